What follows belongs to an exercise in optimizing a design on an open flow for small area, a short achievable clock period and few clock cycles per item; a production flow would make more cautious choices. Where RTL was checked, it was by simulation tests only, not by an equivalence proof against the original. Runs are listed by start time; runs that overlapped did not see each other's results, and the first one shown may already differ from the original design. Not every run is shown, and edits may drop behaviour that the tests do not exercise. No functional check of the RTL was part of runs 3 to 5, 8 to 11, 14 and 16. Power is estimated from default activity; no workload was simulated.

`flow/design.v`:
```
package pps_pkg;
   localparam int MAX_TASKS = 16;
   localparam int SLOT_W    = (MAX_TASKS > 1) ? $clog2(MAX_TASKS) : 1;
   localparam int CNT_W     = $clog2(MAX_TASKS + 1);
   localparam int TIME_W    = 16;
   localparam int PRIO_W    = 8;
   localparam int SUM_W     = 20;
   localparam int FCNT_W    = 5;
   localparam int SLOTF_W   = 4;
   localparam logic [TIME_W-1:0] TIME_MAX  = '1;
   localparam logic [FCNT_W-1:0] COUNT_MAX = '1;
   localparam logic OP_LOAD = 1'b0;
   localparam logic OP_TICK = 1'b1;
   typedef enum logic [2:0] {
      ST_IDLE,
      ST_SCAN,
      ST_STEP,
      ST_ACCUM,
      ST_FINISH
   } state_type;
   typedef struct packed {
      logic [TIME_W-1:0] arrival;
      logic [TIME_W-1:0] burst;
      logic [PRIO_W-1:0] prio;
      logic [TIME_W-1:0] remain;
   } entry_type;
   localparam int ENTRY_W = 3 * TIME_W + PRIO_W;
   typedef struct packed {
      logic              rd_en;
      logic [SLOT_W-1:0] rd_addr;
      logic              wr_en;
      logic [SLOT_W-1:0] wr_addr;
      entry_type         wr_data;
   } ram_ctl_type;
endpackage
module pps_ram #(
   parameter int WIDTH = 8,
   parameter int DEPTH = 16
) (
   input  logic                             clock,
   input  logic                             wr_en,
   input  logic [$clog2(DEPTH)-1:0]         wr_addr,
   input  logic [WIDTH-1:0]                 wr_data,
   input  logic                             rd_en,
   input  logic [$clog2(DEPTH)-1:0]         rd_addr,
   output logic [WIDTH-1:0]                 rd_data
);
   logic [WIDTH-1:0] mem_ff [DEPTH];
   logic [WIDTH-1:0] rd_data_ff;
   always_ff @(posedge clock) begin
      if (wr_en) begin
         mem_ff[wr_addr] <= wr_data;
      end
      if (rd_en) begin
         rd_data_ff <= mem_ff[rd_addr];
      end
   end
   assign rd_data = rd_data_ff;
endmodule
module preemptive_priority_scheduler (
   input  logic                        clock,
   input  logic                        reset,
   input  logic                        req_valid,
   output logic                        req_ready,
   input  logic                        req_opcode,
   input  logic [pps_pkg::SLOTF_W-1:0] req_slot,
   input  logic [pps_pkg::TIME_W-1:0]  req_arrival_time,
   input  logic [pps_pkg::TIME_W-1:0]  req_burst_time,
   input  logic [pps_pkg::PRIO_W-1:0]  req_priority,
   output logic                        rsp_valid,
   input  logic                        rsp_ready,
   output logic                        rsp_ran,
   output logic [pps_pkg::SLOTF_W-1:0] rsp_ran_slot,
   output logic                        rsp_new_slice,
   output logic [pps_pkg::TIME_W-1:0]  rsp_slice_time,
   output logic                        rsp_finished,
   output logic [pps_pkg::TIME_W-1:0]  rsp_completion_time,
   output logic [pps_pkg::TIME_W-1:0]  rsp_turnaround,
   output logic [pps_pkg::TIME_W-1:0]  rsp_waiting,
   output logic [pps_pkg::SUM_W-1:0]   rsp_waiting_sum,
   output logic [pps_pkg::SUM_W-1:0]   rsp_turnaround_sum,
   output logic                        rsp_all_done,
   input  logic                        csr_wr_en,
   input  logic [pps_pkg::FCNT_W-1:0]  csr_wr_data
);
   pps_pkg::state_type state_ff, state_in;
   logic [pps_pkg::CNT_W-1:0]   cnt_ff, cnt_in;
   logic [pps_pkg::SLOT_W-1:0]  eidx_ff, eidx_in;
   logic                        evld_ff, evld_in;
   logic                        pick_vld_ff, pick_vld_in;
   logic [pps_pkg::SLOT_W-1:0]  pick_ff, pick_in;
   logic [pps_pkg::PRIO_W-1:0]  best_ff, best_in;
   logic [pps_pkg::TIME_W-1:0]  pk_arr_ff, pk_arr_in;
   logic [pps_pkg::TIME_W-1:0]  pk_burst_ff, pk_burst_in;
   logic [pps_pkg::TIME_W-1:0]  pk_rem_ff, pk_rem_in;
   logic [pps_pkg::MAX_TASKS-1:0] run_ff, run_in;
   logic [pps_pkg::TIME_W-1:0]    now_ff, now_in;
   logic [pps_pkg::FCNT_W-1:0]    fin_cnt_ff, fin_cnt_in;
   logic [pps_pkg::SLOT_W-1:0]    last_slot_ff, last_slot_in;
   logic                          last_vld_ff, last_vld_in;
   logic [pps_pkg::SUM_W-1:0]     wait_total_ff, wait_total_in;
   logic [pps_pkg::SUM_W-1:0]     turn_total_ff, turn_total_in;
   logic [pps_pkg::FCNT_W-1:0]    task_count_ff, task_count_in;
   logic                          tick_ff, tick_in;
   logic                          newsl_ff, newsl_in;
   logic                          fin_ff, fin_in;
   logic [pps_pkg::TIME_W-1:0]    slice_ff, slice_in;
   logic [pps_pkg::TIME_W-1:0]    tat_ff, tat_in;
   logic [pps_pkg::TIME_W-1:0]    wt_ff, wt_in;
   logic                          rsp_valid_ff, rsp_valid_in;
   logic                          o_ran_ff, o_ran_in;
   logic [pps_pkg::SLOTF_W-1:0]   o_slot_ff, o_slot_in;
   logic                          o_newsl_ff, o_newsl_in;
   logic [pps_pkg::TIME_W-1:0]    o_slice_ff, o_slice_in;
   logic                          o_fin_ff, o_fin_in;
   logic [pps_pkg::TIME_W-1:0]    o_comp_ff, o_comp_in;
   logic [pps_pkg::TIME_W-1:0]    o_tat_ff, o_tat_in;
   logic [pps_pkg::TIME_W-1:0]    o_wt_ff, o_wt_in;
   logic [pps_pkg::SUM_W-1:0]     o_wsum_ff, o_wsum_in;
   logic [pps_pkg::SUM_W-1:0]     o_tsum_ff, o_tsum_in;
   logic                          o_done_ff, o_done_in;
   pps_pkg::ram_ctl_type        ram_ctl;
   pps_pkg::entry_type          rd_entry;
   logic [pps_pkg::ENTRY_W-1:0] rd_raw;
   logic                        req_xfer;
   logic                        load_ok;
   logic [pps_pkg::SLOT_W-1:0]  ld_idx;
   logic                        scan_busy;
   logic                        cand;
   logic                        out_free;
   logic [pps_pkg::TIME_W-1:0]  rem_dec;
   logic [pps_pkg::TIME_W-1:0]  now_inc;
   logic [pps_pkg::SUM_W:0]     wsum_raw;
   logic [pps_pkg::SUM_W:0]     tsum_raw;
   assign req_ready    = (state_ff == pps_pkg::ST_IDLE);
   assign req_xfer     = req_valid && req_ready;
   assign ld_idx       = pps_pkg::SLOT_W'(req_slot);
   assign load_ok      = (32'(req_slot) < pps_pkg::MAX_TASKS);
   assign scan_busy    = (cnt_ff < pps_pkg::CNT_W'(pps_pkg::MAX_TASKS));
   assign out_free     = !rsp_valid_ff || rsp_ready;
   assign rd_entry     = pps_pkg::entry_type'(rd_raw);
   assign cand = evld_ff && run_ff[eidx_ff] && (rd_entry.arrival <= now_ff) &&
                 (!pick_vld_ff || (rd_entry.prio < best_ff));
   assign rem_dec = pk_rem_ff - 1'b1;
   assign now_inc = (now_ff != pps_pkg::TIME_MAX) ? now_ff + 1'b1 : now_ff;
   always_comb begin
      state_in = state_ff;
      case (state_ff)
         pps_pkg::ST_IDLE: begin
            if (req_xfer) begin
               state_in = (req_opcode == pps_pkg::OP_TICK) ? pps_pkg::ST_SCAN
                                                              : pps_pkg::ST_FINISH;
            end
         end
         pps_pkg::ST_SCAN: begin
            if (!scan_busy) begin
               state_in = pps_pkg::ST_STEP;
            end
         end
         pps_pkg::ST_STEP:  state_in = pps_pkg::ST_ACCUM;
         pps_pkg::ST_ACCUM: state_in = pps_pkg::ST_FINISH;
         pps_pkg::ST_FINISH: begin
            if (out_free) begin
               state_in = pps_pkg::ST_IDLE;
            end
         end
         default: state_in = pps_pkg::ST_IDLE;
      endcase
   end
   always_comb begin
      ram_ctl = '0;
      case (state_ff)
         pps_pkg::ST_IDLE: begin
            ram_ctl.wr_en   = req_xfer && (req_opcode == pps_pkg::OP_LOAD) && load_ok;
            ram_ctl.wr_addr = ld_idx;
            ram_ctl.wr_data = {req_arrival_time, req_burst_time, req_priority,
                               req_burst_time};
         end
         pps_pkg::ST_SCAN: begin
            ram_ctl.rd_en   = scan_busy;
            ram_ctl.rd_addr = cnt_ff[pps_pkg::SLOT_W-1:0];
         end
         pps_pkg::ST_STEP: begin
            ram_ctl.wr_en   = pick_vld_ff;
            ram_ctl.wr_addr = pick_ff;
            ram_ctl.wr_data = {pk_arr_ff, pk_burst_ff, best_ff, rem_dec};
         end
         default: ram_ctl = '0;
      endcase
   end
   always_comb begin
      cnt_in        = cnt_ff;
      eidx_in       = eidx_ff;
      evld_in       = 1'b0;
      pick_vld_in   = pick_vld_ff;
      pick_in       = pick_ff;
      best_in       = best_ff;
      pk_arr_in     = pk_arr_ff;
      pk_burst_in   = pk_burst_ff;
      pk_rem_in     = pk_rem_ff;
      run_in        = run_ff;
      now_in        = now_ff;
      fin_cnt_in    = fin_cnt_ff;
      last_slot_in  = last_slot_ff;
      last_vld_in   = last_vld_ff;
      wait_total_in = wait_total_ff;
      turn_total_in = turn_total_ff;
      task_count_in = csr_wr_en ? csr_wr_data : task_count_ff;
      tick_in       = tick_ff;
      newsl_in      = newsl_ff;
      fin_in        = fin_ff;
      slice_in      = slice_ff;
      tat_in        = tat_ff;
      wt_in         = wt_ff;
      wsum_raw      = {1'b0, wait_total_ff} + pps_pkg::SUM_W'(wt_ff);
      tsum_raw      = {1'b0, turn_total_ff} + pps_pkg::SUM_W'(tat_ff);
      case (state_ff)
         pps_pkg::ST_IDLE: begin
            if (req_xfer) begin
               tick_in     = (req_opcode == pps_pkg::OP_TICK);
               cnt_in      = '0;
               pick_vld_in = 1'b0;
               if ((req_opcode == pps_pkg::OP_LOAD) && load_ok) begin
                  run_in[ld_idx] = (req_burst_time != '0);
               end
            end
         end
         pps_pkg::ST_SCAN: begin
            if (scan_busy) begin
               cnt_in  = cnt_ff + 1'b1;
               eidx_in = cnt_ff[pps_pkg::SLOT_W-1:0];
               evld_in = 1'b1;
            end
            if (cand) begin
               pick_vld_in = 1'b1;
               pick_in     = eidx_ff;
               best_in     = rd_entry.prio;
               pk_arr_in   = rd_entry.arrival;
               pk_burst_in = rd_entry.burst;
               pk_rem_in   = rd_entry.remain;
            end
         end
         pps_pkg::ST_STEP: begin
            now_in   = now_inc;
            slice_in = now_ff;
            newsl_in = !last_vld_ff || (last_slot_ff != pick_ff);
            fin_in   = pick_vld_ff && (rem_dec == '0);
            tat_in   = now_inc - pk_arr_ff;
            if (pick_vld_ff) begin
               last_slot_in = pick_ff;
               last_vld_in  = 1'b1;
               if (rem_dec == '0) begin
                  run_in[pick_ff] = 1'b0;
               end
            end
         end
         pps_pkg::ST_ACCUM: begin
            wt_in = (tat_ff >= pk_burst_ff) ? tat_ff - pk_burst_ff : '0;
            if (fin_ff) begin
               wsum_raw      = {1'b0, wait_total_ff} + pps_pkg::SUM_W'(wt_in);
               wait_total_in = wsum_raw[pps_pkg::SUM_W] ? '1
                                                        : wsum_raw[pps_pkg::SUM_W-1:0];
               turn_total_in = tsum_raw[pps_pkg::SUM_W] ? '1
                                                        : tsum_raw[pps_pkg::SUM_W-1:0];
               if (fin_cnt_ff != pps_pkg::COUNT_MAX) begin
                  fin_cnt_in = fin_cnt_ff + 1'b1;
               end
            end
         end
         default: begin
         end
      endcase
   end
   always_comb begin
      rsp_valid_in = rsp_valid_ff && !rsp_ready;
      o_ran_in     = o_ran_ff;
      o_slot_in    = o_slot_ff;
      o_newsl_in   = o_newsl_ff;
      o_slice_in   = o_slice_ff;
      o_fin_in     = o_fin_ff;
      o_comp_in    = o_comp_ff;
      o_tat_in     = o_tat_ff;
      o_wt_in      = o_wt_ff;
      o_wsum_in    = o_wsum_ff;
      o_tsum_in    = o_tsum_ff;
      o_done_in    = o_done_ff;
      if ((state_ff == pps_pkg::ST_FINISH) && out_free) begin
         rsp_valid_in = 1'b1;
         o_ran_in     = tick_ff && pick_vld_ff;
         o_slot_in    = o_ran_in ? pps_pkg::SLOTF_W'(pick_ff) : '0;
         o_newsl_in   = o_ran_in && newsl_ff;
         o_slice_in   = o_ran_in ? slice_ff : '0;
         o_fin_in     = o_ran_in && fin_ff;
         o_comp_in    = o_fin_in ? now_ff : '0;
         o_tat_in     = o_fin_in ? tat_ff : '0;
         o_wt_in      = o_fin_in ? wt_ff : '0;
         o_wsum_in    = wait_total_ff;
         o_tsum_in    = turn_total_ff;
         o_done_in    = (fin_cnt_ff == task_count_ff);
      end
   end
   always_ff @(posedge clock) begin
      if (reset) begin
         state_ff      <= pps_pkg::ST_IDLE;
         cnt_ff        <= '0;
         evld_ff       <= 1'b0;
         pick_vld_ff   <= 1'b0;
         run_ff        <= '0;
         now_ff        <= '0;
         fin_cnt_ff    <= '0;
         last_slot_ff  <= '0;
         last_vld_ff   <= 1'b0;
         wait_total_ff <= '0;
         turn_total_ff <= '0;
         task_count_ff <= '0;
         tick_ff       <= 1'b0;
         rsp_valid_ff  <= 1'b0;
      end else begin
         state_ff      <= state_in;
         cnt_ff        <= cnt_in;
         evld_ff       <= evld_in;
         pick_vld_ff   <= pick_vld_in;
         run_ff        <= run_in;
         now_ff        <= now_in;
         fin_cnt_ff    <= fin_cnt_in;
         last_slot_ff  <= last_slot_in;
         last_vld_ff   <= last_vld_in;
         wait_total_ff <= wait_total_in;
         turn_total_ff <= turn_total_in;
         task_count_ff <= task_count_in;
         tick_ff       <= tick_in;
         rsp_valid_ff  <= rsp_valid_in;
      end
   end
   always_ff @(posedge clock) begin
      eidx_ff     <= eidx_in;
      pick_ff     <= pick_in;
      best_ff     <= best_in;
      pk_arr_ff   <= pk_arr_in;
      pk_burst_ff <= pk_burst_in;
      pk_rem_ff   <= pk_rem_in;
      newsl_ff    <= newsl_in;
      fin_ff      <= fin_in;
      slice_ff    <= slice_in;
      tat_ff      <= tat_in;
      wt_ff       <= wt_in;
      o_ran_ff    <= o_ran_in;
      o_slot_ff   <= o_slot_in;
      o_newsl_ff  <= o_newsl_in;
      o_slice_ff  <= o_slice_in;
      o_fin_ff    <= o_fin_in;
      o_comp_ff   <= o_comp_in;
      o_tat_ff    <= o_tat_in;
      o_wt_ff     <= o_wt_in;
      o_wsum_ff   <= o_wsum_in;
      o_tsum_ff   <= o_tsum_in;
      o_done_ff   <= o_done_in;
   end
   pps_ram #(
      .WIDTH (pps_pkg::ENTRY_W),
      .DEPTH (pps_pkg::MAX_TASKS)
   ) u_task_ram (
      .clock   (clock),
      .wr_en   (ram_ctl.wr_en),
      .wr_addr (ram_ctl.wr_addr),
      .wr_data (ram_ctl.wr_data),
      .rd_en   (ram_ctl.rd_en),
      .rd_addr (ram_ctl.rd_addr),
      .rd_data (rd_raw)
   );
   assign rsp_valid           = rsp_valid_ff;
   assign rsp_ran             = o_ran_ff;
   assign rsp_ran_slot        = o_slot_ff;
   assign rsp_new_slice       = o_newsl_ff;
   assign rsp_slice_time      = o_slice_ff;
   assign rsp_finished        = o_fin_ff;
   assign rsp_completion_time = o_comp_ff;
   assign rsp_turnaround      = o_tat_ff;
   assign rsp_waiting         = o_wt_ff;
   assign rsp_waiting_sum     = o_wsum_ff;
   assign rsp_turnaround_sum  = o_tsum_ff;
   assign rsp_all_done        = o_done_ff;
endmodule
```
`flow/run.sh`:
```
#!/bin/bash
# synth_recipe.tcl (not shown) runs the flow's synth.tcl, then flattens the netlist and writes it again
# the make line also repeats each setting of config.mk as NAME=value (left out here)
make -C /OpenROAD-flow-scripts/flow DESIGN_CONFIG=/design/flow/config.mk WORK_HOME=/design/flow/orfs CLKGATE_MAP_FILE= SYNTH_SCRIPT=/design/flow/synth_recipe.tcl finish
```
`flow/config.mk`:
```
export PLATFORM = sky130hd
export DESIGN_NAME = preemptive_priority_scheduler
export DESIGN_NICKNAME = preemptive_priority_scheduler
export VERILOG_FILES = /design/flow/design.v
export SDC_FILE = /design/flow/constraint.sdc
export NUM_CORES = 4
export LEC_CHECK = 0
export CAP_MARGIN = 20
export CORE_MARGIN = 2
export CORE_UTILIZATION = 40
export SLEW_MARGIN = 20
```
`flow/constraint.sdc`:
```
create_clock -name core_clock -period 6.0 [get_ports {clock}]
set_input_delay 1.2000 -clock core_clock [delete_from_list [all_inputs] [get_ports {clock}]]
set_output_delay 1.2000 -clock core_clock [all_outputs]
set_load 0.01 [all_outputs]
```
==> summary.txt, run 1 <==
post-synthesis xor/xnor area fraction: 1.532%
vias in the first global route: 32050
Pleak: 20.02 nW
Hold Crit Class: reg -> reg
Final Util: 46.44%
top_reg_cell synth: edfxtp_1
synth unique cells: 72
Startpoint Class: flop
number of CTS-inserted buffers: 138
Starting DRT DRC Count: 3671
sequential share of power: 51.9%
global-route wire length before repair: 218300 µm
Synth area leader: edfxtp_1
Final Hold Vio Count: 0
HP Start: u_task_ram.rd_data_ff[6]$_DFFE_PP_
Place WS: 0.8755 ns
multiplexer area fraction after synthesis: 6.735%
internal power: 15.03 mW
largest family of logic cells by synthesized area: compound AO/OA/AOI/OAI gates
Clock Latency Late Sink: 0.77 ns
P_sw: 4.283 mW
Post-CTS Setup Inserts: 0
DP HPWL: 86050 µm
compound-gate portion of the synthesized area: 11.76%
RSZ-0062 raised after global routing: false
nets@finish: 4122
metal3 WL: 9809 µm
global route total overflow: 0
CTS clk-pin slew, worst paths: 0.06 ns
Remaining DRCs: 0
max_cap viols: 0
Tcrit/Tclk final: 87.54%
post-route setup slack: 0.7474 ns
Critical R2R Launch: pk_burst_ff[0]$_DFFE_PP_
Setup crit start: pk_burst_ff[0]$_DFFE_PP_
wire length on met1: 67080 µm
dpl cell area: 58300 µm²
# fillers: 11740
DIE HEIGHT: 372.5 µm
Post-synth EDFFs: 1178
most common cell in the netlist: edfxtp_1
Slew HR: 22.85%
fin crit period: 5.253 ns
Seq cells post-synth: 1277
Final Max Slew Viols: 0
Bufs on Longest Clock Path: 3
Clock Skew: 0.03001 ns
Mean Syn Cell Area: 14.22 µm²
Syn. warnings: 2
P&R area growth vs syn: 15.56%
Adder-Cell Fraction of Synth Area: 2.452%
Power Density: 307.7 nW/µm²
VDD IR max: 0.3202 mV
top cell type's share of synthesized area: 65.14%
cell count after synthesis: 3820
Total GRT Usage: 21.30%
Final Wtd Congestion: 0.8741
Crit Path Max Fanout: 16
drt pass-1 iters: 5
port bufs: 168
register area share after synthesis: 68.79%
final setup violating endpoints: 0
clock network power share: 43.2%
Synth Net Count: 3979
Simple-Gate Fraction of Synth Area: 6.475%
Die ar.: 138700 µm²
Logic pwr share: 5.0%
PostCTS Resize Cnt: 0
Clock Sinks: 1277
fin area: 62750 µm²
Slew @ Worst Pin: 1.153 ns
Antenna diodes: 0
Commonest cells post-synth: 1178 x edfxtp_1, 302 x a21oi_1, 228 x nor2_1, 205 x clkbuf_1, 164 x mux2_2
largest net degree at the start of global routing: 162
maximum clock frequency: 190.4 MHz
post-synth design cell area: 54300 µm²
fraction of layout cells with a size suffix above 1: 11.87%
DR vias: 33530
Hold Slack: 0.4184 ns
core area: 135100 µm²
Hold Crit Depth: 0
met2 WL: 69640 µm
root buffer cell: clkbuf_16
vias per cell: 5.725
CTS tree: done
# IOs: 169
Fin Setup TNS: 0 ns
Cell Rows: 135
Critical Path Sink Type: flop
R2R cell count: 21
Die Wd: 372.5 µm
Top Metal Used: met5
fraction of registers with async set/reset: 0%
CTS Hold Bufs: 0
Initial Utilization: 40.19%
WS Path Type: reg -> reg
WL final: 149700 µm
Sw Share: 22.18%
run status: no timing/DRC/antenna violations
ranking of synthesized cells by area: edfxtp_1 65%, dfxtp_1 3.6%, mux2_2 3.4%
htree depth: 4
ANT nets after route: 0
antenna violations before repair: 2
CP arrival: 5.86 ns
routed len/inst: 25.56 µm
WP data required: 6.61 ns
[metal layers]
layer / vias to the layer above / global-route usage, %
met5: - / 0
met4: 2 / 5.677
met3: 196 / 3.635
met2: 1197 / 33.67
met1: 16980 / 30.38
li1: 15150 / -
[final cells by class]
cell class	instances	area, µm²	area share [%]
Timing Repair Buffer	244	2479	3.950
Sequential cell	1277	37370	59.55
Tap cell	1781	2228	3.551
Inverter	83	311.5	0.4965
Clock inverter	69	640.6	1.021
Multi-Input combinational cell	2219	15930	25.38
Clock buffer	184	3792	6.044
[path summary, 6_finish.rpt]
check	endpoint	slack, ns
setup / recovery	wait_total_ff[0]$_SDFFE_PP0P_	0.75
hold / removal	pk_rem_ff[6]$_DFFE_PP_	0.42
setup reg to reg	wait_total_ff[0]$_SDFFE_PP0P_	0.75
hold reg to reg	pk_rem_ff[6]$_DFFE_PP_	0.42
[power groups by stage]
stage	sequential, mW	combinational, mW	clock [mW]
2_1_floorplan	10.2	0.530	0
3_3_place_gp	10.2	0.939	0
3_5_place_dp	10.2	0.955	0
4_1_cts	10.0	0.957	8.47
5_1_grt	10.0	1.03	8.83
6_report	10.0	0.959	8.34
[kinds of logic after synthesis]
| group | after synthesis |
|---|---|
| flip-flops | 1277 |
| multiplexers | 331 |
| XOR/XNOR | 95 |
| AND/OR/NAND/NOR | 701 |
| AO/OA/AOI/OAI | 988 |
| adder cells (fa/ha/maj) | 104 |
| buffers and inverters | 324 |
[worst max-delay path, stage by stage, from the launching register on]
cell,delay [ns]
edfxtp_1,0.41
ha_1,0.26
fa_1,0.38
nor2b_1,0.21
o221ai_1,0.20
a21oi_1,0.27
nand4_1,0.13
nand4b_1,0.13
nor4_1,0.05
or3_1,0.37
buf_4,0.21
nor3_1,0.27
ha_1,0.35
a211oi_1,0.27
nor2_1,0.10
o41ai_1,0.49
o211ai_1,0.28
nand2_1,0.12
nand2_1,0.06
a31oi_1,0.16
buf_4,0.25
a211oi_1,0.11
[registers in the layout (all words and copies together) (netlist names), 5 cells and up]
register and flops:
pk_arr_ff 16, best_ff 8, o_tat_ff 16, pk_rem_ff 16, u_task_ram.rd_data_ff 56, run_ff 16
now_ff 16, o_comp_ff 16, tat_ff 16, slice_ff 16, o_tsum_ff 20, o_wt_ff 16
wt_ff 16, cnt_ff 5, o_slice_ff 16, pk_burst_ff 16, wait_total_ff 20, o_wsum_ff 20
task_count_ff 5, fin_cnt_ff 5, u_task_ram.mem_ff 896, turn_total_ff 20
[cell usage in the layout (no fill, tap or decap), drive strengths merged, types with 20 or more instances in the layout]
master / count
ha: 100
nor2: 228
mux2i: 101
o211ai: 58
mux2: 225
nand3: 29
inv: 89
a21oi: 302
and3: 32
o22ai: 58
xor2: 42
nand2: 108
dfxtp: 99
a22oi: 57
buf: 77
and2: 54
nor2b: 122
clkinv: 53
clkdlybuf4s50: 167
a211oi: 122
edfxtp: 1178
o21ai: 112
clkbuf: 184
a221oi: 58
o31ai: 63
xnor2: 53
a21o: 20
a31oi: 68
nor3: 37
[per-stage QoR]
step / cells / total power [mW]
floorplan: 3820 / 10.72
global route: 5857 / 19.88
finish: 5857 / 19.31
CTS: 5857 / 19.44
global placement: 5604 / 11.14
detailed placement: 5604 / 11.16
Testbench counts, summed over its fixed seeds: cycles 275,618, items 16,072.
==> run 2: changes to the inputs <==
==> flow/design.v (replaced) <==
package pps_pkg;
   localparam int MAX_TASKS = 16;
   localparam int SLOT_W    = (MAX_TASKS > 1) ? $clog2(MAX_TASKS) : 1;
   localparam int CNT_W     = $clog2(MAX_TASKS + 1);
   localparam int TIME_W    = 16;
   localparam int PRIO_W    = 8;
   localparam int SUM_W     = 20;
   localparam int FCNT_W    = 5;
   localparam int SLOTF_W   = 4;
   localparam logic [TIME_W-1:0] TIME_MAX  = '1;
   localparam logic [FCNT_W-1:0] COUNT_MAX = '1;
   localparam logic OP_LOAD = 1'b0;
   localparam logic OP_TICK = 1'b1;
   typedef enum logic [2:0] {
      ST_IDLE,
      ST_SCAN,
      ST_STEP,
      ST_ACCUM,
      ST_FINISH
   } state_type;
   typedef struct packed {
      logic [TIME_W-1:0] arrival;
      logic [TIME_W-1:0] burst;
      logic [PRIO_W-1:0] prio;
      logic [TIME_W-1:0] remain;
   } entry_type;
   localparam int ENTRY_W = 3 * TIME_W + PRIO_W;
   typedef struct packed {
      logic              rd_en;
      logic [SLOT_W-1:0] rd_addr;
      logic              wr_en;
      logic [SLOT_W-1:0] wr_addr;
      entry_type         wr_data;
   } ram_ctl_type;
endpackage
module pps_ram #(
   parameter int WIDTH = 8,
   parameter int DEPTH = 16
) (
   input  logic                             clock,
   input  logic                             wr_en,
   input  logic [$clog2(DEPTH)-1:0]         wr_addr,
   input  logic [WIDTH-1:0]                 wr_data,
   input  logic                             rd_en,
   input  logic [$clog2(DEPTH)-1:0]         rd_addr,
   output logic [WIDTH-1:0]                 rd_data
);
   logic [WIDTH-1:0] mem_ff [DEPTH];
   logic [WIDTH-1:0] rd_data_ff;
   always_ff @(posedge clock) begin
      if (wr_en) begin
         mem_ff[wr_addr] <= wr_data;
      end
      if (rd_en) begin
         rd_data_ff <= mem_ff[rd_addr];
      end
   end
   assign rd_data = rd_data_ff;
endmodule
module preemptive_priority_scheduler (
   input  logic                        clock,
   input  logic                        reset,
   input  logic                        req_valid,
   output logic                        req_ready,
   input  logic                        req_opcode,
   input  logic [pps_pkg::SLOTF_W-1:0] req_slot,
   input  logic [pps_pkg::TIME_W-1:0]  req_arrival_time,
   input  logic [pps_pkg::TIME_W-1:0]  req_burst_time,
   input  logic [pps_pkg::PRIO_W-1:0]  req_priority,
   output logic                        rsp_valid,
   input  logic                        rsp_ready,
   output logic                        rsp_ran,
   output logic [pps_pkg::SLOTF_W-1:0] rsp_ran_slot,
   output logic                        rsp_new_slice,
   output logic [pps_pkg::TIME_W-1:0]  rsp_slice_time,
   output logic                        rsp_finished,
   output logic [pps_pkg::TIME_W-1:0]  rsp_completion_time,
   output logic [pps_pkg::TIME_W-1:0]  rsp_turnaround,
   output logic [pps_pkg::TIME_W-1:0]  rsp_waiting,
   output logic [pps_pkg::SUM_W-1:0]   rsp_waiting_sum,
   output logic [pps_pkg::SUM_W-1:0]   rsp_turnaround_sum,
   output logic                        rsp_all_done,
   input  logic                        csr_wr_en,
   input  logic [pps_pkg::FCNT_W-1:0]  csr_wr_data
);
   localparam int N  = pps_pkg::MAX_TASKS;
   localparam int SW = pps_pkg::SLOT_W;
   localparam int TW = pps_pkg::TIME_W;
   localparam int PW = pps_pkg::PRIO_W;
   localparam int UW = pps_pkg::SUM_W;
   localparam int FW = pps_pkg::FCNT_W;
   logic [TW-1:0] arr_q  [N];
   logic [TW:0]   ab_q   [N];
   logic [PW-1:0] prio_q [N];
   logic [TW-1:0] rem_q  [N];
   logic [N-1:0]  run_q;
   logic [N-1:0]  arrv_q;
   logic [N-1:0]  rem1_q;
   logic          beat_q [N][N];
   logic [TW-1:0] now_q;
   logic [SW-1:0] last_q;
   logic          last_vld_q;
   logic [FW-1:0] fin_cnt_q;
   logic [FW-1:0] task_q;
   logic          v1_q;
   logic          r1_ran_q;
   logic [SW-1:0] r1_slot_q;
   logic          r1_newsl_q;
   logic          r1_fin_q;
   logic          r1_nsat_q;
   logic          v2_q;
   logic          o_ran_q;
   logic [SW-1:0] o_slot_q;
   logic          o_newsl_q;
   logic [TW-1:0] o_now_q;
   logic          o_nsat_q;
   logic          o_fin_q;
   logic [TW-1:0] o_tat_q;
   logic [TW-1:0] o_wt_q;
   logic [UW-1:0] o_wsum_q;
   logic [UW-1:0] o_tsum_q;
   logic          o_done_q;
   logic          adv;
   logic          acc;
   logic          acc_tick;
   logic          acc_load;
   assign adv      = !v2_q || rsp_ready;
   assign req_ready = adv;
   assign acc      = req_valid && adv;
   assign acc_tick = acc && (req_opcode == pps_pkg::OP_TICK);
   assign acc_load = acc && (req_opcode == pps_pkg::OP_LOAD);
   logic [N-1:0]  ready;
   logic [N-1:0]  win;
   logic          ran;
   logic          fin;
   logic [SW-1:0] slot_enc;
   logic [TW-1:0] rem_w;
   logic [TW-1:0] rem_dec;
   logic [TW-1:0] now_inc;
   assign ready = run_q & arrv_q;
   always_comb begin
      for (int i = 0; i < N; i++) begin
         win[i] = ready[i];
         for (int j = 0; j < N; j++) begin
            if (j < i) win[i] = win[i] & (!ready[j] | !beat_q[j][i]);
            if (j > i) win[i] = win[i] & (!ready[j] | beat_q[i][j]);
         end
      end
   end
   always_comb begin
      slot_enc = '0;
      rem_w    = '0;
      for (int i = 0; i < N; i++) begin
         if (win[i]) slot_enc = slot_enc | SW'(i);
         rem_w = rem_w | (rem_q[i] & {TW{win[i]}});
      end
   end
   assign ran     = |ready;
   assign fin     = |(win & rem1_q);
   assign rem_dec = rem_w - 1'b1;
   assign now_inc = (now_q != pps_pkg::TIME_MAX) ? now_q + 1'b1 : now_q;
   logic [N-1:0]  lt;    
   logic [N-1:0]  le;    
   logic [TW:0]   ld_ab;
   logic          ld_arrv;
   always_comb begin
      for (int j = 0; j < N; j++) begin
         lt[j] = prio_q[j] <  req_priority;
         le[j] = prio_q[j] <= req_priority;
      end
   end
   assign ld_ab   = {1'b0, req_arrival_time} + {1'b0, req_burst_time};
   assign ld_arrv = req_arrival_time <= now_q;
   logic [N-1:0] ld_sel;
   always_comb begin
      for (int i = 0; i < N; i++) ld_sel[i] = acc_load && (req_slot == SW'(i));
   end
   always_ff @(posedge clock) begin
      for (int i = 0; i < N; i++) begin
         if (ld_sel[i]) begin
            arr_q[i]  <= req_arrival_time;
            ab_q[i]   <= ld_ab;
            prio_q[i] <= req_priority;
         end
         if (ld_sel[i]) begin
            rem_q[i]  <= req_burst_time;
            rem1_q[i] <= (req_burst_time == TW'(1));
         end else if (acc_tick && win[i]) begin
            rem_q[i]  <= rem_dec;
            rem1_q[i] <= (rem_w == TW'(2));
         end
         if (ld_sel[i]) begin
            arrv_q[i] <= ld_arrv;
         end else if (acc_tick && (arr_q[i] == now_inc)) begin
            arrv_q[i] <= 1'b1;
         end
         for (int j = 0; j < N; j++) begin
            if (j > i) begin
               if (ld_sel[i]) beat_q[i][j] <= !lt[j];
               else if (ld_sel[j]) beat_q[i][j] <= le[i];
            end
         end
      end
   end
   always_ff @(posedge clock) begin
      if (reset) begin
         run_q <= '0;
      end else begin
         for (int i = 0; i < N; i++) begin
            if (ld_sel[i]) run_q[i] <= (req_burst_time != '0);
            else if (acc_tick && win[i] && rem1_q[i]) run_q[i] <= 1'b0;
         end
      end
   end
   always_ff @(posedge clock) begin
      if (reset) begin
         now_q      <= '0;
         last_q     <= '0;
         last_vld_q <= 1'b0;
         fin_cnt_q  <= '0;
         task_q     <= '0;
         v1_q       <= 1'b0;
      end else begin
         if (csr_wr_en) task_q <= csr_wr_data;
         if (acc_tick) begin
            now_q <= now_inc;
            if (ran) begin
               last_q     <= slot_enc;
               last_vld_q <= 1'b1;
            end
            if (fin && (fin_cnt_q != pps_pkg::COUNT_MAX)) fin_cnt_q <= fin_cnt_q + 1'b1;
         end
         if (adv) v1_q <= acc;
      end
   end
   always_ff @(posedge clock) begin
      if (adv) begin
         r1_ran_q   <= acc_tick && ran;
         r1_slot_q  <= (acc_tick && ran) ? slot_enc : '0;
         r1_newsl_q <= acc_tick && ran && (!last_vld_q || (last_q != slot_enc));
         r1_fin_q   <= acc_tick && fin;
         r1_nsat_q  <= (now_q != pps_pkg::TIME_MAX);
      end
   end
   logic [TW-1:0] arr_w;
   logic [TW:0]   ab_w;
   logic [TW-1:0] tat;
   logic [TW:0]   wt_raw;
   logic [TW-1:0] wt;
   logic [UW:0]   wsum_raw;
   logic [UW:0]   tsum_raw;
   logic          add1;
   assign arr_w    = arr_q[r1_slot_q];
   assign ab_w     = ab_q[r1_slot_q];
   assign tat      = now_q - arr_w;
   assign wt_raw   = {1'b0, now_q} - ab_w;
   assign wt       = wt_raw[TW] ? '0 : wt_raw[TW-1:0];
   assign wsum_raw = {1'b0, o_wsum_q} + (UW+1)'(wt);
   assign tsum_raw = {1'b0, o_tsum_q} + (UW+1)'(tat);
   assign add1     = v1_q && r1_fin_q;
   always_ff @(posedge clock) begin
      if (reset) begin
         v2_q     <= 1'b0;
         o_wsum_q <= '0;
         o_tsum_q <= '0;
      end else if (adv) begin
         v2_q <= v1_q;
         if (add1) begin
            o_wsum_q <= wsum_raw[UW] ? '1 : wsum_raw[UW-1:0];
            o_tsum_q <= tsum_raw[UW] ? '1 : tsum_raw[UW-1:0];
         end
      end
   end
   always_ff @(posedge clock) begin
      if (adv) begin
         o_ran_q   <= r1_ran_q;
         o_slot_q  <= r1_slot_q;
         o_newsl_q <= r1_newsl_q;
         o_now_q   <= now_q;
         o_nsat_q  <= r1_nsat_q;
         o_fin_q   <= r1_fin_q;
         o_tat_q   <= r1_fin_q ? tat : '0;
         o_wt_q    <= r1_fin_q ? wt : '0;
         o_done_q  <= (fin_cnt_q == task_q);
      end
   end
   assign rsp_valid           = v2_q;
   assign rsp_ran             = o_ran_q;
   assign rsp_ran_slot        = o_slot_q;
   assign rsp_new_slice       = o_newsl_q;
   assign rsp_slice_time      = o_ran_q ? (o_now_q - TW'(o_nsat_q)) : '0;
   assign rsp_finished        = o_fin_q;
   assign rsp_completion_time = o_fin_q ? o_now_q : '0;
   assign rsp_turnaround      = o_tat_q;
   assign rsp_waiting         = o_wt_q;
   assign rsp_waiting_sum     = o_wsum_q;
   assign rsp_turnaround_sum  = o_tsum_q;
   assign rsp_all_done        = o_done_q;
endmodule
==> run 2 against run 1 <==
Compared with the run above:
- now fails the layout checks on setup timing
- clock power increased by 2.4%
- sequential share of layout area shrank 9.5 points
- clock skew grew 0.0030 ns
- core utilization up 1.7 points
- count of clock-buffer cells in the layout fell by 8
==> summary.txt, run 2 <==
vias in the first global route: 44790
WS Path Type: reg -> reg
Synth area leader: edfxtp_1
total power: 19.91 mW
htree depth: 4
Startpoint Class: flop
Bufs on Longest Clock Path: 3
Starting DRT DRC Count: 6675
Remaining DRCs: 0
Die Wd: 390.1 µm
Die ar.: 152200 µm²
DIE HEIGHT: 390.1 µm
flop2flop setup slack: -0.06 ns
Cell Rows: 141
sequential share of power: 47.9%
core area: 147800 µm²
WP data required: 6.68 ns
Failing Checks: setup timing
DR vias: 46390
Critical Path Sink Type: flop
Slew @ Worst Pin: 1.256 ns
port bufs: 168
global-route wire length before repair: 319000 µm
ANT nets after route: 0
worst path bufs/invs: 2
Hold Crit Class: reg -> reg
Power Density: 279.5 nW/µm²
Slew HR: 15.57%
internal power: 15.05 mW
Hold Crit Depth: 0
drt pass-1 iters: 8
Final Max Slew Viols: 0
Worst path depth: 26
DP HPWL: 149100 µm
CP max stage cell: or4_4
Logic pwr share: 9.2%
root buffer cell: clkbuf_16
CTS clk-pin slew, worst paths: 0.06 ns
routed len/inst: 30.12 µm
most common cell in the netlist: edfxtp_1
Place WS: -0.2601 ns
Clock Skew: 0.03301 ns
fraction of registers with async set/reset: 0%
P&R area growth vs syn: 19.45%
cell count after synthesis: 5005
WL final: 224300 µm
dpl cell area: 66000 µm²
register area share after synthesis: 59.84%
final setup violating endpoints: 15
slowest stage delay, CP: 0.53 ns
Clock Sinks: 1218
nets@finish: 5686
Mean Syn Cell Area: 11.91 µm²
Final Hold Vio Count: 0
top cell type's share of synthesized area: 56.86%
Biggest register: ab_q
post-route setup slack: -0.06153 ns
# IOs: 169
Seq cells post-synth: 1218
global route total overflow: 0
maximum clock frequency: 165.0 MHz
fin crit period: 6.062 ns
ranking of synthesized cells by area: edfxtp_1 57%, ha_1 4.8%, nand2_1 3.3%
CTS Hold Bufs: 0
HP Start: r1_newsl_q$_DFFE_PN_
Placed Cells: 7167
Total GRT Usage: 28.91%
Fin Setup TNS: -0.5005 ns
top_reg_cell synth: edfxtp_1
CP arrival: 6.74 ns
Crit path top cell by count: a211o_1
Tcrit/Tclk final: 101.0%
commonest non-fill, non-tap cell in the layout: edfxtp_1
Sw Share: 24.39%
RSZ-0062 raised after global routing: true
largest net degree at the start of global routing: 75
run status: complete, but fails checks
fraction of layout cells with a size suffix above 1: 15.33%
clock network power share: 42.9%
Crit Path Max Fanout: 5
max reg flops: 272
Crit path max-delay family: compound AO/OA/AOI/OAI gates
Pleak: 24.94 nW
biggest regs: ab_q (272), arr_q (256), rem_q (256)
Clock Latency Late Sink: 0.80 ns
antenna violations before repair: 15
post-synth design cell area: 59630 µm²
Initial Utilization: 40.33%
Layout Cells excl Fill: 7448
Setup crit start: r1_slot_q[2]$_SDFFCE_PN0N_
Syn. warnings: 6
number of CTS-inserted buffers: 141
P_sw: 4.856 mW
commonest cells after routing, fill and taps aside: 1129 x edfxtp_1, 528 x nand2_1, 380 x buf_4, 277 x a21oi_1, 245 x nand3_1
Synth Net Count: 5294
vias per cell: 6.228
R2R cell count: 26
fin area: 71230 µm²
VDD IR max: 0.2985 mV
# fillers: 13040
synth unique cells: 73
CTS tree: done
Final Wtd Congestion: 1.007
Critical R2R Launch: r1_slot_q[2]$_SDFFCE_PN0N_
Commonest cells post-synth: 1129 x edfxtp_1, 529 x nand2_1, 286 x a21oi_1, 246 x nand3_1, 229 x ha_1
max_cap viols: 0
Post-synth EDFFs: 1129
==> run 2: cell types whose count changed in the layout (fill, tap and decap cells not counted), moves of 106 or more <==
cell,previous run,this run
ha_1,100,224
buf_4,58,380
o21ai_0,33,215
mux2_2,164,40
nand3_1,29,245
a22oi_1,57,208
nand2_1,106,528
xor2_1,42,148
xnor2_1,53,175
==> run 2: final cells by class <==
class	instances	area, µm²	share of cell area, %
sequential	1218	35680	50.10
multi-input combinational	3347	22940	32.21
timing repair buffer	591	5225	7.336
clock buffer	176	3795	5.328
tap	1930	2415	3.390
clock inverter	82	745.7	1.047
inverter	98	406.6	0.5709
antenna	6	15.01	0.02108
==> run 2: stage by stage <==
stage,hold WS (ns),utilization (%)
floorplan,0.4003,-
global placement,0.4022,44.62
detailed placement,0.4070,44.64
CTS,0.4220,47.80
global route,0.4306,48.17
finish,0.4230,48.18
==> run 2: cell families after synthesis <==
family	Yosys count	synth area share [%]
AND/OR/NAND/NOR	1518	12.59
flip-flops	1218	59.84
AO/OA/AOI/OAI	1194	13.30
buffers and inverters	440	3.143
XOR/XNOR	342	5.061
adder cells (fa/ha/maj)	234	4.973
multiplexers	59	1.095
==> run 2: per-layer routing <==
layer | up-vias | global-route usage, % | routed length (µm)
met5 | - | 0 | 100
met4 | 16 | 13.08 | 11540
met3 | 643 | 6.043 | 24150
met2 | 3062 | 45.35 | 101200
met1 | 22830 | 38.54 | 87290
li1 | 19840 | - | -
==> run 2: path summary, 6_finish.rpt <==
| kind | end |
|---|---|
| max reg2reg | o_wsum_q[19]$_SDFFE_PP0P_ |
| max | o_wsum_q[19]$_SDFFE_PP0P_ |
| min reg2reg | o_newsl_q$_DFFE_PN_ |
| min | o_newsl_q$_DFFE_PN_ |
==> run 2: timing repair <==
action	4_1_cts	5_1_grt
setup buffers	2	15
pin swaps	12	42
gates resized for setup	22	83
endpoints found under the setup margin	38	40
==> run 2: power by group through the flow <==
stage,Clock [mW],Combinational [mW],Sequential [mW]
2_1_floorplan,0,0.920,9.70
3_3_place_gp,0,1.71,9.72
3_5_place_dp,0,1.74,9.72
4_1_cts,8.61,1.75,9.54
5_1_grt,8.94,1.96,9.55
6_report,8.54,1.82,9.54
Testbench counts for the RTL of run 2, summed over its fixed seeds: cycles 16,088, items 16,072.
==> run 3: changes to the inputs <==
--- a/flow/design.v
+++ b/flow/design.v
@@ -11,27 +11,36 @@
    localparam logic [FCNT_W-1:0] COUNT_MAX = '1;
    localparam logic OP_LOAD = 1'b0;
    localparam logic OP_TICK = 1'b1;
-   typedef enum logic [2:0] {
-      ST_IDLE,
-      ST_SCAN,
-      ST_STEP,
-      ST_ACCUM,
-      ST_FINISH
-   } state_type;
-   typedef struct packed {
-      logic [TIME_W-1:0] arrival;
-      logic [TIME_W-1:0] burst;
-      logic [PRIO_W-1:0] prio;
-      logic [TIME_W-1:0] remain;
-   } entry_type;
-   localparam int ENTRY_W = 3 * TIME_W + PRIO_W;
-   typedef struct packed {
-      logic              rd_en;
-      logic [SLOT_W-1:0] rd_addr;
-      logic              wr_en;
-      logic [SLOT_W-1:0] wr_addr;
-      entry_type         wr_data;
-   } ram_ctl_type;
+   localparam int AW = 24;
+   function automatic logic [AW-1:0] add(input logic [AW-1:0] a, input logic [AW-1:0] b,
+                                         input logic cin);
+      logic [AW-1:0] g, p, gg, pp, s;
+      int            k;
+      g     = a & b;
+      p     = a ^ b;
+      gg    = g;
+      pp    = p;
+      gg[0] = g[0] | (p[0] & cin);
+      for (int l = 0; l < $clog2(AW); l++) begin
+         for (int i = 0; i < AW; i++) begin
+            if (((i >> l) & 1) == 1) begin
+               k     = ((i >> l) << l) - 1;
+               gg[i] = gg[i] | (pp[i] & gg[k]);
+               pp[i] = pp[i] & pp[k];
+            end
+         end
+      end
+      s[0] = p[0] ^ cin;
+      for (int i = 1; i < AW; i++) s[i] = p[i] ^ gg[i-1];
+      add = s;
+   endfunction
+   function automatic logic [AW-1:0] add3(input logic [AW-1:0] a, input logic [AW-1:0] b,
+                                          input logic [AW-1:0] c, input logic cin);
+      logic [AW-1:0] s, cy;
+      s  = a ^ b ^ c;
+      cy = ((a & b) | (a & c) | (b & c)) << 1;
+      add3 = add(s, cy, cin);
+   endfunction
 endpackage
 module pps_ram #(
    parameter int WIDTH = 8,
@@ -89,13 +98,14 @@
    localparam int PW = pps_pkg::PRIO_W;
    localparam int UW = pps_pkg::SUM_W;
    localparam int FW = pps_pkg::FCNT_W;
+   localparam int AW = pps_pkg::AW;
    logic [TW-1:0] arr_q  [N];
    logic [TW:0]   ab_q   [N];
    logic [PW-1:0] prio_q [N];
    logic [TW-1:0] rem_q  [N];
    logic [N-1:0]  run_q;
    logic [N-1:0]  arrv_q;
-   logic [N-1:0]  rem1_q;
+   logic [N-1:0]  dec_q;
    logic          beat_q [N][N];
    logic [TW-1:0] now_q;
    logic [SW-1:0] last_q;
@@ -107,14 +117,16 @@
    logic [SW-1:0] r1_slot_q;
    logic          r1_newsl_q;
    logic          r1_fin_q;
-   logic          r1_nsat_q;
+   logic [TW-1:0] r1_slice_q;
+   logic [TW-1:0] r1_arr_q;
+   logic [TW:0]   r1_ab_q;
    logic          v2_q;
    logic          o_ran_q;
    logic [SW-1:0] o_slot_q;
    logic          o_newsl_q;
-   logic [TW-1:0] o_now_q;
-   logic          o_nsat_q;
+   logic [TW-1:0] o_slice_q;
    logic          o_fin_q;
+   logic [TW-1:0] o_comp_q;
    logic [TW-1:0] o_tat_q;
    logic [TW-1:0] o_wt_q;
    logic [UW-1:0] o_wsum_q;
@@ -124,18 +136,19 @@
    logic          acc;
    logic          acc_tick;
    logic          acc_load;
-   assign adv      = !v2_q || rsp_ready;
+   assign adv       = !v2_q || rsp_ready;
    assign req_ready = adv;
-   assign acc      = req_valid && adv;
-   assign acc_tick = acc && (req_opcode == pps_pkg::OP_TICK);
-   assign acc_load = acc && (req_opcode == pps_pkg::OP_LOAD);
+   assign acc       = req_valid && adv;
+   assign acc_tick  = acc && (req_opcode == pps_pkg::OP_TICK);
+   assign acc_load  = acc && (req_opcode == pps_pkg::OP_LOAD);
    logic [N-1:0]  ready;
    logic [N-1:0]  win;
+   logic [N-1:0]  one;
    logic          ran;
    logic          fin;
    logic [SW-1:0] slot_enc;
-   logic [TW-1:0] rem_w;
-   logic [TW-1:0] rem_dec;
+   logic [TW-1:0] arr_w;
+   logic [TW:0]   ab_w;
    logic [TW-1:0] now_inc;
    assign ready = run_q & arrv_q;
    always_comb begin
@@ -145,36 +158,47 @@
             if (j < i) win[i] = win[i] & (!ready[j] | !beat_q[j][i]);
             if (j > i) win[i] = win[i] & (!ready[j] | beat_q[i][j]);
          end
+         one[i] = dec_q[i] ? (rem_q[i] == TW'(2)) : (rem_q[i] == TW'(1));
       end
    end
    always_comb begin
       slot_enc = '0;
-      rem_w    = '0;
+      arr_w    = '0;
+      ab_w     = '0;
       for (int i = 0; i < N; i++) begin
          if (win[i]) slot_enc = slot_enc | SW'(i);
-         rem_w = rem_w | (rem_q[i] & {TW{win[i]}});
+         arr_w = arr_w | (arr_q[i] & {TW{win[i]}});
+         ab_w  = ab_w  | (ab_q[i]  & {(TW+1){win[i]}});
       end
    end
    assign ran     = |ready;
-   assign fin     = |(win & rem1_q);
-   assign rem_dec = rem_w - 1'b1;
-   assign now_inc = (now_q != pps_pkg::TIME_MAX) ? now_q + 1'b1 : now_q;
-   logic [N-1:0]  lt;    
-   logic [N-1:0]  le;    
+   assign fin     = |(win & one);
+   assign now_inc = (now_q != pps_pkg::TIME_MAX) ? TW'(pps_pkg::add(AW'(now_q), '0, 1'b1))
+                                                 : now_q;
+   logic [N-1:0]  kl;
    logic [TW:0]   ld_ab;
+   logic [AW-1:0] ld_diff;
    logic          ld_arrv;
+   logic [N-1:0]  ld_sel;
    always_comb begin
       for (int j = 0; j < N; j++) begin
-         lt[j] = prio_q[j] <  req_priority;
-         le[j] = prio_q[j] <= req_priority;
+         kl[j]     = {prio_q[j], SW'(j)} < {req_priority, req_slot};
+         ld_sel[j] = acc_load && (req_slot == SW'(j));
       end
    end
-   assign ld_ab   = {1'b0, req_arrival_time} + {1'b0, req_burst_time};
-   assign ld_arrv = req_arrival_time <= now_q;
-   logic [N-1:0] ld_sel;
+   assign ld_ab   = (TW+1)'(pps_pkg::add(AW'(req_arrival_time), AW'(req_burst_time), 1'b0));
+   assign ld_diff = pps_pkg::add(AW'(now_q), (~(AW'(req_arrival_time))), 1'b1);
+   assign ld_arrv = !ld_diff[AW-1];
+   logic [TW-1:0] rem_p;
+   logic [TW-1:0] rem_wd;
+   logic [N-1:0]  rem_we;
    always_comb begin
-      for (int i = 0; i < N; i++) ld_sel[i] = acc_load && (req_slot == SW'(i));
+      rem_p = '0;
+      for (int i = 0; i < N; i++) rem_p = rem_p | (rem_q[i] & {TW{dec_q[i]}});
    end
+   assign rem_wd = acc_load ? req_burst_time
+                            : TW'(pps_pkg::add(AW'(rem_p), AW'({TW{1'b1}}), 1'b0));
+   assign rem_we = acc_load ? ld_sel : dec_q;
    always_ff @(posedge clock) begin
       for (int i = 0; i < N; i++) begin
          if (ld_sel[i]) begin
@@ -182,13 +206,7 @@
             ab_q[i]   <= ld_ab;
             prio_q[i] <= req_priority;
          end
-         if (ld_sel[i]) begin
-            rem_q[i]  <= req_burst_time;
-            rem1_q[i] <= (req_burst_time == TW'(1));
-         end else if (acc_tick && win[i]) begin
-            rem_q[i]  <= rem_dec;
-            rem1_q[i] <= (rem_w == TW'(2));
-         end
+         if (rem_we[i]) rem_q[i] <= rem_wd;
          if (ld_sel[i]) begin
             arrv_q[i] <= ld_arrv;
          end else if (acc_tick && (arr_q[i] == now_inc)) begin
@@ -196,8 +214,8 @@
          end
          for (int j = 0; j < N; j++) begin
             if (j > i) begin
-               if (ld_sel[i]) beat_q[i][j] <= !lt[j];
-               else if (ld_sel[j]) beat_q[i][j] <= le[i];
+               if (ld_sel[i]) beat_q[i][j] <= !kl[j];
+               else if (ld_sel[j]) beat_q[i][j] <= kl[i];
             end
          end
       end
@@ -205,11 +223,15 @@
    always_ff @(posedge clock) begin
       if (reset) begin
          run_q <= '0;
+         dec_q <= '0;
       end else begin
          for (int i = 0; i < N; i++) begin
             if (ld_sel[i]) run_q[i] <= (req_burst_time != '0);
-            else if (acc_tick && win[i] && rem1_q[i]) run_q[i] <= 1'b0;
+            else if (acc_tick && win[i] && one[i]) run_q[i] <= 1'b0;
          end
+         if (acc_load) dec_q <= dec_q & ~ld_sel;
+         else if (acc_tick) dec_q <= win;
+         else dec_q <= '0;
       end
    end
    always_ff @(posedge clock) begin
@@ -239,25 +261,23 @@
          r1_slot_q  <= (acc_tick && ran) ? slot_enc : '0;
          r1_newsl_q <= acc_tick && ran && (!last_vld_q || (last_q != slot_enc));
          r1_fin_q   <= acc_tick && fin;
-         r1_nsat_q  <= (now_q != pps_pkg::TIME_MAX);
+         r1_slice_q <= (acc_tick && ran) ? now_q : '0;
+         r1_arr_q   <= arr_w;
+         r1_ab_q    <= ab_w;
       end
    end
-   logic [TW-1:0] arr_w;
-   logic [TW:0]   ab_w;
-   logic [TW-1:0] tat;
-   logic [TW:0]   wt_raw;
-   logic [TW-1:0] wt;
-   logic [UW:0]   wsum_raw;
-   logic [UW:0]   tsum_raw;
+   logic [AW-1:0] tat_d;
+   logic [AW-1:0] wt_d;
+   logic [AW-1:0] tsum_d;
+   logic [AW-1:0] wsum_d;
+   logic          wt_pos;
    logic          add1;
-   assign arr_w    = arr_q[r1_slot_q];
-   assign ab_w     = ab_q[r1_slot_q];
-   assign tat      = now_q - arr_w;
-   assign wt_raw   = {1'b0, now_q} - ab_w;
-   assign wt       = wt_raw[TW] ? '0 : wt_raw[TW-1:0];
-   assign wsum_raw = {1'b0, o_wsum_q} + (UW+1)'(wt);
-   assign tsum_raw = {1'b0, o_tsum_q} + (UW+1)'(tat);
-   assign add1     = v1_q && r1_fin_q;
+   assign tat_d  = pps_pkg::add(AW'(now_q), (~(AW'(r1_arr_q))), 1'b1);
+   assign wt_d   = pps_pkg::add(AW'(now_q), (~(AW'(r1_ab_q))), 1'b1);
+   assign wt_pos = !wt_d[AW-1];
+   assign tsum_d = pps_pkg::add3(AW'(o_tsum_q), AW'(now_q), (~(AW'(r1_arr_q))), 1'b1);
+   assign wsum_d = pps_pkg::add3(AW'(o_wsum_q), AW'(now_q), (~(AW'(r1_ab_q))), 1'b1);
+   assign add1   = v1_q && r1_fin_q;
    always_ff @(posedge clock) begin
       if (reset) begin
          v2_q     <= 1'b0;
@@ -266,8 +286,8 @@
       end else if (adv) begin
          v2_q <= v1_q;
          if (add1) begin
-            o_wsum_q <= wsum_raw[UW] ? '1 : wsum_raw[UW-1:0];
-            o_tsum_q <= tsum_raw[UW] ? '1 : tsum_raw[UW-1:0];
+            o_tsum_q <= tsum_d[UW] ? '1 : tsum_d[UW-1:0];
+            if (wt_pos) o_wsum_q <= wsum_d[UW] ? '1 : wsum_d[UW-1:0];
          end
       end
    end
@@ -276,11 +296,11 @@
          o_ran_q   <= r1_ran_q;
          o_slot_q  <= r1_slot_q;
          o_newsl_q <= r1_newsl_q;
-         o_now_q   <= now_q;
-         o_nsat_q  <= r1_nsat_q;
+         o_slice_q <= r1_slice_q;
          o_fin_q   <= r1_fin_q;
-         o_tat_q   <= r1_fin_q ? tat : '0;
-         o_wt_q    <= r1_fin_q ? wt : '0;
+         o_comp_q  <= r1_fin_q ? now_q : '0;
+         o_tat_q   <= r1_fin_q ? tat_d[TW-1:0] : '0;
+         o_wt_q    <= (r1_fin_q && wt_pos) ? wt_d[TW-1:0] : '0;
          o_done_q  <= (fin_cnt_q == task_q);
       end
    end
@@ -288,9 +308,9 @@
    assign rsp_ran             = o_ran_q;
    assign rsp_ran_slot        = o_slot_q;
    assign rsp_new_slice       = o_newsl_q;
-   assign rsp_slice_time      = o_ran_q ? (o_now_q - TW'(o_nsat_q)) : '0;
+   assign rsp_slice_time      = o_slice_q;
    assign rsp_finished        = o_fin_q;
-   assign rsp_completion_time = o_fin_q ? o_now_q : '0;
+   assign rsp_completion_time = o_comp_q;
    assign rsp_turnaround      = o_tat_q;
    assign rsp_waiting         = o_wt_q;
    assign rsp_waiting_sum     = o_wsum_q;
==> run 3 against run 2 <==
Compared with the run above:
- non-clock buffer count is 212 lower
- via count is 5.4% lower
- final area is 1.2% lower
- critical path type unchanged
- highest routed layer unchanged
- cell count is 5.9% lower
- synthesized area is 1.4% higher
- the run now finishes clean
==> summary.txt, run 3 <==
commonest non-fill, non-tap cell in the layout: edfxtp_1
crit path cell chain: ha_1 -> nand3_1 -> nor4_1 -> ha_1 -> nor2_2 -> buf_4 -> xor2_1 -> nand3_1 -> a2111oi_0 -> o2111ai_1 -> o21ai_0
WL final: 224600 µm
Power Density: 291.1 nW/µm²
Clock Sinks: 1281
Startpoint Class: flop
WP data required: 6.47 ns
vias in the first global route: 41950
Syn. warnings: 6
fin crit period: 5.249 ns
CP arrival: 5.72 ns
maximum clock frequency: 190.5 MHz
PostCTS Resize Cnt: 0
biggest regs: ab_q (272), arr_q (256), rem_q (256)
Crit Path Max Fanout: 11
top_reg_cell synth: edfxtp_1
Final Util: 46.92%
Antenna diodes: 0
global-route wire length before repair: 315300 µm
Post-CTS Setup Inserts: 0
sequential share of power: 48.9%
Seq cells post-synth: 1281
fraction of registers with async set/reset: 0%
run status: no timing/DRC/antenna violations
ANT nets after route: 0
WS Path Type: reg -> reg
number of CTS-inserted buffers: 141
global route total overflow: 0
CTS clk-pin slew, worst paths: 0.06 ns
cell count after synthesis: 4624
most common cell in the netlist: edfxtp_1
DR vias: 43880
drt pass-1 iters: 6
DP HPWL: 152400 µm
routed len/inst: 32.03 µm
Fin Setup TNS: 0 ns
Bufs on Longest Clock Path: 3
Tcrit/Tclk final: 87.48%
Critical Path Sink Type: flop
largest net degree at the start of global routing: 67
Commonest cells post-synth: 1176 x edfxtp_1, 266 x ha_1, 254 x nand2_1, 222 x inv_1, 221 x clkbuf_1
# IOs: 169
Starting DRT DRC Count: 6505
P&R area growth vs syn: 16.40%
Die ar.: 154200 µm²
RSZ-0062 raised after global routing: false
Final Hold Vio Count: 0
root buffer cell: clkbuf_16
Initial Utilization: 40.31%
Total GRT Usage: 28.79%
port bufs: 168
clock network power share: 44.1%
Slew HR: 18.25%
CTS Hold Bufs: 0
CP max stage cell: a2111oi_0
max reg flops: 272
vias per cell: 6.258
Mean Syn Cell Area: 13.07 µm²
Synth Net Count: 4999
Final Wtd Congestion: 1.019
Synth area leader: edfxtp_1
DIE HEIGHT: 392.7 µm
nets@finish: 5255
Clock Skew: 0.05580 ns
internal power: 15.65 mW
P_sw: 4.837 mW
ranking of synthesized cells by area: edfxtp_1 58%, ha_1 5.5%, dfxtp_1 3.5%
# fillers: 13290
synth unique cells: 79
register area share after synthesis: 61.90%
VDD IR max: 0.2673 mV
slowest stage delay, CP: 0.70 ns
Biggest register: ab_q
Remaining DRCs: 0
commonest cells after routing, fill and taps aside: 1176 x edfxtp_1, 266 x ha_1, 254 x nand2_1, 207 x inv_1, 203 x a221oi_1
Hold Crit Class: reg -> reg
Die Wd: 392.7 µm
Sw Share: 23.61%
post-synth design cell area: 60450 µm²
Clock Latency Late Sink: 0.82 ns
Cell Rows: 142
htree depth: 4
Logic pwr share: 7.0%
antenna violations before repair: 16
max_cap viols: 0
Pleak: 24.97 nW
Final Max Slew Viols: 0
Post-synth EDFFs: 1176
CTS tree: done
Slew @ Worst Pin: 1.215 ns
top cell type's share of synthesized area: 58.42%
final setup violating endpoints: 0
fraction of layout cells with a size suffix above 1: 9.848%
core area: 150000 µm²
## run 3: cell count changes after synthesis, moves of 37 or more
cell / previous run / this run
edfxtp_1: 1129 / 1176
a21oi_1: 286 / 148
a221oi_1: 79 / 203
a22oi_1: 211 / 32
inv_1: 91 / 222
nand2_1: 529 / 254
a22o_1: 78 / 177
mux2_2: 40 / 3
nand3_1: 246 / 192
ha_1: 229 / 266
buf_2: 68 / 23
nor4_1: 41 / 93
nand4_1: 121 / 81
fa_1: 5 / 54
## run 3: kinds of logic (layout without fill, tap and decap cells)
group                    after synthesis  after routing  share of synthesized area (%)
multiplexers                          16             16                         0.2918
AO/OA/AOI/OAI                       1069           1069                          12.86
flip-flops                          1281           1281                          61.90
XOR/XNOR                             322            322                          4.703
AND/OR/NAND/NOR                     1119           1119                          9.749
buffers and inverters                495            867                          3.177
adder cells (fa/ha/maj)              322            322                          7.327
## run 3: area by class of cell
cell class | count | area (µm²) | area share (%)
clock buffer | 173 | 3700 | 5.258
clock inverter | 86 | 1127 | 1.602
inverter | 229 | 860.8 | 1.223
multi-input combinational | 2848 | 21320 | 30.31
sequential | 1281 | 37420 | 53.18
tap | 2016 | 2522 | 3.585
timing repair buffer | 379 | 3412 | 4.849
## run 3: power groups by stage
| stage | Combinational, mW | Clock (mW) | Sequential, mW |
|---|---|---|---|
| 6_report | 1.43 | 9.03 | 10.0 |
| 5_1_grt | 1.55 | 9.48 | 10.0 |
| 4_1_cts | 1.41 | 9.13 | 10.0 |
| 3_5_place_dp | 1.40 | 0 | 10.2 |
| 3_3_place_gp | 1.38 | 0 | 10.2 |
| 2_1_floorplan | 0.797 | 0 | 10.2 |
## run 3: final timing paths
path / startpoint / endpoint / slack [ns] / depth (start not counted)
max: now_q[0]$_SDFFE_PP0P_ / arrv_q[5]$_SDFFCE_PN1P_ / 0.75 / 11
min: r1_slice_q[1]$_SDFFCE_PN0N_ / o_slice_q[1]$_DFFE_PN_ / 0.42 / 0
max reg2reg: now_q[0]$_SDFFE_PP0P_ / arrv_q[5]$_SDFFCE_PN1P_ / 0.75 / 11
min reg2reg: r1_slice_q[1]$_SDFFCE_PN0N_ / o_slice_q[1]$_DFFE_PN_ / 0.42 / 0
## run 3: layer usage
layer  GRT usage, %  up-vias  wire, µm
li1               -    18410         -
met1          39.56    21940     89470
met2          43.03     2929     97150
met3          7.063      579     26290
met4          12.96       22     11570
met5              0        -       149
## run 3: worst max-delay path: cells and delay by family (launching register included)
family / cells / cell delay [ns]
AND/OR/NAND/NOR: 4 / 1.58
buffers and inverters: 1 / 0.31
AO/OA/AOI/OAI: 3 / 1.53
flip-flops: 1 / 0.69
adder cells (fa/ha/maj): 2 / 0.64
XOR/XNOR: 1 / 0.16
## run 3: metrics by stage
step | instance area (µm²) | power, mW | setup WS (ns) | hold WS, ns | cells
6_report | 70360 | 20.48 | 0.7511 | 0.4193 | 7012
5_1_grt | 70360 | 21.06 | 0.5006 | 0.4238 | 7012
4_1_cts | 70330 | 20.56 | 0.8997 | 0.4190 | 7010
3_5_place_dp | 65500 | 11.61 | 0.5664 | 0.4045 | 6751
3_3_place_gp | 65480 | 11.59 | 0.6336 | 0.4023 | 6750
2_1_floorplan | 60450 | 10.99 | 0.07324 | 0.4003 | 4624
==> run 4: changes to the inputs <==
--- a/flow/config.mk
+++ b/flow/config.mk
@@ -5,7 +5,9 @@
 export SDC_FILE = /design/flow/constraint.sdc
 export NUM_CORES = 4
 export LEC_CHECK = 0
+export ABC_CLOCK_PERIOD_IN_PS = 2500
 export CAP_MARGIN = 20
 export CORE_MARGIN = 2
 export CORE_UTILIZATION = 40
+export SETUP_SLACK_MARGIN = 3.5
 export SLEW_MARGIN = 20
==> run 4 against run 3 <==
Compared with the run above:
- synthesized area stayed put
- non-clock buffer count is 822 higher
- clock skew is 0.0074 ns lower
- final area is 25% higher
- core utilization is 12 points higher
- combinational power is 67% higher
- sequential share of layout area is 11 points lower
- still clean on timing, DRC and antenna
- largest power group unchanged
- first-iteration DRC count is 39% higher
- die area stayed put
==> summary.txt, run 4 <==
run status: no timing/DRC/antenna violations
Fin Setup TNS: 0 ns
Remaining DRCs: 0
Final Wtd Congestion: 1.024
max_cap viols: 0
htree depth: 4
DP HPWL: 152000 µm
VDD IR max: 0.2732 mV
DIE HEIGHT: 392.7 µm
ANT nets after route: 0
Seq cells post-synth: 1281
Hold Crit Class: reg -> reg
nets@finish: 6102
core area: 150000 µm²
crit path cell chain: buf_4 -> buf_6 -> buf_6 -> ha_4 -> nand3_4 -> buf_6 -> nor3_4 -> buf_6 -> nand2_8 -> mux2i_4 -> buf_12 -> buf_6 -> xor2_1 -> nand3_1 -> nor4_2 -> nand3_1 -> nand2_1
top cell type's share of synthesized area: 58.42%
Biggest register: ab_q
Die ar.: 154200 µm²
Pleak: 32.56 nW
CTS clk-pin slew, worst paths: 0.07 ns
Starting DRT DRC Count: 9037
RSZ-0062 raised after global routing: true
largest net degree at the start of global routing: 78
Power Density: 237.3 nW/µm²
Post-synth EDFFs: 1176
Synth Net Count: 4999
biggest regs: ab_q (272), arr_q (256), rem_q (256)
Hold Slack: 0.4185 ns
synth unique cells: 79
commonest non-fill, non-tap cell in the layout: edfxtp_1
max reg flops: 272
CP arrival: 4.49 ns
Final Max Slew Viols: 0
Crit path max-delay family: simple AND/OR/NAND/NOR gates
commonest cells after routing, fill and taps aside: 1176 x edfxtp_1, 459 x buf_4, 287 x buf_6, 209 x ha_1, 197 x nand2_1
Crit Path Max Fanout: 6
most common cell in the netlist: edfxtp_1
cell count after synthesis: 4624
fraction of registers with async set/reset: 0%
global-route wire length before repair: 370900 µm
number of CTS-inserted buffers: 142
dpl cell area: 65620 µm²
Clock Latency Late Sink: 0.81 ns
port bufs: 168
root buffer cell: clkbuf_16
routed len/inst: 36.67 µm
global route total overflow: 0
antenna violations before repair: 24
CP max stage cell: xor2_1
Mean Syn Cell Area: 13.07 µm²
fin area: 88240 µm²
Final Hold Vio Count: 0
Placed Cells: 6732
Slew @ Worst Pin: 1.099 ns
Initial Utilization: 40.31%
ranking of synthesized cells by area: edfxtp_1 58%, ha_1 5.5%, dfxtp_1 3.5%
Clock Skew: 0.04842 ns
WL final: 288400 µm
WP data required: 6.53 ns
DR vias: 52240
Tcrit/Tclk final: 65.96%
Commonest cells post-synth: 1176 x edfxtp_1, 266 x ha_1, 254 x nand2_1, 222 x inv_1, 221 x clkbuf_1
vias per cell: 6.642
fraction of layout cells with a size suffix above 1: 40.80%
Synth area leader: edfxtp_1
slowest stage delay, CP: 0.85 ns
CTS tree: done
Syn. warnings: 6
Clock Sinks: 1281
maximum clock frequency: 252.7 MHz
total power: 20.94 mW
P&R area growth vs syn: 45.98%
top_reg_cell synth: edfxtp_1
Layout Cells excl Fill: 7865
Crit path top cell by count: buf_6
fin crit period: 3.958 ns
post-synth design cell area: 60450 µm²
Slew HR: 26.49%
# IOs: 169
register area share after synthesis: 61.90%
Bufs on Longest Clock Path: 3
Critical Path Sink Type: flop
Startpoint Class: flop
Total GRT Usage: 34.36%
worst path bufs/invs: 7
Cell Rows: 142
final setup violating endpoints: 0
Die Wd: 392.7 µm
vias in the first global route: 47820
WS Path Type: reg -> reg
drt pass-1 iters: 7
[run 4: cell counts after synthesis]
Identical to the previous run, type by type.
[run 4: timing repair]
item / CTS / global route
hold endpoints to repair: 0 / 0
pin swaps: 365 / 314
cloned: 86 / 48
setup endpoints to repair: 1973 / 1486
resized for setup: 2131 / 518
setup buffers: 518 / 215
hold buffers: 0 / 0
[run 4: final cells by class]
cell class,instances,area (µm²)
antenna,9,22.52
clock buffer,182,3775
clock inverter,75,644.4
fill,11240,61710
inverter,229,1003
multi-input combinational,2864,28150
sequential,1281,37590
tap,2016,2522
timing repair buffer,1201,14470
timing repair inverter,8,61.31
[run 4: cell families (layout without fill, tap and decap cells)]
| logic type | after synthesis | in the layout | share of synthesized area, % |
|---|---|---|---|
| AO/OA/AOI/OAI | 1069 | 1072 | 12.86 |
| XOR/XNOR | 322 | 322 | 4.703 |
| adder cells (fa/ha/maj) | 322 | 322 | 7.327 |
| buffers and inverters | 495 | 1695 | 3.177 |
| flip-flops | 1281 | 1281 | 61.90 |
| multiplexers | 16 | 17 | 0.2918 |
| other | 0 | 9 | 0 |
| AND/OR/NAND/NOR | 1119 | 1131 | 9.749 |
[run 4: report_power, final]
group          leakage, nW  internal (mW)  switching [mW]
Sequential            11.9           9.93          0.0793
Combinational         18.5           1.04            1.35
Clock                 2.15           4.67            3.86
[run 4: path summary, 6_finish.rpt]
check,startpoint,end,slack [ns],depth (start not counted)
worst max-delay path,now_q[1]$_SDFFE_PP0P_,arrv_q[6]$_SDFFCE_PN1P_,2.04,17
worst min-delay path,r1_slice_q[1]$_SDFFCE_PN0N_,o_slice_q[1]$_DFFE_PN_,0.42,0
worst max register to register,now_q[1]$_SDFFE_PP0P_,arrv_q[6]$_SDFFCE_PN1P_,2.04,17
worst min register to register,r1_slice_q[1]$_SDFFCE_PN0N_,o_slice_q[1]$_DFFE_PN_,0.42,0
[run 4: layer usage]
layer,global-route usage [%],wire [µm],vias up
met1,42.61,97430,25430
met3,13.12,45750,1574
li1,-,-,20210
met5,0,434,-
met4,22.76,28050,32
met2,49.75,116800,4990
[run 4: per-stage QoR]
step           setup slack, ns  util [%]
2_1_floorplan            2.427         -
3_3_place_gp             1.127     43.75
3_5_place_dp             1.113     43.76
4_1_cts                  2.428     55.23
5_1_grt                  2.135     58.83
6_report                 2.042     58.85
[run 4: worst register-to-register path: cells and delay by family (launching register included)]
kind / cells / cell delay, ns
adder cells (fa/ha/maj): 1 / 0.13
flip-flops: 1 / 0.36
multiplexers: 1 / 0.28
XOR/XNOR: 1 / 0.86
buffers and inverters: 7 / 0.86
AND/OR/NAND/NOR: 7 / 1.18
==> run 5: changes to the inputs <==
--- a/flow/config.mk
+++ b/flow/config.mk
@@ -9,5 +9,5 @@
 export CAP_MARGIN = 20
 export CORE_MARGIN = 2
 export CORE_UTILIZATION = 40
-export SETUP_SLACK_MARGIN = 3.5
+export SETUP_SLACK_MARGIN = 3.0
 export SLEW_MARGIN = 20
==> run 5 against run 4 <==
Compared with the run above:
- setup slack improved by 0.31 ns
- via count fell by 10%
- wire length fell by 15%
- clock power rose by 2.5%
- sequential cell count did not move
- critical path depth fell by 3
- global-route usage fell by 3.8 points
==> summary.txt, run 5 <==
run status: no timing/DRC/antenna violations
maximum clock frequency: 274.3 MHz
cell count after synthesis: 4624
WS Path Type: reg -> reg
Biggest register: ab_q
Setup crit start: now_q[1]$_SDFFE_PP0P_
CTS clk-pin slew, worst paths: 0.06 ns
Slew HR: 28.24%
# IOs: 169
Bufs on Longest Clock Path: 3
R2R cell count: 14
htree depth: 4
Final Wtd Congestion: 1.022
Placed Cells: 6737
Clock Skew: 0.04162 ns
vias in the first global route: 44380
fraction of registers with async set/reset: 0%
top cell type's share of synthesized area: 58.42%
Crit Path Max Fanout: 5
top_reg_cell synth: edfxtp_1
sequential share of power: 48.3%
global-route wire length before repair: 334600 µm
core area: 150000 µm²
Sw Share: 23.97%
CP max stage cell: fa_1
biggest regs: ab_q (272), arr_q (256), rem_q (256)
register area share after synthesis: 61.90%
fraction of layout cells with a size suffix above 1: 26.10%
ranking of synthesized cells by area: edfxtp_1 58%, ha_1 5.5%, dfxtp_1 3.5%
Commonest cells post-synth: 1176 x edfxtp_1, 266 x ha_1, 254 x nand2_1, 222 x inv_1, 221 x clkbuf_1
Syn. warnings: 6
post-synth design cell area: 60450 µm²
Clock Latency Late Sink: 0.80 ns
DR vias: 46980
synth unique cells: 79
nets@finish: 5665
max_cap viols: 0
Clock Sinks: 1281
DIE HEIGHT: 392.7 µm
Seq cells post-synth: 1281
max reg flops: 272
P_sw: 4.970 mW
Power Density: 264.3 nW/µm²
crit path cell chain: clkinvlp_4 -> buf_12 -> fa_1 -> inv_1 -> fa_2 -> a211oi_4 -> o21ai_2 -> a41oi_2 -> a211oi_4 -> a311oi_2 -> a21oi_2 -> xnor2_2 -> and2_4 -> a211oi_2
Layout Cells excl Fill: 7426
Synth area leader: edfxtp_1
Initial Utilization: 40.31%
antenna violations before repair: 14
HP Start: r1_slot_q[0]$_SDFFCE_PN0N_
drt pass-1 iters: 6
Hold Slack: 0.4162 ns
Mean Syn Cell Area: 13.07 µm²
Logic pwr share: 9.5%
CTS Hold Bufs: 0
CTS tree: done
WHS Endpoint: o_slot_q[0]$_DFFE_PN_
Final Max Slew Viols: 0
Cell Rows: 142
Post-synth EDFFs: 1176
global route total overflow: 0
Hold Crit Class: reg -> reg
flop2flop setup slack: 2.35 ns
Final Hold Vio Count: 0
fin crit period: 3.646 ns
WL final: 243700 µm
slowest stage delay, CP: 0.49 ns
commonest cells after routing, fill and taps aside: 1176 x edfxtp_1, 397 x buf_4, 240 x ha_1, 214 x nand2_1, 185 x inv_1
vias per cell: 6.326
Starting DRT DRC Count: 7284
root buffer cell: clkbuf_16
commonest non-fill, non-tap cell in the layout: edfxtp_1
DP HPWL: 152600 µm
Startpoint Class: flop
worst path bufs/invs: 3
clock network power share: 42.2%
largest net degree at the start of global routing: 92
Tcrit/Tclk final: 60.76%
Critical R2R Launch: now_q[1]$_SDFFE_PP0P_
Die Wd: 392.7 µm
ANT nets after route: 0
final setup violating endpoints: 0
VDD IR max: 0.2781 mV
Fin Setup TNS: 0 ns
Crit path max-delay family: compound AO/OA/AOI/OAI gates
Critical Path Sink Type: flop
Crit path top cell by count: a211oi_4
Final Util: 52.33%
routed len/inst: 32.82 µm
P&R area growth vs syn: 29.80%
internal power: 15.76 mW
WP data required: 6.62 ns
Pleak: 28.22 nW
# fillers: 12550
Hold Crit Depth: 0
Total GRT Usage: 30.57%
Slew @ Worst Pin: 1.073 ns
number of CTS-inserted buffers: 141
port bufs: 168
Remaining DRCs: 0
Synth Net Count: 4999
most common cell in the netlist: edfxtp_1
Die ar.: 154200 µm²
Crit Reg-Reg Endpoint: o_wsum_q[7]$_SDFFE_PP0P_
CP arrival: 4.27 ns
RSZ-0062 raised after global routing: true
[run 5: timing repair]
item	CTS	global route
gates cloned	20	13
gates resized for setup	708	377
pin swaps	142	145
endpoints found under the setup margin	1591	818
setup buffers	279	114
[run 5: worst max path at each step]
stage / slack, ns / to / cells past startpoint
5_1_grt: 2.21 / o_wsum_q[7]$_SDFFE_PP0P_ / 14
6_report: 2.35 / o_wsum_q[7]$_SDFFE_PP0P_ / 14
3_3_place_gp: 0.93 / ab_q[2][15]$_DFFE_PP_ / 12
3_5_place_dp: 0.88 / ab_q[5][11]$_DFFE_PP_ / 11
4_1_cts: 2.43 / o_wsum_q[8]$_SDFFE_PP0P_ / 14
2_1_floorplan: 2.43 / beat_q[120]$_DFFE_PP_ / 11
[run 5: per-layer routing]
layer	up-vias	part of all wire [%]	wire length, µm	global-route usage [%]
li1	19270	-	-	-
met1	23370	37	90950	40.77
met2	3527	43	105900	46.01
met3	801	13	30990	7.716
met4	12	6.5	15780	15.78
met5	-	0.032	79	0
[run 5: final cells by class]
class                   count  area (µm²)  share of cell area, %
repair buffers            773        7975                  10.16
flip-flops and latches   1281       37530                  47.84
diodes                      3       7.507               0.009568
multi-input cells        2859       24810                  31.62
clock inverters            71       749.5                 0.9552
inverters                 229       998.5                  1.273
clock buffers             189        3832                  4.884
well taps                2016        2522                  3.215
repair inverters            5       35.03                0.04465
[run 5: logic make-up (layout without fill, tap and decap cells)]
family                     after synthesis  after routing  synth area share, %
adders and majority gates              322            322                7.327
AOI/OAI and AO/OA                     1069           1073                12.86
DFF                                   1281           1281                61.90
muxes                                   16             17               0.2918
other                                    0              3                    0
xor gates and xnor gates               322            322                4.703
and+or+nand+nor                       1119           1125                9.749
buffers and inverters                  495           1267                3.177
[run 5: power groups by stage]
| stage | logic [mW] | registers [mW] | clock network (mW) |
|---|---|---|---|
| floorplan | 0.829 | 10.2 | 0 |
| global placement | 1.39 | 10.2 | 0 |
| detailed placement | 1.41 | 10.2 | 0 |
| CTS | 1.73 | 10.0 | 8.81 |
| global route | 2.10 | 10.0 | 9.17 |
| finish | 1.98 | 10.0 | 8.75 |
[run 5: through the flow]
step / total power, mW / area [µm²] / setup WS, ns
2_1_floorplan: 11.02 / 60910 / 2.427
3_3_place_gp: 11.61 / 65650 / 0.9327
3_5_place_dp: 11.63 / 65670 / 0.8846
4_1_cts: 20.55 / 75740 / 2.431
5_1_grt: 21.28 / 78460 / 2.208
6_report: 20.73 / 78460 / 2.354
==> run 6: changes to the inputs <==
--- a/flow/design.v
+++ b/flow/design.v
@@ -35,11 +35,13 @@
       add = s;
    endfunction
    function automatic logic [AW-1:0] add3(input logic [AW-1:0] a, input logic [AW-1:0] b,
-                                          input logic [AW-1:0] c, input logic cin);
+                                          input logic [AW-1:0] c, input logic c0,
+                                          input logic cin);
       logic [AW-1:0] s, cy;
-      s  = a ^ b ^ c;
-      cy = ((a & b) | (a & c) | (b & c)) << 1;
-      add3 = add(s, cy, cin);
+      s     = a ^ b ^ c;
+      cy    = ((a & b) | (a & c) | (b & c)) << 1;
+      cy[0] = c0;
+      add3  = add(s, cy, cin);
    endfunction
 endpackage
 module pps_ram #(
@@ -99,15 +101,18 @@
    localparam int UW = pps_pkg::SUM_W;
    localparam int FW = pps_pkg::FCNT_W;
    localparam int AW = pps_pkg::AW;
-   logic [TW-1:0] arr_q  [N];
-   logic [TW:0]   ab_q   [N];
-   logic [PW-1:0] prio_q [N];
-   logic [TW-1:0] rem_q  [N];
+   logic [TW-1:0] arr_q   [N];
+   logic [TW-1:0] burst_q [N];
+   logic [PW-1:0] prio_q  [N];
+   logic [TW-1:0] rem_q   [N];
    logic [N-1:0]  run_q;
    logic [N-1:0]  arrv_q;
+   logic          beat_q  [N][N];
    logic [N-1:0]  dec_q;
-   logic          beat_q [N][N];
+   logic [TW-1:0] pend_q;
+   logic          pend2_q;
    logic [TW-1:0] now_q;
+   logic [TW-1:0] nowp1_q;
    logic [SW-1:0] last_q;
    logic          last_vld_q;
    logic [FW-1:0] fin_cnt_q;
@@ -117,10 +122,20 @@
    logic [SW-1:0] r1_slot_q;
    logic          r1_newsl_q;
    logic          r1_fin_q;
-   logic [TW-1:0] r1_slice_q;
+   logic          r1_nsat_q;
    logic [TW-1:0] r1_arr_q;
-   logic [TW:0]   r1_ab_q;
+   logic [TW-1:0] r1_burst_q;
    logic          v2_q;
+   logic          r2_ran_q;
+   logic [SW-1:0] r2_slot_q;
+   logic          r2_newsl_q;
+   logic          r2_fin_q;
+   logic [TW-1:0] r2_slice_q;
+   logic [TW-1:0] r2_comp_q;
+   logic [TW-1:0] r2_tat_q;
+   logic [TW-1:0] r2_wt_q;
+   logic          r2_done_q;
+   logic          v3_q;
    logic          o_ran_q;
    logic [SW-1:0] o_slot_q;
    logic          o_newsl_q;
@@ -136,7 +151,7 @@
    logic          acc;
    logic          acc_tick;
    logic          acc_load;
-   assign adv       = !v2_q || rsp_ready;
+   assign adv       = !v3_q || rsp_ready;
    assign req_ready = adv;
    assign acc       = req_valid && adv;
    assign acc_tick  = acc && (req_opcode == pps_pkg::OP_TICK);
@@ -146,10 +161,11 @@
    logic [N-1:0]  one;
    logic          ran;
    logic          fin;
+   logic          win_pend;
    logic [SW-1:0] slot_enc;
    logic [TW-1:0] arr_w;
-   logic [TW:0]   ab_w;
-   logic [TW-1:0] now_inc;
+   logic [TW-1:0] burst_w;
+   logic [TW-1:0] rem_w;
    assign ready = run_q & arrv_q;
    always_comb begin
       for (int i = 0; i < N; i++) begin
@@ -164,19 +180,19 @@
    always_comb begin
       slot_enc = '0;
       arr_w    = '0;
-      ab_w     = '0;
+      burst_w  = '0;
+      rem_w    = '0;
       for (int i = 0; i < N; i++) begin
          if (win[i]) slot_enc = slot_enc | SW'(i);
-         arr_w = arr_w | (arr_q[i] & {TW{win[i]}});
-         ab_w  = ab_w  | (ab_q[i]  & {(TW+1){win[i]}});
+         arr_w   = arr_w   | (arr_q[i]   & {TW{win[i]}});
+         burst_w = burst_w | (burst_q[i] & {TW{win[i]}});
+         rem_w   = rem_w   | (rem_q[i]   & {TW{win[i]}});
       end
    end
-   assign ran     = |ready;
-   assign fin     = |(win & one);
-   assign now_inc = (now_q != pps_pkg::TIME_MAX) ? TW'(pps_pkg::add(AW'(now_q), '0, 1'b1))
-                                                 : now_q;
+   assign ran      = |ready;
+   assign fin      = |(win & one);
+   assign win_pend = |(win & dec_q);
    logic [N-1:0]  kl;
-   logic [TW:0]   ld_ab;
    logic [AW-1:0] ld_diff;
    logic          ld_arrv;
    logic [N-1:0]  ld_sel;
@@ -186,30 +202,24 @@
          ld_sel[j] = acc_load && (req_slot == SW'(j));
       end
    end
-   assign ld_ab   = (TW+1)'(pps_pkg::add(AW'(req_arrival_time), AW'(req_burst_time), 1'b0));
    assign ld_diff = pps_pkg::add(AW'(now_q), (~(AW'(req_arrival_time))), 1'b1);
    assign ld_arrv = !ld_diff[AW-1];
-   logic [TW-1:0] rem_p;
    logic [TW-1:0] rem_wd;
    logic [N-1:0]  rem_we;
-   always_comb begin
-      rem_p = '0;
-      for (int i = 0; i < N; i++) rem_p = rem_p | (rem_q[i] & {TW{dec_q[i]}});
-   end
    assign rem_wd = acc_load ? req_burst_time
-                            : TW'(pps_pkg::add(AW'(rem_p), AW'({TW{1'b1}}), 1'b0));
+                            : TW'(pps_pkg::add(AW'(pend_q), {{(AW-1){1'b1}}, !pend2_q}, 1'b0));
    assign rem_we = acc_load ? ld_sel : dec_q;
    always_ff @(posedge clock) begin
       for (int i = 0; i < N; i++) begin
          if (ld_sel[i]) begin
-            arr_q[i]  <= req_arrival_time;
-            ab_q[i]   <= ld_ab;
-            prio_q[i] <= req_priority;
+            arr_q[i]   <= req_arrival_time;
+            burst_q[i] <= req_burst_time;
+            prio_q[i]  <= req_priority;
          end
          if (rem_we[i]) rem_q[i] <= rem_wd;
          if (ld_sel[i]) begin
             arrv_q[i] <= ld_arrv;
-         end else if (acc_tick && (arr_q[i] == now_inc)) begin
+         end else if (acc_tick && (arr_q[i] == nowp1_q)) begin
             arrv_q[i] <= 1'b1;
          end
          for (int j = 0; j < N; j++) begin
@@ -235,8 +245,15 @@
       end
    end
    always_ff @(posedge clock) begin
+      if (acc_tick) begin
+         pend_q  <= rem_w;
+         pend2_q <= win_pend;
+      end
+   end
+   always_ff @(posedge clock) begin
       if (reset) begin
          now_q      <= '0;
+         nowp1_q    <= TW'(1);
          last_q     <= '0;
          last_vld_q <= 1'b0;
          fin_cnt_q  <= '0;
@@ -245,7 +262,8 @@
       end else begin
          if (csr_wr_en) task_q <= csr_wr_data;
          if (acc_tick) begin
-            now_q <= now_inc;
+            now_q <= nowp1_q;
+            if (nowp1_q != pps_pkg::TIME_MAX) nowp1_q <= nowp1_q + 1'b1;
             if (ran) begin
                last_q     <= slot_enc;
                last_vld_q <= 1'b1;
@@ -261,50 +279,68 @@
          r1_slot_q  <= (acc_tick && ran) ? slot_enc : '0;
          r1_newsl_q <= acc_tick && ran && (!last_vld_q || (last_q != slot_enc));
          r1_fin_q   <= acc_tick && fin;
-         r1_slice_q <= (acc_tick && ran) ? now_q : '0;
+         r1_nsat_q  <= (now_q != pps_pkg::TIME_MAX);
          r1_arr_q   <= arr_w;
-         r1_ab_q    <= ab_w;
+         r1_burst_q <= burst_w;
       end
    end
    logic [AW-1:0] tat_d;
    logic [AW-1:0] wt_d;
+   assign tat_d = pps_pkg::add(AW'(now_q), (~(AW'(r1_arr_q))), 1'b1);
+   assign wt_d  = pps_pkg::add3(AW'(now_q), (~(AW'(r1_arr_q))), (~(AW'(r1_burst_q))), 1'b1,
+                                1'b1);
+   always_ff @(posedge clock) begin
+      if (reset) begin
+         v2_q <= 1'b0;
+      end else if (adv) begin
+         v2_q <= v1_q;
+      end
+   end
+   always_ff @(posedge clock) begin
+      if (adv) begin
+         r2_ran_q   <= r1_ran_q;
+         r2_slot_q  <= r1_slot_q;
+         r2_newsl_q <= r1_newsl_q;
+         r2_fin_q   <= v1_q && r1_fin_q;
+         r2_slice_q <= r1_ran_q ? (r1_nsat_q ? TW'(pps_pkg::add(AW'(now_q), '1, 1'b0)) : now_q)
+                                : '0;
+         r2_comp_q  <= r1_fin_q ? now_q : '0;
+         r2_tat_q   <= r1_fin_q ? tat_d[TW-1:0] : '0;
+         r2_wt_q    <= (r1_fin_q && !wt_d[AW-1]) ? wt_d[TW-1:0] : '0;
+         r2_done_q  <= (fin_cnt_q == task_q);
+      end
+   end
    logic [AW-1:0] tsum_d;
    logic [AW-1:0] wsum_d;
-   logic          wt_pos;
-   logic          add1;
-   assign tat_d  = pps_pkg::add(AW'(now_q), (~(AW'(r1_arr_q))), 1'b1);
-   assign wt_d   = pps_pkg::add(AW'(now_q), (~(AW'(r1_ab_q))), 1'b1);
-   assign wt_pos = !wt_d[AW-1];
-   assign tsum_d = pps_pkg::add3(AW'(o_tsum_q), AW'(now_q), (~(AW'(r1_arr_q))), 1'b1);
-   assign wsum_d = pps_pkg::add3(AW'(o_wsum_q), AW'(now_q), (~(AW'(r1_ab_q))), 1'b1);
-   assign add1   = v1_q && r1_fin_q;
+   assign tsum_d = pps_pkg::add(AW'(o_tsum_q), AW'(r2_tat_q), 1'b0);
+   assign wsum_d = pps_pkg::add(AW'(o_wsum_q), AW'(r2_wt_q), 1'b0);
    always_ff @(posedge clock) begin
       if (reset) begin
-         v2_q     <= 1'b0;
+         v3_q     <= 1'b0;
          o_wsum_q <= '0;
          o_tsum_q <= '0;
       end else if (adv) begin
-         v2_q <= v1_q;
-         if (add1) begin
+         v3_q <= v2_q;
+         if (v2_q && r2_fin_q) begin
             o_tsum_q <= tsum_d[UW] ? '1 : tsum_d[UW-1:0];
-            if (wt_pos) o_wsum_q <= wsum_d[UW] ? '1 : wsum_d[UW-1:0];
+            o_wsum_q <= wsum_d[UW] ? '1 : wsum_d[UW-1:0];
          end
       end
    end
    always_ff @(posedge clock) begin
       if (adv) begin
-         o_ran_q   <= r1_ran_q;
-         o_slot_q  <= r1_slot_q;
-         o_newsl_q <= r1_newsl_q;
-         o_slice_q <= r1_slice_q;
-         o_fin_q   <= r1_fin_q;
-         o_comp_q  <= r1_fin_q ? now_q : '0;
-         o_tat_q   <= r1_fin_q ? tat_d[TW-1:0] : '0;
-         o_wt_q    <= (r1_fin_q && wt_pos) ? wt_d[TW-1:0] : '0;
-         o_done_q  <= (fin_cnt_q == task_q);
+         o_ran_q   <= r2_ran_q;
+         o_slot_q  <= r2_slot_q;
+         o_newsl_q <= r2_newsl_q;
+         o_slice_q <= r2_slice_q;
+         o_fin_q   <= r2_fin_q;
+         o_comp_q  <= r2_comp_q;
+         o_tat_q   <= r2_tat_q;
+         o_wt_q    <= r2_wt_q;
+         o_done_q  <= r2_done_q;
       end
    end
-   assign rsp_valid           = v2_q;
+   assign rsp_valid           = v3_q;
    assign rsp_ran             = o_ran_q;
    assign rsp_ran_slot        = o_slot_q;
    assign rsp_new_slice       = o_newsl_q;
--- a/flow/config.mk
+++ b/flow/config.mk
@@ -9,5 +9,5 @@
 export CAP_MARGIN = 20
 export CORE_MARGIN = 2
 export CORE_UTILIZATION = 40
-export SETUP_SLACK_MARGIN = 3.0
+export SETUP_SLACK_MARGIN = 3.2
 export SLEW_MARGIN = 20
==> run 6 against run 5 <==
Compared with the run above:
- still clean
- sequential cell count grew 74
- critical path depth decreased by 1
- sequential power grew 5%
- register-to-register slack better by 0.24 ns
- global-route usage is 1.5 points lower
- clock skew is 0.0080 ns lower
- cell count down 3.7%
- non-clock buffer count is 166 lower
- first-iteration DRC count decreased by 16%
- hold slack better by 0.00094 ns
- via count shrank 4.6%
- sequential share of layout area increased by 4.0 points
- critical endpoint is now r2_wt_q[8]$_SDFFCE_PN0N_
==> summary.txt, run 6 <==
Bufs on Longest Clock Path: 3
DR vias: 44840
number of CTS-inserted buffers: 147
htree depth: 4
Starting DRT DRC Count: 6110
max_cap viols: 0
Post-synth EDFFs: 1233
worst path bufs/invs: 5
Hold Crit Class: reg -> reg
Clock Sinks: 1355
biggest regs: arr_q (256), burst_q (256), rem_q (256)
Crit Path Max Fanout: 2
Cell Rows: 143
Crit path max-delay family: adder cells
Total GRT Usage: 29.04%
Commonest cells post-synth: 1233 x edfxtp_1, 297 x nand2_1, 232 x xnor2_1, 217 x ha_1
final setup violating endpoints: 0
most common cell in the netlist: edfxtp_1
WL final: 236500 µm
Critical R2R Launch: r1_arr_q[2]$_DFFE_PN_
Sequential Area: 39530 µm²
commonest non-fill, non-tap cell in the layout: edfxtp_1
Initial Utilization: 40.15%
ranking of synthesized cells by area: edfxtp_1 61%, ha_1 4.5%, dfxtp_1 4.0%
fin crit period: 3.405 ns
Slew @ Worst Pin: 1.312 ns
WP data required: 6.59 ns
DP HPWL: 144400 µm
# IOs: 169
crit path cell chain: inv_2 -> fa_2 -> ha_4 -> nor2b_4 -> o31a_1 -> o41ai_4 -> buf_4 -> buf_4 -> buf_4 -> nand2b_1 -> fa_1 -> inv_1 -> nor2_1
nets@finish: 5303
CTS Hold Bufs: 0
Startpoint Class: flop
vias in the first global route: 42750
CP arrival: 4.00 ns
fin area: 76220 µm²
largest net degree at the start of global routing: 79
Synth area leader: edfxtp_1
DIE HEIGHT: 394.0 µm
R2R cell count: 13
fraction of registers with async set/reset: 0%
antenna violations before repair: 10
maximum clock frequency: 293.7 MHz
root buffer cell: clkbuf_16
commonest cells after routing, fill and taps aside: 1233 x edfxtp_1, 263 x nand2_1, 261 x buf_4, 229 x xnor2_1, 203 x ha_1
top_reg_cell synth: edfxtp_1
top cell type's share of synthesized area: 60.85%
slowest stage delay, CP: 0.51 ns
Remaining DRCs: 0
vias per cell: 6.267
Synth Net Count: 4796
fraction of layout cells with a size suffix above 1: 21.22%
Final Wtd Congestion: 0.9991
Syn. warnings: 6
post-synth design cell area: 60840 µm²
total power: 20.73 mW
Critical Path Sink Type: flop
ANT nets after route: 0
dpl cell area: 65600 µm²
Clock Latency Late Sink: 0.81 ns
Multi-input gate area: 22170 µm²
Crit Reg-Reg Endpoint: r2_wt_q[8]$_SDFFCE_PN0N_
global-route wire length before repair: 322900 µm
drt pass-1 iters: 8
CP max stage cell: fa_1
RSZ-0062 raised after global routing: true
Die ar.: 155200 µm²
Power Density: 271.9 nW/µm²
Final Max Slew Viols: 0
CTS clk-pin slew, worst paths: 0.06 ns
Tcrit/Tclk final: 56.74%
synth unique cells: 78
Clock Skew: 0.03363 ns
Final Hold Vio Count: 0
# fillers: 12900
Mean Syn Cell Area: 13.54 µm²
Setup crit start: r1_arr_q[2]$_DFFE_PN_
Crit path top cell by count: buf_4
Worst path depth: 13
routed len/inst: 33.06 µm
global route total overflow: 0
worst setup path endpoint: r2_wt_q[8]$_SDFFCE_PN0N_
core area: 151500 µm²
Slew HR: 11.71%
register area share after synthesis: 64.87%
Fin Setup TNS: 0 ns
CTS tree: done
P&R area growth vs syn: 25.27%
Seq cells post-synth: 1355
Hold Slack: 0.4172 ns
flop2flop setup slack: 2.60 ns
VDD IR max: 0.2940 mV
port bufs: 168
Pleak: 27.64 nW
cell count after synthesis: 4493
run status: no timing/DRC/antenna violations
WS Path Type: reg -> reg
Die Wd: 394.0 µm
## run 6: area by class of cell
cell class / count / share of cell area (%)
Antenna cell: 7 / 0.02298
Clock buffer: 187 / 5.215
Clock inverter: 79 / 0.9505
Inverter: 120 / 0.7125
Multi-Input combinational cell: 2765 / 29.08
Sequential cell: 1355 / 51.86
Tap cell: 2030 / 3.332
Timing Repair Buffer: 607 / 8.784
Timing Repair inverter: 4 / 0.03940
## run 6: timing repair
action                      CTS  global route
cloned                       32            16
hold endpoints to repair      0             0
setup endpoints to repair  1591           624
gates resized for setup     595           296
setup buffers               189            59
pin swaps                   104           110
## run 6: worst min-delay path by stage
stage                                 startpoint                       to  slack [ns]  depth (start not counted)
finish              r2_slice_q[10]$_SDFFCE_PN0N_  o_slice_q[10]$_DFFE_PN_        0.42                          0
detailed placement    r2_comp_q[2]$_SDFFCE_PN0N_    o_comp_q[2]$_DFFE_PN_        0.40                          0
global route         r2_comp_q[10]$_SDFFCE_PN0N_   o_comp_q[10]$_DFFE_PN_        0.42                          0
CTS                 r2_slice_q[10]$_SDFFCE_PN0N_  o_slice_q[10]$_DFFE_PN_        0.42                          0
floorplan             r2_comp_q[0]$_SDFFCE_PN0N_    o_comp_q[0]$_DFFE_PN_        0.40                          0
global placement      r1_slot_q[0]$_SDFFCE_PN0N_   r2_slot_q[0]$_DFFE_PN_        0.40                          0
## run 6: per-layer routing
metal | up-vias | global-route usage [%] | share of wire [%]
met2 | 3081 | 44.97 | 45
met5 | - | 0 | 0.017
met3 | 629 | 7.106 | 11
li1 | 18560 | - | -
met1 | 22560 | 37.94 | 38
met4 | 6 | 14.88 | 5.7
## run 6: where the power goes
group          switching [mW]  leakage, nW  internal [mW]
Combinational           0.751         12.6          0.456
Sequential             0.0793         12.7           10.4
Clock                    3.84         2.31           5.17
## run 6: kinds of logic (layout without fill, tap and decap cells)
| kind of cell | count (synthesis) | count (layout) | share of synthesized area, % |
|---|---|---|---|
| DFF | 1355 | 1355 | 64.87 |
| and+or+nand+nor | 1224 | 1227 | 10.52 |
| AOI/OAI and AO/OA | 929 | 932 | 11.50 |
| buffers and inverters | 379 | 997 | 2.422 |
| xor gates and xnor gates | 329 | 329 | 4.736 |
| adders and majority gates | 248 | 248 | 5.482 |
| muxes | 29 | 29 | 0.4771 |
| other | 0 | 7 | 0 |
## run 6: worst register-to-register path, stage by stage, from the launching register on
cell,delay (ns)
edfxtp_1,0.41
inv_2,0.11
fa_2,0.49
ha_4,0.26
nor2b_4,0.12
o31a_1,0.29
o41ai_4,0.27
buf_4,0.17
buf_4,0.09
buf_4,0.10
nand2b_1,0.07
fa_1,0.51
inv_1,0.08
nor2_1,0.24
## run 6: metrics by stage
stage,cells,utilization (%),setup WS [ns]
floorplan,4493,-,2.247
global placement,6584,43.28,1.158
detailed placement,6584,43.29,1.194
CTS,7071,48.98,2.568
global route,7148,50.28,2.493
finish,7154,50.29,2.595
Testbench counts for the RTL of run 6, summed over its fixed seeds: cycles 16,096, items 16,072.
==> run 7: changes to the inputs <==
--- a/flow/config.mk
+++ b/flow/config.mk
@@ -9,5 +9,5 @@
 export CAP_MARGIN = 20
 export CORE_MARGIN = 2
 export CORE_UTILIZATION = 40
-export SETUP_SLACK_MARGIN = 3.2
+export SETUP_SLACK_MARGIN = 2.8
 export SLEW_MARGIN = 20
==> run 7 against run 6 <==
Compared with the run above:
- still clean on timing, DRC and antenna
- global-route usage shrank 1.7 points
- sequential cell count is the same
- first-iteration DRC count shrank 2.6%
- via count shrank 2.5%
- count of clock-buffer cells in the layout shrank 2
- hold slack lost 0.022 ns
- non-clock buffer count shrank 140
- critical path depth is the same
- synthesized cell count is the same
- largest power group unchanged
==> summary.txt, run 7 <==
top cell type's share of synthesized area: 60.85%
Final Hold Vio Count: 0
max_cap viols: 0
# IOs: 169
Final Wtd Congestion: 1.019
Clock Skew: 0.03639 ns
P&R area growth vs syn: 20.07%
Crit Path Max Fanout: 6
HP Start: r2_done_q$_DFFE_PN_
DP HPWL: 141700 µm
Seq cells post-synth: 1355
global-route wire length before repair: 307600 µm
Final Util: 48.21%
Crit Reg-Reg Endpoint: r2_wt_q[6]$_SDFFCE_PN0N_
WP data required: 6.53 ns
Die Wd: 394.0 µm
Hold Slack: 0.3953 ns
multiplexer area fraction after synthesis: 0.4771%
Layout Cells excl Fill: 7020
largest family of logic cells by synthesized area: compound AO/OA/AOI/OAI gates
Clock Latency Late Sink: 0.81 ns
Syn. warnings: 6
Initial Utilization: 40.15%
WL final: 219800 µm
Critical R2R Launch: r1_burst_q[2]$_DFFE_PN_
fin area: 73060 µm²
biggest regs: arr_q (256), burst_q (256), rem_q (256)
vias per cell: 6.226
total power: 20.80 mW
number of CTS-inserted buffers: 149
Fin Setup TNS: 0 ns
RSZ-0062 raised after global routing: true
Bufs on Longest Clock Path: 3
htree depth: 4
# fillers: 13180
fraction of registers with async set/reset: 0%
Pleak: 25.73 nW
Adder-Cell Fraction of Synth Area: 5.482%
CP arrival: 3.99 ns
Hold Crit Class: reg -> reg
Sequential Area: 39500 µm²
DR vias: 43710
post-synth design cell area: 60840 µm²
commonest non-fill, non-tap cell in the layout: edfxtp_1
R2R cell count: 13
post-synthesis xor/xnor area fraction: 4.736%
fin crit period: 3.464 ns
crit path cell chain: inv_4 -> fa_2 -> ha_4 -> nor2b_4 -> o31a_1 -> o41ai_4 -> a211oi_2 -> o41a_1 -> o21a_2 -> o211ai_4 -> buf_12 -> buf_6 -> nor2_4
Remaining DRCs: 0
largest net degree at the start of global routing: 73
top_reg_cell synth: edfxtp_1
final setup violating endpoints: 0
Die ar.: 155200 µm²
CTS Hold Bufs: 0
ANT nets after route: 0
port bufs: 168
Placed Cells: 6580
vias in the first global route: 41760
post-route setup slack: 2.536 ns
Hold Crit Depth: 0
CTS tree: done
synth unique cells: 78
Synth area leader: edfxtp_1
Post-synth EDFFs: 1233
Startpoint Class: flop
Multi-input gate area: 20880 µm²
maximum clock frequency: 288.7 MHz
commonest cells after routing, fill and taps aside: 1233 x edfxtp_1, 268 x nand2_1, 230 x xnor2_1, 219 x buf_4, 208 x ha_1
VDD IR max: 0.3322 mV
nets@finish: 5163
Slew @ Worst Pin: 1.110 ns
Starting DRT DRC Count: 5950
register area share after synthesis: 64.87%
Power Density: 284.7 nW/µm²
Total GRT Usage: 27.38%
Slew HR: 25.86%
antenna violations before repair: 9
WS Path Type: reg -> reg
drt pass-1 iters: 6
dpl cell area: 65640 µm²
run status: no timing/DRC/antenna violations
core area: 151500 µm²
Final Max Slew Viols: 0
fraction of layout cells with a size suffix above 1: 15.48%
ranking of synthesized cells by area: edfxtp_1 61%, ha_1 4.5%, dfxtp_1 4.0%
Cell Rows: 143
slowest stage delay, CP: 0.49 ns
Clock Sinks: 1355
WHS Endpoint: o_done_q$_DFFE_PN_
most common cell in the netlist: edfxtp_1
routed len/inst: 31.31 µm
compound-gate portion of the synthesized area: 11.50%
global route total overflow: 0
DIE HEIGHT: 394.0 µm
CTS clk-pin slew, worst paths: 0.06 ns
Synth Net Count: 4796
cell count after synthesis: 4493
Commonest cells post-synth: 1233 x edfxtp_1, 297 x nand2_1, 232 x xnor2_1, 217 x ha_1
Place WS: 1.052 ns
Tcrit/Tclk final: 57.73%
Simple-Gate Fraction of Synth Area: 10.52%
CP max stage cell: fa_2
Critical Path Sink Type: flop
flop2flop setup slack: 2.54 ns
root buffer cell: clkbuf_16
Mean Syn Cell Area: 13.54 µm²
-- run 7: cell counts after synthesis --
No cell type changed its count.
-- run 7: cell type report --
type                       instances  share of cell area [%]
multi-input combinational       2762                   28.58
antenna                            3                 0.01028
inverter                         120                  0.7621
timing repair inverter             5                 0.05138
tap                             2030                   3.477
clock buffer                     185                   5.455
clock inverter                    93                   1.218
timing repair buffer             467                   6.375
sequential                      1355                   54.07
-- run 7: worst max-delay path: cells and delay by family (launching register included) --
| kind | cells | cell delay, ns |
|---|---|---|
| compound gates | 6 | 1.50 |
| fa+ha+maj | 2 | 0.72 |
| flops | 1 | 0.42 |
| buf+inv | 3 | 0.39 |
| simple gates | 2 | 0.16 |
-- run 7: how the worst max path moves through the flow --
stage / from / slack (ns) / cells past startpoint / to
after floorplan: rsp_ready / 2.25 / 9 / arrv_q[13]$_SDFFCE_PN1P_
after global placement: req_priority[0] / 0.97 / 11 / beat_q[46]$_DFFE_PP_
after detailed placement: req_priority[0] / 1.05 / 11 / beat_q[42]$_DFFE_PP_
after CTS: r1_burst_q[2]$_DFFE_PN_ / 2.38 / 12 / r2_wt_q[6]$_SDFFCE_PN0N_
after global routing: r1_burst_q[2]$_DFFE_PN_ / 2.44 / 13 / r2_wt_q[6]$_SDFFCE_PN0N_
final: r1_burst_q[2]$_DFFE_PN_ / 2.54 / 13 / r2_wt_q[6]$_SDFFCE_PN0N_
-- run 7: layer usage --
metal	part of all wire, %	up-vias	track usage [%]	routed length (µm)
met4	5.3	12	12.54	11700
met5	0.041	-	0	91
met2	44	2991	41.99	97800
li1	-	18290	-	-
met1	39	21820	36.73	84900
met3	12	592	6.639	25340
-- run 7: power breakdown --
part	total [mW]	switching, mW	internal [mW]
Combinational	1.13	0.714	0.417
Clock	9.15	3.94	5.20
Sequential	10.5	0.0841	10.4
-- run 7: timing repair --
item | 4_1_cts | 5_1_grt
cloned | 12 | 6
setup buffers | 109 | 31
setup endpoints to repair | 1071 | 725
pin swaps | 30 | 54
gates resized for setup | 175 | 126
-- run 7: kinds of logic after synthesis --
kind of cell             after synthesis
flip-flops                          1355
AND/OR/NAND/NOR                     1224
AO/OA/AOI/OAI                        929
buffers and inverters                379
XOR/XNOR                             329
adder cells (fa/ha/maj)              248
multiplexers                          29
==> run 8: changes to the inputs <==
--- a/flow/design.v
+++ b/flow/design.v
@@ -102,7 +102,7 @@
    localparam int FW = pps_pkg::FCNT_W;
    localparam int AW = pps_pkg::AW;
    logic [TW-1:0] arr_q   [N];
-   logic [TW-1:0] burst_q [N];
+   logic [TW:0]   ab_q    [N];
    logic [PW-1:0] prio_q  [N];
    logic [TW-1:0] rem_q   [N];
    logic [N-1:0]  run_q;
@@ -124,7 +124,7 @@
    logic          r1_fin_q;
    logic          r1_nsat_q;
    logic [TW-1:0] r1_arr_q;
-   logic [TW-1:0] r1_burst_q;
+   logic [TW:0]   r1_ab_q;
    logic          v2_q;
    logic          r2_ran_q;
    logic [SW-1:0] r2_slot_q;
@@ -164,7 +164,7 @@
    logic          win_pend;
    logic [SW-1:0] slot_enc;
    logic [TW-1:0] arr_w;
-   logic [TW-1:0] burst_w;
+   logic [TW:0]   ab_w;
    logic [TW-1:0] rem_w;
    assign ready = run_q & arrv_q;
    always_comb begin
@@ -180,12 +180,12 @@
    always_comb begin
       slot_enc = '0;
       arr_w    = '0;
-      burst_w  = '0;
+      ab_w     = '0;
       rem_w    = '0;
       for (int i = 0; i < N; i++) begin
          if (win[i]) slot_enc = slot_enc | SW'(i);
          arr_w   = arr_w   | (arr_q[i]   & {TW{win[i]}});
-         burst_w = burst_w | (burst_q[i] & {TW{win[i]}});
+         ab_w    = ab_w    | (ab_q[i]    & {(TW+1){win[i]}});
          rem_w   = rem_w   | (rem_q[i]   & {TW{win[i]}});
       end
    end
@@ -193,6 +193,7 @@
    assign fin      = |(win & one);
    assign win_pend = |(win & dec_q);
    logic [N-1:0]  kl;
+   logic [TW:0]   ld_ab;
    logic [AW-1:0] ld_diff;
    logic          ld_arrv;
    logic [N-1:0]  ld_sel;
@@ -202,6 +203,7 @@
          ld_sel[j] = acc_load && (req_slot == SW'(j));
       end
    end
+   assign ld_ab   = (TW+1)'(pps_pkg::add(AW'(req_arrival_time), AW'(req_burst_time), 1'b0));
    assign ld_diff = pps_pkg::add(AW'(now_q), (~(AW'(req_arrival_time))), 1'b1);
    assign ld_arrv = !ld_diff[AW-1];
    logic [TW-1:0] rem_wd;
@@ -213,7 +215,7 @@
       for (int i = 0; i < N; i++) begin
          if (ld_sel[i]) begin
             arr_q[i]   <= req_arrival_time;
-            burst_q[i] <= req_burst_time;
+            ab_q[i]    <= ld_ab;
             prio_q[i]  <= req_priority;
          end
          if (rem_we[i]) rem_q[i] <= rem_wd;
@@ -281,14 +283,13 @@
          r1_fin_q   <= acc_tick && fin;
          r1_nsat_q  <= (now_q != pps_pkg::TIME_MAX);
          r1_arr_q   <= arr_w;
-         r1_burst_q <= burst_w;
+         r1_ab_q    <= ab_w;
       end
    end
    logic [AW-1:0] tat_d;
    logic [AW-1:0] wt_d;
    assign tat_d = pps_pkg::add(AW'(now_q), (~(AW'(r1_arr_q))), 1'b1);
-   assign wt_d  = pps_pkg::add3(AW'(now_q), (~(AW'(r1_arr_q))), (~(AW'(r1_burst_q))), 1'b1,
-                                1'b1);
+   assign wt_d  = pps_pkg::add(AW'(now_q), (~(AW'(r1_ab_q))), 1'b1);
    always_ff @(posedge clock) begin
       if (reset) begin
          v2_q <= 1'b0;
--- a/flow/config.mk
+++ b/flow/config.mk
@@ -5,7 +5,6 @@
 export SDC_FILE = /design/flow/constraint.sdc
 export NUM_CORES = 4
 export LEC_CHECK = 0
-export ABC_CLOCK_PERIOD_IN_PS = 2500
 export CAP_MARGIN = 20
 export CORE_MARGIN = 2
 export CORE_UTILIZATION = 40
==> run 8 against run 7 <==
Compared with the run above:
- total power increased by 2.5%
- clock skew is 0.055 ns higher
- highest routed layer unchanged
- hold slack better by 0.022 ns
- via count grew 1.5%
- final area is 1.4% higher
- count of clock-buffer cells in the layout up 6
- clock power increased by 2%
- synthesized cell count is 1.4% higher
- largest cell class unchanged
==> summary.txt, run 8 <==
# IOs: 169
Biggest register: ab_q
Startpoint Class: flop
commonest cells after routing, fill and taps aside: 1250 x edfxtp_1, 276 x nand2_1, 231 x buf_4, 225 x xnor2_1, 225 x ha_1
Clock Latency Late Sink: 0.84 ns
Hold Crit Depth: 0
Synth area leader: edfxtp_1
Power Density: 287.7 nW/µm²
Sequential Area: 40020 µm²
synth unique cells: 79
Post-synth EDFFs: 1250
Clock Sinks: 1372
top cell type's share of synthesized area: 60.89%
fin crit period: 3.270 ns
Clock Skew: 0.09099 ns
P_sw: 4.938 mW
Final Max Slew Viols: 0
clock network power share: 43.8%
Final Wtd Congestion: 0.9794
Seq cells post-synth: 1372
ranking of synthesized cells by area: edfxtp_1 61%, ha_1 4.7%, dfxtp_1 4.0%
Die Wd: 396.6 µm
met2 WL: 100100 µm
Initial Utilization: 40.16%
Cell Rows: 144
vias per cell: 6.244
biggest regs: ab_q (272), arr_q (256), rem_q (256)
Syn. warnings: 6
Slew HR: 26.58%
Final Hold Vio Count: 0
Bufs on Longest Clock Path: 3
largest net degree at the start of global routing: 70
htree depth: 4
CP arrival: 3.71 ns
global-route wire length before repair: 314900 µm
DIE HEIGHT: 396.6 µm
Final Util: 48.24%
Critical Path Sink Type: flop
routed len/inst: 31.99 µm
nets@finish: 5243
Crit path max-delay family: simple AND/OR/NAND/NOR gates
Worst path depth: 9
Mean Syn Cell Area: 13.54 µm²
worst path bufs/invs: 3
DP HPWL: 139200 µm
ANT nets after route: 0
fin area: 74060 µm²
antenna violations before repair: 11
Sw Share: 23.17%
commonest non-fill, non-tap cell in the layout: edfxtp_1
global route total overflow: 0
top_reg_cell synth: edfxtp_1
WL final: 227300 µm
Starting DRT DRC Count: 6339
metal3 WL: 27670 µm
Die ar.: 157300 µm²
dpl cell area: 66410 µm²
Remaining DRCs: 0
Crit path top cell by count: buf_12
Fin Setup TNS: 0 ns
Logic pwr share: 5.8%
P&R area growth vs syn: 20.14%
CP max stage cell: dfxtp_2
final setup violating endpoints: 0
RSZ-0062 raised after global routing: true
Pleak: 26.13 nW
Hold Crit Class: reg -> reg
number of CTS-inserted buffers: 148
Crit Path Max Fanout: 39
Place WS: 0.7234 ns
# fillers: 13370
crit path cell chain: nand3_1 -> nand4b_1 -> nor4_4 -> buf_4 -> buf_12 -> buf_12 -> a22o_1 -> a221oi_1 -> nand4_1
CTS clk-pin slew, worst paths: 0.06 ns
core area: 153500 µm²
root buffer cell: clkbuf_16
cell count after synthesis: 4554
post-route setup slack: 2.730 ns
Placed Cells: 6648
slowest stage delay, CP: 0.64 ns
maximum clock frequency: 305.8 MHz
Synth Net Count: 4860
post-synth design cell area: 61640 µm²
sequential share of power: 50.4%
CTS tree: done
R2R cell count: 9
WP data required: 6.44 ns
run status: no timing/DRC/antenna violations
Tcrit/Tclk final: 54.49%
DR vias: 44360
total power: 21.31 mW
Multi-input gate area: 20920 µm²
Commonest cells post-synth: 1250 x edfxtp_1, 303 x nand2_1, 231 x ha_1, 227 x xnor2_1, 213 x nor2_1
max_cap viols: 0
max reg flops: 272
internal power: 16.37 mW
Layout Cells excl Fill: 7104
Top Metal Used: met5
fraction of layout cells with a size suffix above 1: 15.08%
wire length on met1: 86150 µm
fraction of registers with async set/reset: 0%
CTS Hold Bufs: 0
Hold Slack: 0.4170 ns
port bufs: 168
vias in the first global route: 42490
drt pass-1 iters: 8
VDD IR max: 0.3298 mV
WS Path Type: reg -> reg
most common cell in the netlist: edfxtp_1
Total GRT Usage: 28.03%
Slew @ Worst Pin: 1.099 ns
register area share after synthesis: 64.86%
## run 8: cell types whose count changed after synthesis, sizes merged, moves of 16 or more
cell    previous run  this run
mux2i             29         8
nor3              74        46
xor2              97       113
edfxtp          1233      1250
o21ai            101       152
nor2             185       213
## run 8: power groups by stage
stage / clock [mW] / combinational, mW / sequential, mW
after floorplan: 0 / 0.543 / 10.9
after detailed placement: 0 / 1.05 / 10.9
final: 9.34 / 1.24 / 10.7
after global routing: 9.81 / 1.31 / 10.7
after CTS: 9.41 / 1.18 / 10.7
after global placement: 0 / 1.03 / 10.9
## run 8: worst reg2reg max path, cell delays in order, from the launching register on
cell	delay, ns
dfxtp_2	0.64
nand3_1	0.25
nand4b_1	0.33
nor4_4	0.10
buf_4	0.18
buf_12	0.13
buf_12	0.21
a22o_1	0.31
a221oi_1	0.35
nand4_1	0.41
## run 8: path summary, 6_finish.rpt
path,from,endpoint,slack (ns)
max reg2reg,run_q[12]$_SDFFE_PP0P_,r1_arr_q[12]$_DFFE_PN_,2.73
max,run_q[12]$_SDFFE_PP0P_,r1_arr_q[12]$_DFFE_PN_,2.73
min,r2_slice_q[13]$_SDFFCE_PN0N_,o_slice_q[13]$_DFFE_PN_,0.42
min reg2reg,r2_slice_q[13]$_SDFFCE_PN0N_,o_slice_q[13]$_DFFE_PN_,0.42
## run 8: what timing repair did
action | in CTS | in global routing
pin swaps | 32 | 19
setup endpoints to repair | 1175 | 375
setup buffers | 133 | 29
gates resized for setup | 164 | 102
gates cloned | 16 | 5
## run 8: layout make-up
type                       count  share of cell area [%]
tap                         2044                   3.453
clock buffer                 191                   5.354
sequential                  1372                   54.04
inverter                     119                  0.7181
multi-input combinational   2806                   28.25
timing repair inverter         4                 0.04055
timing repair buffer         486                   6.775
clock inverter                81                   1.362
antenna                        1                0.003379
## run 8: kinds of logic after synthesis
family                   after synthesis  share of synthesized area, %
AO/OA/AOI/OAI                        957                         11.61
buffers and inverters                378                         2.466
AND/OR/NAND/NOR                     1248                         10.77
flip-flops                          1372                         64.86
multiplexers                           8                        0.1299
adder cells (fa/ha/maj)              251                         5.338
XOR/XNOR                             340                         4.831
## run 8: layer usage
| metal | vias to the layer above | GRT usage, % |
|---|---|---|
| met5 | - | 0 |
| met4 | 4 | 13.99 |
| met3 | 680 | 7.549 |
| met2 | 3050 | 42.39 |
| met1 | 22110 | 37.15 |
| li1 | 18520 | - |
==> run 9: changes to the inputs <==
--- a/flow/config.mk
+++ b/flow/config.mk
@@ -7,6 +7,7 @@
 export LEC_CHECK = 0
 export CAP_MARGIN = 20
 export CORE_MARGIN = 2
-export CORE_UTILIZATION = 40
+export CORE_UTILIZATION = 55
+export CTS_BUF_LIST = sky130_fd_sc_hd__clkbuf_8
 export SETUP_SLACK_MARGIN = 2.8
 export SLEW_MARGIN = 20
==> run 9 against run 8 <==
Compared with the run above:
- highest routed layer unchanged
- sequential power barely moved
- clock skew fell by 0.037 ns
- global-route usage rose by 10 points
- non-clock buffer count fell by 12
- critical path type is now in -> reg
==> summary.txt, run 9 <==
dpl cell area: 65970 µm²
Hold Crit Class: reg -> reg
DR vias: 44830
cell count after synthesis: 4554
drt pass-1 iters: 12
Pleak: 25.90 nW
CTS tree: done
Synth area leader: edfxtp_1
slowest stage delay, CP: 0.80 ns
Startpoint Class: input port
WS Path Type: in -> reg
commonest cells after routing, fill and taps aside: 1250 x edfxtp_1, 274 x nand2_1, 237 x buf_4, 234 x clkbuf_8, 228 x ha_1
WL final: 224000 µm
P&R area growth vs syn: 17.17%
Slew @ Worst Pin: 1.057 ns
CTS clk-pin slew, worst paths: 0.06 ns
biggest regs: ab_q (272), arr_q (256), rem_q (256)
Logic pwr share: 6.2%
Seq cells post-synth: 1372
Cell Rows: 122
CP arrival: 3.93 ns
global route total overflow: 0
htree depth: 4
fraction of layout cells with a size suffix above 1: 15.54%
top_reg_cell synth: edfxtp_1
Sw Share: 24.15%
DP HPWL: 143700 µm
port bufs: 168
Final Hold Vio Count: 0
vias in the first global route: 43010
Syn. warnings: 6
Initial Utilization: 55.55%
clock network power share: 39.7%
routed len/inst: 33.58 µm
max reg flops: 272
top cell type's share of synthesized area: 60.89%
vias per cell: 6.720
core area: 111000 µm²
Bufs on Longest Clock Path: 3
P_sw: 4.792 mW
crit path cell chain: clkdlybuf4s50_1 -> ha_1 -> nand3_1 -> nand2_1 -> nor2_2 -> a211oi_2 -> o32a_1 -> buf_4 -> a211oi_4 -> xnor2_2 -> buf_4
Tcrit/Tclk final: 53.77%
number of CTS-inserted buffers: 223
Die ar.: 114800 µm²
VDD IR max: 0.2025 mV
WP data required: 6.70 ns
Mean Syn Cell Area: 13.54 µm²
CP max stage cell: clkdlybuf4s50_1
RSZ-0062 raised after global routing: false
nets@finish: 5305
Starting DRT DRC Count: 6510
Crit Path Max Fanout: 10
ranking of synthesized cells by area: edfxtp_1 61%, ha_1 4.7%, dfxtp_1 4.0%
most common cell in the netlist: edfxtp_1
register area share after synthesis: 64.86%
DIE HEIGHT: 338.8 µm
Crit path top cell by count: buf_4
fraction of registers with async set/reset: 0%
Total GRT Usage: 38.29%
global-route wire length before repair: 312600 µm
Die Wd: 338.8 µm
Clock Skew: 0.05421 ns
largest net degree at the start of global routing: 75
max_cap viols: 0
Biggest register: ab_q
Critical Path Sink Type: flop
internal power: 15.05 mW
commonest non-fill, non-tap cell in the layout: edfxtp_1
synth unique cells: 79
run status: no timing/DRC/antenna violations
Clock Sinks: 1372
maximum clock frequency: 310.0 MHz
root buffer cell: clkbuf_8
Fin Setup TNS: 0 ns
fin crit period: 3.226 ns
final setup violating endpoints: 0
Slew HR: 29.54%
Final Wtd Congestion: 1.021
Remaining DRCs: 0
antenna violations before repair: 14
Power Density: 274.8 nW/µm²
# IOs: 169
Post-synth EDFFs: 1250
Clock Latency Late Sink: 0.96 ns
post-synth design cell area: 61640 µm²
Commonest cells post-synth: 1250 x edfxtp_1, 303 x nand2_1, 231 x ha_1, 227 x xnor2_1, 213 x nor2_1
fin area: 72230 µm²
Synth Net Count: 4860
Final Max Slew Viols: 0
sequential share of power: 54.1%
ANT nets after route: 0
[run 9: cell counts after synthesis]
No cell type changed its count.
[run 9: power groups by stage]
| stage | Sequential (mW) | Combinational (mW) | Clock [mW] |
|---|---|---|---|
| after floorplan | 10.9 | 0.543 | 0 |
| after global placement | 10.9 | 1.06 | 0 |
| after detailed placement | 10.9 | 1.08 | 0 |
| after CTS | 10.7 | 1.16 | 7.93 |
| after global routing | 10.7 | 1.29 | 8.37 |
| final | 10.7 | 1.22 | 7.89 |
[run 9: kinds of logic after synthesis]
group | Yosys count | share of synthesized area, %
mux | 8 | 0.1299
simple gates | 1248 | 10.77
flops | 1372 | 64.86
compound gates | 957 | 11.61
buf+inv | 378 | 2.466
xor+xnor | 340 | 4.831
fa+ha+maj | 251 | 5.338
[run 9: cell type report]
cell class / instances / area (µm²)
Antenna cell: 9 / 22.52
Clock buffer: 234 / 3221
Clock inverter: 166 / 1033
Fill cell: 8378 / 38750
Inverter: 119 / 528.0
Multi-Input combinational cell: 2804 / 20850
Sequential cell: 1372 / 40020
Tap cell: 1488 / 1862
Timing Repair Buffer: 474 / 4657
Timing Repair inverter: 5 / 35.03
[run 9: worst max-delay path: cells and delay by family]
kind	cells	cell delay, ns
xor gates and xnor gates	1	0.10
adders and majority gates	1	0.35
and+or+nand+nor	3	0.30
AOI/OAI and AO/OA	3	0.81
buffers and inverters	3	1.15
[run 9: repair_timing]
action,CTS,global route
gates cloned,10,3
pin swaps,29,23
gates resized for setup,140,91
endpoints found under the setup margin,865,483
setup buffers,86,41
hold buffers,0,0
[run 9: routing by layer]
layer	part of all wire, %	GRT usage [%]
met5	0.029	0
met1	37	51.00
met4	6.5	21.40
met2	43	56.77
met3	13	10.80
[run 9: worst paths after layout]
check                            to  slack, ns                         from  cells after the start
max           ab_q[9][15]$_DFFE_PP_       2.77            req_burst_time[4]                     11
min          o_slice_q[7]$_DFFE_PN_       0.42  r2_slice_q[7]$_SDFFCE_PN0N_                      0
max reg2reg    r1_ab_q[0]$_DFFE_PN_       2.80     arrv_q[14]$_SDFFCE_PN1P_                      8
min reg2reg  o_slice_q[7]$_DFFE_PN_       0.42  r2_slice_q[7]$_SDFFCE_PN0N_                      0
[run 9: per-stage QoR]
stage / worst slack [ns] / util [%] / total power, mW / hold WS (ns) / instances
final: 2.774 / 65.08 / 19.85 / 0.4161 / 6671
after global routing: 2.768 / 65.07 / 20.40 / 0.4227 / 6666
after CTS: 2.631 / 64.47 / 19.83 / 0.4150 / 6618
after detailed placement: 0.9137 / 59.44 / 12.02 / 0.4045 / 6122
after global placement: 1.028 / 59.41 / 12.00 / 0.4010 / 6120
after floorplan: 2.382 / - / 11.46 / 0.4003 / 4554
==> run 10: changes to the inputs <==
--- a/flow/design.v
+++ b/flow/design.v
@@ -130,8 +130,8 @@
    logic [SW-1:0] r2_slot_q;
    logic          r2_newsl_q;
    logic          r2_fin_q;
-   logic [TW-1:0] r2_slice_q;
-   logic [TW-1:0] r2_comp_q;
+   logic [TW-1:0] r2_now_q;
+   logic          r2_nsat_q;
    logic [TW-1:0] r2_tat_q;
    logic [TW-1:0] r2_wt_q;
    logic          r2_done_q;
@@ -303,9 +303,8 @@
          r2_slot_q  <= r1_slot_q;
          r2_newsl_q <= r1_newsl_q;
          r2_fin_q   <= v1_q && r1_fin_q;
-         r2_slice_q <= r1_ran_q ? (r1_nsat_q ? TW'(pps_pkg::add(AW'(now_q), '1, 1'b0)) : now_q)
-                                : '0;
-         r2_comp_q  <= r1_fin_q ? now_q : '0;
+         r2_now_q   <= now_q;
+         r2_nsat_q  <= r1_nsat_q;
          r2_tat_q   <= r1_fin_q ? tat_d[TW-1:0] : '0;
          r2_wt_q    <= (r1_fin_q && !wt_d[AW-1]) ? wt_d[TW-1:0] : '0;
          r2_done_q  <= (fin_cnt_q == task_q);
@@ -333,9 +332,11 @@
          o_ran_q   <= r2_ran_q;
          o_slot_q  <= r2_slot_q;
          o_newsl_q <= r2_newsl_q;
-         o_slice_q <= r2_slice_q;
+         o_slice_q <= r2_ran_q ? (r2_nsat_q ? TW'(pps_pkg::add(AW'(r2_now_q), '1, 1'b0))
+                                            : r2_now_q)
+                               : '0;
          o_fin_q   <= r2_fin_q;
-         o_comp_q  <= r2_comp_q;
+         o_comp_q  <= r2_fin_q ? r2_now_q : '0;
          o_tat_q   <= r2_tat_q;
          o_wt_q    <= r2_wt_q;
          o_done_q  <= r2_done_q;
--- a/flow/config.mk
+++ b/flow/config.mk
@@ -7,7 +7,8 @@
 export LEC_CHECK = 0
 export CAP_MARGIN = 20
 export CORE_MARGIN = 2
-export CORE_UTILIZATION = 55
-export CTS_BUF_LIST = sky130_fd_sc_hd__clkbuf_8
-export SETUP_SLACK_MARGIN = 2.8
+export CORE_UTILIZATION = 40
+export CTS_CLUSTER_DIAMETER = 80
+export CTS_CLUSTER_SIZE = 22
+export SETUP_SLACK_MARGIN = 3.0
 export SLEW_MARGIN = 20
==> run 10 against run 9 <==
Compared with the run above:
- still clean on timing, DRC and antenna
- setup slack worse by 0.13 ns
- critical path type is now reg -> reg
- first-iteration DRC count up 2.9%
- non-clock buffer count up 140
- clock skew down 0.011 ns
==> summary.txt, run 10 <==
WP data required: 6.49 ns
Final Hold Vio Count: 0
post-route setup slack: 2.645 ns
DR vias: 44620
fin area: 74570 µm²
Biggest register: ab_q
Starting DRT DRC Count: 6701
# fillers: 12970
max reg flops: 272
Clock Skew: 0.04341 ns
CTS Hold Bufs: 0
Die ar.: 155900 µm²
Initial Utilization: 40.23%
cell count after synthesis: 4534
Slew @ Worst Pin: 1.060 ns
antenna violations before repair: 15
Place WS: 1.065 ns
Slew HR: 29.32%
vias in the first global route: 42670
Logic pwr share: 8.0%
Clock Latency Late Sink: 0.74 ns
# IOs: 169
largest net degree at the start of global routing: 88
WL final: 238200 µm
ANT nets after route: 0
nets@finish: 5290
final setup violating endpoints: 0
Clock Sinks: 1357
P_sw: 4.385 mW
top_reg_cell synth: edfxtp_1
maximum clock frequency: 298.1 MHz
most common cell in the netlist: edfxtp_1
commonest cells after routing, fill and taps aside: 1235 x edfxtp_1, 282 x buf_4, 262 x nand2_1, 230 x xnor2_1, 207 x ha_1
Post-synth EDFFs: 1235
Syn. warnings: 6
top cell type's share of synthesized area: 60.69%
Tcrit/Tclk final: 55.92%
CTS clk-pin slew, worst paths: 0.09 ns
Synth Net Count: 4839
sequential share of power: 58.1%
global route total overflow: 0
drt pass-1 iters: 6
Crit Path Max Fanout: 8
internal power: 13.84 mW
P&R area growth vs syn: 22.02%
clock network power share: 33.9%
ranking of synthesized cells by area: edfxtp_1 61%, ha_1 4.7%, dfxtp_1 4.0%
fin crit period: 3.355 ns
post-synth design cell area: 61110 µm²
WS Path Type: reg -> reg
Critical Path Sink Type: flop
port bufs: 168
Mean Syn Cell Area: 13.48 µm²
Sequential Area: 39600 µm²
htree depth: 3
Multi-input gate area: 22250 µm²
Total GRT Usage: 29.53%
fraction of layout cells with a size suffix above 1: 19.91%
register area share after synthesis: 64.68%
Final Wtd Congestion: 0.9815
flop2flop setup slack: 2.64 ns
Fin Setup TNS: 0 ns
Die Wd: 394.9 µm
Hold Slack: 0.4133 ns
dpl cell area: 66390 µm²
VDD IR max: 0.1938 mV
DIE HEIGHT: 394.9 µm
biggest regs: ab_q (272), arr_q (256), rem_q (256)
max_cap viols: 0
root buffer cell: clkbuf_16
Pleak: 26.14 nW
CTS tree: done
Commonest cells post-synth: 1235 x edfxtp_1, 308 x nand2_1, 234 x xnor2_1, 230 x ha_1, 214 x nor2_1
Hold Crit Class: reg -> reg
Synth area leader: edfxtp_1
Final Max Slew Viols: 0
DP HPWL: 146700 µm
commonest non-fill, non-tap cell in the layout: edfxtp_1
Power Density: 244.5 nW/µm²
Startpoint Class: flop
vias per cell: 6.306
Remaining DRCs: 0
global-route wire length before repair: 327700 µm
CP arrival: 3.85 ns
routed len/inst: 33.66 µm
synth unique cells: 78
Seq cells post-synth: 1357
RSZ-0062 raised after global routing: true
run status: no timing/DRC/antenna violations
Cell Rows: 143
number of CTS-inserted buffers: 82
fraction of registers with async set/reset: 0%
Sw Share: 24.05%
Final Util: 49.09%
core area: 151900 µm²
Bufs on Longest Clock Path: 3
==> run 10: cell count changes in the layout (fill, tap and decap cells not counted), sizes merged, moves of 8 or more <==
cell / before / now
buf: 306 / 434
bufbuf: 2 / 20
clkbuf: 242 / 119
clkdlybuf4s15: 4 / 12
clkdlybuf4s50: 145 / 124
clkinv: 72 / 11
edfxtp: 1250 / 1235
inv: 184 / 124
xor2: 113 / 101
==> run 10: through the flow <==
stage	instances	power, mW
finish	7076	18.23
global route	7072	18.66
CTS	7015	18.18
detailed placement	6628	11.92
global placement	6628	11.91
floorplan	4534	11.38
==> run 10: layer usage <==
layer | part of all wire (%) | vias up | GRT usage (%) | routed length (µm)
li1 | - | 18560 | - | -
met1 | 38 | 22300 | 38.55 | 89920
met2 | 45 | 3055 | 46.84 | 107600
met3 | 11 | 692 | 6.107 | 25080
met4 | 6.5 | 20 | 14.58 | 15470
met5 | 0.053 | - | 0 | 126
==> run 10: cell families (layout without fill, tap and decap cells) <==
family                   count (synthesis)  after routing  share of synthesized area (%)
AO/OA/AOI/OAI                          961            961                          11.77
other                                    0              4                              0
multiplexers                             8              8                         0.1310
XOR/XNOR                               335            335                          4.801
AND/OR/NAND/NOR                       1242           1246                          10.75
buffers and inverters                  381            885                          2.494
flip-flops                            1357           1357                          64.68
adder cells (fa/ha/maj)                250            250                          5.364
==> run 10: final timing paths <==
kind | startpoint | to | depth (start not counted)
setup / recovery | pend_q[0]$_DFFE_PP_ | rem_q[15][15]$_DFFE_PP_ | 13
setup reg to reg | pend_q[0]$_DFFE_PP_ | rem_q[15][15]$_DFFE_PP_ | 13
hold / removal | r1_slot_q[2]$_SDFFCE_PN0N_ | r2_slot_q[2]$_DFFE_PN_ | 0
hold reg to reg | r1_slot_q[2]$_SDFFCE_PN0N_ | r2_slot_q[2]$_DFFE_PN_ | 0
==> run 10: area by class of cell <==
| cell class | count | area share (%) |
|---|---|---|
| Sequential cell | 1357 | 53.11 |
| Multi-Input combinational cell | 2800 | 29.84 |
| Timing Repair Buffer | 614 | 9.291 |
| Tap cell | 2030 | 3.406 |
| Clock buffer | 109 | 2.975 |
| Inverter | 126 | 0.7970 |
| Clock inverter | 32 | 0.5252 |
| Timing Repair inverter | 4 | 0.03859 |
| Antenna cell | 4 | 0.01342 |
==> run 10: power by group through the flow <==
stage | clock [mW] | combinational [mW] | sequential [mW]
after floorplan | 0 | 0.585 | 10.8
after global placement | 0 | 1.08 | 10.8
after detailed placement | 0 | 1.10 | 10.8
after CTS | 6.23 | 1.36 | 10.6
after global routing | 6.53 | 1.53 | 10.6
final | 6.18 | 1.45 | 10.6
==> run 10: critical path, cell delays in order, from the launching register on <==
cell and delay, ns:
edfxtp_1 0.39, ha_2 0.21, inv_2 0.06, ha_4 0.13, nor3b_4 0.21, nand3b_1 0.21, or2_4 0.29, or4_4 0.42
or4_4 0.49, buf_6 0.15, nor2_4 0.09, xnor2_2 0.14, o21ai_4 0.13, buf_16 0.17
==> run 10: timing repair <==
action | 4_1_cts | 5_1_grt
pin swaps | 91 | 57
resized for setup | 465 | 172
setup endpoints to repair | 1704 | 456
setup buffers | 206 | 47
cloned | 40 | 10
==> run 11: changes to the inputs <==
==> flow/flow/run.sh (new file) <==
#!/bin/bash
# Own layout flow: the standard flow (standard synthesis unchanged), with plain
# buf_4 cells as the input and output port buffers instead of the default choice.
# make's full output goes to flow_make.log in the work folder; ORFS keeps each step's
# log under orfs/logs/.
set -euo pipefail
bash standard.sh "BUFFER_PORTS_ARGS=-buffer_cell sky130_fd_sc_hd__buf_4" finish > flow_make.log 2>&1
==> flow/standard.sh (new file) <==
#!/bin/bash
# synth_recipe.tcl (not shown) runs the flow's synth.tcl, then flattens the netlist and writes it again
# the make line also repeats each setting of config.mk as NAME=value (left out here)
make -C /OpenROAD-flow-scripts/flow DESIGN_CONFIG=/design/flow/config.mk WORK_HOME=/design/flow/orfs CLKGATE_MAP_FILE= SYNTH_SCRIPT=/design/flow/synth_recipe.tcl "${@:-finish}"
removed: flow/run.sh
==> run 11 against run 10 <==
Compared with the run above:
- critical path depth down 4
- via count down 1.4%
- setup slack better by 0.069 ns
- synthesized area unchanged
- sequential share of layout area up 1.2 points
- final area down 2.3%
- critical path type unchanged
- critical endpoint is now r1_arr_q[14]$_DFFE_PN_
- highest routed layer unchanged
==> summary.txt, run 11 <==
commonest non-fill, non-tap cell in the layout: edfxtp_1
synth unique cells: 78
Crit Path Max Fanout: 15
Critical Path Sink Type: flop
Slew @ Worst Pin: 1.180 ns
ANT nets after route: 0
GRT Max-Usage Layer: met2
Total GRT Usage: 27.74%
met3 usage: 7.097%
commonest cells after routing, fill and taps aside: 1235 x edfxtp_1, 408 x buf_4, 263 x nand2_1, 228 x xnor2_1, 214 x ha_1
Cell Rows: 143
WS Path Type: reg -> reg
core area: 151900 µm²
max reg flops: 272
# fillers: 13080
global route total overflow: 0
CP arrival: 3.60 ns
Die ar.: 155900 µm²
vias per cell: 6.292
met1 Resource Use GR: 36.79%
Final Util: 47.96%
fin area: 72860 µm²
ranking of synthesized cells by area: edfxtp_1 61%, ha_1 4.7%, dfxtp_1 4.0%
Multi-input gate area: 22050 µm²
Clock Skew: 0.06399 ns
Final Max Slew Viols: 0
fin crit period: 3.286 ns
Fin Setup TNS: 0 ns
Biggest register: ab_q
P&R area growth vs syn: 19.23%
WP data required: 6.31 ns
fraction of registers with async set/reset: 0%
GR Util met2: 42.66%
global-route wire length before repair: 311600 µm
dpl cell area: 65510 µm²
run status: no timing/DRC/antenna violations
WL final: 225500 µm
Synth Net Count: 4839
final setup violating endpoints: 0
Tcrit/Tclk final: 54.77%
fraction of layout cells with a size suffix above 1: 20.69%
Synth area leader: edfxtp_1
nets@finish: 5214
DR vias: 43990
Clock Sinks: 1357
htree depth: 3
Slew HR: 21.25%
Pleak: 25.80 nW
DIE HEIGHT: 394.9 µm
# IOs: 169
CTS clk-pin slew, worst paths: 0.10 ns
Hold Crit Class: reg -> reg
largest net degree at the start of global routing: 90
Syn. warnings: 6
Sequential Area: 39600 µm²
RSZ-0062 raised after global routing: true
total power: 18.02 mW
Die Wd: 394.9 µm
antenna violations before repair: 11
most common cell in the netlist: edfxtp_1
Clock Latency Late Sink: 0.75 ns
max_cap viols: 0
port bufs: 168
cell count after synthesis: 4534
Bufs on Longest Clock Path: 3
number of CTS-inserted buffers: 81
CTS tree: done
Initial Utilization: 40.23%
maximum clock frequency: 304.3 MHz
top_reg_cell synth: edfxtp_1
top cell type's share of synthesized area: 60.69%
Starting DRT DRC Count: 5994
routed len/inst: 32.25 µm
biggest regs: ab_q (272), arr_q (256), rem_q (256)
Seq cells post-synth: 1357
Post-synth EDFFs: 1235
Final Wtd Congestion: 1.007
Mean Syn Cell Area: 13.48 µm²
VDD IR max: 0.2157 mV
Remaining DRCs: 0
root buffer cell: clkbuf_16
post-synth design cell area: 61110 µm²
register area share after synthesis: 64.68%
DP HPWL: 140900 µm
vias in the first global route: 41580
Final Hold Vio Count: 0
Power Density: 247.3 nW/µm²
CTS Hold Bufs: 0
drt pass-1 iters: 6
Startpoint Class: flop
Commonest cells post-synth: 1235 x edfxtp_1, 308 x nand2_1, 234 x xnor2_1, 230 x ha_1, 214 x nor2_1
==> run 11: critical path, stage by stage (launching register included) <==
cell	delay (ns)
dfxtp_4	0.47
nand2_4	0.20
o2111ai_1	0.35
nor4_4	0.07
buf_4	0.17
buf_4	0.14
buf_4	0.24
a22o_1	0.31
a221oi_1	0.39
nand4_1	0.48
==> run 11: final timing paths <==
path                                from                     end  slack, ns  cells after the start
hold / removal    r2_slot_q[3]$_DFFE_PN_   o_slot_q[3]$_DFFE_PN_       0.42                      0
setup reg to reg  run_q[13]$_SDFFE_PP0P_  r1_arr_q[14]$_DFFE_PN_       2.71                      9
hold reg to reg   r2_slot_q[3]$_DFFE_PN_   o_slot_q[3]$_DFFE_PN_       0.42                      0
setup / recovery  run_q[13]$_SDFFE_PP0P_  r1_arr_q[14]$_DFFE_PN_       2.71                      9
==> run 11: power by group <==
part	switching (mW)	total, mW	internal, mW	leakage, nW
registers	0.0840	10.6	10.5	12.7
logic	0.842	1.34	0.494	11.9
clock network	3.35	6.09	2.73	1.24
total	4.28	18.0	13.7	25.8
==> run 11: what timing repair did <==
action | 4_1_cts | 5_1_grt
gates cloned | 22 | 12
setup endpoints to repair | 1087 | 565
pin swaps | 58 | 64
endpoints found under the hold margin | 0 | 0
gates resized for setup | 262 | 167
setup buffers | 150 | 80
==> run 11: stage by stage <==
step | hold slack (ns) | cells | setup slack (ns)
after floorplan | 0.4003 | 4534 | 2.427
after global placement | 0.4011 | 6592 | 1.538
after detailed placement | 0.4045 | 6592 | 1.455
after CTS | 0.4258 | 6896 | 2.832
after global routing | 0.4353 | 6989 | 2.735
final | 0.4245 | 6992 | 2.714
==> run 11: routing by layer <==
metal | up-vias | part of all wire (%) | wire length [µm]
met1 | 21970 | 38 | 85490
li1 | 18360 | - | -
met2 | 3037 | 44 | 99240
met4 | 16 | 6.0 | 13570
met5 | - | 0.051 | 115
met3 | 620 | 12 | 27080
==> run 11: kinds of logic after synthesis <==
family | share of synthesized area (%)
compound gates | 11.77
simple gates | 10.75
buf+inv | 2.494
flops | 64.68
fa+ha+maj | 5.364
xor+xnor | 4.801
mux | 0.1310
==> run 11: final cells by class <==
class / count / area share (%)
flip-flops and latches: 1357 / 54.35
multi-input cells: 2798 / 30.27
repair buffers: 539 / 7.560
well taps: 2030 / 3.486
clock buffers: 101 / 2.957
inverters: 126 / 0.7951
clock inverters: 31 / 0.5135
repair inverters: 6 / 0.05839
diodes: 4 / 0.01374
==> run 12: changes to the inputs <==
--- a/flow/design.v
+++ b/flow/design.v
@@ -43,6 +43,26 @@
       cy[0] = c0;
       add3  = add(s, cy, cin);
    endfunction
+   function automatic logic [15:0] dec12(input logic [15:0] x, input logic two);
+      logic [15:0] z;
+      logic [15:0] m;
+      z[0] = !two;
+      for (int k = 1; k < 16; k++) begin
+         m    = (16'(1) << k) - 16'(2);
+         z[k] = !(|(x & m)) & (two | !x[0]);
+      end
+      dec12 = x ^ z;
+   endfunction
+   function automatic logic [15:0] inc16(input logic [15:0] x);
+      logic [15:0] z;
+      logic [15:0] m;
+      z[0] = 1'b1;
+      for (int k = 1; k < 16; k++) begin
+         m    = (16'(1) << k) - 16'(1);
+         z[k] = &(x | ~m);
+      end
+      inc16 = x ^ z;
+   endfunction
 endpackage
 module pps_ram #(
    parameter int WIDTH = 8,
@@ -209,7 +229,7 @@
    logic [TW-1:0] rem_wd;
    logic [N-1:0]  rem_we;
    assign rem_wd = acc_load ? req_burst_time
-                            : TW'(pps_pkg::add(AW'(pend_q), {{(AW-1){1'b1}}, !pend2_q}, 1'b0));
+                            : pps_pkg::dec12(pend_q, pend2_q);
    assign rem_we = acc_load ? ld_sel : dec_q;
    always_ff @(posedge clock) begin
       for (int i = 0; i < N; i++) begin
@@ -265,7 +285,7 @@
          if (csr_wr_en) task_q <= csr_wr_data;
          if (acc_tick) begin
             now_q <= nowp1_q;
-            if (nowp1_q != pps_pkg::TIME_MAX) nowp1_q <= nowp1_q + 1'b1;
+            if (nowp1_q != pps_pkg::TIME_MAX) nowp1_q <= pps_pkg::inc16(nowp1_q);
             if (ran) begin
                last_q     <= slot_enc;
                last_vld_q <= 1'b1;
==> run 12 against run 11 <==
Compared with the run above:
- still clean on timing, DRC and antenna
- combinational power down 6%
- fmax up 5.1%
- die area up 0.11%
- global-route usage up 0.13 points
- first-iteration DRC count up 7.7%
- count of clock-buffer cells in the layout up 5
- sequential power about the same
- non-clock buffer count down 24
- setup slack better by 0.16 ns
- critical path type unchanged
- largest power group unchanged
- highest routed layer unchanged
==> summary.txt, run 12 <==
run status: no timing/DRC/antenna violations
fraction of layout cells with a size suffix above 1: 18.91%
Tcrit/Tclk final: 52.11%
Die Wd: 395.1 µm
CP arrival: 3.59 ns
Final Hold Vio Count: 0
antenna violations before repair: 13
Cell Rows: 143
Critical R2R Launch: now_q[0]$_SDFFE_PP0P_
number of CTS-inserted buffers: 80
Mean Syn Cell Area: 13.53 µm²
post-synth design cell area: 61170 µm²
largest net degree at the start of global routing: 89
Slew HR: 21.50%
nets@finish: 5173
WL final: 228700 µm
Clock Sinks: 1357
htree depth: 3
Synth Net Count: 4827
Hold Crit Class: reg -> reg
Fin Setup TNS: 0 ns
ANT nets after route: 0
Crit Path Max Fanout: 7
WHS Endpoint: o_done_q$_DFFE_PN_
DIE HEIGHT: 395.1 µm
DR vias: 44180
wire length on met1: 86480 µm
# IOs: 169
commonest non-fill, non-tap cell in the layout: edfxtp_1
global route total overflow: 0
Power Density: 249.1 nW/µm²
ranking of synthesized cells by area: edfxtp_1 61%, ha_1 4.7%, dfxtp_1 4.0%
fraction of registers with async set/reset: 0%
biggest regs: ab_q (272), arr_q (256), rem_q (256)
final setup violating endpoints: 0
R2R cell count: 13
most common cell in the netlist: edfxtp_1
Commonest cells post-synth: 1235 x edfxtp_1, 301 x nand2_1, 236 x xnor2_1, 230 x ha_1, 203 x a221oi_1
Crit Reg-Reg Endpoint: r2_wt_q[0]$_SDFFCE_PN0N_
cell count after synthesis: 4522
maximum clock frequency: 319.8 MHz
CTS clk-pin slew, worst paths: 0.09 ns
Final Max Slew Viols: 0
HP Start: r2_done_q$_DFFE_PN_
P&R area growth vs syn: 17.53%
flop2flop setup slack: 2.87 ns
port bufs: 168
Pleak: 25.35 nW
Clock Skew: 0.04956 ns
top cell type's share of synthesized area: 60.62%
commonest cells after routing, fill and taps aside: 1235 x edfxtp_1, 413 x buf_4, 268 x nand2_1, 233 x xnor2_1, 223 x ha_1
Synth area leader: edfxtp_1
Clock Latency Late Sink: 0.74 ns
Hold Crit Depth: 0
register area share after synthesis: 64.61%
Top Metal Used: met5
Remaining DRCs: 0
Hold Slack: 0.4193 ns
Final Wtd Congestion: 1.004
core area: 151900 µm²
CTS tree: done
vias in the first global route: 41170
Die ar.: 156100 µm²
Biggest register: ab_q
top_reg_cell synth: edfxtp_1
RSZ-0062 raised after global routing: true
vias per cell: 6.347
Starting DRT DRC Count: 6457
Seq cells post-synth: 1357
VDD IR max: 0.1949 mV
metal3 WL: 27040 µm
met2 WL: 101400 µm
CTS Hold Bufs: 0
max_cap viols: 0
global-route wire length before repair: 310900 µm
WP data required: 6.47 ns
synth unique cells: 85
Critical Path Sink Type: flop
DP HPWL: 139300 µm
max reg flops: 272
Bufs on Longest Clock Path: 3
Initial Utilization: 40.27%
root buffer cell: clkbuf_16
drt pass-1 iters: 6
Slew @ Worst Pin: 1.167 ns
routed len/inst: 32.86 µm
WS Path Type: reg -> reg
Syn. warnings: 6
Post-synth EDFFs: 1235
fin crit period: 3.127 ns
Total GRT Usage: 27.87%
Startpoint Class: flop
-- run 12: timing repair --
action                                 CTS  global route
cloned                                  23            11
endpoints found under the hold margin    0             0
setup buffers                          145            63
pin swaps                               56            52
setup endpoints to repair              793           573
resized for setup                      176           135
-- run 12: layer usage --
layer  track usage [%]  vias to the layer above
met5                 0                        -
met4             13.85                       10
met3             6.731                      628
met2             42.77                     3032
met1             36.95                    22220
li1                  -                    18280
-- run 12: critical path, cell delays in order (launching register included) --
cell and delay (ns):
dfxtp_4 0.38, inv_2 0.09, ha_4 0.13, fa_2 0.25, nor2b_4 0.05, o31a_1 0.26
o311a_1 0.32, o31a_1 0.30, o41ai_4 0.31, o211ai_2 0.16, o31ai_4 0.27, buf_6 0.17
buf_16 0.14, nor2_2 0.03
-- run 12: area by class of cell --
type,instances,area [µm²]
fill,13280,80010
sequential,1357,39590
multi-input combinational,2790,21530
timing repair buffer,515,5105
tap,2030,2540
clock buffer,106,2195
inverter,121,550.5
clock inverter,31,357.8
timing repair inverter,3,17.52
antenna,7,17.52
-- run 12: metrics by stage --
step                total power [mW]  util, %  instance area, µm²  worst slack, ns  std cells
CTS                            17.86    46.47               70580            2.752       6879
global placement               11.83    43.03               65360            1.466       6573
floorplan                      11.37        -               61710            2.427       4522
global route                   18.35    47.32               71880            2.772       6953
finish                         17.91    47.33               71900            2.873       6960
detailed placement             11.85    43.04               65390            1.530       6574
-- run 12: worst max-delay path by stage --
stage | from | end | cells past startpoint
after floorplan | req_arrival_time[0] | ab_q[0][14]$_DFFE_PP_ | 11
after global placement | req_priority[0] | beat_q[94]$_DFFE_PP_ | 10
after detailed placement | req_priority[0] | beat_q[94]$_DFFE_PP_ | 10
after CTS | r1_ab_q[2]$_DFFE_PN_ | r2_wt_q[0]$_SDFFCE_PN0N_ | 12
after global routing | r1_ab_q[2]$_DFFE_PN_ | r2_wt_q[0]$_SDFFCE_PN0N_ | 12
final | now_q[0]$_SDFFE_PP0P_ | r2_wt_q[0]$_SDFFCE_PN0N_ | 13
-- run 12: kinds of logic after synthesis --
kind of cell | after synthesis | synth area share [%]
simple gates | 1228 | 10.74
mux | 15 | 0.2454
buf+inv | 376 | 2.467
flops | 1357 | 64.61
compound gates | 961 | 11.77
fa+ha+maj | 250 | 5.359
xor+xnor | 335 | 4.796
-- run 12: power breakdown --
group	total, mW	switching [mW]	internal, mW
clock	6.05	3.33	2.72
combinational	1.26	0.807	0.456
sequential	10.6	0.0841	10.5
total	17.9	4.22	13.7
Testbench counts for the RTL of run 12, summed over its fixed seeds: cycles 16,096, items 16,072.
==> run 13: changes to the inputs <==
--- a/flow/config.mk
+++ b/flow/config.mk
@@ -7,7 +7,7 @@
 export LEC_CHECK = 0
 export CAP_MARGIN = 20
 export CORE_MARGIN = 2
-export CORE_UTILIZATION = 40
+export CORE_UTILIZATION = 55
 export CTS_CLUSTER_DIAMETER = 80
 export CTS_CLUSTER_SIZE = 22
 export SETUP_SLACK_MARGIN = 3.0
==> run 13 against run 12 <==
Compared with the run above:
- still clean on timing, DRC and antenna
- combinational power grew 3%
- via count rose by 0.28%
- fmax decreased by 6.0%
- clock skew decreased by 0.0058 ns
- non-clock buffer count is 22 higher
- synthesized cell count unchanged
- die area fell by 27%
- sequential power barely moved
==> summary.txt, run 13 <==
Simple-Gate Fraction of Synth Area: 10.74%
Remaining DRCs: 0
port bufs: 168
ANT nets after route: 0
Critical Path Sink Type: output port
Die ar.: 113900 µm²
Startpoint Class: input port
internal power: 13.51 mW
root buffer cell: clkbuf_16
largest family of logic cells by synthesized area: compound AO/OA/AOI/OAI gates
compound-gate portion of the synthesized area: 11.77%
Final Wtd Congestion: 1.004
global-route wire length before repair: 307800 µm
fraction of registers with async set/reset: 0%
final setup violating endpoints: 0
Cell Rows: 122
number of CTS-inserted buffers: 75
Adder-Cell Fraction of Synth Area: 5.359%
Total GRT Usage: 38.68%
antenna violations before repair: 11
post-synthesis xor/xnor area fraction: 4.796%
Sw Share: 23.29%
sequential share of power: 60.1%
DP HPWL: 137300 µm
Sequential Area: 39570 µm²
core area: 110500 µm²
Clock Sinks: 1357
routed len/inst: 35.89 µm
WP data required: 4.80 ns
DR vias: 44300
clock network power share: 32.5%
max_cap viols: 0
WS Path Type: in -> out
# IOs: 169
top cell type's share of synthesized area: 60.62%
largest net degree at the start of global routing: 83
DIE HEIGHT: 337.5 µm
post-route setup slack: 2.675 ns
nets@finish: 5193
Commonest cells post-synth: 1235 x edfxtp_1, 301 x nand2_1, 236 x xnor2_1, 230 x ha_1, 203 x a221oi_1
Place WS: 1.178 ns
Clock Skew: 0.04373 ns
multiplexer area fraction after synthesis: 0.2454%
commonest cells after routing, fill and taps aside: 1235 x edfxtp_1, 403 x buf_4, 269 x nand2_1, 233 x xnor2_1, 221 x ha_1
run status: no timing/DRC/antenna violations
maximum clock frequency: 300.7 MHz
most common cell in the netlist: edfxtp_1
Fin Setup TNS: 0 ns
fraction of layout cells with a size suffix above 1: 19.88%
Crit Path Max Fanout: 2
Starting DRT DRC Count: 6535
vias per cell: 6.896
CTS Hold Bufs: 0
Tcrit/Tclk final: 55.42%
post-synth design cell area: 61170 µm²
Clock Latency Late Sink: 0.71 ns
Final Hold Vio Count: 0
Initial Utilization: 55.35%
top_reg_cell synth: edfxtp_1
Logic pwr share: 7.4%
Final Max Slew Viols: 0
drt pass-1 iters: 9
register area share after synthesis: 64.61%
P&R area growth vs syn: 17.01%
Syn. warnings: 6
synth unique cells: 85
Slew HR: 16.85%
htree depth: 3
cell count after synthesis: 4522
Die Wd: 337.5 µm
Synth Net Count: 4827
Bufs on Longest Clock Path: 3
CTS tree: done
WL final: 230500 µm
Post-synth EDFFs: 1235
VDD IR max: 0.3161 mV
fin crit period: 3.325 ns
biggest regs: ab_q (272), arr_q (256), rem_q (256)
max reg flops: 272
Pleak: 25.45 nW
CTS clk-pin slew, worst paths: 0.09 ns
Biggest register: ab_q
RSZ-0062 raised after global routing: true
P_sw: 4.103 mW
Multi-input gate area: 21820 µm²
Seq cells post-synth: 1357
Slew @ Worst Pin: 1.236 ns
Mean Syn Cell Area: 13.53 µm²
Synth area leader: edfxtp_1
ranking of synthesized cells by area: edfxtp_1 61%, ha_1 4.7%, dfxtp_1 4.0%
Hold Crit Class: reg -> reg
# fillers: 8506
vias in the first global route: 41040
Power Density: 246.1 nW/µm²
CP arrival: 2.13 ns
commonest non-fill, non-tap cell in the layout: edfxtp_1
global route total overflow: 0
[run 13: timing repair]
action                     in CTS  in global routing
setup endpoints to repair     902                577
gates cloned                   25                 19
pin swaps                      48                 86
setup buffers                 127                 82
gates resized for setup       213                191
[run 13: cell families after synthesis]
family / count (synthesis)
buf+inv: 376
xor+xnor: 335
fa+ha+maj: 250
compound gates: 961
simple gates: 1228
mux: 15
flops: 1357
[run 13: power groups by stage]
stage / Sequential [mW] / Clock [mW] / Combinational, mW
after detailed placement: 10.8 / 0 / 1.03
final: 10.6 / 5.72 / 1.30
after floorplan: 10.8 / 0 / 0.572
after global routing: 10.6 / 6.05 / 1.38
after CTS: 10.6 / 5.73 / 1.19
after global placement: 10.8 / 0 / 1.01
[run 13: layer usage]
metal,GRT usage (%),up-vias,routed length [µm],share of wire (%)
li1,-,18310,-,-
met1,50.33,22000,82260,36
met2,60.33,3232,103000,45
met3,9.246,742,28350,12
met4,20.67,16,16750,7.3
met5,0,-,230,0.10
[run 13: worst max-delay path: stages]
cell and delay [ns]:
buf_6 0.10, nand2b_4 0.15, buf_6 0.12, buf_6 0.10, buf_6 0.10, buf_6 0.11, buf_16 0.12, buf_12 0.12
[run 13: path summary, 6_finish.rpt]
kind                                            start                   endpoint  slack [ns]  depth (start not counted)
worst min register to register   r1_newsl_q$_DFFE_PN_       r2_newsl_q$_DFFE_PN_        0.43                          0
worst max register to register  now_q[0]$_SDFFE_PP0P_  r2_wt_q[10]$_SDFFCE_PN0N_        2.83                         14
worst min-delay path             r1_newsl_q$_DFFE_PN_       r2_newsl_q$_DFFE_PN_        0.43                          0
worst max-delay path                        rsp_ready                  req_ready        2.67                          8
[run 13: cell type report]
type / count / area share, %
Inverter: 121 / 0.7901
Timing Repair inverter: 6 / 0.05943
Antenna cell: 6 / 0.02098
Clock buffer: 102 / 2.837
Timing Repair Buffer: 537 / 7.605
Multi-Input combinational cell: 2790 / 30.49
Tap cell: 1488 / 2.601
Clock inverter: 17 / 0.3181
Sequential cell: 1357 / 55.28
[run 13: stage by stage]
step | utilization, % | hold slack, ns | power (mW) | std cells | cell area (µm²)
5_1_grt | 64.76 | 0.4304 | 18.03 | 6418 | 71560
4_1_cts | 63.06 | 0.4263 | 17.51 | 6316 | 69690
3_5_place_dp | 58.57 | 0.4045 | 11.84 | 6045 | 64730
3_3_place_gp | 58.56 | 0.4019 | 11.82 | 6045 | 64720
6_report | 64.77 | 0.4270 | 17.61 | 6424 | 71580
2_1_floorplan | - | 0.4003 | 11.37 | 4522 | 61710
==> run 14: changes to the inputs <==
--- a/flow/design.v
+++ b/flow/design.v
@@ -154,6 +154,7 @@
    logic          r2_nsat_q;
    logic [TW-1:0] r2_tat_q;
    logic [TW-1:0] r2_wt_q;
+   logic          r2_wneg_q;
    logic          r2_done_q;
    logic          v3_q;
    logic          o_ran_q;
@@ -326,14 +327,17 @@
          r2_now_q   <= now_q;
          r2_nsat_q  <= r1_nsat_q;
          r2_tat_q   <= r1_fin_q ? tat_d[TW-1:0] : '0;
-         r2_wt_q    <= (r1_fin_q && !wt_d[AW-1]) ? wt_d[TW-1:0] : '0;
+         r2_wt_q    <= r1_fin_q ? wt_d[TW-1:0] : '0;
+         r2_wneg_q  <= wt_d[AW-1];
          r2_done_q  <= (fin_cnt_q == task_q);
       end
    end
    logic [AW-1:0] tsum_d;
    logic [AW-1:0] wsum_d;
+   logic [TW-1:0] wt3;
+   assign wt3    = r2_wneg_q ? '0 : r2_wt_q;
    assign tsum_d = pps_pkg::add(AW'(o_tsum_q), AW'(r2_tat_q), 1'b0);
-   assign wsum_d = pps_pkg::add(AW'(o_wsum_q), AW'(r2_wt_q), 1'b0);
+   assign wsum_d = pps_pkg::add(AW'(o_wsum_q), AW'(wt3), 1'b0);
    always_ff @(posedge clock) begin
       if (reset) begin
          v3_q     <= 1'b0;
@@ -358,7 +362,7 @@
          o_fin_q   <= r2_fin_q;
          o_comp_q  <= r2_fin_q ? r2_now_q : '0;
          o_tat_q   <= r2_tat_q;
-         o_wt_q    <= r2_wt_q;
+         o_wt_q    <= wt3;
          o_done_q  <= r2_done_q;
       end
    end
--- a/flow/config.mk
+++ b/flow/config.mk
@@ -7,7 +7,7 @@
 export LEC_CHECK = 0
 export CAP_MARGIN = 20
 export CORE_MARGIN = 2
-export CORE_UTILIZATION = 55
+export CORE_UTILIZATION = 40
 export CTS_CLUSTER_DIAMETER = 80
 export CTS_CLUSTER_SIZE = 22
 export SETUP_SLACK_MARGIN = 3.0
==> run 14 against run 13 <==
Compared with the run above:
- highest routed layer unchanged
- first-iteration DRC count decreased by 0.73%
- via count decreased by 1.1%
- non-clock buffer count decreased by 39
- total power increased by 2.9%
- critical endpoint unchanged
- largest cell class unchanged
- combinational power about the same
- synthesized area about the same
- critical path depth decreased by 3
- core utilization decreased by 17 points
- cell count increased by 8.6%
- final area increased by 0.92%
==> summary.txt, run 14 <==
Place WS: 1.582 ns
Clock Latency Late Sink: 0.76 ns
post-route setup slack: 2.722 ns
DP HPWL: 139200 µm
CP max stage cell: buf_16
WL final: 228900 µm
fraction of layout cells with a size suffix above 1: 19.04%
htree depth: 3
Die Wd: 395.3 µm
Final Wtd Congestion: 0.9871
CTS clk-pin slew, worst paths: 0.09 ns
R2R cell count: 14
most common cell in the netlist: edfxtp_1
core area: 151900 µm²
Slew HR: 12.03%
DIE HEIGHT: 395.3 µm
top_reg_cell synth: edfxtp_1
fraction of registers with async set/reset: 0%
crit path cell chain: buf_4 -> nand2b_4 -> buf_16 -> buf_16 -> buf_4
max reg flops: 272
# IOs: 169
Initial Utilization: 40.31%
CP arrival: 2.08 ns
Syn. warnings: 6
port bufs: 168
max_cap viols: 0
WS Path Type: in -> out
Commonest cells post-synth: 1236 x edfxtp_1, 296 x nand2_1, 243 x xnor2_1, 230 x ha_1, 203 x a221oi_1
Power Density: 250.9 nW/µm²
Clock Sinks: 1358
# fillers: 13240
number of CTS-inserted buffers: 81
CTS Hold Bufs: 0
root buffer cell: clkbuf_16
largest net degree at the start of global routing: 67
Die ar.: 156200 µm²
Fin Setup TNS: 0 ns
Post-synth EDFFs: 1236
nets@finish: 5178
Biggest register: ab_q
Total GRT Usage: 28.23%
Crit Reg-Reg Endpoint: o_wsum_q[17]$_SDFFE_PP0P_
register area share after synthesis: 64.60%
Pleak: 25.42 nW
RSZ-0062 raised after global routing: true
Seq cells post-synth: 1358
vias in the first global route: 41450
DR vias: 43810
synth unique cells: 73
fin crit period: 3.278 ns
commonest cells after routing, fill and taps aside: 1236 x edfxtp_1, 384 x buf_4, 251 x nand2_1, 240 x xnor2_1, 222 x ha_1
P&R area growth vs syn: 17.97%
Synth Net Count: 4845
Startpoint Class: input port
vias per cell: 6.277
Tcrit/Tclk final: 54.64%
flop2flop setup slack: 2.79 ns
Cell Rows: 143
Critical R2R Launch: r2_wneg_q$_DFFE_PN_
Critical Path Sink Type: output port
antenna violations before repair: 21
worst setup path endpoint: req_ready
top cell type's share of synthesized area: 60.61%
Final Hold Vio Count: 0
Slew @ Worst Pin: 1.312 ns
slowest stage delay, CP: 0.19 ns
commonest non-fill, non-tap cell in the layout: edfxtp_1
Mean Syn Cell Area: 13.49 µm²
WP data required: 4.80 ns
cell count after synthesis: 4540
VDD IR max: 0.2293 mV
Bufs on Longest Clock Path: 3
ANT nets after route: 0
biggest regs: ab_q (272), arr_q (256), rem_q (256)
Remaining DRCs: 0
drt pass-1 iters: 8
Starting DRT DRC Count: 6487
routed len/inst: 32.80 µm
ranking of synthesized cells by area: edfxtp_1 61%, ha_1 4.7%, dfxtp_1 4.0%
Final Max Slew Viols: 0
CTS tree: done
Crit Path Max Fanout: 36
run status: no timing/DRC/antenna violations
maximum clock frequency: 305.0 MHz
Synth area leader: edfxtp_1
Clock Skew: 0.06392 ns
global route total overflow: 0
final setup violating endpoints: 0
global-route wire length before repair: 315700 µm
post-synth design cell area: 61230 µm²
Setup crit start: rsp_ready
Hold Crit Class: reg -> reg
==> run 14: changes by cell type after synthesis, moves of 8 or more <==
cell and delta:
nor2_2 -10, buf_1 -8, and2_1 +11, and3_1 +8
clkbuf_1 +16, a21oi_1 +10, nor2b_1 +21, nor2_1 -8
==> run 14: area by class of cell <==
cell class                 count  area, µm²  area share, %
clock inverter                32      417.9         0.5785
timing repair inverter         8      57.56        0.07968
tap                         2030       2540          3.516
clock buffer                 119       2222          3.076
multi-input combinational   2803      21720          30.07
inverter                     123      565.5         0.7829
sequential                  1358      39600          54.83
timing repair buffer         498       5087          7.043
antenna                        8      20.02        0.02771
==> run 14: repair_timing <==
| action | in CTS | in global routing |
|---|---|---|
| pin swaps | 48 | 50 |
| setup buffers | 136 | 55 |
| setup endpoints to repair | 904 | 483 |
| gates resized for setup | 201 | 122 |
| gates cloned | 28 | 9 |
==> run 14: kinds of logic after synthesis <==
group	count (synthesis)	share of synthesized area [%]
AND/OR/NAND/NOR	1235	10.85
XOR/XNOR	341	4.877
flip-flops	1358	64.60
adder cells (fa/ha/maj)	250	5.354
buffers and inverters	383	2.497
multiplexers	15	0.2452
AO/OA/AOI/OAI	958	11.57
==> run 14: per-stage QoR <==
step	util, %	power, mW	std cells	hold slack [ns]	instance area (µm²)
final	47.55	18.13	6979	0.4202	72240
after global routing	47.54	18.57	6972	0.4319	72220
after CTS	46.73	18.08	6907	0.4232	70980
after detailed placement	43.17	11.89	6592	0.4045	65580
after global placement	43.16	11.86	6591	0.4010	65560
after floorplan	-	11.40	4540	0.4003	62130
==> run 14: where the power goes <==
| part | leakage [nW] | total, mW | switching, mW | internal (mW) |
|---|---|---|---|---|
| clock | 1.27 | 6.23 | 3.41 | 2.83 |
| sequential | 12.7 | 10.6 | 0.0821 | 10.5 |
| combinational | 11.5 | 1.28 | 0.827 | 0.456 |
| total | 25.4 | 18.1 | 4.31 | 13.8 |
==> run 14: layer usage <==
metal / wire, µm / up-vias / track usage (%)
met3: 27520 / 627 / 8.066
li1: - / 18300 / -
met5: 192 / - / 0
met1: 87060 / 21910 / 37.11
met4: 12990 / 26 / 13.34
met2: 101100 / 2941 / 43.03
==> run 14: worst max-delay path: cells and delay by family <==
kind                   cells  cell delay, ns
and+or+nand+nor            1            0.18
buffers and inverters      4            0.67
==> run 14: how the worst min path moves through the flow <==
stage,start,end,slack [ns],cells past startpoint
after global placement,r1_ran_q$_DFFE_PN_,r2_ran_q$_DFFE_PN_,0.40,0
after detailed placement,r1_ran_q$_DFFE_PN_,r2_ran_q$_DFFE_PN_,0.40,0
after floorplan,r2_done_q$_DFFE_PN_,o_done_q$_DFFE_PN_,0.40,0
final,r1_ran_q$_DFFE_PN_,r2_ran_q$_DFFE_PN_,0.42,0
after CTS,r1_ran_q$_DFFE_PN_,r2_ran_q$_DFFE_PN_,0.42,0
after global routing,r1_slot_q[0]$_SDFFCE_PN0N_,r2_slot_q[0]$_DFFE_PN_,0.43,0
==> run 15: changes to the inputs <==
--- a/flow/design.v
+++ b/flow/design.v
@@ -154,7 +154,6 @@
    logic          r2_nsat_q;
    logic [TW-1:0] r2_tat_q;
    logic [TW-1:0] r2_wt_q;
-   logic          r2_wneg_q;
    logic          r2_done_q;
    logic          v3_q;
    logic          o_ran_q;
@@ -327,17 +326,14 @@
          r2_now_q   <= now_q;
          r2_nsat_q  <= r1_nsat_q;
          r2_tat_q   <= r1_fin_q ? tat_d[TW-1:0] : '0;
-         r2_wt_q    <= r1_fin_q ? wt_d[TW-1:0] : '0;
-         r2_wneg_q  <= wt_d[AW-1];
+         r2_wt_q    <= (r1_fin_q && !wt_d[AW-1]) ? wt_d[TW-1:0] : '0;
          r2_done_q  <= (fin_cnt_q == task_q);
       end
    end
    logic [AW-1:0] tsum_d;
    logic [AW-1:0] wsum_d;
-   logic [TW-1:0] wt3;
-   assign wt3    = r2_wneg_q ? '0 : r2_wt_q;
    assign tsum_d = pps_pkg::add(AW'(o_tsum_q), AW'(r2_tat_q), 1'b0);
-   assign wsum_d = pps_pkg::add(AW'(o_wsum_q), AW'(wt3), 1'b0);
+   assign wsum_d = pps_pkg::add(AW'(o_wsum_q), AW'(r2_wt_q), 1'b0);
    always_ff @(posedge clock) begin
       if (reset) begin
          v3_q     <= 1'b0;
@@ -362,7 +358,7 @@
          o_fin_q   <= r2_fin_q;
          o_comp_q  <= r2_fin_q ? r2_now_q : '0;
          o_tat_q   <= r2_tat_q;
-         o_wt_q    <= wt3;
+         o_wt_q    <= r2_wt_q;
          o_done_q  <= r2_done_q;
       end
    end
--- a/flow/config.mk
+++ b/flow/config.mk
@@ -10,5 +10,5 @@
 export CORE_UTILIZATION = 40
 export CTS_CLUSTER_DIAMETER = 80
 export CTS_CLUSTER_SIZE = 22
-export SETUP_SLACK_MARGIN = 3.0
+export SETUP_SLACK_MARGIN = 3.2
 export SLEW_MARGIN = 20
==> run 15 against run 14 <==
Compared with the run above:
- still clean on timing, DRC and antenna
- clock skew decreased by 0.0086 ns
- synthesized area about the same
- total power decreased by 0.25%
- critical path depth increased by 2
- via count increased by 4.9%
- hold slack got worse by 0.00069 ns
- largest power group unchanged
==> summary.txt, run 15 <==
run status: no timing/DRC/antenna violations
Crit Path Max Fanout: 18
Final Wtd Congestion: 0.9914
htree depth: 3
DIE HEIGHT: 395.1 µm
Placed Cells: 6592
CTS clk-pin slew, worst paths: 0.09 ns
Synth Net Count: 4827
global-route wire length before repair: 325400 µm
core area: 151900 µm²
R2R cell count: 6
Sequential Area: 39590 µm²
WP data required: 6.07 ns
fraction of layout cells with a size suffix above 1: 27.24%
Power Density: 237.3 nW/µm²
antenna violations before repair: 8
Slew @ Worst Pin: 1.337 ns
Hold Crit Class: reg -> reg
Cell Rows: 143
DP HPWL: 140300 µm
most common cell in the netlist: edfxtp_1
Fin Setup TNS: 0 ns
Final Hold Vio Count: 0
Clock Latency Late Sink: 0.76 ns
routed len/inst: 34.18 µm
port bufs: 168
final setup violating endpoints: 0
Syn. warnings: 6
post-route setup slack: 2.706 ns
P&R area growth vs syn: 24.54%
Seq cells post-synth: 1357
Die Wd: 395.1 µm
# IOs: 169
biggest regs: ab_q (272), arr_q (256), rem_q (256)
Multi-input gate area: 23420 µm²
maximum clock frequency: 303.6 MHz
# fillers: 12790
Post-synth EDFFs: 1235
synth unique cells: 85
Remaining DRCs: 0
drt pass-1 iters: 8
register area share after synthesis: 64.61%
Critical Path Sink Type: flop
nets@finish: 5353
fraction of registers with async set/reset: 0%
Hold Crit Depth: 0
ranking of synthesized cells by area: edfxtp_1 61%, ha_1 4.7%, dfxtp_1 4.0%
Starting DRT DRC Count: 6723
Place WS: 1.332 ns
Slew HR: 10.39%
max_cap viols: 0
Tcrit/Tclk final: 54.89%
fin crit period: 3.294 ns
largest net degree at the start of global routing: 74
Startpoint Class: input port
Clock Skew: 0.05529 ns
commonest non-fill, non-tap cell in the layout: edfxtp_1
post-synth design cell area: 61170 µm²
top_reg_cell synth: edfxtp_1
ANT nets after route: 0
Die ar.: 156100 µm²
Layout Cells excl Fill: 7139
Total GRT Usage: 29.22%
Final Util: 50.15%
Final Max Slew Viols: 0
vias in the first global route: 42650
CP arrival: 3.37 ns
commonest cells after routing, fill and taps aside: 1235 x edfxtp_1, 445 x buf_4, 267 x nand2_1, 231 x xnor2_1, 216 x ha_1
root buffer cell: clkbuf_16
WL final: 244000 µm
Clock Sinks: 1357
Initial Utilization: 40.27%
global route total overflow: 0
VDD IR max: 0.2404 mV
cell count after synthesis: 4522
total power: 18.08 mW
max reg flops: 272
vias per cell: 6.439
CTS tree: done
number of CTS-inserted buffers: 80
WS Path Type: in -> reg
Commonest cells post-synth: 1235 x edfxtp_1, 301 x nand2_1, 236 x xnor2_1, 230 x ha_1, 203 x a221oi_1
DR vias: 45970
Synth area leader: edfxtp_1
Bufs on Longest Clock Path: 3
Pleak: 27.05 nW
top cell type's share of synthesized area: 60.62%
Mean Syn Cell Area: 13.53 µm²
Biggest register: ab_q
RSZ-0062 raised after global routing: true
## run 15: changes by cell type after synthesis, moves of 5 or more
cell and change:
or2_2 +5, nor2_2 +10, nor2b_1 -21, clkbuf_1 -16, xnor2_1 -7, a21oi_1 -10, buf_1 +8, buf_2 +5
and2_1 -11, nand2_1 +5, and3_1 -8, nor2_1 +8
## run 15: path summary, 6_finish.rpt
path,start,end,slack (ns)
worst max-delay path,rsp_ready,prio_q[1][6]$_DFFE_PP_,2.71
worst min-delay path,r2_slot_q[0]$_DFFE_PN_,o_slot_q[0]$_DFFE_PN_,0.42
worst min register to register,r2_slot_q[0]$_DFFE_PN_,o_slot_q[0]$_DFFE_PN_,0.42
worst max register to register,v3_q$_SDFFE_PP0N_,prio_q[1][6]$_DFFE_PP_,2.83
## run 15: cells by family after synthesis
group / synth area share [%]
flip-flops: 64.61
AND/OR/NAND/NOR: 10.74
AO/OA/AOI/OAI: 11.77
buffers and inverters: 2.467
XOR/XNOR: 4.796
adder cells (fa/ha/maj): 5.359
multiplexers: 0.2454
## run 15: where the power goes
part / internal [mW] / total (mW) / switching, mW
Combinational: 0.541 / 1.42 / 0.880
Clock: 2.71 / 6.05 / 3.34
Sequential: 10.5 / 10.6 / 0.0903
Total: 13.8 / 18.1 / 4.31
## run 15: metrics by stage
step	hold WS [ns]	area, µm²
final	0.4195	76190
after detailed placement	0.4045	65480
after floorplan	0.4003	61710
after global placement	0.4037	65390
after global routing	0.4215	76180
after CTS	0.4200	72680
## run 15: what timing repair did
item                                   in CTS  in global routing
setup buffers                             235                100
endpoints found under the hold margin       0                  0
pin swaps                                 114                164
setup endpoints to repair                1295                814
gates resized for setup                   389                489
cloned                                     41                 28
hold buffers                                0                  0
## run 15: critical path: stages
cell        delay (ns)
buf_4             0.11
nand2b_4          0.15
nand2_4           0.14
nor2_4            0.07
buf_4             0.21
nand3_1           0.30
clkinvlp_2        1.16
## run 15: final cells by class
type | instances | area share [%]
Timing Repair inverter | 10 | 0.09525
Tap cell | 2030 | 3.334
Clock buffer | 114 | 2.851
Clock inverter | 27 | 0.4467
Antenna cell | 2 | 0.006569
Sequential cell | 1357 | 51.96
Inverter | 121 | 0.7587
Timing Repair Buffer | 684 | 9.804
Multi-Input combinational cell | 2794 | 30.74
## run 15: layer usage
layer	up-vias	share of wire, %	GRT usage, %
met5	-	0.053	0
met4	20	7.6	16.53
met3	847	12	6.714
met2	3479	44	45.29
met1	22960	36	37.75
li1	18670	-	-
Testbench counts for the RTL of run 15, summed over its fixed seeds: cycles 16,096, items 16,072.
==> run 16: changes to the inputs <==
--- a/flow/design.v
+++ b/flow/design.v
@@ -217,9 +217,22 @@
    logic [AW-1:0] ld_diff;
    logic          ld_arrv;
    logic [N-1:0]  ld_sel;
+   function automatic logic key_lt(input logic [PW-1:0] a, input logic [PW-1:0] b,
+                                   input logic tie);
+      logic [3:0] glt, geq;
+      logic       r;
+      for (int g = 0; g < 4; g++) begin
+         glt[g] = (!a[2*g+1] & b[2*g+1]) |
+                  (!(a[2*g+1] ^ b[2*g+1]) & !a[2*g] & b[2*g]);
+         geq[g] = !(a[2*g+1] ^ b[2*g+1]) & !(a[2*g] ^ b[2*g]);
+      end
+      r = tie;
+      for (int g = 0; g < 4; g++) r = glt[g] | (geq[g] & r);
+      key_lt = r;
+   endfunction
    always_comb begin
       for (int j = 0; j < N; j++) begin
-         kl[j]     = {prio_q[j], SW'(j)} < {req_priority, req_slot};
+         kl[j]     = key_lt(prio_q[j], req_priority, SW'(j) < req_slot);
          ld_sel[j] = acc_load && (req_slot == SW'(j));
       end
    end
--- a/flow/config.mk
+++ b/flow/config.mk
@@ -10,5 +10,5 @@
 export CORE_UTILIZATION = 40
 export CTS_CLUSTER_DIAMETER = 80
 export CTS_CLUSTER_SIZE = 22
-export SETUP_SLACK_MARGIN = 3.2
+export SETUP_SLACK_MARGIN = 3.0
 export SLEW_MARGIN = 20
==> run 16 against run 15 <==
Compared with the run above:
- sequential share of layout area rose by 3.1 points
- fmax fell by 5.4%
- sequential cell count did not move
- critical endpoint is now rem_q[11][13]$_DFFE_PP_
- count of clock-buffer cells in the layout fell by 13
- register-to-register slack got worse by 0.31 ns
- non-clock buffer count fell by 205
==> summary.txt, run 16 <==
run status: no timing/DRC/antenna violations
WS Path Type: reg -> reg
global route total overflow: 0
Crit Reg-Reg Endpoint: rem_q[11][13]$_DFFE_PP_
ranking of synthesized cells by area: edfxtp_1 61%, dfxtp_1 4.0%, ha_1 3.4%
max_cap viols: 0
slowest stage delay, CP: 0.45 ns
Mean Syn Cell Area: 13.22 µm²
Clock Latency Late Sink: 0.76 ns
Biggest register: ab_q
fraction of layout cells with a size suffix above 1: 18.54%
Remaining DRCs: 0
Crit path top cell by count: or4_4
drt pass-1 iters: 6
Die ar.: 155400 µm²
# fillers: 13190
CP arrival: 4.10 ns
Fin Setup TNS: 0 ns
vias in the first global route: 40560
flop2flop setup slack: 2.52 ns
antenna violations before repair: 10
HP Start: r2_slot_q[2]$_DFFE_PN_
P&R area growth vs syn: 18.07%
Seq cells post-synth: 1357
WL final: 218300 µm
Pleak: 26.01 nW
most common cell in the netlist: edfxtp_1
post-synth design cell area: 60890 µm²
maximum clock frequency: 287.3 MHz
CP max stage cell: or4_4
DP HPWL: 138300 µm
commonest non-fill, non-tap cell in the layout: edfxtp_1
Cell Rows: 143
Crit path max-delay family: simple AND/OR/NAND/NOR gates
Post-synth EDFFs: 1235
RSZ-0062 raised after global routing: true
CTS tree: done
ANT nets after route: 0
Total GRT Usage: 26.70%
vias per cell: 6.239
nets@finish: 5152
routed len/inst: 31.18 µm
htree depth: 3
number of CTS-inserted buffers: 83
DR vias: 43680
Clock Skew: 0.04398 ns
cell count after synthesis: 4606
WP data required: 6.62 ns
final setup violating endpoints: 0
R2R cell count: 10
global-route wire length before repair: 301600 µm
Die Wd: 394.2 µm
Slew @ Worst Pin: 1.076 ns
fraction of registers with async set/reset: 0%
register area share after synthesis: 64.91%
VDD IR max: 0.2391 mV
max reg flops: 272
# IOs: 169
top cell type's share of synthesized area: 60.90%
Slew HR: 28.28%
Power Density: 253.8 nW/µm²
Final Hold Vio Count: 0
Starting DRT DRC Count: 5723
largest net degree at the start of global routing: 71
WHS Endpoint: o_slot_q[2]$_DFFE_PN_
Synth Net Count: 4848
biggest regs: ab_q (272), arr_q (256), rem_q (256)
Commonest cells post-synth: 1235 x edfxtp_1, 298 x nand2_1, 235 x clkbuf_1, 217 x xor2_1, 204 x a221oi_1
Multi-input gate area: 21340 µm²
Startpoint Class: flop
Hold Crit Depth: 0
root buffer cell: clkbuf_16
CTS clk-pin slew, worst paths: 0.09 ns
crit path cell chain: ha_4 -> or4_4 -> or3_4 -> or4_4 -> or4_4 -> or2_4 -> buf_6 -> xor2_4 -> o21ai_4 -> clkbuf_16
Tcrit/Tclk final: 58.02%
worst path bufs/invs: 2
port bufs: 168
Critical Path Sink Type: flop
Initial Utilization: 40.18%
core area: 151500 µm²
Final Max Slew Viols: 0
Final Wtd Congestion: 0.9673
Bufs on Longest Clock Path: 3
fin crit period: 3.481 ns
CTS Hold Bufs: 0
Clock Sinks: 1357
Critical R2R Launch: pend_q[0]$_DFFE_PP_
Crit Path Max Fanout: 8
DIE HEIGHT: 394.2 µm
Syn. warnings: 6
Hold Crit Class: reg -> reg
Synth area leader: edfxtp_1
synth unique cells: 72
total power: 18.25 mW
Sequential Area: 39560 µm²
top_reg_cell synth: edfxtp_1
commonest cells after routing, fill and taps aside: 1235 x edfxtp_1, 359 x buf_4, 266 x nand2_1, 213 x xor2_1, 201 x a22o_1
[run 16: per-stage QoR]
step | util (%) | setup WS, ns | hold slack [ns] | std cells | area (µm²)
2_1_floorplan | - | 2.387 | 0.4003 | 4606 | 61360
6_report | 47.44 | 2.519 | 0.4022 | 7001 | 71900
3_3_place_gp | 42.90 | 1.489 | 0.4036 | 6648 | 65010
3_5_place_dp | 42.91 | 1.446 | 0.4045 | 6650 | 65030
4_1_cts | 46.32 | 2.448 | 0.3993 | 6922 | 70200
5_1_grt | 47.44 | 2.474 | 0.4123 | 7001 | 71900
[run 16: how the worst max path moves through the flow]
stage | endpoint | cells past startpoint | slack [ns] | startpoint
3_5_place_dp | beat_q[46]$_DFFE_PP_ | 11 | 1.45 | rsp_ready
3_3_place_gp | beat_q[40]$_DFFE_PP_ | 10 | 1.49 | req_priority[1]
4_1_cts | rem_q[12][15]$_DFFE_PP_ | 10 | 2.45 | pend_q[0]$_DFFE_PP_
2_1_floorplan | arrv_q[14]$_SDFFCE_PN1P_ | 8 | 2.39 | rsp_ready
5_1_grt | rem_q[6][13]$_DFFE_PP_ | 10 | 2.47 | pend_q[0]$_DFFE_PP_
6_report | rem_q[11][13]$_DFFE_PP_ | 10 | 2.52 | pend_q[0]$_DFFE_PP_
[run 16: logic make-up after synthesis]
group           synth area share (%)
simple gates                   10.60
mux                           0.2794
flops                          64.91
compound gates                 12.00
fa+ha+maj                      4.385
xor+xnor                       4.876
buf+inv                        2.947
[run 16: cell type report]
type,instances,share of cell area [%]
antenna,3,0.01044
clock buffer,101,3.099
clock inverter,42,0.7205
inverter,208,1.213
multi-input combinational,2775,29.68
sequential,1357,55.02
tap,2030,3.533
timing repair buffer,479,6.660
timing repair inverter,6,0.05917
[run 16: power by group]
part | switching [mW] | internal, mW | total [mW]
registers | 0.0802 | 10.5 | 10.6
clock network | 3.42 | 2.93 | 6.35
logic | 0.823 | 0.471 | 1.29
total | 4.32 | 13.9 | 18.3
[run 16: timing repair]
action | in CTS | in global routing
resized for setup | 227 | 202
pin swaps | 60 | 82
setup buffers | 115 | 61
gates cloned | 14 | 14
setup endpoints to repair | 999 | 637
[run 16: per-layer routing]
layer  GRT usage [%]  wire length (µm)  vias to the layer above
li1                -                 -                    18420
met5               0                25                        -
met1           36.84             85750                    22050
met2           41.11             98210                     2799
met3           5.295             23990                      417
met4           11.28             10330                        4
==> run 17: changes to the inputs <==
--- a/flow/design.v
+++ b/flow/design.v
@@ -217,22 +217,9 @@
    logic [AW-1:0] ld_diff;
    logic          ld_arrv;
    logic [N-1:0]  ld_sel;
-   function automatic logic key_lt(input logic [PW-1:0] a, input logic [PW-1:0] b,
-                                   input logic tie);
-      logic [3:0] glt, geq;
-      logic       r;
-      for (int g = 0; g < 4; g++) begin
-         glt[g] = (!a[2*g+1] & b[2*g+1]) |
-                  (!(a[2*g+1] ^ b[2*g+1]) & !a[2*g] & b[2*g]);
-         geq[g] = !(a[2*g+1] ^ b[2*g+1]) & !(a[2*g] ^ b[2*g]);
-      end
-      r = tie;
-      for (int g = 0; g < 4; g++) r = glt[g] | (geq[g] & r);
-      key_lt = r;
-   endfunction
    always_comb begin
       for (int j = 0; j < N; j++) begin
-         kl[j]     = key_lt(prio_q[j], req_priority, SW'(j) < req_slot);
+         kl[j]     = {prio_q[j], SW'(j)} < {req_priority, req_slot};
          ld_sel[j] = acc_load && (req_slot == SW'(j));
       end
    end
--- a/flow/config.mk
+++ b/flow/config.mk
@@ -10,5 +10,5 @@
 export CORE_UTILIZATION = 40
 export CTS_CLUSTER_DIAMETER = 80
 export CTS_CLUSTER_SIZE = 22
-export SETUP_SLACK_MARGIN = 3.0
+export SETUP_SLACK_MARGIN = 2.9
 export SLEW_MARGIN = 20
==> run 17 against run 16 <==
Compared with the run above:
- global-route usage grew 0.79 points
- register-to-register slack better by 0.28 ns
- non-clock buffer count is 44 lower
- largest cell class unchanged
- setup slack gained 0.23 ns
- fmax grew 7.1%
- final area fell by 1.5%
- count of clock-buffer cells in the layout unchanged
- synthesized cell count decreased by 1.8%
- highest routed layer unchanged
- clock power is 2% higher
- via count fell by 1.1%
- still clean
- first-iteration DRC count increased by 4.5%
- sequential cell count unchanged
==> summary.txt, run 17 <==
run status: no timing/DRC/antenna violations
WP data required: 4.80 ns
Critical Path Sink Type: output port
nets@finish: 5103
Clock Sinks: 1357
Starting DRT DRC Count: 5982
routed len/inst: 32.26 µm
max reg flops: 272
fin crit period: 3.251 ns
Placed Cells: 6576
Tcrit/Tclk final: 54.18%
flop2flop setup slack: 2.80 ns
Sw Share: 24.07%
P_sw: 4.391 mW
crit path cell chain: buf_4 -> nand2b_4 -> buf_8 -> buf_4
top cell type's share of synthesized area: 60.62%
commonest cells after routing, fill and taps aside: 1235 x edfxtp_1, 361 x buf_4, 276 x nand2_1, 231 x xnor2_1, 225 x ha_1
clock network power share: 35.4%
max_cap viols: 0
Setup crit start: rsp_ready
Slew HR: 24.31%
# fillers: 13450
sequential share of power: 58.1%
Remaining DRCs: 0
WS Path Type: in -> out
Critical R2R Launch: run_q[6]$_SDFFE_PP0P_
DR vias: 43220
Synth Net Count: 4827
CTS clk-pin slew, worst paths: 0.09 ns
Hold Crit Class: reg -> reg
Die Wd: 395.1 µm
Worst path depth: 4
Simple-Gate Fraction of Synth Area: 10.74%
Adder-Cell Fraction of Synth Area: 5.359%
drt pass-1 iters: 8
root buffer cell: clkbuf_16
Crit path max-delay family: buffers and inverters
fraction of registers with async set/reset: 0%
ranking of synthesized cells by area: edfxtp_1 61%, ha_1 4.7%, dfxtp_1 4.0%
Cell Rows: 143
Multi-input gate area: 21250 µm²
Crit Reg-Reg Endpoint: r1_arr_q[15]$_DFFE_PN_
biggest regs: ab_q (272), arr_q (256), rem_q (256)
Die ar.: 156100 µm²
Final Hold Vio Count: 0
internal power: 13.85 mW
largest net degree at the start of global routing: 71
WL final: 222200 µm
Crit path top cell by count: buf_4
Fin Setup TNS: 0 ns
Biggest register: ab_q
global-route wire length before repair: 309100 µm
post-route setup slack: 2.749 ns
# IOs: 169
most common cell in the netlist: edfxtp_1
post-synth design cell area: 61170 µm²
port bufs: 168
Clock Skew: 0.05266 ns
P&R area growth vs syn: 15.80%
worst path bufs/invs: 3
Place WS: 1.429 ns
number of CTS-inserted buffers: 86
Seq cells post-synth: 1357
Post-synth EDFFs: 1235
Sequential Area: 39570 µm²
worst setup path endpoint: req_ready
vias in the first global route: 41210
dpl cell area: 65320 µm²
CTS tree: done
ANT nets after route: 0
Slew @ Worst Pin: 1.133 ns
CP max stage cell: buf_8
Synth area leader: edfxtp_1
htree depth: 3
Final Max Slew Viols: 0
antenna violations before repair: 14
Initial Utilization: 40.27%
register area share after synthesis: 64.61%
Mean Syn Cell Area: 13.53 µm²
global route total overflow: 0
fin area: 70840 µm²
Power Density: 257.6 nW/µm²
Final Wtd Congestion: 0.9954
Bufs on Longest Clock Path: 3
maximum clock frequency: 307.6 MHz
Logic pwr share: 6.6%
post-synthesis xor/xnor area fraction: 4.796%
Pleak: 24.82 nW
multiplexer area fraction after synthesis: 0.2454%
slowest stage delay, CP: 0.38 ns
CP arrival: 2.05 ns
Crit Path Max Fanout: 64
Syn. warnings: 6
Layout Cells excl Fill: 6888
largest family of logic cells by synthesized area: compound AO/OA/AOI/OAI gates
final setup violating endpoints: 0
RSZ-0062 raised after global routing: true
Hold Slack: 0.4196 ns
Commonest cells post-synth: 1235 x edfxtp_1, 301 x nand2_1, 236 x xnor2_1, 230 x ha_1, 203 x a221oi_1
Clock Latency Late Sink: 0.76 ns
vias per cell: 6.275
DIE HEIGHT: 395.1 µm
synth unique cells: 85
cell count after synthesis: 4522
VDD IR max: 0.2398 mV
compound-gate portion of the synthesized area: 11.77%
R2R cell count: 8
top_reg_cell synth: edfxtp_1
Startpoint Class: input port
commonest non-fill, non-tap cell in the layout: edfxtp_1
Total GRT Usage: 27.49%
HP Start: r2_done_q$_DFFE_PN_
core area: 151900 µm²
DP HPWL: 140100 µm
fraction of layout cells with a size suffix above 1: 17.20%
run 17: cell count changes after synthesis, moves of 48 or more:
cell | previous run | this run
a21oi_1 | 194 | 145
buf_2 | 3 | 51
clkbuf_1 | 235 | 167
ha_1 | 167 | 230
inv_1 | 202 | 118
nor4_1 | 117 | 69
o21ai_0 | 67 | 146
xnor2_1 | 122 | 236
xor2_1 | 217 | 99
run 17: kinds of logic (layout without fill, tap and decap cells):
family	after synthesis	count (layout)
mux	15	15
buf+inv	376	708
simple gates	1228	1228
flops	1357	1357
xor+xnor	335	335
other cells	0	3
fa+ha+maj	250	250
compound gates	961	962
run 17: power groups by stage:
stage / Combinational (mW) / Clock [mW] / Sequential (mW)
global placement: 1.00 / 0 / 10.8
global route: 1.28 / 6.85 / 10.6
detailed placement: 1.02 / 0 / 10.8
CTS: 1.13 / 6.52 / 10.6
finish: 1.20 / 6.45 / 10.6
floorplan: 0.571 / 0 / 10.8
run 17: per-layer routing:
metal	share of wire (%)	GRT usage, %	up-vias
met5	0.090	0.4926	-
met4	4.4	10.48	14
met3	11	6.529	478
met2	45	43.26	2716
met1	39	36.79	21900
li1	-	-	18110
run 17: metrics by stage:
step | utilization, % | total power [mW]
2_1_floorplan | - | 11.36
3_3_place_gp | 43.00 | 11.82
3_5_place_dp | 43.00 | 11.84
4_1_cts | 45.98 | 18.25
5_1_grt | 46.63 | 18.73
6_report | 46.63 | 18.25
run 17: area by class of cell:
class	instances	area share (%)
Inverter	121	0.7754
Antenna cell	3	0.01060
Tap cell	2030	3.585
Timing Repair Buffer	435	5.760
Timing Repair inverter	7	0.06358
Multi-Input combinational cell	2790	29.99
Clock inverter	44	0.7701
Clock buffer	101	3.179
Sequential cell	1357	55.86
run 17: worst min path at each step:
stage / to / slack [ns] / cells past startpoint
global placement: r2_nsat_q$_DFFE_PN_ / 0.40 / 0
global route: o_done_q$_DFFE_PN_ / 0.42 / 0
floorplan: o_done_q$_DFFE_PN_ / 0.40 / 0
CTS: o_done_q$_DFFE_PN_ / 0.42 / 0
detailed placement: o_slot_q[0]$_DFFE_PN_ / 0.41 / 0
finish: o_done_q$_DFFE_PN_ / 0.42 / 0
run 17: repair_timing:
action                                 in CTS  in global routing
pin swaps                                  37                 45
hold buffers                                0                  0
gates cloned                               14                  8
endpoints found under the hold margin       0                  0
gates resized for setup                   118                102
setup buffers                              97                 45
setup endpoints to repair                 895                486
Testbench counts for the RTL of run 17, summed over its fixed seeds: cycles 16,096, items 16,072.

## static timing again, ports no longer ideal
The flow's constraints put no driver on any port. The routed layouts listed below were extracted and timed again, unchanged, in two steps.
Step 1: set_driving_cell puts a clkbuf_16 on clock and a buf_2 on each other input, an assumption about the parent block.
Step 2 moves the port delays by t, midway between the first and last clock arrival at a register: inputs arrive t later, outputs are due t later. That takes back most of the time a late clock gives input paths.
a / b / c = no drivers / after step 1 / after step 2; a / b = the first two.
run | t (ns) | setup slack, ns | cell pins on the clock port's net
run 1 | 0.843 | 0.747 / 0.747 / 0.747 | 1
run 2 | 0.871 | -0.062 / -0.062 / -0.062 | 1
run 3 | 0.873 | 0.751 / 0.751 / 0.625 | 1
run 4 | 0.876 | 2.042 / 2.042 / 1.819 | 1
run 5 | 0.863 | 2.354 / 2.354 / 1.778 | 1
run 6 | 0.879 | 2.595 / 2.595 / 2.375 | 1
run 7 | 0.875 | 2.536 / 2.536 / 1.976 | 1
run 8 | 0.875 | 2.730 / 2.730 / 1.896 | 1
run 9 | 1.010 | 2.774 / 2.741 / 1.731 | 1
run 10 | 0.798 | 2.645 / 2.645 / 2.043 | 1
run 11 | 0.800 | 2.714 / 2.714 / 2.103 | 1
run 12 | 0.788 | 2.873 / 2.873 / 2.091 | 1
run 13 | 0.768 | 2.675 / 2.640 / 2.064 | 1
run 14 | 0.803 | 2.722 / 2.693 / 2.040 | 1
run 15 | 0.805 | 2.706 / 2.716 / 1.911 | 1
run 16 | 0.806 | 2.519 / 2.519 / 2.078 | 1
run 17 | 0.817 | 2.749 / 2.666 / 2.063 | 1
For run 9, which loses most, drivers alone change the setup slack by -0.033 ns; drivers and shift together by -1.043 ns.
